Context: an optimization exercise on an open-source flow, tuned for small area and few clock cycles per item. The choices shown serve that exercise and are no tape-out recipe.
Where RTL was checked, it was by simulation tests only, not by an equivalence proof against the original.
Order is by start time. A run may have started before the one above it ended, and the first run may already hold edits.
The series may have gaps, and a smaller design here may also do less where the tests do not look.
The RTL of runs 8, 16 and 17 was laid out without a check of its function.

[flow/constraint.sdc]
create_clock -name core_clock -period 7.5 [get_ports {aclk}]
set_input_delay 1.5000 -clock core_clock [delete_from_list [all_inputs] [get_ports {aclk}]]
set_output_delay 1.5000 -clock core_clock [all_outputs]
set_load 0.01 [all_outputs]
[flow/design.v]
package dct8c_pkg;
    localparam int STAGES = 6;
    localparam logic signed [14:0] K_C1 = 15'sd11362;
    localparam logic signed [14:0] K_C3 = 15'sd9632;
    localparam logic signed [14:0] K_C5 = 15'sd6436;
    localparam logic signed [14:0] K_C7 = 15'sd2260;
    localparam logic signed [14:0] K_C2 = 15'sd10703;
    localparam logic signed [14:0] K_C6 = 15'sd4433;
    localparam logic signed [16:0] K_C0  = 17'sd46341;
    localparam logic signed [16:0] K_RND = 17'sd32767;
    typedef struct packed {
        logic [STAGES-1:0] load;
        logic [STAGES-1:0] valid;
    } pipe_ctl_t;
endpackage
import dct8c_pkg::*;
module dct8c_ctrl
(
    input  logic      aclk,
    input  logic      aresetn,
    input  logic      in_valid,
    input  logic      out_ready,
    output dct8c_pkg::pipe_ctl_t ctl
);
    logic [STAGES-1:0] valid_reg;
    logic [STAGES-1:0] valid_next;
    logic [STAGES-1:0] load;
    logic [STAGES:0]   ready_chain;
    logic [STAGES-1:0] feed;
    always_comb begin
        ready_chain[STAGES] = out_ready;
        for (int i = STAGES - 1; i >= 0; i--) begin
            load[i]        = !valid_reg[i] || ready_chain[i+1];
            ready_chain[i] = load[i];
        end
    end
    assign feed = {valid_reg[STAGES-2:0], in_valid};
    always_comb begin
        valid_next = valid_reg;
        for (int i = 0; i < STAGES; i++) begin
            if (load[i]) begin
                valid_next[i] = feed[i];
            end
        end
    end
    always_ff @(posedge aclk) begin
        if (!aresetn) begin
            valid_reg <= '0;
        end else begin
            valid_reg <= valid_next;
        end
    end
    assign ctl.load  = load;
    assign ctl.valid = valid_reg;
endmodule
import dct8c_pkg::*;
module dct8_column_fixed_point
(
    input  logic                aclk,
    input  logic                aresetn,
    input  logic                s_valid,
    output logic                s_ready,
    input  logic signed [15:0]  s_sample_0,
    input  logic signed [15:0]  s_sample_1,
    input  logic signed [15:0]  s_sample_2,
    input  logic signed [15:0]  s_sample_3,
    input  logic signed [15:0]  s_sample_4,
    input  logic signed [15:0]  s_sample_5,
    input  logic signed [15:0]  s_sample_6,
    input  logic signed [15:0]  s_sample_7,
    output logic                m_valid,
    input  logic                m_ready,
    output logic signed [18:0]  m_coef_0,
    output logic signed [17:0]  m_coef_1,
    output logic signed [17:0]  m_coef_2,
    output logic signed [17:0]  m_coef_3,
    output logic signed [18:0]  m_coef_4,
    output logic signed [17:0]  m_coef_5,
    output logic signed [17:0]  m_coef_6,
    output logic signed [17:0]  m_coef_7
);
    dct8c_pkg::pipe_ctl_t ctl;
    dct8c_ctrl u_ctrl (
        .aclk      (aclk),
        .aresetn   (aresetn),
        .in_valid  (s_valid),
        .out_ready (m_ready),
        .ctl       (ctl)
    );
    assign s_ready = ctl.load[0];
    assign m_valid = ctl.valid[STAGES-1];
    logic signed [16:0] g0_reg, g1_reg, h0_reg, h1_reg;
    logic signed [15:0] h2_reg, h3_reg, g2_reg, g3_reg;
    always_ff @(posedge aclk) begin
        if (ctl.load[0]) begin
            g0_reg <= 17'(s_sample_0) + 17'(s_sample_7);
            g1_reg <= 17'(s_sample_1) + 17'(s_sample_6);
            h1_reg <= 17'(s_sample_2) + 17'(s_sample_5);
            h0_reg <= 17'(s_sample_3) + 17'(s_sample_4);
            h2_reg <= s_sample_0 - s_sample_7;
            h3_reg <= s_sample_1 - s_sample_6;
            g3_reg <= s_sample_2 - s_sample_5;
            g2_reg <= s_sample_3 - s_sample_4;
        end
    end
    logic signed [17:0] p0_reg, p1_reg;
    logic signed [15:0] r0_reg, r1_reg, q1_s2_reg, s1_s2_reg, sa_reg, qa_reg;
    always_ff @(posedge aclk) begin
        if (ctl.load[1]) begin
            p0_reg    <= 18'(g0_reg) + 18'(h0_reg);
            p1_reg    <= 18'(g1_reg) + 18'(h1_reg);
            r0_reg    <= 16'(g0_reg - h0_reg);
            r1_reg    <= 16'(g1_reg - h1_reg);
            q1_s2_reg <= g2_reg;
            s1_s2_reg <= h2_reg;
            sa_reg    <= h3_reg + g3_reg;
            qa_reg    <= h3_reg - g3_reg;
        end
    end
    logic signed [18:0] e0_s3_reg, e4_s3_reg;
    logic signed [30:0] m6r1_reg, m2r0_reg, m6r0_reg, m2r1_reg;
    logic signed [32:0] psa_reg, pqa_reg;
    logic signed [15:0] q1_s3_reg, s1_s3_reg;
    always_ff @(posedge aclk) begin
        if (ctl.load[2]) begin
            e0_s3_reg <= 19'(p0_reg) + 19'(p1_reg);
            e4_s3_reg <= 19'(p0_reg) - 19'(p1_reg);
            m6r1_reg  <= 31'(K_C6) * 31'(r1_reg);
            m2r0_reg  <= 31'(K_C2) * 31'(r0_reg);
            m6r0_reg  <= 31'(K_C6) * 31'(r0_reg);
            m2r1_reg  <= 31'(K_C2) * 31'(r1_reg);
            psa_reg   <= 33'(K_C0) * 33'(sa_reg);
            pqa_reg   <= 33'(K_C0) * 33'(qa_reg);
            q1_s3_reg <= q1_s2_reg;
            s1_s3_reg <= s1_s2_reg;
        end
    end
    logic signed [32:0] s0_round;
    logic signed [32:0] q0_round;
    logic signed [15:0] s0_val, q0_val;
    logic signed [31:0] e2_sum, e6_sum;
    always_comb begin
        s0_round = psa_reg + 33'(K_RND);
        q0_round = pqa_reg + 33'(K_RND);
        s0_val   = s0_round[31:16];
        q0_val   = q0_round[31:16];
        e2_sum   = 32'(m6r1_reg) + 32'(m2r0_reg);
        e6_sum   = 32'(m6r0_reg) - 32'(m2r1_reg);
    end
    logic signed [18:0] e0_s4_reg, e4_s4_reg;
    logic signed [17:0] e2_s4_reg, e6_s4_reg;
    logic signed [15:0] oq1_reg, oq0_reg, os1_reg, os0_reg;
    always_ff @(posedge aclk) begin
        if (ctl.load[3]) begin
            e0_s4_reg <= e0_s3_reg;
            e4_s4_reg <= e4_s3_reg;
            e2_s4_reg <= e2_sum[30:13];
            e6_s4_reg <= e6_sum[30:13];
            oq1_reg   <= q1_s3_reg + q0_val;
            oq0_reg   <= q1_s3_reg - q0_val;
            os1_reg   <= s1_s3_reg + s0_val;
            os0_reg   <= s1_s3_reg - s0_val;
        end
    end
    logic signed [18:0] e0_s5_reg, e4_s5_reg;
    logic signed [17:0] e2_s5_reg, e6_s5_reg;
    logic signed [30:0] m7q1_reg, m1s1_reg, m7s1_reg, m1q1_reg;
    logic signed [30:0] m3q0_reg, m5s0_reg, m3s0_reg, m5q0_reg;
    always_ff @(posedge aclk) begin
        if (ctl.load[4]) begin
            e0_s5_reg <= e0_s4_reg;
            e4_s5_reg <= e4_s4_reg;
            e2_s5_reg <= e2_s4_reg;
            e6_s5_reg <= e6_s4_reg;
            m7q1_reg  <= 31'(K_C7) * 31'(oq1_reg);
            m1s1_reg  <= 31'(K_C1) * 31'(os1_reg);
            m7s1_reg  <= 31'(K_C7) * 31'(os1_reg);
            m1q1_reg  <= 31'(K_C1) * 31'(oq1_reg);
            m3q0_reg  <= 31'(K_C3) * 31'(oq0_reg);
            m5s0_reg  <= 31'(K_C5) * 31'(os0_reg);
            m3s0_reg  <= 31'(K_C3) * 31'(os0_reg);
            m5q0_reg  <= 31'(K_C5) * 31'(oq0_reg);
        end
    end
    logic signed [31:0] o1_sum, o7_sum, o5_sum, o3_sum;
    always_comb begin
        o1_sum = 32'(m7q1_reg) + 32'(m1s1_reg);
        o7_sum = 32'(m7s1_reg) - 32'(m1q1_reg);
        o5_sum = 32'(m3q0_reg) + 32'(m5s0_reg);
        o3_sum = 32'(m3s0_reg) - 32'(m5q0_reg);
    end
    logic signed [18:0] coef0_reg, coef4_reg;
    logic signed [17:0] coef1_reg, coef2_reg, coef3_reg;
    logic signed [17:0] coef5_reg, coef6_reg, coef7_reg;
    always_ff @(posedge aclk) begin
        if (ctl.load[5]) begin
            coef0_reg <= e0_s5_reg;
            coef4_reg <= e4_s5_reg;
            coef2_reg <= e2_s5_reg;
            coef6_reg <= e6_s5_reg;
            coef1_reg <= o1_sum[30:13];
            coef7_reg <= o7_sum[30:13];
            coef5_reg <= o5_sum[30:13];
            coef3_reg <= o3_sum[30:13];
        end
    end
    assign m_coef_0 = coef0_reg;
    assign m_coef_1 = coef1_reg;
    assign m_coef_2 = coef2_reg;
    assign m_coef_3 = coef3_reg;
    assign m_coef_4 = coef4_reg;
    assign m_coef_5 = coef5_reg;
    assign m_coef_6 = coef6_reg;
    assign m_coef_7 = coef7_reg;
endmodule
[flow/run.sh]
#!/bin/bash
# synth_recipe.tcl (not shown) runs the flow's synth.tcl, then flattens the netlist and writes it again
# the make line also repeats each setting of config.mk as NAME=value (left out here)
make -C /OpenROAD-flow-scripts/flow DESIGN_CONFIG=/design/flow/config.mk WORK_HOME=/design/flow/orfs CLKGATE_MAP_FILE= SYNTH_SCRIPT=/design/flow/synth_recipe.tcl finish
[flow/config.mk]
export PLATFORM = sky130hd
export DESIGN_NAME = dct8_column_fixed_point
export DESIGN_NICKNAME = dct8_column_fixed_point
export VERILOG_FILES = /design/flow/design.v
export SDC_FILE = /design/flow/constraint.sdc
export NUM_CORES = 4
export LEC_CHECK = 0
export CAP_MARGIN = 20
export CORE_MARGIN = 2
export CORE_UTILIZATION = 40
export SLEW_MARGIN = 20
==> run notes, run 1 <==
Max stage delay cell, worst path edfxtp_1; CP Capture Type flop; worst slew pin tran 991.2 ps; vias in the first global route 68740; Setup Fix Bufs, Post-CTS 0; Mapped Area 101500 um^2; reg2reg start r1_reg[12]$_DFFE_PP_; final critical-path share of the clock period 0.8403; Clk Latency, worst-skew pair 810 ps; Hold WC Path Type reg2reg; Hold Vio Cnt, Final 0; most area-consuming cells after synthesis edfxtp_1 32%, ha_1 21%, fa_1 15%, inv_1 6.5%, xnor2_1 4.7%; Worst Path Arrival 6860 ps; synth unique cells 97; Post-synth ARST share 0; fin nets 12340; Warnings, synthesis 2; CP Cell Sequence fa_1 > ha_1 > inv_1 > fa_1 > fa_1 > inv_1 > fa_1 > fa_1 > ha_1 > and4_1 > a211oi_1 > o31a_1 > o211ai_1 > a21oi_1 > o311ai_1 > a31o_2 > a21oi_1 > xnor2_1; Die W 507.8 um; Synth Register Bits 1077; Die Area 257800 um^2; Die Y 507.8 um; row count 184; Routed Antenna Nets 0; CTS tree done; DR iter-0 viols 3602; Post-Synthesis Cells 9369; most frequent CP cell fa_1; HPWL after DPL 203.8 mm; largest net degree at the start of global routing 131; final global-route overflow total 0; WS Path Type reg2reg; EDFF count, synth 1071; FF/Latch Area 32280 um^2; I/O Buffers 279; Post-Syn Area per Cell 10.83 um^2; worst reg2reg setup slack 1200 ps; pins over their slew limit 0; sequential-to-total area share from yosys stat 0.3180; reg2reg path depth 18; footprint of the multi-input gates 62250 um^2; Final setup viols 0; Layout Skew 51.21 ps; Top Ports 280; Main synth FF type edfxtp_1; RSZ-0062 raised after global routing false; CTS Root Cell clkbuf_16; per-cell routed wire length 18.86 um; number of buffers created by CTS 131; H-tree Lvls 4; total track usage 0.1932; area delta synth->final 11.22%; final WL 248.7 mm; Initial Util 0.4030; critical path endpoint m2r1_reg[29]$_DFFE_PP_; worst reg2reg path endpoint m2r1_reg[29]$_DFFE_PP_; post-cts gate resize count 0; final estimated routing congestion in global placement 0.9152; data required time of the worst path 8060 ps; initial antenna violation count 26; share of layout cells above drive strength 1 0.03492; Critical Path Max Stage Delay 810 ps; DR pass1 iterations 7; status complete, no violations; critical path launch point r1_reg[12]$_DFFE_PP_; Core Region 251900 um^2; Bufs on Longest Clock Path 3; Min Clock Period, post-route 6302 ps; Reg clk slew, reported paths 70 ps; Fmax 0.1587 GHz; area leader, netlist edfxtp_1; CP Launch Type flop; fillers 23330; via count 67030; DRC viols 0; maxcap violations 0; CTS sink count 1077; Post-CTS Hold Buffers 0; CP max FO 13; first-pass GRT wire length 388.0 mm; Max-slew headroom 0.3392; Synth top area share 0.3168; setup TNS 0 ps; Via density 5.082
-- routing by layer --
| metal | track usage | vias to the layer above | share of wire |
|---|---|---|---|
| li1 | - | 32920 | - |
| met1 | 0.2460 | 32670 | 0.44 |
| met2 | 0.3344 | 1116 | 0.49 |
| met3 | 0.02042 | 327 | 0.029 |
| met4 | 0.07819 | 0 | 0.041 |
| met5 | 0 | - | 0 |
-- cell usage after synthesis, types with 42 or more instances --
library cell / number
o21ai_0: 250
a31oi_1: 63
or3_1: 49
ha_1: 1711
nand2b_1: 77
nand4_1: 42
nor2b_1: 92
o21a_1: 70
fa_1: 777
edfxtp_1: 1071
and3_1: 92
a211oi_1: 57
a21o_1: 168
clkbuf_1: 87
nor3_1: 162
nand3_1: 121
xor2_1: 221
xnor2_1: 550
nand2_1: 264
o21bai_1: 93
a21oi_1: 522
nor2_1: 449
o211ai_1: 57
inv_1: 1767
-- cells in the final DEF (no fill, tap or decap), types with 63 or more instances in the layout --
cell,n
nor3_1,162
clkbuf_16,133
and3_1,92
ha_1,1711
a21o_1,168
nor2b_1,92
xnor2_1,550
a31oi_1,63
edfxtp_1,1071
nand2b_1,77
nand2_1,262
nand3_1,120
a21oi_1,522
o21bai_1,93
clkdlybuf4s50_1,279
o21a_1,70
nor2_1,449
xor2_1,221
fa_1,777
inv_1,1764
o21ai_0,250
-- area by class of cell --
type	instances	share of cell area
multi-input cells	6423	0.5513
flip-flops and latches	1077	0.2859
inverters	1771	0.05903
well taps	3348	0.03710
clock buffers	151	0.03017
repair buffers	312	0.02737
clock inverters	89	0.008655
diodes	19	0.0004211
-- stage by stage --
stage / area, um^2 / instances / setup slack (ps) / hold WS [ps] / util
final: 112900 / 13190 / 1198 / 403.5 / 0.4483
after global routing: 112900 / 13190 / 919.4 / 402.8 / 0.4482
after CTS: 112900 / 13170 / 1219 / 398.6 / 0.4481
after detailed placement: 108500 / 12930 / 1227 / 404.5 / 0.4307
after global placement: 108500 / 12930 / 1231 / 401.2 / 0.4307
after floorplan: 101500 / 9369 / 74.56 / 400.3 / -
-- cells by family (layout without fill, tap and decap cells) --
kind of cell,count (synthesis),in the layout,synth area share
AND/OR/NAND/NOR,1500,1500,0.07288
multiplexers,37,37,0.003710
AO/OA/AOI/OAI,1627,1627,0.1056
other,0,19,0
XOR/XNOR,771,771,0.06652
buffers and inverters,1869,2323,0.06917
flip-flops,1077,1077,0.3180
adder cells (fa/ha/maj),2488,2488,0.3641
-- critical path, delay by kind of cell, from the launching register on --
family          cells  cell delay, ps
compound gates      7            1610
xor+xnor            1              80
fa+ha+maj           7            3220
buf+inv             2             110
flops               1             810
simple gates        1             220
-- how the worst min path moves through the flow --
stage	from	endpoint	slack [ps]	cells past startpoint
after floorplan	e0_s5_reg[0]$_DFFE_PP_	coef0_reg[0]$_DFFE_PP_	400	0
after global placement	q1_s2_reg[0]$_DFFE_PP_	q1_s3_reg[0]$_DFFE_PP_	400	0
after detailed placement	e0_s5_reg[12]$_DFFE_PP_	coef0_reg[12]$_DFFE_PP_	400	0
after CTS	q1_s2_reg[0]$_DFFE_PP_	q1_s3_reg[0]$_DFFE_PP_	400	0
after global routing	q1_s2_reg[0]$_DFFE_PP_	q1_s3_reg[0]$_DFFE_PP_	400	0
final	g2_reg[13]$_DFFE_PP_	q1_s2_reg[13]$_DFFE_PP_	400	0
Testbench counts, summed over its fixed seeds: cycles 32,048, columns 32,000.
Power of run 1 is not shown: default switching activity piles up to over one toggle a cycle in this logic, so the estimate is an artifact.
==> run 2: too many edits to list; what changed since run 1 <==
flow/design.v: 215 -> 2816 lines; modules unchanged: 0
  dct8c_ctrl: edited, 39 -> 21 lines
  dct8_column_fixed_point: edited, 159 -> 2773 lines, shown in part
  dct8c_fa: new, 11 lines
  code outside the modules changed too, not shown
==> module dct8c_ctrl as of run 2 <==
module dct8c_ctrl
(
    input  logic aclk,
    input  logic aresetn,
    input  logic in_valid,
    input  logic out_ready,
    output logic load,
    output logic valid
);
    logic valid1;
    assign load = !valid || out_ready;
    always_ff @(posedge aclk) begin
        if (!aresetn) begin
            valid1 <= 1'b0;
            valid  <= 1'b0;
        end else if (load) begin
            valid1 <= in_valid;
            valid  <= valid1;
        end
    end
endmodule
==> module dct8_column_fixed_point, changes in run 2, first 46 of 2866 lines <==
@@ -25,3 +25,3 @@
 );
-    dct8c_pkg::pipe_ctl_t ctl;
+    logic load;
     dct8c_ctrl u_ctrl (
@@ -31,129 +31,2743 @@
         .out_ready (m_ready),
-        .ctl       (ctl)
+        .load      (load),
+        .valid     (m_valid)
     );
-    assign s_ready = ctl.load[0];
-    assign m_valid = ctl.valid[STAGES-1];
-    logic signed [16:0] g0_reg, g1_reg, h0_reg, h1_reg;
-    logic signed [15:0] h2_reg, h3_reg, g2_reg, g3_reg;
+    assign s_ready = load;
+    logic signed [16:0] g0, g1, h0, h1;
+    logic signed [15:0] h3, g3;
+    assign g0 = 17'(s_sample_0) + 17'(s_sample_7);
+    assign g1 = 17'(s_sample_1) + 17'(s_sample_6);
+    assign h1 = 17'(s_sample_2) + 17'(s_sample_5);
+    assign h0 = 17'(s_sample_3) + 17'(s_sample_4);
+    assign h3 = s_sample_1 - s_sample_6;
+    assign g3 = s_sample_2 - s_sample_5;
+    logic signed [17:0] p0_reg, p1_reg;
+    logic signed [15:0] r0_reg, r1_reg, g2_reg, h2_reg, sa_reg, qa_reg;
     always_ff @(posedge aclk) begin
-        if (ctl.load[0]) begin
-            g0_reg <= 17'(s_sample_0) + 17'(s_sample_7);
-            g1_reg <= 17'(s_sample_1) + 17'(s_sample_6);
-            h1_reg <= 17'(s_sample_2) + 17'(s_sample_5);
-            h0_reg <= 17'(s_sample_3) + 17'(s_sample_4);
+        if (load) begin
+            p0_reg <= 18'(g0) + 18'(h0);
+            p1_reg <= 18'(g1) + 18'(h1);
+            r0_reg <= 16'(g0 - h0);
+            r1_reg <= 16'(g1 - h1);
             h2_reg <= s_sample_0 - s_sample_7;
-            h3_reg <= s_sample_1 - s_sample_6;
-            g3_reg <= s_sample_2 - s_sample_5;
             g2_reg <= s_sample_3 - s_sample_4;
+            sa_reg <= h3 + g3;
+            qa_reg <= h3 - g3;
         end
     end
-    logic signed [17:0] p0_reg, p1_reg;
==> module dct8c_fa as of run 2 <==
module dct8c_fa
(
    input  logic a,
    input  logic b,
    input  logic c,
    output logic s,
    output logic co
);
    assign s  = a ^ b ^ c;
    assign co = (a & b) | (a & c) | (b & c);
endmodule
--- a/flow/config.mk
+++ b/flow/config.mk
@@ -11 +11,2 @@
 export SLEW_MARGIN = 20
+export SYNTH_HIERARCHICAL = 1
==> run notes, run 2 <==
reg2reg path depth 23; Via density 5.177; Initial Util 0.4017; sequential-to-total area share from yosys stat 0.1610; row count 129; Die Area 126500 um^2; Hold Vio Cnt, Final 0; Core Region 123200 um^2; vias in the first global route 36320; CP Launch Type flop; final critical-path share of the clock period 0.9801; worst slew pin tran 1040 ps; most common cell after layout, fill and taps aside fa_1; share of layout cells above drive strength 1 0.06421; Bufs on Longest Clock Path 3; largest net degree at the start of global routing 162; HPWL after DPL 112.7 mm; Hold Crit Depth 2; CTS Root Cell clkbuf_16; fin nets 6743; fillers 11480; most frequent cells in the layout 849 x fa_1, 782 x inv_1, 661 x ha_1, 274 x xnor2_1, 264 x edfxtp_1; pins over their slew limit 0; final estimated routing congestion in global placement 0.9441; Min Clock Period, post-route 7351 ps; status complete, no violations; Die Y 355.7 um; DR pass1 iterations 5; Top Ports 280; post-route cell area 56850 um^2; area delta synth->final 14.90%; cell with the most instances after synthesis fa_1; EDFF count, synth 264; Fmax 0.1360 GHz; data required time of the worst path 6000 ps; Synth top area share 0.3464; CP Capture Type output pin; CP max FO 3; HP Start u_ctrl.valid1$_SDFFE_PN0P_; pre-CTS WS 172.4 ps; synth unique cells 84; CTS tree done; number of buffers created by CTS 35; Post-Syn Area per Cell 10.66 um^2; maxcap violations 0; CP top delay family adder cells; Routed Antenna Nets 0; Final setup viols 0; most frequent CP cell fa_1; per-cell routed wire length 19.83 um; H-tree Lvls 2; Die W 355.7 um; Post-synth ARST share 0; via count 34940; worst setup margin 148.9 ps; Mapped Area 49480 um^2; Hold WC Path Type reg2reg; worst-case hold path end point u_ctrl.valid1$_SDFFE_PN0P_; Synth Register Bits 266; commonest cells in the netlist 856 x fa_1, 784 x inv_1, 672 x ha_1; CP Cell Sequence fa_1 > fa_1 > fa_2 > fa_1 > fa_1 > ha_4 > and2_4 > a221o_1 > a211oi_2 > o21ai_1 > a21oi_2 > buf_4 > nand2_2 > a2111o_1 > a32oi_1 > buf_2; total track usage 0.2144; WS Path Type reg2out; most area-consuming cells after synthesis fa_1 35%, ha_1 17%, edfxtp_1 16%, inv_1 5.9%, xnor2_1 4.9%; CTS sink count 266; reg2reg start sa_reg[14]$_DFFE_PP_; worst reg2reg setup slack 730 ps; I/O Buffers 279; max FFs per register 19; Post-Synthesis Cells 4640; Main synth FF type edfxtp_1; Warnings, synthesis 8; Buf/Inv on CP 2; Clk Latency, worst-skew pair 560 ps; Max-slew headroom 0.3067; Critical Path Max Stage Delay 580 ps; setup TNS 0 ps; initial antenna violation count 14; final WL 133.9 mm; DR iter-0 viols 2205; area leader, netlist fa_1; placed inst area 55090 um^2; worst reg2reg path endpoint os1_reg[14]$_DFFE_PP_; Layout Skew 36.37 ps; first-pass GRT wire length 209.5 mm; Reg clk slew, reported paths 60 ps; Max stage delay cell, worst path fa_1; Worst Path Arrival 5850 ps; final global-route overflow total 0; DRC viols 0
-- run 2: cell type report --
type	instances	area [um^2]	share of cell area
repair buffers	440	4018	0.07067
diodes	4	10.01	0.0001761
clock inverters	17	211.5	0.003720
well taps	1637	2048	0.03603
flip-flops and latches	266	7968	0.1402
clock buffers	45	934.6	0.01644
multi-input cells	3556	38710	0.6810
inverters	784	2947	0.05183
-- run 2: what timing repair did --
item | in CTS | in global routing
setup buffers | 30 | 13
setup endpoints to repair | 39 | 44
gates resized for setup | 72 | 62
hold buffers | 0 | 0
pin swaps | 24 | 32
-- run 2: modules after synthesis, one instance, submodules excluded --
module                   cells  area, um^2  times used  flip-flops and latches
dct8c_fa                     1       20.02         836                       0
dct8c_ctrl                   8       82.58           1                       2
dct8_column_fixed_point   3796       32660           1                     264
-- run 2: through the flow --
stage | std cells | hold slack (ps) | utilization
2_1_floorplan | 4668 | 438.3 | -
5_1_grt | 6745 | 478.1 | 0.4615
6_report | 6749 | 462.5 | 0.4616
3_3_place_gp | 6641 | 446.4 | 0.4473
3_5_place_dp | 6641 | 461.9 | 0.4473
4_1_cts | 6733 | 469.4 | 0.4594
-- run 2: how the worst max path moves through the flow --
stage,startpoint,to,slack [ps],cells after the start
CTS,os0_reg[2]$_DFFE_PP_,m_coef_3[10],3,15
global placement,os1_reg[12]$_DFFE_PP_,m_coef_7[16],200,15
detailed placement,os1_reg[12]$_DFFE_PP_,m_coef_7[16],170,15
floorplan,os1_reg[12]$_DFFE_PP_,m_coef_7[16],700,14
global route,oq1_reg[10]$_DFFE_PP_,m_coef_1[15],-30,21
finish,os1_reg[11]$_DFFE_PP_,m_coef_7[16],150,16
-- run 2: cells by family after synthesis --
| group | synth area share |
|---|---|
| mux | 0.0008345 |
| compound gates | 0.1175 |
| other cells | 0.00007579 |
| xor+xnor | 0.06585 |
| simple gates | 0.07405 |
| buf+inv | 0.06433 |
| flops | 0.1610 |
| fa+ha+maj | 0.5163 |
-- run 2: worst reg2reg max path, stage by stage (launching register included) --
cell,delay (ps)
edfxtp_1,430
inv_1,140
ha_1,280
inv_1,170
fa_1,480
fa_1,540
fa_1,560
ha_1,220
and2_1,170
a221o_1,360
nor2_1,130
a32oi_2,200
a21oi_1,270
xnor2_1,260
ha_1,390
nor2b_1,160
o21ai_0,200
a21boi_0,150
o21ai_0,230
a21boi_0,160
o21ai_0,260
a31oi_1,160
o41ai_1,350
xnor2_1,220
-- run 2: metal layers --
layer | track usage | vias up | share of wire
li1 | - | 16380 | -
met3 | 0.04123 | 135 | 0.066
met4 | 0.04373 | 20 | 0.021
met2 | 0.3392 | 820 | 0.45
met1 | 0.3061 | 17580 | 0.46
met5 | 0 | - | 0.00078
Testbench counts for the RTL of run 2, summed over its fixed seeds: cycles 32,016, columns 32,000.
Power of run 2 is left out for the same reason.
## Run 3: large edit since run 2, in outline
flow/design.v: 2816 -> 5231 lines; modules unchanged: 2
  dct8_column_fixed_point: edited, 2773 -> 5188 lines, shown in part
==> module dct8_column_fixed_point, changes in run 3, first 38 of 7751 lines <==
@@ -35,11 +35,1329 @@
     assign s_ready = load;
-    logic signed [16:0] g0, g1, h0, h1;
-    logic signed [15:0] h3, g3;
-    assign g0 = 17'(s_sample_0) + 17'(s_sample_7);
-    assign g1 = 17'(s_sample_1) + 17'(s_sample_6);
-    assign h1 = 17'(s_sample_2) + 17'(s_sample_5);
-    assign h0 = 17'(s_sample_3) + 17'(s_sample_4);
-    assign h3 = s_sample_1 - s_sample_6;
-    assign g3 = s_sample_2 - s_sample_5;
+    logic signed [16:0] g0, g1, h0, h1, rs;
+    logic signed [15:0] h2, g2, h3, g3, r0, r1, sa, qa;
+    logic signed [17:0] p0, p1;
+    wire p_1 = s_sample_0[0] ^ s_sample_7[0];
+    wire g_18 = s_sample_0[0] & s_sample_7[0];
+    wire p_2 = s_sample_0[1] ^ s_sample_7[1];
+    wire g_19 = s_sample_0[1] & s_sample_7[1];
+    wire p_3 = s_sample_0[2] ^ s_sample_7[2];
+    wire g_20 = s_sample_0[2] & s_sample_7[2];
+    wire p_4 = s_sample_0[3] ^ s_sample_7[3];
+    wire g_21 = s_sample_0[3] & s_sample_7[3];
+    wire p_5 = s_sample_0[4] ^ s_sample_7[4];
+    wire g_22 = s_sample_0[4] & s_sample_7[4];
+    wire p_6 = s_sample_0[5] ^ s_sample_7[5];
+    wire g_23 = s_sample_0[5] & s_sample_7[5];
+    wire p_7 = s_sample_0[6] ^ s_sample_7[6];
+    wire g_24 = s_sample_0[6] & s_sample_7[6];
+    wire p_8 = s_sample_0[7] ^ s_sample_7[7];
+    wire g_25 = s_sample_0[7] & s_sample_7[7];
+    wire p_9 = s_sample_0[8] ^ s_sample_7[8];
+    wire g_26 = s_sample_0[8] & s_sample_7[8];
+    wire p_10 = s_sample_0[9] ^ s_sample_7[9];
+    wire g_27 = s_sample_0[9] & s_sample_7[9];
+    wire p_11 = s_sample_0[10] ^ s_sample_7[10];
+    wire g_28 = s_sample_0[10] & s_sample_7[10];
+    wire p_12 = s_sample_0[11] ^ s_sample_7[11];
+    wire g_29 = s_sample_0[11] & s_sample_7[11];
+    wire p_13 = s_sample_0[12] ^ s_sample_7[12];
--- a/flow/config.mk
+++ b/flow/config.mk
@@ -9,3 +9,3 @@
 export CORE_MARGIN = 2
-export CORE_UTILIZATION = 40
+export CORE_UTILIZATION = 60
 export SLEW_MARGIN = 20
==> run notes, run 3 <==
status complete, no violations; Bufs on Longest Clock Path 3; most common cell after layout, fill and taps aside fa_1; H-tree Lvls 2; max FFs per register 19; Max stage delay cell, worst path fa_2; first-pass GRT wire length 179.0 mm; maxcap violations 0; initial antenna violation count 10; Via density 5.493; final WL 112.1 mm; Most Used Layer, Global Route met2; worst reg2reg path endpoint oq0_reg[15]$_DFFE_PP_; Mapped Area 46720 um^2; per-cell routed wire length 21.00 um; WS Path Type reg2out; row count 102; reg2reg path depth 25; final estimated routing congestion in global placement 0.9099; final critical-path share of the clock period 0.9775; HP Start u_ctrl.valid1$_SDFFE_PN0P_; vias in the first global route 32230; most area-consuming cells after synthesis fa_1 43%, edfxtp_1 18%, ha_1 17%, inv_1 5.2%, xnor2_1 2.3%; worst reg2reg setup slack 420 ps; Max-slew headroom 0.4252; cell with the most instances after synthesis fa_1; synth unique cells 86; DR pass1 iterations 5; Worst Path Arrival 5830 ps; worst setup margin 168.7 ps; worst slew pin tran 851.1 ps; Post-CTS Hold Buffers 0; CTS Root Cell clkbuf_16; Main synth FF type edfxtp_1; area delta synth->final 15.17%; met2 usage 0.5020; HPWL after DPL 95.89 mm; Hold Crit Depth 2; largest net degree at the start of global routing 149; pre-CTS WS 96.05 ps; final global-route overflow total 0; Fmax 0.1364 GHz; EDFF count, synth 281; critical path launch point os1_reg[14]$_DFFE_PP_; data required time of the worst path 6000 ps; CTS tree done; pins over their slew limit 0; DR iter-0 viols 1602; critical path endpoint m_coef_7[16]; Post-Syn Area per Cell 12.50 um^2; CP max FO 5; total track usage 0.2912; Die W 283.1 um; Layout Skew 22.01 ps; CP Launch Type flop; Die Y 283.1 um; area leader, netlist fa_1; Final setup viols 0; Routed Antenna Nets 0; number of buffers created by CTS 36; Reg clk slew, reported paths 50 ps; fin nets 6033; reg2reg start qa_reg[14]$_DFFE_PP_; Hold Vio Cnt, Final 0; sequential-to-total area share from yosys stat 0.1815; Top Ports 280; Synth top area share 0.4319; via count 29320; Hold WC Path Type reg2reg; CP Cell Sequence buf_4 > buf_4 > fa_1 > fa_1 > fa_2 > fa_1 > fa_2 > ha_4 > and3_4 > nand2_2 > o311ai_4 > buf_4 > nand3_1 > a211o_1 > a211oi_1 > buf_2; grt met3 use 0.03293; Clk Latency, worst-skew pair 560 ps; Warnings, synthesis 8; DRC viols 0; I/O Buffers 279; Synth Register Bits 283; CTS sink count 283; commonest cells in the netlist 1008 x fa_1, 643 x inv_1, 627 x ha_1; Min Clock Period, post-route 7331 ps; worst hold slack 456.2 ps; Post-Synthesis Cells 3737; Initial Util 0.6051; Critical Path Max Stage Delay 580 ps; Die Area 80120 um^2; share of layout cells above drive strength 1 0.07757; Post-synth ARST share 0; global routing usage on met1 0.3945; CP Capture Type output pin; most frequent cells in the layout 1003 x fa_1, 642 x inv_1, 611 x ha_1, 281 x edfxtp_1, 243 x clkdlybuf4s50_1; Core Region 77210 um^2
==> run 3: kinds of logic after synthesis <==
family / synth area share
other cells: 0.00008026
xor+xnor: 0.04461
fa+ha+maj: 0.5998
buf+inv: 0.05326
flops: 0.1815
mux: 0.0004552
simple gates: 0.04247
compound gates: 0.07785
==> run 3: routing by layer <==
| metal | wire length, um | vias up |
|---|---|---|
| li1 | - | 13300 |
| met4 | 3251 | 10 |
| met5 | 68 | - |
| met3 | 5375 | 185 |
| met2 | 57020 | 709 |
| met1 | 46380 | 15120 |
==> run 3: worst min path at each step <==
stage,to
after floorplan,u_ctrl.valid1$_SDFFE_PN0P_
after global placement,u_ctrl.valid1$_SDFFE_PN0P_
after detailed placement,u_ctrl.valid1$_SDFFE_PN0P_
after CTS,u_ctrl.valid1$_SDFFE_PN0P_
after global routing,u_ctrl.valid1$_SDFFE_PN0P_
final,u_ctrl.valid1$_SDFFE_PN0P_
==> run 3: area by class of cell <==
cell class                 instances  area, um^2
timing repair buffer             459        4188
fill                            5781       23400
inverter                         648        2436
tap                             1040        1301
multi-input combinational       2838       36270
clock inverter                    16       126.4
antenna                            5       12.51
clock buffer                      49       992.2
sequential                       283        8478
==> run 3: Yosys stat by module (local to each module, per instance) <==
module / cell area, um^2 / flip-flops and latches / copies in the design
dct8c_fa: 20.02 / 0 / 804
dct8c_ctrl: 82.58 / 2 / 1
dct8_column_fixed_point: 30540 / 281 / 1
==> run 3: timing repair <==
item                                    CTS  global route
pin swaps                                13            32
endpoints found under the setup margin   39            46
setup buffers                            43            17
hold endpoints to repair                  0             0
resized for setup                        49            61
==> run 3: worst max-delay path, delay by kind of cell, from the launching register on <==
family | cells | cell delay, ps
AO/OA/AOI/OAI | 3 | 890
adder cells (fa/ha/maj) | 6 | 2880
buffers and inverters | 4 | 650
flip-flops | 1 | 480
AND/OR/NAND/NOR | 3 | 360
==> run 3: per-stage QoR <==
step,util,std cells,setup TNS (ps),instance area [um^2]
5_1_grt,0.6968,5336,-59.67,53800
6_report,0.6969,5338,0,53810
3_5_place_dp,0.6717,5208,0,51860
4_1_cts,0.6926,5316,0,53470
2_1_floorplan,-,3783,0,46900
3_3_place_gp,0.6717,5208,0,51860
Testbench counts for the RTL of run 3, summed over its fixed seeds: cycles 32,016, columns 32,000.
Power of run 3 is left out for the same reason.
==> inputs of run 4 (changes only) <==
--- a/flow/config.mk
+++ b/flow/config.mk
@@ -10,2 +10,4 @@
 export CORE_UTILIZATION = 60
+export CTS_BUF_LIST = sky130_fd_sc_hd__clkbuf_8
+export CTS_CLUSTER_SIZE = 30
 export SLEW_MARGIN = 20
==> run notes, run 4 <==
status complete, no violations; worst slew pin tran 824.7 ps; CTS tree done; Reg clk slew, reported paths 60 ps; H-tree Lvls 2; dpl cells 5208; commonest cells in the netlist 1008 x fa_1, 643 x inv_1, 627 x ha_1; Post-Synthesis Cells 3737; maxcap violations 0; Non-Filler Instances 5385; Main synth FF type edfxtp_1; Post-CTS Hold Buffers 0; Critical Path Max Stage Delay 560 ps; WS Path Type reg2out; Synth Register Bits 283; Mapped Area 46720 um^2; Hold WC Path Type reg2reg; most frequent CP cell fa_1; Initial Util 0.6051; share of layout cells above drive strength 1 0.09127; largest net degree at the start of global routing 149; CP Launch Type flop; Die Y 283.1 um; max FFs per register 19; Layout Skew 53.74 ps; row count 102; footprint of the multi-input gates 36390 um^2; Clk Latency, worst-skew pair 670 ps; Worst Path Arrival 5860 ps; area leader, netlist fa_1; Warnings, synthesis 8; Die W 283.1 um; Synth top area share 0.4319; DRC viols 0; most frequent cells in the layout 999 x fa_1, 657 x inv_1, 604 x ha_1, 281 x edfxtp_1, 236 x clkdlybuf4s50_1; vias in the first global route 32420; total track usage 0.2915; Max-slew headroom 0.4430; final WL 112.5 mm; Via density 5.459; pins over their slew limit 0; Max stage delay cell, worst path fa_1; most common cell after layout, fill and taps aside fa_1; RSZ-0062 raised after global routing true; number of buffers created by CTS 53; HPWL after DPL 95.89 mm; final estimated routing congestion in global placement 0.9099; via count 29400; Fmax 0.1359 GHz; area delta synth->final 15.63%; EDFF count, synth 281; I/O Buffers 279; Post-synth ARST share 0; CP Cell Sequence buf_6 > fa_1 > fa_1 > fa_1 > fa_1 > fa_1 > ha_4 > a21o_1 > a21o_1 > a21o_1 > a22oi_2 > nand2_2 > o211ai_1 > nand4b_1 > a21o_1 > buf_4 > a21oi_2 > buf_2; Bufs on Longest Clock Path 3; Top Ports 280; fin nets 6067; CTS sink count 283; fillers 5754; Min Clock Period, post-route 7358 ps; Hold Vio Cnt, Final 0; DR pass1 iterations 5; Final setup viols 0; Buf/Inv on CP 3; DR iter-0 viols 1672; Post-Syn Area per Cell 12.50 um^2; final critical-path share of the clock period 0.9811; data required time of the worst path 6000 ps; CP max FO 5; initial antenna violation count 11; FF/Latch Area 8478 um^2; synth unique cells 86; first-pass GRT wire length 179.1 mm; final global-route overflow total 0; Routed Antenna Nets 0; per-cell routed wire length 20.88 um; worst hold slack 458.7 ps; CP top delay family adder cells; most area-consuming cells after synthesis fa_1 43%, edfxtp_1 18%, ha_1 17%, inv_1 5.2%, xnor2_1 2.3%; CP Capture Type output pin; sequential-to-total area share from yosys stat 0.1815; cell with the most instances after synthesis fa_1; CTS Root Cell clkbuf_8; Die Area 80120 um^2; Core Region 77210 um^2
[run 4: cell counts after synthesis]
No cell type changed its count.
[run 4: path summary, 6_finish.rpt]
check | cells after the start | slack, ps | start | endpoint
max reg2reg | 25 | 410 | qa_reg[14]$_DFFE_PP_ | oq0_reg[15]$_DFFE_PP_
max | 18 | 140 | oq1_reg[11]$_DFFE_PP_ | m_coef_1[17]
min reg2reg | 2 | 460 | u_ctrl.valid1$_SDFFE_PN0P_ | u_ctrl.valid1$_SDFFE_PN0P_
min | 2 | 460 | u_ctrl.valid1$_SDFFE_PN0P_ | u_ctrl.valid1$_SDFFE_PN0P_
[run 4: final cells by class]
cell class / instances / area share
Clock buffer: 58 / 0.01478
Multi-Input combinational cell: 2838 / 0.6735
Tap cell: 1040 / 0.02409
Antenna cell: 6 / 0.0002779
Inverter: 648 / 0.04509
Clock inverter: 36 / 0.005466
Timing Repair Buffer: 476 / 0.07983
Sequential cell: 283 / 0.1569
[run 4: per-stage QoR]
stage | utilization | setup WS (ps) | area [um^2] | setup TNS, ps
6_report | 0.6997 | 142.0 | 54020 | 0
5_1_grt | 0.6996 | -111.4 | 54020 | -303.5
4_1_cts | 0.6941 | 2.525 | 53590 | 0
3_5_place_dp | 0.6717 | 96.05 | 51860 | 0
3_3_place_gp | 0.6717 | 224.6 | 51860 | 0
2_1_floorplan | - | 720.0 | 46900 | 0
[run 4: kinds of logic (layout without fill, tap and decap cells)]
family,Yosys count,in the layout,synth area share
compound gates,516,516,0.07785
xor+xnor,238,238,0.04461
fa+ha+maj,1635,1635,0.5998
buf+inv,662,1218,0.05326
flops,283,283,0.1815
mux,2,2,0.0004552
other cells,1,53,0.00008026
simple gates,400,400,0.04247
[run 4: tightest hold or removal path: cells and delay by family, from the launching register on]
kind             cells  cell delay, ps
AND/OR/NAND/NOR      1              50
flip-flops           1             310
multiplexers         1              50
[run 4: metal layers]
metal | vias up | wire length (um) | GRT usage | share of wire
met5 | - | 70 | 0 | 0.00062
met4 | 10 | 3240 | 0.07897 | 0.029
met1 | 15170 | 47060 | 0.3952 | 0.42
met3 | 179 | 5130 | 0.03776 | 0.046
met2 | 670 | 56960 | 0.4994 | 0.51
li1 | 13370 | - | - | -
[run 4: per-module statistics from Yosys, one instance, submodules excluded]
module                   flops+latches  area, um^2  copies in the design
dct8_column_fixed_point            281       30540                     1
dct8c_ctrl                           2       82.58                     1
dct8c_fa                             0       20.02                   804
[run 4: timing repair]
item                                    in CTS  in global routing
hold endpoints to repair                     0                  0
gates resized for setup                     76                 86
pin swaps                                   22                 61
gates cloned                                 0                  1
setup buffers                               50                 26
endpoints found under the setup margin      45                 46
Power of run 4 is left out for the same reason.
==> inputs of run 5 (changes only) <==
--- a/flow/config.mk
+++ b/flow/config.mk
@@ -9,5 +9,3 @@
 export CORE_MARGIN = 2
-export CORE_UTILIZATION = 60
-export CTS_BUF_LIST = sky130_fd_sc_hd__clkbuf_8
-export CTS_CLUSTER_SIZE = 30
+export CORE_UTILIZATION = 68
 export SLEW_MARGIN = 20
==> run notes, run 5 <==
data required time of the worst path 6000 ps; maxcap violations 0; Mapped Area 46720 um^2; fillers 4333; EDFF count, synth 281; most area-consuming cells after synthesis fa_1 43%, edfxtp_1 18%, ha_1 17%, inv_1 5.2%, xnor2_1 2.3%; final critical-path share of the clock period 0.9899; final WL 111.6 mm; Die W 266.1 um; pins over their slew limit 0; Die Area 70820 um^2; CTS Root Cell clkbuf_16; H-tree Lvls 1; Non-Filler Instances 5180; worst slew pin tran 871.3 ps; cell with the most instances after synthesis fa_1; Max-slew headroom 0.4191; Post-synth ARST share 0; most frequent cells in the layout 1002 x fa_1, 642 x inv_1, 601 x ha_1, 281 x edfxtp_1, 240 x clkdlybuf4s50_1; Via density 5.753; Clk Latency, worst-skew pair 620 ps; Hold Vio Cnt, Final 0; first-pass GRT wire length 174.8 mm; reg2reg start sa_reg[13]$_DFFE_PP_; Worst Path Arrival 5920 ps; most common cell after layout, fill and taps aside fa_1; Warnings, synthesis 8; CTS sink count 283; largest net degree at the start of global routing 133; Core Region 68350 um^2; CTS tree done; Layout Utilization 0.7865; Top Ports 280; Hold WC Path Type reg2reg; worst reg2reg path endpoint os0_reg[15]$_DFFE_PP_; post-route cell area 53750 um^2; via count 29800; area delta synth->final 15.04%; Min Clock Period, post-route 7424 ps; Fmax 0.1347 GHz; Bufs on Longest Clock Path 3; worst-case hold path end point u_ctrl.valid1$_SDFFE_PN0P_; Post-Synthesis Cells 3737; status complete, no violations; CP Launch Type flop; sequential-to-total area share from yosys stat 0.1815; Die Y 266.1 um; Layout Skew 24.71 ps; I/O Buffers 279; Hold Crit Depth 2; vias in the first global route 32470; Reg clk slew, reported paths 60 ps; Routed Antenna Nets 0; total track usage 0.3262; share of layout cells above drive strength 1 0.08392; placed inst area 51540 um^2; number of buffers created by CTS 31; CP max FO 6; reg2reg path depth 23; HP Start u_ctrl.valid1$_SDFFE_PN0P_; Synth Register Bits 283; dpl cells 5034; DR iter-0 viols 1859; max FFs per register 19; DRC viols 0; Final setup viols 0; row count 96; Post-Syn Area per Cell 12.50 um^2; WS Path Type reg2out; final estimated routing congestion in global placement 0.9632; fin nets 6032; pre-CTS WS 122.2 ps; RSZ-0062 raised after global routing true; Initial Util 0.6836; commonest cells in the netlist 1008 x fa_1, 643 x inv_1, 627 x ha_1; Synth top area share 0.4319; HPWL after DPL 93.35 mm; area leader, netlist fa_1; initial antenna violation count 11; synth unique cells 86; final global-route overflow total 0; Main synth FF type edfxtp_1; worst setup margin 75.91 ps; DR pass1 iterations 5; per-cell routed wire length 21.55 um; CP Capture Type output pin; worst reg2reg setup slack 460 ps
## run 5: cell counts after synthesis
No cell type changed its count.
## run 5: area by class of cell
type                       count  area (um^2)  area share
clock buffer                  33        783.3     0.01457
timing repair buffer         463         4232     0.07872
multi-input combinational   2838        36450      0.6781
inverter                     648         2436     0.04532
tap                          882         1104     0.02053
antenna                        8        20.02   0.0003724
clock inverter                25        251.5    0.004679
sequential                   283         8478      0.1577
## run 5: how the worst max path moves through the flow
stage | start | endpoint | slack [ps] | depth (start not counted)
floorplan | os1_reg[12]$_DFFE_PP_ | m_coef_7[16] | 720 | 14
global placement | s_sample_1[0] | rs_reg[14]$_DFFE_PP_ | 240 | 21
detailed placement | s_sample_5[0] | rs_reg[13]$_DFFE_PP_ | 120 | 23
CTS | os0_reg[12]$_DFFE_PP_ | m_coef_3[13] | 6 | 15
global route | os1_reg[8]$_DFFE_PP_ | m_coef_7[16] | -70 | 15
finish | os1_reg[8]$_DFFE_PP_ | m_coef_7[16] | 80 | 15
## run 5: per-module statistics from Yosys (local to each module, per instance)
module	cells	copies in the design	flops+latches	cell area, um^2
dct8c_fa	1	804	0	20.02
dct8_column_fixed_point	2925	1	281	30540
dct8c_ctrl	8	1	2	82.58
## run 5: stage by stage
stage	hold WS, ps	setup TNS (ps)
global placement	452.2	0
CTS	470.4	0
global route	494.0	-429.5
finish	468.0	0
floorplan	438.3	0
detailed placement	461.2	0
## run 5: cells by family after synthesis
| logic type | share of synthesized area |
|---|---|
| fa+ha+maj | 0.5998 |
| buf+inv | 0.05326 |
| compound gates | 0.07785 |
| simple gates | 0.04247 |
| flops | 0.1815 |
| xor+xnor | 0.04461 |
| mux | 0.0004552 |
| other cells | 0.00008026 |
## run 5: what timing repair did
| item | in CTS | in global routing |
|---|---|---|
| resized for setup | 75 | 74 |
| endpoints found under the hold margin | 0 | 0 |
| endpoints found under the setup margin | 45 | 46 |
| setup buffers | 47 | 33 |
| pin swaps | 17 | 49 |
| hold buffers | 0 | 0 |
## run 5: worst max-delay path: stages (launching register included)
cell and delay (ps):
edfxtp_1 460, buf_4 210, fa_1 530, fa_1 620, fa_1 450, fa_1 560
fa_1 470, ha_4 320, nand4_1 120, or2_4 290, o311ai_4 340, buf_4 180
nand3_1 80, a211o_1 310, a211oi_2 210, buf_2 170
## run 5: metal layers
metal  track usage  up-vias  share of wire
li1              -    13300              -
met1        0.4267    15260           0.39
met2        0.5620      955           0.51
met3       0.04741      272          0.060
met4        0.1146        6          0.042
met5             0        -        0.00030
Power of run 5 is left out for the same reason.
==> inputs of run 6 (changes only) <==
--- a/flow/config.mk
+++ b/flow/config.mk
@@ -9,3 +9,5 @@
 export CORE_MARGIN = 2
-export CORE_UTILIZATION = 68
+export CORE_UTILIZATION = 60
+export CTS_CLUSTER_DIAMETER = 80
+export CTS_CLUSTER_SIZE = 20
 export SLEW_MARGIN = 20
==> run notes, run 6 <==
Warnings, synthesis 8; CP Launch Type flop; post-synthesis compound-gate area fraction 0.07785; DR iter-0 viols 1593; area delta synth->final 14.89%; EDFF count, synth 281; share of layout cells above drive strength 1 0.07969; fillers 5790; Min Clock Period, post-route 7329 ps; Initial Util 0.6051; Clk Latency, worst-skew pair 580 ps; post-route cell area 53680 um^2; sequential-to-total area share from yosys stat 0.1815; row count 102; status complete, no violations; XOR/XNOR Fraction of Synth Area 0.04461; most common cell after layout, fill and taps aside fa_1; DR pass1 iterations 5; max FFs per register 19; Die W 283.1 um; Core Region 77210 um^2; final WL 111.1 mm; WS Path Type reg2out; vias in the first global route 32120; Bufs on Longest Clock Path 3; DRC viols 0; Die Y 283.1 um; mux cell area share after synthesis 0.0004553; CTS Root Cell clkbuf_16; largest net degree at the start of global routing 149; number of buffers created by CTS 26; via count 29180; initial antenna violation count 10; worst hold slack 461.2 ps; Post-Synthesis Cells 3737; Adder-Cell Fraction of Synth Area 0.5998; first-pass GRT wire length 177.8 mm; Hold WC Path Type reg2reg; worst slew pin tran 834.1 ps; per-cell routed wire length 20.87 um; I/O Buffers 279; Post-synth ARST share 0; area leader, netlist fa_1; H-tree Lvls 1; Worst Path Arrival 5830 ps; CP Capture Type output pin; Max-slew headroom 0.4367; footprint of the multi-input gates 36310 um^2; fin nets 6028; commonest cells in the netlist 1008 x fa_1, 643 x inv_1, 627 x ha_1; placed inst area 51860 um^2; Via density 5.481; Post-CTS Hold Buffers 0; Hold Vio Cnt, Final 0; CTS tree done; cell with the most instances after synthesis fa_1; CP max FO 5; area fraction in and, or, nand and nor cells after synthesis 0.04247; final critical-path share of the clock period 0.9773; data required time of the worst path 6000 ps; final global-route overflow total 0; FF/Latch Area 8478 um^2; Die Area 80120 um^2; HPWL after DPL 95.89 mm; total track usage 0.2880; CTS sink count 283; synth unique cells 86; most area-consuming cells after synthesis fa_1 43%, edfxtp_1 18%, ha_1 17%, inv_1 5.2%, xnor2_1 2.3%; Main synth FF type edfxtp_1; Top Ports 280; Synth Register Bits 283; Post-Syn Area per Cell 12.50 um^2; most frequent cells in the layout 1002 x fa_1, 642 x inv_1, 609 x ha_1, 281 x edfxtp_1, 240 x clkdlybuf4s50_1; maxcap violations 0; Synth top area share 0.4319; Routed Antenna Nets 0; largest family of logic cells by synthesized area adder cells; Non-Filler Instances 5324; Final setup viols 0; Mapped Area 46720 um^2; dpl cells 5208; Fmax 0.1364 GHz; Reg clk slew, reported paths 80 ps; final estimated routing congestion in global placement 0.9099; Layout Skew 30.23 ps; pins over their slew limit 0
[run 6: routing by layer]
layer	share of wire	vias to the layer above	track usage
met2	0.51	639	0.5000
met3	0.045	157	0.03003
li1	-	13270	-
met4	0.025	10	0.06839
met1	0.42	15100	0.3934
met5	0.00060	-	0
[run 6: logic make-up after synthesis]
| kind of cell | count (synthesis) |
|---|---|
| AO/OA/AOI/OAI | 516 |
| XOR/XNOR | 238 |
| adder cells (fa/ha/maj) | 1635 |
| buffers and inverters | 662 |
| flip-flops | 283 |
| multiplexers | 2 |
| other | 1 |
| AND/OR/NAND/NOR | 400 |
[run 6: metrics by stage]
step	setup TNS, ps	setup WS, ps	utilization
after detailed placement	0	96.05	0.6717
after CTS	-22.75	-22.75	0.6901
after global placement	0	224.6	0.6717
final	0	170.6	0.6952
after floorplan	0	720.0	-
after global routing	-80.34	-38.17	0.6951
[run 6: Yosys stat by module (local to each module, per instance)]
module / flip-flops and latches / copies in the design
dct8c_ctrl: 2 / 1
dct8_column_fixed_point: 281 / 1
dct8c_fa: 0 / 804
[run 6: timing repair]
item                       CTS  global route
resized for setup           53            73
setup buffers               46            19
pin swaps                   16            31
setup endpoints to repair   42            46
[run 6: worst max-delay path, stage by stage, from the launching register on]
cell	delay, ps
edfxtp_1	480
buf_4	190
fa_1	470
fa_1	570
fa_1	460
fa_2	610
fa_2	440
ha_4	310
nand4_1	100
or3_1	370
a21oi_2	150
o2111ai_2	210
a31oi_4	270
a221o_1	230
xor2_1	150
clkdlybuf4s15_1	250
[run 6: final timing paths]
path / from / end / slack [ps] / cells after the start
worst min-delay path: u_ctrl.valid1$_SDFFE_PN0P_ / u_ctrl.valid1$_SDFFE_PN0P_ / 460 / 2
worst max register to register: qa_reg[14]$_DFFE_PP_ / oq0_reg[15]$_DFFE_PP_ / 410 / 25
worst min register to register: u_ctrl.valid1$_SDFFE_PN0P_ / u_ctrl.valid1$_SDFFE_PN0P_ / 460 / 2
worst max-delay path: os0_reg[8]$_DFFE_PP_ / m_coef_3[16] / 170 / 15
[run 6: final cells by class]
type                       instances  share of cell area
inverter                         648             0.04538
antenna                            5           0.0002331
tap                             1040             0.02424
clock inverter                    18            0.004452
timing repair buffer             464             0.07872
sequential                       283              0.1579
clock buffer                      28             0.01266
multi-input combinational       2838              0.6764
Power of run 6 is left out for the same reason.
==> inputs of run 7 (changes only) <==
--- a/flow/config.mk
+++ b/flow/config.mk
@@ -10,4 +10,4 @@
 export CORE_UTILIZATION = 60
-export CTS_CLUSTER_DIAMETER = 80
-export CTS_CLUSTER_SIZE = 20
+export CTS_CLUSTER_DIAMETER = 100
+export CTS_CLUSTER_SIZE = 24
 export SLEW_MARGIN = 20
==> run notes, run 7 <==
status complete, no violations; area leader, netlist fa_1; Warnings, synthesis 8; pre-CTS WS 96.05 ps; Synth Register Bits 283; number of buffers created by CTS 20; row count 102; Fmax 0.1365 GHz; HP Start u_ctrl.valid1$_SDFFE_PN0P_; post-route cell area 53480 um^2; Die Y 283.1 um; Initial Util 0.6051; data required time of the worst path 6000 ps; Hold WC Path Type reg2reg; Die W 283.1 um; reg2reg path depth 25; Max stage delay cell, worst path fa_1; WS Path Type reg2out; Top Ports 280; max FFs per register 19; initial antenna violation count 10; Die Area 80120 um^2; Routed Antenna Nets 0; Mapped Area 46720 um^2; Main synth FF type edfxtp_1; Bufs on Longest Clock Path 3; vias in the first global route 31920; final estimated routing congestion in global placement 0.9099; HPWL after DPL 95.89 mm; mux cell area share after synthesis 0.0004553; Core Region 77210 um^2; WP depth 18; final critical-path share of the clock period 0.9771; largest family of logic cells by synthesized area adder cells; CP top delay family adder cells; Hold Crit Depth 2; share of layout cells above drive strength 1 0.07725; H-tree Lvls 1; worst setup margin 171.6 ps; via count 29110; I/O Buffers 279; Min Clock Period, post-route 7328 ps; Worst Path Arrival 5830 ps; area delta synth->final 14.47%; total track usage 0.2873; most area-consuming cells after synthesis fa_1 43%, edfxtp_1 18%, ha_1 17%, inv_1 5.2%, xnor2_1 2.3%; post-synthesis compound-gate area fraction 0.07785; most frequent CP cell fa_1; Buf/Inv on CP 4; pins over their slew limit 0; first-pass GRT wire length 177.4 mm; XOR/XNOR Fraction of Synth Area 0.04461; Final setup viols 0; per-cell routed wire length 20.83 um; Hold Vio Cnt, Final 0; reg2reg start qa_reg[14]$_DFFE_PP_; fillers 5815; CTS tree done; final global-route overflow total 0; RSZ-0062 raised after global routing true; worst reg2reg path endpoint oq0_reg[15]$_DFFE_PP_; most frequent cells in the layout 1003 x fa_1, 642 x inv_1, 608 x ha_1, 281 x edfxtp_1, 241 x clkdlybuf4s50_1; worst-case hold path end point u_ctrl.valid1$_SDFFE_PN0P_; Adder-Cell Fraction of Synth Area 0.5998; synth unique cells 86; CP Cell Sequence buf_4 > fa_1 > fa_1 > fa_1 > fa_1 > fa_1 > ha_1 > buf_4 > and3_1 > nand2_2 > nor2_1 > a21oi_2 > o311ai_4 > a41oi_2 > buf_4 > o21bai_1 > xor2_1 > clkdlybuf4s15_1; commonest cells in the netlist 1008 x fa_1, 643 x inv_1, 627 x ha_1; sequential-to-total area share from yosys stat 0.1815; CP Capture Type output pin; fin nets 6026; final WL 110.7 mm; CP Launch Type flop; CTS Root Cell clkbuf_16; Synth top area share 0.4319; Critical Path Max Stage Delay 590 ps; DR iter-0 viols 1456; worst slew pin tran 845.7 ps; Clk Latency, worst-skew pair 580 ps; Post-synth ARST share 0; cell with the most instances after synthesis fa_1; Post-Synthesis Cells 3737; CTS sink count 283; area fraction in and, or, nand and nor cells after synthesis 0.04247; worst reg2reg setup slack 430 ps; DR pass1 iterations 5; largest net degree at the start of global routing 149; Layout Skew 51.93 ps; DRC viols 0; most common cell after layout, fill and taps aside fa_1; CP max FO 4; EDFF count, synth 281; Via density 5.474; Reg clk slew, reported paths 90 ps; maxcap violations 0; Post-Syn Area per Cell 12.50 um^2; Post-CTS Hold Buffers 0; Max-slew headroom 0.4362; placed inst area 51860 um^2
## run 7: changes by cell type in the layout (fill, tap and decap cells not counted), sizes merged
| cell | before | now |
|---|---|---|
| bufinv | 1 | 0 |
| buf | 186 | 190 |
| clkdlybuf4s15 | 3 | 2 |
| clkbuf | 34 | 24 |
| clkdlybuf4s50 | 240 | 241 |
| inv | 656 | 654 |
| dlygate4sd2 | 11 | 14 |
| clkinvlp | 3 | 2 |
## run 7: metal layers
metal	up-vias	share of wire	GRT usage
met4	10	0.025	0.06495
li1	13270	-	-
met3	151	0.044	0.02979
met2	614	0.51	0.4996
met5	-	0.00059	0
met1	15070	0.42	0.3932
## run 7: worst register-to-register path, cell delays in order, from the launching register on
cell      delay, ps
edfxtp_1        440
buf_4           210
fa_1            570
fa_1            460
fa_1            520
fa_1            480
ha_1            360
a21oi_1         190
nor2b_1         190
nand2_1          60
o21ai_0          70
a21oi_1          60
a21oi_1         240
inv_1            80
fa_1            710
inv_1            90
ha_1            180
o21bai_1        150
a21o_1          210
a21oi_1         150
nor2_1           70
o31ai_1         330
a21oi_1         180
a221o_1         340
fa_1            380
xnor2_1         130
## run 7: worst max-delay path by stage
stage | start | end | slack, ps
6_report | os1_reg[13]$_DFFE_PP_ | m_coef_7[14] | 170
5_1_grt | oq1_reg[7]$_DFFE_PP_ | m_coef_1[4] | -110
4_1_cts | oq1_reg[8]$_DFFE_PP_ | m_coef_1[4] | -10
3_5_place_dp | s_sample_2[0] | rs_reg[13]$_DFFE_PP_ | 100
3_3_place_gp | s_sample_1[0] | rs_reg[14]$_DFFE_PP_ | 220
2_1_floorplan | os1_reg[12]$_DFFE_PP_ | m_coef_7[16] | 720
## run 7: metrics by stage
stage	instances	setup TNS (ps)	hold slack, ps	util
after detailed placement	5208	0	457.0	0.6717
after global placement	5208	0	451.0	0.6717
after global routing	5315	-267.3	504.0	0.6926
after floorplan	3783	0	438.3	-
after CTS	5287	-13.22	470.4	0.6866
final	5317	0	463.6	0.6927
## run 7: area by class of cell
| class | instances | area [um^2] | area share |
|---|---|---|---|
| Antenna cell | 5 | 12.51 | 0.0002339 |
| Clock buffer | 21 | 504.2 | 0.009428 |
| Clock inverter | 14 | 163.9 | 0.003065 |
| Inverter | 648 | 2436 | 0.04555 |
| Multi-Input combinational cell | 2838 | 36320 | 0.6792 |
| Sequential cell | 283 | 8478 | 0.1585 |
| Tap cell | 1040 | 1301 | 0.02433 |
| Timing Repair Buffer | 468 | 4263 | 0.07970 |
## run 7: cells by family after synthesis
family | Yosys count
other cells | 1
mux | 2
fa+ha+maj | 1635
compound gates | 516
xor+xnor | 238
flops | 283
simple gates | 400
buf+inv | 662
## run 7: modules after synthesis (local to each module, per instance)
module | times used | cell area (um^2) | cells | flops+latches
dct8c_ctrl | 1 | 82.58 | 8 | 2
dct8_column_fixed_point | 1 | 30540 | 2925 | 281
dct8c_fa | 804 | 20.02 | 1 | 0
## run 7: timing repair
item | 4_1_cts | 5_1_grt
pin swaps | 14 | 39
setup endpoints to repair | 42 | 44
resized for setup | 51 | 66
setup buffers | 44 | 25
Power of run 7 is left out for the same reason.
## Run 8: large edit since run 7, in outline
flow/design.v: 5231 -> 5300 lines; modules unchanged: 2
  dct8_column_fixed_point: edited, 5188 -> 5257 lines, shown in part
==> module dct8_column_fixed_point as of run 8, first 47 of 5257 lines <==
module dct8_column_fixed_point
(
    input  logic                aclk,
    input  logic                aresetn,
    input  logic                s_valid,
    output logic                s_ready,
    input  logic signed [15:0]  s_sample_0,
    input  logic signed [15:0]  s_sample_1,
    input  logic signed [15:0]  s_sample_2,
    input  logic signed [15:0]  s_sample_3,
    input  logic signed [15:0]  s_sample_4,
    input  logic signed [15:0]  s_sample_5,
    input  logic signed [15:0]  s_sample_6,
    input  logic signed [15:0]  s_sample_7,
    output logic                m_valid,
    input  logic                m_ready,
    output logic signed [18:0]  m_coef_0,
    output logic signed [17:0]  m_coef_1,
    output logic signed [17:0]  m_coef_2,
    output logic signed [17:0]  m_coef_3,
    output logic signed [18:0]  m_coef_4,
    output logic signed [17:0]  m_coef_5,
    output logic signed [17:0]  m_coef_6,
    output logic signed [17:0]  m_coef_7
);
    logic load;
    dct8c_ctrl u_ctrl (
        .aclk      (aclk),
        .aresetn   (aresetn),
        .in_valid  (s_valid),
        .out_ready (m_ready),
        .load      (load),
        .valid     (m_valid)
    );
    assign s_ready = load;
    logic signed [16:0] g0, g1, h0, h1, eu, ev;
    logic signed [15:0] h2, g2, h3, g3, r0, r1, sa, qa;
    logic signed [17:0] p0, p1;
    wire p_1 = s_sample_0[0] ^ s_sample_7[0];
    wire p_2 = s_sample_0[1] ^ s_sample_7[1];
    wire p_3 = s_sample_0[2] ^ s_sample_7[2];
    wire p_4 = s_sample_0[3] ^ s_sample_7[3];
    wire p_5 = s_sample_0[4] ^ s_sample_7[4];
    wire p_6 = s_sample_0[5] ^ s_sample_7[5];
    wire p_7 = s_sample_0[6] ^ s_sample_7[6];
    wire p_8 = s_sample_0[7] ^ s_sample_7[7];
    wire p_9 = s_sample_0[8] ^ s_sample_7[8];
==> run notes, run 8 <==
CTS tree done; worst-case hold path end point p1_r2[13]$_DFFE_PP_; Initial Util 0.6068; Hold Crit Depth 0; Final setup viols 3; DR pass1 iterations 6; H-tree Lvls 1; Post-synth ARST share 0; worst reg2reg path endpoint os1_r2[14]$_DFFE_PP_; DRC viols 0; Mapped Area 46080 um^2; Post-Synthesis Cells 3886; final WL 109.1 mm; most area-consuming cells after synthesis fa_1 41%, ha_1 19%, edfxtp_1 17%, inv_1 7.1%, xnor2_1 2.4%; reg2reg path depth 26; vias in the first global route 31580; area leader, netlist fa_1; fin nets 6239; most frequent CP cell fa_1; initial antenna violation count 4; final estimated routing congestion in global placement 0.9529; EDFF count, synth 262; Min Clock Period, post-route 7561 ps; WP depth 20; Fail Reasons negative setup slack; Worst Path Arrival 6060 ps; setup TNS -129.1 ps; status complete, but fails checks; HP Start p1_r1[13]$_DFFE_PP_; I/O Buffers 279; Die W 281.1 um; Warnings, synthesis 8; Max stage delay cell, worst path fa_1; Hold Vio Cnt, Final 0; Die Area 79040 um^2; Bufs on Longest Clock Path 3; Max-slew headroom 0.3498; DR iter-0 viols 1489; largest net degree at the start of global routing 121; Hold WC Path Type reg2reg; worst hold slack 420.1 ps; RSZ-0062 raised after global routing true; CP Launch Type flop; commonest cells in the netlist 943 x fa_1, 877 x inv_1, 691 x ha_1; row count 101; Via density 5.321; final critical-path share of the clock period 1.008; most frequent cells in the layout 929 x fa_1, 876 x inv_1, 671 x ha_1, 289 x buf_4, 262 x edfxtp_1; pins over their slew limit 0; synth unique cells 68; Synth top area share 0.4096; Routed Antenna Nets 0; CTS sink count 264; CP top delay family adder cells; worst slew pin tran 975.4 ps; Synth Register Bits 264; area delta synth->final 15.95%; met2 usage 0.4770; Post-Syn Area per Cell 11.86 um^2; Critical Path Max Stage Delay 560 ps; CTS Root Cell clkbuf_16; Die Y 281.1 um; final global-route overflow total 0; reg2reg start sa_r1[5]$_DFFE_PP_; data required time of the worst path 6000 ps; HPWL after DPL 95.20 mm; Top Ports 280; via count 29330; share of layout cells above drive strength 1 0.1005; maxcap violations 0; sequential-to-total area share from yosys stat 0.1716; Fmax 0.1323 GHz; first-pass GRT wire length 172.9 mm; grt met3 use 0.03783; Layout Skew 24.78 ps; cell with the most instances after synthesis fa_1; global routing usage on met1 0.4158; per-cell routed wire length 19.80 um; CP Cell Sequence buf_6 > fa_1 > fa_1 > fa_1 > fa_1 > fa_1 > ha_4 > a21o_1 > a21o_1 > a21o_1 > or3_1 > o211ai_1 > buf_4 > buf_6 > nand2b_4 > a21o_1 > buf_6 > a21oi_4 > xnor2_2 > buf_2; total track usage 0.2891; Core Region 75950 um^2; pre-CTS WS -124.9 ps; WS Path Type reg2out; Non-Filler Instances 5511; number of buffers created by CTS 17; worst setup margin -60.96 ps; Most Used Layer, Global Route met2; Clk Latency, worst-skew pair 530 ps; CP max FO 2; most common cell after layout, fill and taps aside fa_1; dpl cells 5400; Reg clk slew, reported paths 90 ps; Buf/Inv on CP 5; worst reg2reg setup slack 380 ps; CP Capture Type output pin; Main synth FF type edfxtp_1
[run 8: kinds of logic after synthesis]
logic type | share of synthesized area
flops | 0.1716
fa+ha+maj | 0.5973
mux | 0.0002172
buf+inv | 0.07282
compound gates | 0.07675
simple gates | 0.03481
xor+xnor | 0.04656
[run 8: layer usage]
layer,vias up,share of wire
li1,13620,-
met1,14910,0.45
met2,689,0.48
met3,108,0.056
met5,-,0.00010
met4,2,0.018
[run 8: per-module statistics from Yosys (local to each module, per instance)]
module	cells inside	flip-flops and latches	cell area [um^2]	times used
dct8c_ctrl	8	2	82.58	1
dct8_column_fixed_point	3147	262	31370	1
dct8c_fa	1	0	20.02	731
[run 8: timing repair]
action,4_1_cts,5_1_grt
gates cloned,0,0
setup buffers,42,45
hold buffers,0,0
endpoints found under the setup margin,50,62
pin swaps,47,81
resized for setup,105,109
[run 8: worst max path at each step]
stage                              start            to  slack (ps)
finish              oq1_r2[10]$_DFFE_PP_  m_coef_7[10]         -60
global route        oq1_r2[10]$_DFFE_PP_  m_coef_7[10]        -210
CTS                 oq1_r2[10]$_DFFE_PP_  m_coef_7[11]         -40
detailed placement   os1_r2[9]$_DFFE_PP_  m_coef_7[17]        -120
global placement     os1_r2[9]$_DFFE_PP_  m_coef_7[17]         -30
floorplan           oq1_r2[10]$_DFFE_PP_  m_coef_7[12]         530
[run 8: layout make-up]
| type | count | area [um^2] |
|---|---|---|
| Clock buffer | 17 | 425.4 |
| Inverter | 877 | 3296 |
| Sequential cell | 264 | 7908 |
| Clock inverter | 8 | 95.09 |
| Fill cell | 5743 | 22520 |
| Multi-Input combinational cell | 2730 | 35320 |
| Antenna cell | 2 | 5.005 |
| Tap cell | 1030 | 1289 |
| Timing Repair Buffer | 583 | 5099 |
[run 8: through the flow]
stage,utilization,area (um^2)
floorplan,-,46090
global placement,0.6818,51780
detailed placement,0.6818,51780
CTS,0.6940,52710
global route,0.7035,53430
finish,0.7035,53430
Power of run 8 is left out for the same reason.
==> inputs of run 9 (changes only) <==
==> flow/design.v: back to that of run 3 <==
--- a/flow/config.mk
+++ b/flow/config.mk
@@ -10,4 +10,4 @@
 export CORE_UTILIZATION = 60
-export CTS_CLUSTER_DIAMETER = 100
-export CTS_CLUSTER_SIZE = 24
+export CTS_CLUSTER_DIAMETER = 110
+export CTS_CLUSTER_SIZE = 28
 export SLEW_MARGIN = 20
==> run notes, run 9 <==
final WL 111.0 mm; setup TNS 0 ps; final estimated routing congestion in global placement 0.9099; CP Cell Sequence buf_4 > fa_1 > fa_1 > fa_1 > fa_1 > fa_1 > ha_4 > a21o_1 > a21o_1 > a21o_1 > a22oi_2 > nand2_2 > o211ai_1 > nand4b_1 > a21o_1 > xor2_1 > dlygate4sd2_1; CTS tree done; Post-Synthesis Cells 3737; highest metal used met5; area leader, netlist fa_1; Final setup viols 0; DR pass1 iterations 6; total track usage 0.2873; HPWL after DPL 95.89 mm; first-pass GRT wire length 177.3 mm; vias in the first global route 31930; met2 wire len 56.71 mm; pins over their slew limit 0; Mapped Area 46720 um^2; Post-synth ARST share 0; most frequent CP cell fa_1; Clk Latency, worst-skew pair 550 ps; reg2reg start sa_reg[13]$_DFFE_PP_; DRC viols 0; HP Start u_ctrl.valid1$_SDFFE_PN0P_; Max-slew headroom 0.4223; met3 wire length 4.868 mm; via count 29190; final global-route overflow total 0; Routed Antenna Nets 0; number of buffers created by CTS 17; Min Clock Period, post-route 7359 ps; Warnings, synthesis 8; worst hold slack 465.3 ps; Layout Utilization 0.6902; status complete, no violations; most area-consuming cells after synthesis fa_1 43%, edfxtp_1 18%, ha_1 17%, inv_1 5.2%, xnor2_1 2.3%; Core Region 77210 um^2; Post-Syn Area per Cell 12.50 um^2; Worst Path Arrival 5860 ps; Layout Skew 35.79 ps; synth unique cells 86; per-cell routed wire length 20.93 um; Synth top area share 0.4319; Post-Route M1 WL 46.39 mm; largest net degree at the start of global routing 149; Max stage delay cell, worst path fa_1; EDFF count, synth 281; WS Path Type reg2out; Top Ports 280; area delta synth->final 14.06%; Main synth FF type edfxtp_1; final critical-path share of the clock period 0.9812; Bufs on Longest Clock Path 3; Fmax 0.1359 GHz; I/O Buffers 279; sequential-to-total area share from yosys stat 0.1815; critical path launch point oq1_reg[13]$_DFFE_PP_; Synth Register Bits 283; DR iter-0 viols 1497; maxcap violations 0; Die Y 283.1 um; worst slew pin tran 866.6 ps; initial antenna violation count 10; Buf/Inv on CP 2; placed inst area 51860 um^2; Hold WC Path Type reg2reg; Die Area 80120 um^2; CP top delay family adder cells; H-tree Lvls 1; Reg clk slew, reported paths 110 ps; Hold Vio Cnt, Final 0; Initial Util 0.6051; Post-CTS Hold Buffers 0; Via density 5.504; CTS Root Cell clkbuf_16; data required time of the worst path 6000 ps; share of layout cells above drive strength 1 0.07421; CP Launch Type flop; post-route cell area 53290 um^2; most common cell after layout, fill and taps aside fa_1; CTS sink count 283; CP max FO 5; max FFs per register 19; Critical Path Max Stage Delay 550 ps; CP Capture Type output pin; commonest cells in the netlist 1008 x fa_1, 643 x inv_1, 627 x ha_1; row count 102; cell with the most instances after synthesis fa_1; fin nets 6016; most frequent cells in the layout 1004 x fa_1, 642 x inv_1, 609 x ha_1, 281 x edfxtp_1, 242 x clkdlybuf4s50_1; Die W 283.1 um
run 9: changes by cell type after synthesis, moves of 8 or more:
cell / previous run / this run
inv_1: 877 / 643
fa_1: 943 / 1008
ha_1: 691 / 627
nor3_1: 30 / 52
edfxtp_1: 262 / 281
a21oi_1: 163 / 145
o21ai_0: 57 / 40
o21bai_1: 58 / 41
nand2_1: 49 / 64
o21ai_1: 4 / 17
nand3_1: 20 / 31
nor2_1: 112 / 122
o211ai_1: 13 / 5
o31ai_1: 3 / 11
run 9: modules after synthesis (local to each module, per instance):
module                   cell area, um^2  cells  flip-flops and latches  copies in the design
dct8c_ctrl                         82.58      8                       2                     1
dct8_column_fixed_point            30540   2925                     281                     1
dct8c_fa                           20.02      1                       0                   804
run 9: per-stage QoR:
| step | setup slack (ps) | std cells |
|---|---|---|
| floorplan | 720.0 | 3783 |
| finish | 140.7 | 5303 |
| global placement | 224.6 | 5208 |
| CTS | 0.2238 | 5276 |
| global route | -25.26 | 5301 |
| detailed placement | 96.05 | 5208 |
run 9: worst register-to-register path: stages, from the launching register on:
cell      delay [ps]
edfxtp_1         440
fa_1             590
fa_1             450
fa_1             520
fa_1             510
ha_1             310
nand3_1          100
nor3_1           190
o31ai_1          100
o211a_2          150
a21oi_1          300
fa_1             600
ha_1             350
o21bai_1          80
a21oi_1          250
o21bai_1          90
a21o_1           210
a21oi_1          150
nor2_1            70
o31ai_1          300
a221oi_1         200
a221o_1          340
fa_1             380
xnor2_1          140
run 9: area by class of cell:
cell class | instances | area, um^2
multi-input combinational | 2838 | 36300
tap | 1040 | 1301
antenna | 5 | 12.51
fill | 5831 | 23920
clock inverter | 10 | 135.1
inverter | 648 | 2436
clock buffer | 18 | 429.2
timing repair buffer | 461 | 4202
sequential | 283 | 8478
run 9: cell families (layout without fill, tap and decap cells):
group | Yosys count | in the layout | synth area share
fa+ha+maj | 1635 | 1635 | 0.5998
buf+inv | 662 | 1137 | 0.05326
compound gates | 516 | 516 | 0.07785
simple gates | 400 | 400 | 0.04247
flops | 283 | 283 | 0.1815
xor+xnor | 238 | 238 | 0.04461
mux | 2 | 2 | 0.0004552
other cells | 1 | 52 | 0.00008026
run 9: final timing paths:
path	endpoint	cells after the start	slack (ps)
max	m_coef_1[15]	17	140
min	u_ctrl.valid1$_SDFFE_PN0P_	2	470
max reg2reg	os0_reg[15]$_DFFE_PP_	23	420
min reg2reg	u_ctrl.valid1$_SDFFE_PN0P_	2	470
run 9: timing repair:
item | 4_1_cts | 5_1_grt
pin swaps | 15 | 35
setup buffers | 40 | 22
resized for setup | 51 | 60
endpoints found under the setup margin | 41 | 47
run 9: per-layer routing:
| metal | up-vias | global-route usage |
|---|---|---|
| met3 | 154 | 0.02899 |
| met2 | 657 | 0.4987 |
| met5 | - | 0 |
| met4 | 10 | 0.06944 |
| li1 | 13240 | - |
| met1 | 15130 | 0.3927 |
Testbench counts for the RTL of run 9, summed over its fixed seeds: cycles 32,016, columns 32,000.
Power of run 9 is left out for the same reason.
--- run 10: outline of the changes from run 9 ---
flow/design.v: 5231 -> 5262 lines; modules unchanged: 2
  dct8_column_fixed_point: edited, 5188 -> 5219 lines, shown in part
==> module dct8_column_fixed_point as of run 10, first 47 of 5219 lines <==
module dct8_column_fixed_point
(
    input  logic                aclk,
    input  logic                aresetn,
    input  logic                s_valid,
    output logic                s_ready,
    input  logic signed [15:0]  s_sample_0,
    input  logic signed [15:0]  s_sample_1,
    input  logic signed [15:0]  s_sample_2,
    input  logic signed [15:0]  s_sample_3,
    input  logic signed [15:0]  s_sample_4,
    input  logic signed [15:0]  s_sample_5,
    input  logic signed [15:0]  s_sample_6,
    input  logic signed [15:0]  s_sample_7,
    output logic                m_valid,
    input  logic                m_ready,
    output logic signed [18:0]  m_coef_0,
    output logic signed [17:0]  m_coef_1,
    output logic signed [17:0]  m_coef_2,
    output logic signed [17:0]  m_coef_3,
    output logic signed [18:0]  m_coef_4,
    output logic signed [17:0]  m_coef_5,
    output logic signed [17:0]  m_coef_6,
    output logic signed [17:0]  m_coef_7
);
    logic load;
    dct8c_ctrl u_ctrl (
        .aclk      (aclk),
        .aresetn   (aresetn),
        .in_valid  (s_valid),
        .out_ready (m_ready),
        .load      (load),
        .valid     (m_valid)
    );
    assign s_ready = load;
    logic signed [16:0] g0, g1, h0, h1, eu, ev;
    logic signed [15:0] h2, g2, h3, g3, r0, r1, sa, qa;
    logic signed [17:0] p0, p1;
    wire p_1 = s_sample_0[0] ^ s_sample_7[0];
    wire p_2 = s_sample_0[1] ^ s_sample_7[1];
    wire p_3 = s_sample_0[2] ^ s_sample_7[2];
    wire p_4 = s_sample_0[3] ^ s_sample_7[3];
    wire p_5 = s_sample_0[4] ^ s_sample_7[4];
    wire p_6 = s_sample_0[5] ^ s_sample_7[5];
    wire p_7 = s_sample_0[6] ^ s_sample_7[6];
    wire p_8 = s_sample_0[7] ^ s_sample_7[7];
    wire p_9 = s_sample_0[8] ^ s_sample_7[8];
==> run notes, run 10 <==
Warnings, synthesis 8; Main synth FF type edfxtp_1; worst slew pin tran 889.2 ps; RSZ-0062 raised after global routing true; vias in the first global route 31320; via count 28830; max FFs per register 19; Clk Latency, worst-skew pair 560 ps; Core Region 76080 um^2; Top Ports 280; maxcap violations 0; commonest cells in the netlist 987 x fa_1, 709 x inv_1, 647 x ha_1; H-tree Lvls 1; Initial Util 0.6069; share of layout cells above drive strength 1 0.06642; Reg clk slew, reported paths 90 ps; Fmax 0.1345 GHz; WS Path Type reg2out; per-cell routed wire length 20.00 um; placed inst area 51280 um^2; footprint of the multi-input gates 35870 um^2; Post-Syn Area per Cell 12.20 um^2; EDFF count, synth 266; final WL 106.5 mm; Min Clock Period, post-route 7435 ps; fillers 5797; I/O Buffers 279; most common cell after layout, fill and taps aside fa_1; DRC viols 0; status complete, no violations; most frequent cells in the layout 984 x fa_1, 707 x inv_1, 639 x ha_1, 266 x edfxtp_1, 244 x clkdlybuf4s50_1; CTS sink count 268; most area-consuming cells after synthesis fa_1 43%, ha_1 18%, edfxtp_1 17%, inv_1 5.8%, xor2_1 2.4%; first-pass GRT wire length 168.7 mm; reg2reg path depth 22; largest net degree at the start of global routing 144; dpl cells 5239; Hold Vio Cnt, Final 0; Via density 5.416; CP Capture Type output pin; CP max FO 9; sequential-to-total area share from yosys stat 0.1739; DR iter-0 viols 1457; Post-synth ARST share 0; Final setup viols 0; final estimated routing congestion in global placement 0.8817; Non-Filler Instances 5324; post-route cell area 52600 um^2; final critical-path share of the clock period 0.9913; Die Y 281.4 um; initial antenna violation count 10; data required time of the worst path 6000 ps; row count 101; total track usage 0.2813; Hold Crit Depth 2; synth unique cells 68; Die W 281.4 um; Synth top area share 0.4280; Die Area 79190 um^2; area delta synth->final 13.93%; pins over their slew limit 0; worst reg2reg setup slack 370 ps; Synth Register Bits 268; worst hold slack 471.1 ps; reg2reg start sa_r1[12]$_DFFE_PP_; DR pass1 iterations 5; FF/Latch Area 8028 um^2; Worst Path Arrival 5930 ps; CP Launch Type flop; critical path launch point oq1_r2[10]$_DFFE_PP_; HP Start u_ctrl.valid1$_SDFFE_PN0P_; Bufs on Longest Clock Path 3; worst-case hold path end point u_ctrl.valid1$_SDFFE_PN0P_; CTS Root Cell clkbuf_16; Mapped Area 46170 um^2; Routed Antenna Nets 0; Max-slew headroom 0.4072; Layout Utilization 0.6914; area leader, netlist fa_1; final global-route overflow total 0; fin nets 6049; number of buffers created by CTS 16; Post-Synthesis Cells 3785; Layout Skew 41.26 ps; Hold WC Path Type reg2reg; worst reg2reg path endpoint os0_r2[15]$_DFFE_PP_; HPWL after DPL 91.64 mm; cell with the most instances after synthesis fa_1; CTS tree done
==> run 10: routing by layer <==
layer  routed length (um)  global-route usage  vias up
met5                   63                   0        -
met4                 3327             0.07870       10
met3                 5675             0.04160      155
met2                53520              0.4831      607
met1                43900              0.3751    14800
li1                     -                   -    13260
==> run 10: worst max-delay path by stage <==
stage                           to  cells past startpoint
2_1_floorplan         m_coef_3[11]                     15
3_3_place_gp   eu_r1[14]$_DFFE_PP_                     24
3_5_place_dp   eu_r1[14]$_DFFE_PP_                     25
4_1_cts               m_coef_7[10]                     16
5_1_grt               m_coef_7[10]                     16
6_report              m_coef_7[10]                     16
==> run 10: area by class of cell <==
class | instances | area share
inverter | 709 | 0.05067
multi-input combinational | 2832 | 0.6820
antenna | 3 | 0.0001427
clock buffer | 17 | 0.008088
tap | 1030 | 0.02450
sequential | 268 | 0.1526
clock inverter | 9 | 0.002141
timing repair buffer | 456 | 0.07988
==> run 10: cells by family (layout without fill, tap and decap cells) <==
logic type	count (synthesis)	after routing	share of synthesized area
buf+inv	728	1191	0.05927
flops	268	268	0.1739
compound gates	527	527	0.07658
other cells	1	47	0.00008122
mux	3	3	0.0006504
fa+ha+maj	1634	1634	0.6033
simple gates	382	382	0.04035
xor+xnor	242	242	0.04591
==> run 10: repair_timing <==
action,CTS,global route
setup buffers,40,16
resized for setup,52,63
pin swaps,8,18
endpoints found under the setup margin,39,45
gates cloned,0,0
hold buffers,0,0
==> run 10: metrics by stage <==
stage | setup WS, ps | setup TNS, ps
2_1_floorplan | 743.1 | 0
3_3_place_gp | 8.336 | 0
3_5_place_dp | -53.37 | -53.37
4_1_cts | 1.195 | 0
5_1_grt | -184.4 | -271.6
6_report | 65.36 | 0
==> run 10: per-module statistics from Yosys (local to each module, per instance) <==
module,copies in the design,area (um^2),flops+latches
dct8_column_fixed_point,1,30570,266
dct8c_fa,775,20.02,0
dct8c_ctrl,1,82.58,2
==> run 10: critical path, stage by stage, from the launching register on <==
cell             delay [ps]
edfxtp_1                430
buf_4                   170
buf_4                   200
fa_1                    490
fa_1                    590
fa_1                    460
fa_1                    530
fa_1                    490
ha_1                    320
o21a_1                  120
nor2_1                   50
o31a_1                  320
buf_4                   160
o21ai_2                 160
a21o_1                  170
xor2_1                  170
clkdlybuf4s50_1         570
Testbench counts for the RTL of run 10, summed over its fixed seeds: cycles 32,016, columns 32,000.
Power of run 10 is left out for the same reason.
==> inputs of run 11 (changes only) <==
--- a/flow/config.mk
+++ b/flow/config.mk
@@ -12,2 +12,3 @@
 export CTS_CLUSTER_SIZE = 28
+export PLACE_DENSITY = 0.72
 export SLEW_MARGIN = 20
==> run notes, run 11 <==
Reg clk slew, reported paths 110 ps; I/O Buffers 279; Fmax 0.1364 GHz; DR pass1 iterations 5; placed inst area 51370 um^2; Clk Latency, worst-skew pair 540 ps; maxcap violations 0; reg2reg path depth 25; area fraction in and, or, nand and nor cells after synthesis 0.04035; area leader, netlist fa_1; synth unique cells 68; Post-synth ARST share 0; RSZ-0062 raised after global routing true; Min Clock Period, post-route 7330 ps; via count 29140; vias in the first global route 31340; Top Ports 280; Initial Util 0.6069; Hold Crit Depth 2; Max-slew headroom 0.3544; post-synthesis compound-gate area fraction 0.07658; DRC viols 0; CP Launch Type flop; max FFs per register 19; per-cell routed wire length 19.94 um; Die W 281.4 um; sequential-to-total area share from yosys stat 0.1739; final critical-path share of the clock period 0.9773; CTS Root Cell clkbuf_16; Layout Skew 39.63 ps; Bufs on Longest Clock Path 3; post-route cell area 52680 um^2; pins over their slew limit 0; Hold Vio Cnt, Final 0; share of layout cells above drive strength 1 0.07000; worst slew pin tran 968.4 ps; area delta synth->final 14.10%; HPWL after DPL 91.80 mm; CTS sink count 268; fin nets 6074; CTS tree done; Core Region 76080 um^2; Final setup viols 0; cell with the most instances after synthesis fa_1; Post-Synthesis Cells 3785; status complete, no violations; Routed Antenna Nets 0; number of buffers created by CTS 15; dpl cells 5255; final WL 106.7 mm; most common cell after layout, fill and taps aside fa_1; row count 101; Die Area 79190 um^2; largest net degree at the start of global routing 78; first-pass GRT wire length 169.1 mm; most area-consuming cells after synthesis fa_1 43%, ha_1 18%, edfxtp_1 17%, inv_1 5.8%, xor2_1 2.4%; final global-route overflow total 0; Main synth FF type edfxtp_1; EDFF count, synth 266; Worst Path Arrival 5830 ps; Via density 5.444; initial antenna violation count 17; Warnings, synthesis 8; Post-Syn Area per Cell 12.20 um^2; Synth Register Bits 268; data required time of the worst path 6000 ps; Mapped Area 46170 um^2; final estimated routing congestion in global placement 0.8829; WS Path Type reg2out; CP max FO 3; most frequent cells in the layout 984 x fa_1, 708 x inv_1, 636 x ha_1, 266 x edfxtp_1, 245 x clkdlybuf4s50_1; commonest cells in the netlist 987 x fa_1, 709 x inv_1, 647 x ha_1; DR iter-0 viols 1474; total track usage 0.2811; Adder-Cell Fraction of Synth Area 0.6033; mux cell area share after synthesis 0.0006504; Hold WC Path Type reg2reg; largest family of logic cells by synthesized area adder cells; H-tree Lvls 1; Synth top area share 0.4280; XOR/XNOR Fraction of Synth Area 0.04591; Non-Filler Instances 5353; Post-CTS Hold Buffers 0; CP Capture Type output pin; Die Y 281.4 um
-- run 11: worst max-delay path, stage by stage, from the launching register on --
cell and delay (ps):
edfxtp_1 480, fa_1 520, fa_1 550, fa_1 460, fa_1 580, fa_1 460
ha_4 250, a211oi_2 190, o211ai_1 220, a2111oi_2 340, buf_4 170, nor3_1 40
buf_4 160, o21ai_4 170, a211oi_2 110, o21ai_1 170, o31a_1 150, dlygate4sd2_1 260
-- run 11: kinds of logic (layout without fill, tap and decap cells) --
family          after synthesis  in the layout
mux                           3              3
flops                       268            268
xor+xnor                    242            242
other cells                   1             53
simple gates                382            382
compound gates              527            527
buf+inv                     728           1214
fa+ha+maj                  1634           1634
-- run 11: routing by layer --
metal / routed length [um] / share of wire / track usage / up-vias
met5: 108 / 0.0010 / 0 / -
met4: 4014 / 0.038 / 0.08674 / 18
met3: 7304 / 0.068 / 0.04715 / 155
met2: 52330 / 0.49 / 0.4740 / 752
met1: 42990 / 0.40 / 0.3758 / 14920
li1: - / - / - / 13300
-- run 11: stage by stage --
stage                     TNS, ps    util  setup slack [ps]  hold slack (ps)
after floorplan                 0       -             743.1            438.3
final                           0  0.6925             170.0            466.1
after CTS                       0  0.6873             1.331            472.6
after detailed placement        0  0.6753             38.27            457.0
after global routing       -185.5  0.6922            -64.06            508.8
after global placement          0  0.6753             137.1            449.5
-- run 11: path summary, 6_finish.rpt --
path / end / startpoint / slack (ps)
worst min register to register: u_ctrl.valid1$_SDFFE_PN0P_ / u_ctrl.valid1$_SDFFE_PN0P_ / 470
worst max-delay path: m_coef_1[15] / oq1_r2[11]$_DFFE_PP_ / 170
worst max register to register: os0_r2[15]$_DFFE_PP_ / sa_r1[12]$_DFFE_PP_ / 330
worst min-delay path: u_ctrl.valid1$_SDFFE_PN0P_ / u_ctrl.valid1$_SDFFE_PN0P_ / 470
-- run 11: modules after synthesis (local to each module, per instance) --
module                   cells inside  area [um^2]  copies in the design
dct8_column_fixed_point          3002        30570                     1
dct8c_ctrl                          8        82.58                     1
dct8c_fa                            1        20.02                   775
-- run 11: what timing repair did --
item,CTS,global route
setup buffers,47,19
setup endpoints to repair,35,47
resized for setup,38,78
pin swaps,10,26
endpoints found under the hold margin,0,0
-- run 11: cell type report --
| class | instances | area [um^2] |
|---|---|---|
| multi-input combinational | 2832 | 35840 |
| fill | 5659 | 23390 |
| sequential | 268 | 8028 |
| timing repair buffer | 482 | 4360 |
| inverter | 709 | 2665 |
| tap | 1030 | 1289 |
| clock buffer | 18 | 386.6 |
| clock inverter | 5 | 87.58 |
| antenna | 9 | 22.52 |
Power of run 11 is left out for the same reason.
==> inputs of run 12 (changes only) <==
--- a/flow/config.mk
+++ b/flow/config.mk
@@ -9,6 +9,5 @@
 export CORE_MARGIN = 2
-export CORE_UTILIZATION = 60
+export CORE_UTILIZATION = 54
 export CTS_CLUSTER_DIAMETER = 110
 export CTS_CLUSTER_SIZE = 28
-export PLACE_DENSITY = 0.72
 export SLEW_MARGIN = 20
==> run notes, run 12 <==
Core Region 85010 um^2; fillers 6974; DRC viols 0; XOR/XNOR Fraction of Synth Area 0.04591; CTS Root Cell clkbuf_16; Routed Antenna Nets 0; Via density 5.247; share of layout cells above drive strength 1 0.07545; DR pass1 iterations 6; Synth top area share 0.4280; synth unique cells 68; CP Capture Type output pin; Die Y 296.4 um; mux cell area share after synthesis 0.0006504; area leader, netlist fa_1; largest family of logic cells by synthesized area adder cells; vias in the first global route 31160; most area-consuming cells after synthesis fa_1 43%, ha_1 18%, edfxtp_1 17%, inv_1 5.8%, xor2_1 2.4%; fin nets 6090; worst reg2reg setup slack 370 ps; area delta synth->final 14.82%; I/O Buffers 279; cell with the most instances after synthesis fa_1; Die Area 87860 um^2; Post-synth ARST share 0; CP Launch Type flop; Warnings, synthesis 8; HPWL after DPL 93.74 mm; final critical-path share of the clock period 0.9759; Bufs on Longest Clock Path 3; row count 107; via count 28760; Min Clock Period, post-route 7320 ps; final global-route overflow total 0; Synth Register Bits 268; Fmax 0.1366 GHz; Main synth FF type edfxtp_1; Reg clk slew, reported paths 100 ps; Worst Path Arrival 5820 ps; total track usage 0.2593; largest net degree at the start of global routing 136; number of buffers created by CTS 16; final estimated routing congestion in global placement 0.8992; CP max FO 6; Final setup viols 0; maxcap violations 0; EDFF count, synth 266; Initial Util 0.5431; Post-Syn Area per Cell 12.20 um^2; Clk Latency, worst-skew pair 550 ps; initial antenna violation count 12; CTS tree done; H-tree Lvls 1; Layout Skew 23.23 ps; post-synthesis compound-gate area fraction 0.07658; Max-slew headroom 0.4019; setup TNS 0 ps; worst slew pin tran 897.2 ps; per-cell routed wire length 19.87 um; data required time of the worst path 6000 ps; Hold WC Path Type reg2reg; commonest cells in the netlist 987 x fa_1, 709 x inv_1, 647 x ha_1; Layout Utilization 0.6236; final WL 108.9 mm; Die W 296.4 um; first-pass GRT wire length 171.6 mm; Post-Synthesis Cells 3785; sequential-to-total area share from yosys stat 0.1739; WS Path Type reg2out; most frequent cells in the layout 983 x fa_1, 708 x inv_1, 636 x ha_1, 266 x edfxtp_1, 244 x clkdlybuf4s50_1; Mapped Area 46170 um^2; DR iter-0 viols 1234; area fraction in and, or, nand and nor cells after synthesis 0.04035; most common cell after layout, fill and taps aside fa_1; CTS sink count 268; Top Ports 280; Hold Vio Cnt, Final 0; status complete, no violations; pins over their slew limit 0; Adder-Cell Fraction of Synth Area 0.6033; max FFs per register 19
run 12: per-module statistics from Yosys (local to each module, per instance):
module | cells inside | cell area (um^2) | flops+latches
dct8c_ctrl | 8 | 82.58 | 2
dct8_column_fixed_point | 3002 | 30570 | 266
dct8c_fa | 1 | 20.02 | 0
run 12: cell families after synthesis:
group | after synthesis
DFF | 268
adders and majority gates | 1634
muxes | 3
buffers and inverters | 728
AOI/OAI and AO/OA | 527
and+or+nand+nor | 382
xor gates and xnor gates | 242
other | 1
run 12: metrics by stage:
stage	instances	area, um^2	setup slack [ps]	hold WS (ps)
2_1_floorplan	3828	46340	743.1	438.3
3_3_place_gp	5391	51700	68.21	448.9
3_5_place_dp	5391	51700	-27.60	457.8
4_1_cts	5466	52720	-7.049	472.7
5_1_grt	5478	53010	-64.74	498.7
6_report	5480	53010	180.5	469.1
run 12: final cells by class:
cell class                 count  area, um^2  share of cell area
timing repair buffer         497        4488             0.08466
inverter                     709        2665             0.05027
clock inverter                12       166.4            0.003139
tap                         1144        1431             0.02700
clock buffer                  16       400.4            0.007552
multi-input combinational   2832       35830              0.6759
sequential                   268        8028              0.1514
antenna                        2       5.005          0.00009440
run 12: routing by layer:
| metal | wire, um | vias up | GRT usage |
|---|---|---|---|
| met4 | 2138 | 20 | 0.04964 |
| met5 | 117 | - | 0 |
| met2 | 54430 | 511 | 0.4475 |
| met3 | 5830 | 107 | 0.04079 |
| li1 | - | 13330 | - |
| met1 | 46350 | 14790 | 0.3505 |
run 12: path summary, 6_finish.rpt:
check / from / end / cells past startpoint
worst min register to register: u_ctrl.valid1$_SDFFE_PN0P_ / u_ctrl.valid1$_SDFFE_PN0P_ / 2
worst max-delay path: os0_r2[9]$_DFFE_PP_ / m_coef_3[11] / 17
worst min-delay path: u_ctrl.valid1$_SDFFE_PN0P_ / u_ctrl.valid1$_SDFFE_PN0P_ / 2
worst max register to register: sa_r1[12]$_DFFE_PP_ / os0_r2[15]$_DFFE_PP_ / 22
run 12: timing repair:
item	in CTS	in global routing
pin swaps	9	26
hold buffers	0	0
gates resized for setup	57	61
endpoints found under the setup margin	35	48
setup buffers	47	12
run 12: worst max-delay path, stage by stage (launching register included):
cell and delay (ps):
edfxtp_1 460, buf_4 180, fa_1 510, fa_1 580, fa_1 430, fa_1 530, fa_2 430, ha_1 230
a21o_1 210, a21oi_4 190, nand2_1 70, o31a_1 280, a21o_1 190, and2_1 170, o21a_1 180, or2_1 220
xor2_1 130, dlygate4sd2_1 280
Power of run 12 is left out for the same reason.
==> inputs of run 13 (changes only) <==
--- a/flow/config.mk
+++ b/flow/config.mk
@@ -9,3 +9,3 @@
 export CORE_MARGIN = 2
-export CORE_UTILIZATION = 54
+export CORE_UTILIZATION = 66
 export CTS_CLUSTER_DIAMETER = 110
==> run notes, run 13 <==
status complete, no violations; cell with the most instances after synthesis fa_1; Post-Synthesis Cells 3785; WS Path Type reg2out; first-pass GRT wire length 169.1 mm; Post-CTS Hold Buffers 0; HP Start u_ctrl.valid1$_SDFFE_PN0P_; Die Area 72090 um^2; via count 29220; worst reg2reg setup slack 280 ps; Top Ports 280; maxcap violations 0; CP Launch Type flop; Post-synth ARST share 0; XOR/XNOR Fraction of Synth Area 0.04591; Reg clk slew, reported paths 100 ps; Layout Skew 32.33 ps; largest family of logic cells by synthesized area adder cells; Bufs on Longest Clock Path 3; Via density 5.574; CP max FO 3; Hold WC Path Type reg2reg; CP top delay family adder cells; worst reg2reg path endpoint os0_r2[15]$_DFFE_PP_; Critical Path Max Stage Delay 600 ps; sequential-to-total area share from yosys stat 0.1739; pins over their slew limit 0; area leader, netlist fa_1; Core Region 68950 um^2; CTS tree done; synth unique cells 68; row count 96; Die W 268.5 um; WP depth 19; post-route cell area 52450 um^2; area fraction in and, or, nand and nor cells after synthesis 0.04035; commonest cells in the netlist 987 x fa_1, 709 x inv_1, 647 x ha_1; number of buffers created by CTS 15; Clk Latency, worst-skew pair 540 ps; Hold Crit Depth 2; Buf/Inv on CP 5; highest metal used met5; DRC viols 0; share of layout cells above drive strength 1 0.06834; final critical-path share of the clock period 0.9785; Post-Syn Area per Cell 12.20 um^2; post-synthesis compound-gate area fraction 0.07658; worst hold slack 465.2 ps; final WL 105.8 mm; vias in the first global route 31440; Warnings, synthesis 8; HPWL after DPL 91.31 mm; CP Capture Type output pin; Hold Vio Cnt, Final 0; RSZ-0062 raised after global routing true; largest net degree at the start of global routing 147; Max-slew headroom 0.3737; Mapped Area 46170 um^2; Synth top area share 0.4280; final estimated routing congestion in global placement 0.9292; mux cell area share after synthesis 0.0006504; Fmax 0.1363 GHz; DR iter-0 viols 1584; placed inst area 51190 um^2; Post-Route M1 WL 43.07 mm; worst slew pin tran 939.5 ps; I/O Buffers 279; Min Clock Period, post-route 7339 ps; Worst Path Arrival 5840 ps; Adder-Cell Fraction of Synth Area 0.6033; worst setup margin 161.3 ps; CP Cell Sequence buf_4 > fa_1 > fa_1 > fa_1 > fa_2 > fa_1 > ha_2 > a211oi_2 > o211ai_1 > a2111oi_2 > buf_4 > nor3_4 > o21ai_2 > buf_4 > buf_4 > a21oi_1 > nor2_1 > nor2_1 > dlygate4sd2_1; final global-route overflow total 0; worst-case hold path end point u_ctrl.valid1$_SDFFE_PN0P_; Layout Utilization 0.7607; Initial Util 0.6697; H-tree Lvls 1; initial antenna violation count 12; Max stage delay cell, worst path fa_2; EDFF count, synth 266; reg2reg start sa_r1[12]$_DFFE_PP_; most common cell after layout, fill and taps aside fa_1; CTS Root Cell clkbuf_16; critical path launch point oq1_r2[10]$_DFFE_PP_; max FFs per register 19; fin nets 6064; met2 wire len 53.63 mm; data required time of the worst path 6000 ps; total track usage 0.3084; met3 wire length 5.277 mm; CTS sink count 268; area delta synth->final 13.59%; Final setup viols 0; Synth Register Bits 268; per-cell routed wire length 20.18 um; Main synth FF type edfxtp_1; pre-CTS WS -291.3 ps; Die Y 268.5 um; DR pass1 iterations 7; most area-consuming cells after synthesis fa_1 43%, ha_1 18%, edfxtp_1 17%, inv_1 5.8%, xor2_1 2.4%; Routed Antenna Nets 0; reg2reg path depth 22; most frequent cells in the layout 982 x fa_1, 708 x inv_1, 640 x ha_1, 266 x edfxtp_1, 242 x clkdlybuf4s50_1
run 13: cell count changes in the layout (fill, tap and decap cells not counted), moves of 4 or more:
cell	before	now
buf_4	208	185
diode_2	2	9
dlymetal6s2s_1	10	16
ha_1	636	640
ha_4	9	5
run 13: stage by stage:
step	cells	TNS, ps
global route	5235	-85.52
finish	5242	0
detailed placement	5144	-499.1
global placement	5144	-12.22
floorplan	3828	0
CTS	5219	-162.9
run 13: worst register-to-register path, cell delays in order, from the launching register on:
cell and delay [ps]:
edfxtp_1 500, fa_1 520, fa_1 590, fa_1 460, fa_1 480, ha_1 310, a21o_1 170, a21oi_1 240
inv_1 90, o2111ai_1 370, nand2_1 90, a21o_1 220, a21o_1 180, a21o_1 180, fa_1 370, xor2_1 250
ha_1 360, o21ai_0 280, a2111oi_0 150, a221o_1 320, o31a_1 270, fa_1 380, xnor2_1 160
run 13: per-layer routing:
layer	vias up	track usage
met3	165	0.03105
li1	13280	-
met2	670	0.5292
met4	8	0.09805
met1	15090	0.4187
met5	-	0
run 13: what timing repair did:
action	CTS	global route
endpoints found under the setup margin	37	55
pin swaps	3	18
gates resized for setup	41	67
setup buffers	54	14
run 13: how the worst max path moves through the flow:
stage | to
floorplan | m_coef_3[11]
global placement | eu_r1[14]$_DFFE_PP_
detailed placement | eu_r1[14]$_DFFE_PP_
CTS | m_coef_3[11]
global route | m_coef_1[14]
finish | m_coef_1[14]
run 13: Yosys stat by module (local to each module, per instance):
module                   flops+latches  copies in the design
dct8c_fa                             0                   775
dct8_column_fixed_point            266                     1
dct8c_ctrl                           2                     1
run 13: cell type report:
class / instances / area (um^2)
Antenna cell: 9 / 22.52
Clock buffer: 15 / 375.4
Clock inverter: 6 / 77.57
Fill cell: 4768 / 16500
Inverter: 709 / 2665
Multi-Input combinational cell: 2832 / 35820
Sequential cell: 268 / 8028
Tap cell: 931 / 1165
Timing Repair Buffer: 472 / 4298
run 13: cell families after synthesis:
logic type,count (synthesis)
adder cells (fa/ha/maj),1634
buffers and inverters,728
AO/OA/AOI/OAI,527
AND/OR/NAND/NOR,382
flip-flops,268
XOR/XNOR,242
multiplexers,3
other,1
Power of run 13 is left out for the same reason.
==> inputs of run 14 (changes only) <==
--- a/flow/config.mk
+++ b/flow/config.mk
@@ -7,5 +7,6 @@
 export LEC_CHECK = 0
+export ABC_CLOCK_PERIOD_IN_PS = 6000
 export CAP_MARGIN = 20
 export CORE_MARGIN = 2
-export CORE_UTILIZATION = 66
+export CORE_UTILIZATION = 60
 export CTS_CLUSTER_DIAMETER = 110
==> run notes, run 14 <==
CP top delay family adder cells; Via density 5.416; via count 28830; Hold Vio Cnt, Final 0; pins over their slew limit 0; area leader, netlist fa_1; most area-consuming cells after synthesis fa_1 43%, ha_1 18%, edfxtp_1 17%, inv_1 5.8%, xor2_1 2.4%; share of layout cells above drive strength 1 0.06642; most common cell after layout, fill and taps aside fa_1; Fmax 0.1345 GHz; synth unique cells 68; total track usage 0.2813; Post-synth ARST share 0; reg2reg path depth 22; Min Clock Period, post-route 7435 ps; Final setup viols 0; Die W 281.4 um; Hold WC Path Type reg2reg; maxcap violations 0; Hold Crit Depth 2; Warnings, synthesis 8; I/O Buffers 279; highest metal used met5; H-tree Lvls 1; EDFF count, synth 266; initial antenna violation count 10; per-cell routed wire length 20.00 um; Max stage delay cell, worst path fa_1; Critical Path Max Stage Delay 590 ps; Synth top area share 0.4280; Post-Syn Area per Cell 12.20 um^2; met3 wire length 5.675 mm; largest net degree at the start of global routing 144; fin nets 6049; CTS sink count 268; Die Y 281.4 um; Clk Latency, worst-skew pair 560 ps; Routed Antenna Nets 0; cell with the most instances after synthesis fa_1; WP depth 16; Max-slew headroom 0.4072; CP Capture Type output pin; CTS tree done; reg2reg start sa_r1[12]$_DFFE_PP_; DR iter-0 viols 1457; CP max FO 9; Mapped Area 46170 um^2; Bufs on Longest Clock Path 3; Core Region 76080 um^2; Post-Route M1 WL 43.90 mm; CP Launch Type flop; max FFs per register 19; met2 wire len 53.52 mm; worst slew pin tran 889.2 ps; DRC viols 0; final critical-path share of the clock period 0.9913; Synth Register Bits 268; first-pass GRT wire length 168.7 mm; Die Area 79190 um^2; sequential-to-total area share from yosys stat 0.1739; Post-CTS Hold Buffers 0; row count 101; worst reg2reg setup slack 370 ps; worst reg2reg path endpoint os0_r2[15]$_DFFE_PP_; WS Path Type reg2out; final WL 106.5 mm; Layout Skew 41.26 ps; worst hold slack 471.1 ps; setup TNS 0 ps; post-route cell area 52600 um^2; status complete, no violations; area delta synth->final 13.93%; RSZ-0062 raised after global routing true; Worst Path Arrival 5930 ps; Initial Util 0.6069; Main synth FF type edfxtp_1; HP Start u_ctrl.valid1$_SDFFE_PN0P_; CP Cell Sequence buf_4 > buf_4 > fa_1 > fa_1 > fa_1 > fa_1 > fa_1 > ha_1 > o21a_1 > nor2_1 > o31a_1 > buf_4 > o21ai_2 > a21o_1 > xor2_1 > clkdlybuf4s50_1; number of buffers created by CTS 16; final global-route overflow total 0; pre-CTS WS -53.37 ps; worst setup margin 65.36 ps; HPWL after DPL 91.64 mm; vias in the first global route 31320; DR pass1 iterations 5; placed inst area 51280 um^2; Reg clk slew, reported paths 90 ps; data required time of the worst path 6000 ps; most frequent CP cell fa_1; Post-Synthesis Cells 3785; final estimated routing congestion in global placement 0.8817; most frequent cells in the layout 984 x fa_1, 707 x inv_1, 639 x ha_1, 266 x edfxtp_1, 244 x clkdlybuf4s50_1; worst-case hold path end point u_ctrl.valid1$_SDFFE_PN0P_; CTS Root Cell clkbuf_16; commonest cells in the netlist 987 x fa_1, 709 x inv_1, 647 x ha_1; Top Ports 280; Buf/Inv on CP 4
-- run 14: cell counts after synthesis --
Identical to the previous run, type by type.
-- run 14: worst register-to-register path, cell delays in order (launching register included) --
cell       delay (ps)
edfxtp_1          500
fa_1              520
fa_1              510
fa_1              570
fa_1              440
ha_1              310
a21o_1            160
a21oi_1           270
inv_1              80
o2111ai_1         270
nand2_1            80
a21o_1            210
a21o_1            180
a21o_1            180
fa_1              380
xor2_1            260
ha_1              360
o21ai_0           280
a2111oi_0         160
a221o_1           330
o31a_1            270
fa_1              370
xnor2_1           270
-- run 14: cells by family after synthesis --
group,Yosys count,synth area share
buf+inv,728,0.05927
fa+ha+maj,1634,0.6033
flops,268,0.1739
other cells,1,0.00008122
mux,3,0.0006504
xor+xnor,242,0.04591
simple gates,382,0.04035
compound gates,527,0.07658
-- run 14: metal layers --
metal  vias to the layer above  track usage
met2                       607       0.4831
li1                      13260            -
met1                     14800       0.3751
met3                       155      0.04160
met5                         -            0
met4                        10      0.07870
-- run 14: through the flow --
stage | util | std cells
after floorplan | - | 3828
after global placement | 0.6740 | 5239
after detailed placement | 0.6740 | 5239
after CTS | 0.6869 | 5305
after global routing | 0.6913 | 5321
final | 0.6914 | 5324
-- run 14: worst max path at each step --
stage / from / end / slack [ps]
6_report: oq1_r2[10]$_DFFE_PP_ / m_coef_7[10] / 70
3_3_place_gp: s_sample_3[0] / eu_r1[14]$_DFFE_PP_ / 8
3_5_place_dp: s_sample_7[0] / eu_r1[14]$_DFFE_PP_ / -50
4_1_cts: os1_r2[7]$_DFFE_PP_ / m_coef_7[10] / 1
2_1_floorplan: os0_r2[10]$_DFFE_PP_ / m_coef_3[11] / 740
5_1_grt: os1_r2[11]$_DFFE_PP_ / m_coef_7[10] / -180
-- run 14: area by class of cell --
class	count	area (um^2)
Multi-Input combinational cell	2832	35870
Fill cell	5797	23480
Sequential cell	268	8028
Timing Repair Buffer	456	4202
Inverter	709	2665
Tap cell	1030	1289
Clock buffer	17	425.4
Clock inverter	9	112.6
Antenna cell	3	7.507
-- run 14: timing repair --
action                     4_1_cts  5_1_grt
setup endpoints to repair       39       45
resized for setup               52       63
setup buffers                   40       16
pin swaps                        8       18
hold endpoints to repair         0        0
-- run 14: Yosys stat by module, one instance, submodules excluded --
module                   area, um^2  cells inside  flip-flops and latches  copies in the design
dct8_column_fixed_point       30570          3002                     266                     1
dct8c_ctrl                    82.58             8                       2                     1
dct8c_fa                      20.02             1                       0                   775
Power of run 14 is left out for the same reason.
==> inputs of run 15 (changes only) <==
--- a/flow/config.mk
+++ b/flow/config.mk
@@ -7,3 +7,3 @@
 export LEC_CHECK = 0
-export ABC_CLOCK_PERIOD_IN_PS = 6000
+export ABC_CLOCK_PERIOD_IN_PS = 10000
 export CAP_MARGIN = 20
==> run notes, run 15 <==
synth unique cells 68; vias in the first global route 31320; Post-Synthesis Cells 3785; Min Clock Period, post-route 7435 ps; max FFs per register 19; Worst Path Arrival 5930 ps; worst slew pin tran 889.2 ps; total track usage 0.2813; CTS sink count 268; worst reg2reg setup slack 370 ps; Core Region 76080 um^2; Fmax 0.1345 GHz; most frequent cells in the layout 984 x fa_1, 707 x inv_1, 639 x ha_1, 266 x edfxtp_1, 244 x clkdlybuf4s50_1; row count 101; Top Ports 280; CTS Root Cell clkbuf_16; HP Start u_ctrl.valid1$_SDFFE_PN0P_; Synth Register Bits 268; status complete, no violations; share of layout cells above drive strength 1 0.06642; final global-route overflow total 0; most common cell after layout, fill and taps aside fa_1; HPWL after DPL 91.64 mm; Synth top area share 0.4280; Reg clk slew, reported paths 90 ps; final WL 106.5 mm; via count 28830; largest net degree at the start of global routing 144; maxcap violations 0; Hold Vio Cnt, Final 0; Clk Latency, worst-skew pair 560 ps; DR iter-0 viols 1457; reg2reg start sa_r1[12]$_DFFE_PP_; area leader, netlist fa_1; critical path launch point oq1_r2[10]$_DFFE_PP_; Die Area 79190 um^2; Die Y 281.4 um; cell with the most instances after synthesis fa_1; Initial Util 0.6069; CP Capture Type output pin; Post-Syn Area per Cell 12.20 um^2; sequential-to-total area share from yosys stat 0.1739; Routed Antenna Nets 0; Hold WC Path Type reg2reg; Mapped Area 46170 um^2; most area-consuming cells after synthesis fa_1 43%, ha_1 18%, edfxtp_1 17%, inv_1 5.8%, xor2_1 2.4%; per-cell routed wire length 20.00 um; RSZ-0062 raised after global routing true; DRC viols 0; Warnings, synthesis 8; worst-case hold path end point u_ctrl.valid1$_SDFFE_PN0P_; CTS tree done; pins over their slew limit 0; final critical-path share of the clock period 0.9913; commonest cells in the netlist 987 x fa_1, 709 x inv_1, 647 x ha_1; EDFF count, synth 266; I/O Buffers 279; number of buffers created by CTS 16; first-pass GRT wire length 168.7 mm; WS Path Type reg2out; Non-Filler Instances 5324; final estimated routing congestion in global placement 0.8817; Hold Crit Depth 2; Die W 281.4 um; Post-CTS Hold Buffers 0; Post-synth ARST share 0; worst reg2reg path endpoint os0_r2[15]$_DFFE_PP_; initial antenna violation count 10; CP Launch Type flop; fin nets 6049; Max-slew headroom 0.4072; Bufs on Longest Clock Path 3; reg2reg path depth 22; Main synth FF type edfxtp_1; data required time of the worst path 6000 ps; H-tree Lvls 1; dpl cells 5239; DR pass1 iterations 5; Via density 5.416; CP max FO 9; Layout Skew 41.26 ps; area delta synth->final 13.93%; Final setup viols 0
==> run 15: cell counts in the layout (fill, tap and decap cells not counted) <==
No cell type changed its count.
==> run 15: worst max path at each step <==
stage,end,slack (ps),cells after the start
global route,m_coef_7[10],-180,16
global placement,eu_r1[14]$_DFFE_PP_,8,24
finish,m_coef_7[10],70,16
detailed placement,eu_r1[14]$_DFFE_PP_,-50,25
CTS,m_coef_7[10],1,16
floorplan,m_coef_3[11],740,15
==> run 15: cells by family after synthesis <==
group,count (synthesis),share of synthesized area
compound gates,527,0.07658
xor+xnor,242,0.04591
fa+ha+maj,1634,0.6033
buf+inv,728,0.05927
flops,268,0.1739
mux,3,0.0006504
other cells,1,0.00008122
simple gates,382,0.04035
==> run 15: timing repair <==
item                       CTS  global route
pin swaps                    8            18
setup buffers               40            16
setup endpoints to repair   39            45
gates resized for setup     52            63
==> run 15: metrics by stage <==
stage / instance area (um^2) / utilization / setup WS, ps / hold WS [ps] / TNS (ps)
final: 52600 / 0.6914 / 65.36 / 471.1 / 0
after global routing: 52590 / 0.6913 / -184.4 / 486.9 / -271.6
after CTS: 52250 / 0.6869 / 1.195 / 476.1 / 0
after detailed placement: 51280 / 0.6740 / -53.37 / 455.7 / -53.37
after global placement: 51280 / 0.6740 / 8.336 / 453.9 / 0
after floorplan: 46340 / - / 743.1 / 438.3 / 0
==> run 15: worst max-delay path: stages, from the launching register on <==
cell,delay [ps]
edfxtp_1,430
buf_4,170
buf_4,200
fa_1,490
fa_1,590
fa_1,460
fa_1,530
fa_1,490
ha_1,320
o21a_1,120
nor2_1,50
o31a_1,320
buf_4,160
o21ai_2,160
a21o_1,170
xor2_1,170
clkdlybuf4s50_1,570
==> run 15: per-layer routing <==
| layer | vias to the layer above | wire [um] | GRT usage |
|---|---|---|---|
| li1 | 13260 | - | - |
| met2 | 607 | 53520 | 0.4831 |
| met5 | - | 63 | 0 |
| met4 | 10 | 3327 | 0.07870 |
| met1 | 14800 | 43900 | 0.3751 |
| met3 | 155 | 5675 | 0.04160 |
==> run 15: final cells by class <==
class / instances / area, um^2
Timing Repair Buffer: 456 / 4202
Multi-Input combinational cell: 2832 / 35870
Clock inverter: 9 / 112.6
Inverter: 709 / 2665
Tap cell: 1030 / 1289
Sequential cell: 268 / 8028
Antenna cell: 3 / 7.507
Clock buffer: 17 / 425.4
Fill cell: 5797 / 23480
==> run 15: modules after synthesis, one instance, submodules excluded <==
module	area, um^2	flops+latches
dct8c_fa	20.02	0
dct8_column_fixed_point	30570	266
dct8c_ctrl	82.58	2
Power of run 15 is left out for the same reason.
==> inputs of run 16 (changes only) <==
--- a/flow/design.v
+++ b/flow/design.v
@@ -2712,61 +2712,71 @@
     logic signed [15:0] oq1_r2, oq0_r2, os1_r2, os0_r2;
-    logic signed [18:0] c0, c4, c0_r2, c4_r2;
-    logic signed [17:0] c2, c6, c2_r2, c6_r2;
-    wire p_2445 = p0_r1[0] ^ p1_r1[0];
-    wire p_2446 = p0_r1[1] ^ p1_r1[1];
-    wire p_2447 = p0_r1[2] ^ p1_r1[2];
-    wire p_2448 = p0_r1[3] ^ p1_r1[3];
-    wire p_2449 = p0_r1[4] ^ p1_r1[4];
-    wire p_2450 = p0_r1[5] ^ p1_r1[5];
-    wire p_2451 = p0_r1[6] ^ p1_r1[6];
-    wire p_2452 = p0_r1[7] ^ p1_r1[7];
-    wire p_2453 = p0_r1[8] ^ p1_r1[8];
-    wire p_2454 = p0_r1[9] ^ p1_r1[9];
-    wire p_2455 = p0_r1[10] ^ p1_r1[10];
-    wire p_2456 = p0_r1[11] ^ p1_r1[11];
-    wire p_2457 = p0_r1[12] ^ p1_r1[12];
-    wire p_2458 = p0_r1[13] ^ p1_r1[13];
-    wire p_2459 = p0_r1[14] ^ p1_r1[14];
-    wire p_2460 = p0_r1[15] ^ p1_r1[15];
-    wire p_2461 = p0_r1[16] ^ p1_r1[16];
-    wire p_2462 = p0_r1[17] ^ p1_r1[17];
-    wire p_2463 = p0_r1[17] ^ p1_r1[17];
-    wire g_2464 = p0_r1[0] & p1_r1[0];
-    wire g_2465 = p0_r1[1] & p1_r1[1];
-    wire g_2466 = p0_r1[2] & p1_r1[2];
-    wire g_2467 = p0_r1[3] & p1_r1[3];
-    wire g_2468 = p0_r1[4] & p1_r1[4];
-    wire g_2469 = p0_r1[5] & p1_r1[5];
-    wire g_2470 = p0_r1[6] & p1_r1[6];
-    wire g_2471 = p0_r1[7] & p1_r1[7];
-    wire g_2472 = p0_r1[8] & p1_r1[8];
-    wire g_2473 = p0_r1[9] & p1_r1[9];
-    wire g_2474 = p0_r1[10] & p1_r1[10];
-    wire g_2475 = p0_r1[11] & p1_r1[11];
-    wire g_2476 = p0_r1[12] & p1_r1[12];
-    wire g_2477 = p0_r1[13] & p1_r1[13];
-    wire g_2478 = p0_r1[14] & p1_r1[14];
-    wire g_2479 = p0_r1[15] & p1_r1[15];
-    wire g_2480 = p0_r1[16] & p1_r1[16];
-    wire g_2481 = p0_r1[17] & p1_r1[17];
-    wire g_2482 = p0_r1[17] & p1_r1[17];
-    wire gs_2483 = p0_r1[0] | ~p1_r1[0];
-    wire gs_2484 = p0_r1[1] & ~p1_r1[1];
-    wire gs_2485 = p0_r1[2] & ~p1_r1[2];
-    wire gs_2486 = p0_r1[3] & ~p1_r1[3];
-    wire gs_2487 = p0_r1[4] & ~p1_r1[4];
-    wire gs_2488 = p0_r1[5] & ~p1_r1[5];
-    wire gs_2489 = p0_r1[6] & ~p1_r1[6];
-    wire gs_2490 = p0_r1[7] & ~p1_r1[7];
-    wire gs_2491 = p0_r1[8] & ~p1_r1[8];
-    wire gs_2492 = p0_r1[9] & ~p1_r1[9];
-    wire gs_2493 = p0_r1[10] & ~p1_r1[10];
-    wire gs_2494 = p0_r1[11] & ~p1_r1[11];
-    wire gs_2495 = p0_r1[12] & ~p1_r1[12];
-    wire gs_2496 = p0_r1[13] & ~p1_r1[13];
-    wire gs_2497 = p0_r1[14] & ~p1_r1[14];
-    wire gs_2498 = p0_r1[15] & ~p1_r1[15];
-    wire gs_2499 = p0_r1[16] & ~p1_r1[16];
-    wire gs_2500 = p0_r1[17] & ~p1_r1[17];
-    wire gs_2501 = p0_r1[17] & ~p1_r1[17];
+    always_ff @(posedge aclk) begin
+        if (load) begin
+            p0_r2 <= p0_r1;
+            p1_r2 <= p1_r1;
+            eu_r2 <= eu_r1;
+            ev_r2 <= ev_r1;
+            oq1_r2 <= oq1;
+            oq0_r2 <= oq0;
+            os1_r2 <= os1;
+            os0_r2 <= os0;
+        end
+    end
+    wire p_2445 = p0_r2[0] ^ p1_r2[0];
+    wire p_2446 = p0_r2[1] ^ p1_r2[1];
+    wire p_2447 = p0_r2[2] ^ p1_r2[2];
+    wire p_2448 = p0_r2[3] ^ p1_r2[3];
+    wire p_2449 = p0_r2[4] ^ p1_r2[4];
+    wire p_2450 = p0_r2[5] ^ p1_r2[5];
+    wire p_2451 = p0_r2[6] ^ p1_r2[6];
+    wire p_2452 = p0_r2[7] ^ p1_r2[7];
+    wire p_2453 = p0_r2[8] ^ p1_r2[8];
+    wire p_2454 = p0_r2[9] ^ p1_r2[9];
+    wire p_2455 = p0_r2[10] ^ p1_r2[10];
+    wire p_2456 = p0_r2[11] ^ p1_r2[11];
+    wire p_2457 = p0_r2[12] ^ p1_r2[12];
+    wire p_2458 = p0_r2[13] ^ p1_r2[13];
+    wire p_2459 = p0_r2[14] ^ p1_r2[14];
+    wire p_2460 = p0_r2[15] ^ p1_r2[15];
+    wire p_2461 = p0_r2[16] ^ p1_r2[16];
+    wire p_2462 = p0_r2[17] ^ p1_r2[17];
+    wire p_2463 = p0_r2[17] ^ p1_r2[17];
+    wire g_2464 = p0_r2[0] & p1_r2[0];
+    wire g_2465 = p0_r2[1] & p1_r2[1];
+    wire g_2466 = p0_r2[2] & p1_r2[2];
+    wire g_2467 = p0_r2[3] & p1_r2[3];
+    wire g_2468 = p0_r2[4] & p1_r2[4];
+    wire g_2469 = p0_r2[5] & p1_r2[5];
+    wire g_2470 = p0_r2[6] & p1_r2[6];
+    wire g_2471 = p0_r2[7] & p1_r2[7];
+    wire g_2472 = p0_r2[8] & p1_r2[8];
+    wire g_2473 = p0_r2[9] & p1_r2[9];
+    wire g_2474 = p0_r2[10] & p1_r2[10];
+    wire g_2475 = p0_r2[11] & p1_r2[11];
+    wire g_2476 = p0_r2[12] & p1_r2[12];
+    wire g_2477 = p0_r2[13] & p1_r2[13];
+    wire g_2478 = p0_r2[14] & p1_r2[14];
+    wire g_2479 = p0_r2[15] & p1_r2[15];
+    wire g_2480 = p0_r2[16] & p1_r2[16];
+    wire g_2481 = p0_r2[17] & p1_r2[17];
+    wire g_2482 = p0_r2[17] & p1_r2[17];
+    wire gs_2483 = p0_r2[0] | ~p1_r2[0];
+    wire gs_2484 = p0_r2[1] & ~p1_r2[1];
+    wire gs_2485 = p0_r2[2] & ~p1_r2[2];
+    wire gs_2486 = p0_r2[3] & ~p1_r2[3];
+    wire gs_2487 = p0_r2[4] & ~p1_r2[4];
+    wire gs_2488 = p0_r2[5] & ~p1_r2[5];
+    wire gs_2489 = p0_r2[6] & ~p1_r2[6];
+    wire gs_2490 = p0_r2[7] & ~p1_r2[7];
+    wire gs_2491 = p0_r2[8] & ~p1_r2[8];
+    wire gs_2492 = p0_r2[9] & ~p1_r2[9];
+    wire gs_2493 = p0_r2[10] & ~p1_r2[10];
+    wire gs_2494 = p0_r2[11] & ~p1_r2[11];
+    wire gs_2495 = p0_r2[12] & ~p1_r2[12];
+    wire gs_2496 = p0_r2[13] & ~p1_r2[13];
+    wire gs_2497 = p0_r2[14] & ~p1_r2[14];
+    wire gs_2498 = p0_r2[15] & ~p1_r2[15];
+    wire gs_2499 = p0_r2[16] & ~p1_r2[16];
+    wire gs_2500 = p0_r2[17] & ~p1_r2[17];
+    wire gs_2501 = p0_r2[17] & ~p1_r2[17];
     wire G_2502 = g_2465 | (p_2446 & g_2464);
@@ -2910,90 +2920,90 @@
     wire P_2640 = ps_2580 & P_2622;
-    assign c0 = {(p_2463 ^ G_2542), (p_2462 ^ G_2558), (p_2461 ^ G_2532), (p_2460 ^ G_2556), (p_2459 ^ G_2540), (p_2458 ^ G_2554), (p_2457 ^ G_2534), (p_2456 ^ G_2552), (p_2455 ^ G_2538), (p_2454 ^ G_2550), (p_2453 ^ G_2528), (p_2452 ^ G_2548), (p_2451 ^ G_2536), (p_2450 ^ G_2546), (p_2449 ^ G_2520), (p_2448 ^ G_2544), (p_2447 ^ G_2502), (p_2446 ^ g_2464), p_2445};
-    assign c4 = {~(p_2463 ^ G_2621), ~(p_2462 ^ G_2637), ~(p_2461 ^ G_2611), ~(p_2460 ^ G_2635), ~(p_2459 ^ G_2619), ~(p_2458 ^ G_2633), ~(p_2457 ^ G_2613), ~(p_2456 ^ G_2631), ~(p_2455 ^ G_2617), ~(p_2454 ^ G_2629), ~(p_2453 ^ G_2607), ~(p_2452 ^ G_2627), ~(p_2451 ^ G_2615), ~(p_2450 ^ G_2625), ~(p_2449 ^ G_2599), ~(p_2448 ^ G_2623), ~(p_2447 ^ G_2581), ~(p_2446 ^ gs_2483), p_2445};
+    assign m_coef_0 = {(p_2463 ^ G_2542), (p_2462 ^ G_2558), (p_2461 ^ G_2532), (p_2460 ^ G_2556), (p_2459 ^ G_2540), (p_2458 ^ G_2554), (p_2457 ^ G_2534), (p_2456 ^ G_2552), (p_2455 ^ G_2538), (p_2454 ^ G_2550), (p_2453 ^ G_2528), (p_2452 ^ G_2548), (p_2451 ^ G_2536), (p_2450 ^ G_2546), (p_2449 ^ G_2520), (p_2448 ^ G_2544), (p_2447 ^ G_2502), (p_2446 ^ g_2464), p_2445};
+    assign m_coef_4 = {~(p_2463 ^ G_2621), ~(p_2462 ^ G_2637), ~(p_2461 ^ G_2611), ~(p_2460 ^ G_2635), ~(p_2459 ^ G_2619), ~(p_2458 ^ G_2633), ~(p_2457 ^ G_2613), ~(p_2456 ^ G_2631), ~(p_2455 ^ G_2617), ~(p_2454 ^ G_2629), ~(p_2453 ^ G_2607), ~(p_2452 ^ G_2627), ~(p_2451 ^ G_2615), ~(p_2450 ^ G_2625), ~(p_2449 ^ G_2599), ~(p_2448 ^ G_2623), ~(p_2447 ^ G_2581), ~(p_2446 ^ gs_2483), p_2445};
     wire s_2641, c_2642;
-    assign s_2641 = eu_r1[5] ^ eu_r1[3];
-    assign c_2642 = eu_r1[5] & eu_r1[3];
+    assign s_2641 = eu_r2[5] ^ eu_r2[3];
+    assign c_2642 = eu_r2[5] & eu_r2[3];
     wire s_2643, c_2644;
-    dct8c_fa u_s_2643 (.a(eu_r1[9]), .b(eu_r1[0]), .c(ev_r1[13]), .s(s_2643), .co(c_2644));
+    dct8c_fa u_s_2643 (.a(eu_r2[9]), .b(eu_r2[0]), .c(ev_r2[13]), .s(s_2643), .co(c_2644));
     wire s_2645, c_2646;
-    assign s_2645 = ev_r1[3] ^ ~eu_r1[6];
-    assign c_2646 = ev_r1[3] & ~eu_r1[6];
+    assign s_2645 = ev_r2[3] ^ ~eu_r2[6];
+    assign c_2646 = ev_r2[3] & ~eu_r2[6];
     wire s_2647, c_2648;
-    dct8c_fa u_s_2647 (.a(eu_r1[10]), .b(eu_r1[1]), .c(ev_r1[14]), .s(s_2647), .co(c_2648));
+    dct8c_fa u_s_2647 (.a(eu_r2[10]), .b(eu_r2[1]), .c(ev_r2[14]), .s(s_2647), .co(c_2648));
     wire s_2649, c_2650;
-    dct8c_fa u_s_2649 (.a(eu_r1[7]), .b(eu_r1[5]), .c(ev_r1[8]), .s(s_2649), .co(c_2650));
+    dct8c_fa u_s_2649 (.a(eu_r2[7]), .b(eu_r2[5]), .c(ev_r2[8]), .s(s_2649), .co(c_2650));
     wire s_2651, c_2652;
-    dct8c_fa u_s_2651 (.a(eu_r1[11]), .b(eu_r1[2]), .c(ev_r1[15]), .s(s_2651), .co(c_2652));
+    dct8c_fa u_s_2651 (.a(eu_r2[11]), .b(eu_r2[2]), .c(ev_r2[15]), .s(s_2651), .co(c_2652));
     wire s_2653, c_2654;
-    dct8c_fa u_s_2653 (.a(eu_r1[8]), .b(eu_r1[6]), .c(ev_r1[9]), .s(s_2653), .co(c_2654));
+    dct8c_fa u_s_2653 (.a(eu_r2[8]), .b(eu_r2[6]), .c(ev_r2[9]), .s(s_2653), .co(c_2654));
     wire s_2655, c_2656;
-    assign s_2655 = eu_r1[9] ^ eu_r1[7];
-    assign c_2656 = eu_r1[9] & eu_r1[7];
+    assign s_2655 = eu_r2[9] ^ eu_r2[7];
+    assign c_2656 = eu_r2[9] & eu_r2[7];
     wire s_2657, c_2658;
-    dct8c_fa u_s_2657 (.a(ev_r1[16]), .b(ev_r1[10]), .c(ev_r1[4]), .s(s_2657), .co(c_2658));
+    dct8c_fa u_s_2657 (.a(ev_r2[16]), .b(ev_r2[10]), .c(ev_r2[4]), .s(s_2657), .co(c_2658));
     wire s_2659, c_2660;
-    assign s_2659 = eu_r1[12] ^ eu_r1[3];
-    assign c_2660 = eu_r1[12] & eu_r1[3];
+    assign s_2659 = eu_r2[12] ^ eu_r2[3];
+    assign c_2660 = eu_r2[12] & eu_r2[3];
     wire s_2661, c_2662;
-    assign s_2661 = eu_r1[10] ^ eu_r1[8];
-    assign c_2662 = eu_r1[10] & eu_r1[8];
+    assign s_2661 = eu_r2[10] ^ eu_r2[8];
+    assign c_2662 = eu_r2[10] & eu_r2[8];
     wire s_2663, c_2664;
-    dct8c_fa u_s_2663 (.a(eu_r1[13]), .b(eu_r1[4]), .c(ev_r1[7]), .s(s_2663), .co(c_2664));
+    dct8c_fa u_s_2663 (.a(eu_r2[13]), .b(eu_r2[4]), .c(ev_r2[7]), .s(s_2663), .co(c_2664));
     wire s_2665, c_2666;
-    assign s_2665 = ~ev_r1[11] ^ ~ev_r1[5];
-    assign c_2666 = ~ev_r1[11] & ~ev_r1[5];
+    assign s_2665 = ~ev_r2[11] ^ ~ev_r2[5];
+    assign c_2666 = ~ev_r2[11] & ~ev_r2[5];
     wire s_2667, c_2668;
-    assign s_2667 = eu_r1[11] ^ eu_r1[9];
-    assign c_2668 = eu_r1[11] & eu_r1[9];
+    assign s_2667 = eu_r2[11] ^ eu_r2[9];
+    assign c_2668 = eu_r2[11] & eu_r2[9];
     wire s_2669, c_2670;
-    dct8c_fa u_s_2669 (.a(eu_r1[14]), .b(eu_r1[5]), .c(ev_r1[8]), .s(s_2669), .co(c_2670));
+    dct8c_fa u_s_2669 (.a(eu_r2[14]), .b(eu_r2[5]), .c(ev_r2[8]), .s(s_2669), .co(c_2670));
     wire s_2671, c_2672;
-    assign s_2671 = ~ev_r1[12] ^ ~ev_r1[6];
-    assign c_2672 = ~ev_r1[12] & ~ev_r1[6];
+    assign s_2671 = ~ev_r2[12] ^ ~ev_r2[6];
+    assign c_2672 = ~ev_r2[12] & ~ev_r2[6];
     wire s_2673, c_2674;
-    assign s_2673 = eu_r1[12] ^ eu_r1[10];
-    assign c_2674 = eu_r1[12] & eu_r1[10];
+    assign s_2673 = eu_r2[12] ^ eu_r2[10];
+    assign c_2674 = eu_r2[12] & eu_r2[10];
     wire s_2675, c_2676;
-    dct8c_fa u_s_2675 (.a(eu_r1[15]), .b(eu_r1[6]), .c(ev_r1[9]), .s(s_2675), .co(c_2676));
+    dct8c_fa u_s_2675 (.a(eu_r2[15]), .b(eu_r2[6]), .c(ev_r2[9]), .s(s_2675), .co(c_2676));
     wire s_2677, c_2678;
-    assign s_2677 = ~ev_r1[13] ^ ~ev_r1[7];
-    assign c_2678 = ~ev_r1[13] & ~ev_r1[7];
+    assign s_2677 = ~ev_r2[13] ^ ~ev_r2[7];
+    assign c_2678 = ~ev_r2[13] & ~ev_r2[7];
     wire s_2679, c_2680;
-    dct8c_fa u_s_2679 (.a(eu_r1[16]), .b(eu_r1[13]), .c(eu_r1[11]), .s(s_2679), .co(c_2680));
+    dct8c_fa u_s_2679 (.a(eu_r2[16]), .b(eu_r2[13]), .c(eu_r2[11]), .s(s_2679), .co(c_2680));
     wire s_2681, c_2682;
-    dct8c_fa u_s_2681 (.a(eu_r1[7]), .b(ev_r1[10]), .c(~ev_r1[14]), .s(s_2681), .co(c_2682));
+    dct8c_fa u_s_2681 (.a(eu_r2[7]), .b(ev_r2[10]), .c(~ev_r2[14]), .s(s_2681), .co(c_2682));
     wire s_2683, c_2684;
-    assign s_2683 = eu_r1[14] ^ eu_r1[12];
-    assign c_2684 = eu_r1[14] & eu_r1[12];
+    assign s_2683 = eu_r2[14] ^ eu_r2[12];
+    assign c_2684 = eu_r2[14] & eu_r2[12];
     wire s_2685, c_2686;
-    assign s_2685 = eu_r1[8] ^ ev_r1[11];
-    assign c_2686 = eu_r1[8] & ev_r1[11];
+    assign s_2685 = eu_r2[8] ^ ev_r2[11];
+    assign c_2686 = eu_r2[8] & ev_r2[11];
     wire s_2687, c_2688;
-    dct8c_fa u_s_2687 (.a(eu_r1[9]), .b(ev_r1[16]), .c(ev_r1[12]), .s(s_2687), .co(c_2688));
+    dct8c_fa u_s_2687 (.a(eu_r2[9]), .b(ev_r2[16]), .c(ev_r2[12]), .s(s_2687), .co(c_2688));
     wire s_2689, c_2690;
-    assign s_2689 = eu_r1[3] ^ ev_r1[7];
-    assign c_2690 = eu_r1[3] & ev_r1[7];
+    assign s_2689 = eu_r2[3] ^ ev_r2[7];
+    assign c_2690 = eu_r2[3] & ev_r2[7];
     wire s_2691, c_2692;
-    assign s_2691 = eu_r1[4] ^ ev_r1[8];
-    assign c_2692 = eu_r1[4] & ev_r1[8];
+    assign s_2691 = eu_r2[4] ^ ev_r2[8];
+    assign c_2692 = eu_r2[4] & ev_r2[8];
     wire s_2693, c_2694;
-    assign s_2693 = eu_r1[2] ^ eu_r1[0];
-    assign c_2694 = eu_r1[2] & eu_r1[0];
+    assign s_2693 = eu_r2[2] ^ eu_r2[0];
+    assign c_2694 = eu_r2[2] & eu_r2[0];
     wire s_2695, c_2696;
-    assign s_2695 = eu_r1[5] ^ ev_r1[9];
-    assign c_2696 = eu_r1[5] & ev_r1[9];
+    assign s_2695 = eu_r2[5] ^ ev_r2[9];
+    assign c_2696 = eu_r2[5] & ev_r2[9];
     wire s_2697, c_2698;
-    dct8c_fa u_s_2697 (.a(eu_r1[6]), .b(ev_r1[10]), .c(ev_r1[0]), .s(s_2697), .co(c_2698));
+    dct8c_fa u_s_2697 (.a(eu_r2[6]), .b(ev_r2[10]), .c(ev_r2[0]), .s(s_2697), .co(c_2698));
     wire s_2699, c_2700;
-    dct8c_fa u_s_2699 (.a(eu_r1[3]), .b(eu_r1[1]), .c(ev_r1[4]), .s(s_2699), .co(c_2700));
+    dct8c_fa u_s_2699 (.a(eu_r2[3]), .b(eu_r2[1]), .c(ev_r2[4]), .s(s_2699), .co(c_2700));
     wire s_2701, c_2702;
-    dct8c_fa u_s_2701 (.a(eu_r1[7]), .b(ev_r1[11]), .c(ev_r1[1]), .s(s_2701), .co(c_2702));
+    dct8c_fa u_s_2701 (.a(eu_r2[7]), .b(ev_r2[11]), .c(ev_r2[1]), .s(s_2701), .co(c_2702));
     wire s_2703, c_2704;
-    dct8c_fa u_s_2703 (.a(eu_r1[4]), .b(eu_r1[2]), .c(ev_r1[5]), .s(s_2703), .co(c_2704));
+    dct8c_fa u_s_2703 (.a(eu_r2[4]), .b(eu_r2[2]), .c(ev_r2[5]), .s(s_2703), .co(c_2704));
     wire s_2705, c_2706;
-    dct8c_fa u_s_2705 (.a(eu_r1[8]), .b(ev_r1[12]), .c(ev_r1[2]), .s(s_2705), .co(c_2706));
+    dct8c_fa u_s_2705 (.a(eu_r2[8]), .b(ev_r2[12]), .c(ev_r2[2]), .s(s_2705), .co(c_2706));
     wire s_2707, c_2708;
-    dct8c_fa u_s_2707 (.a(ev_r1[6]), .b(ev_r1[0]), .c(s_2641), .s(s_2707), .co(c_2708));
+    dct8c_fa u_s_2707 (.a(ev_r2[6]), .b(ev_r2[0]), .c(s_2641), .s(s_2707), .co(c_2708));
     wire s_2709, c_2710;
-    dct8c_fa u_s_2709 (.a(eu_r1[4]), .b(ev_r1[7]), .c(ev_r1[1]), .s(s_2709), .co(c_2710));
+    dct8c_fa u_s_2709 (.a(eu_r2[4]), .b(ev_r2[7]), .c(ev_r2[1]), .s(s_2709), .co(c_2710));
     wire s_2711, c_2712;
@@ -3001,11 +3011,11 @@
     wire s_2713, c_2714;
-    dct8c_fa u_s_2713 (.a(ev_r1[4]), .b(s_2647), .c(c_2644), .s(s_2713), .co(c_2714));
+    dct8c_fa u_s_2713 (.a(ev_r2[4]), .b(s_2647), .c(c_2644), .s(s_2713), .co(c_2714));
     wire s_2715, c_2716;
-    dct8c_fa u_s_2715 (.a(~c_2646), .b(ev_r1[2]), .c(s_2649), .s(s_2715), .co(c_2716));
+    dct8c_fa u_s_2715 (.a(~c_2646), .b(ev_r2[2]), .c(s_2649), .s(s_2715), .co(c_2716));
     wire s_2717, c_2718;
-    dct8c_fa u_s_2717 (.a(ev_r1[5]), .b(s_2651), .c(c_2648), .s(s_2717), .co(c_2718));
+    dct8c_fa u_s_2717 (.a(ev_r2[5]), .b(s_2651), .c(c_2648), .s(s_2717), .co(c_2718));
     wire s_2719, c_2720;
-    dct8c_fa u_s_2719 (.a(ev_r1[3]), .b(s_2653), .c(c_2650), .s(s_2719), .co(c_2720));
+    dct8c_fa u_s_2719 (.a(ev_r2[3]), .b(s_2653), .c(c_2650), .s(s_2719), .co(c_2720));
     wire s_2721, c_2722;
-    dct8c_fa u_s_2721 (.a(ev_r1[6]), .b(s_2659), .c(c_2652), .s(s_2721), .co(c_2722));
+    dct8c_fa u_s_2721 (.a(ev_r2[6]), .b(s_2659), .c(c_2652), .s(s_2721), .co(c_2722));
     wire s_2723, c_2724;
@@ -3027,5 +3037,5 @@
     wire s_2739, c_2740;
-    dct8c_fa u_s_2739 (.a(ev_r1[8]), .b(s_2679), .c(c_2674), .s(s_2739), .co(c_2740));
+    dct8c_fa u_s_2739 (.a(ev_r2[8]), .b(s_2679), .c(c_2674), .s(s_2739), .co(c_2740));
     wire s_2741, c_2742;
-    dct8c_fa u_s_2741 (.a(ev_r1[15]), .b(ev_r1[9]), .c(s_2683), .s(s_2741), .co(c_2742));
+    dct8c_fa u_s_2741 (.a(ev_r2[15]), .b(ev_r2[9]), .c(s_2683), .s(s_2741), .co(c_2742));
     wire s_2743, c_2744;
@@ -3033,3 +3043,3 @@
     wire s_2745, c_2746;
-    dct8c_fa u_s_2745 (.a(eu_r1[15]), .b(eu_r1[13]), .c(ev_r1[10]), .s(s_2745), .co(c_2746));
+    dct8c_fa u_s_2745 (.a(eu_r2[15]), .b(eu_r2[13]), .c(ev_r2[10]), .s(s_2745), .co(c_2746));
     wire s_2747, c_2748;
@@ -3037,23 +3047,23 @@
     wire s_2749, c_2750;
-    dct8c_fa u_s_2749 (.a(eu_r1[16]), .b(eu_r1[10]), .c(ev_r1[13]), .s(s_2749), .co(c_2750));
+    dct8c_fa u_s_2749 (.a(eu_r2[16]), .b(eu_r2[10]), .c(ev_r2[13]), .s(s_2749), .co(c_2750));
     wire s_2751, c_2752;
-    dct8c_fa u_s_2751 (.a(~c_2688), .b(eu_r1[14]), .c(ev_r1[11]), .s(s_2751), .co(c_2752));
+    dct8c_fa u_s_2751 (.a(~c_2688), .b(eu_r2[14]), .c(ev_r2[11]), .s(s_2751), .co(c_2752));
     wire s_2753, c_2754;
-    assign s_2753 = eu_r1[15] ^ ev_r1[12];
-    assign c_2754 = eu_r1[15] & ev_r1[12];
+    assign s_2753 = eu_r2[15] ^ ev_r2[12];
+    assign c_2754 = eu_r2[15] & ev_r2[12];
     wire s_2755, c_2756;
-    assign s_2755 = eu_r1[11] ^ ev_r1[14];
-    assign c_2756 = eu_r1[11] & ev_r1[14];
+    assign s_2755 = eu_r2[11] ^ ev_r2[14];
+    assign c_2756 = eu_r2[11] & ev_r2[14];
     wire s_2757, c_2758;
-    dct8c_fa u_s_2757 (.a(eu_r1[16]), .b(eu_r1[12]), .c(ev_r1[15]), .s(s_2757), .co(c_2758));
+    dct8c_fa u_s_2757 (.a(eu_r2[16]), .b(eu_r2[12]), .c(ev_r2[15]), .s(s_2757), .co(c_2758));
     wire s_2759, c_2760;
-    assign s_2759 = eu_r1[2] ^ ev_r1[6];
-    assign c_2760 = eu_r1[2] & ev_r1[6];
+    assign s_2759 = eu_r2[2] ^ ev_r2[6];
+    assign c_2760 = eu_r2[2] & ev_r2[6];
     wire s_2761, c_2762;
-    assign s_2761 = eu_r1[0] ^ ev_r1[1];
-    assign c_2762 = eu_r1[0] & ev_r1[1];
+    assign s_2761 = eu_r2[0] ^ ev_r2[1];
+    assign c_2762 = eu_r2[0] & ev_r2[1];
     wire s_2763, c_2764;
-    dct8c_fa u_s_2763 (.a(s_2691), .b(c_2690), .c(~eu_r1[1]), .s(s_2763), .co(c_2764));
+    dct8c_fa u_s_2763 (.a(s_2691), .b(c_2690), .c(~eu_r2[1]), .s(s_2763), .co(c_2764));
     wire s_2765, c_2766;
-    dct8c_fa u_s_2765 (.a(s_2695), .b(c_2692), .c(~ev_r1[3]), .s(s_2765), .co(c_2766));
+    dct8c_fa u_s_2765 (.a(s_2695), .b(c_2692), .c(~ev_r2[3]), .s(s_2765), .co(c_2766));
     wire s_2767, c_2768;
@@ -3089,11 +3099,11 @@
     wire s_2797, c_2798;
-    dct8c_fa u_s_2797 (.a(s_2757), .b(c_2756), .c(~ev_r1[13]), .s(s_2797), .co(c_2798));
+    dct8c_fa u_s_2797 (.a(s_2757), .b(c_2756), .c(~ev_r2[13]), .s(s_2797), .co(c_2798));
     wire s_2799, c_2800;
-    dct8c_fa u_s_2799 (.a(eu_r1[13]), .b(c_2758), .c(~ev_r1[16]), .s(s_2799), .co(c_2800));
+    dct8c_fa u_s_2799 (.a(eu_r2[13]), .b(c_2758), .c(~ev_r2[16]), .s(s_2799), .co(c_2800));
     wire s_2801, c_2802;
-    assign s_2801 = eu_r1[14] ^ ~ev_r1[15];
-    assign c_2802 = eu_r1[14] & ~ev_r1[15];
+    assign s_2801 = eu_r2[14] ^ ~ev_r2[15];
+    assign c_2802 = eu_r2[14] & ~ev_r2[15];
     wire s_2803, c_2804;
-    assign s_2803 = s_2759 ^ ~ev_r1[0];
-    assign c_2804 = s_2759 & ~ev_r1[0];
+    assign s_2803 = s_2759 ^ ~ev_r2[0];
+    assign c_2804 = s_2759 & ~ev_r2[0];
     wire s_2805, c_2806;
@@ -3101,3 +3111,3 @@
     wire s_2807, c_2808;
-    dct8c_fa u_s_2807 (.a(~s_2763), .b(ev_r1[2]), .c(c_2762), .s(s_2807), .co(c_2808));
+    dct8c_fa u_s_2807 (.a(~s_2763), .b(ev_r2[2]), .c(c_2762), .s(s_2807), .co(c_2808));
     wire s_2809, c_2810;
@@ -3137,3 +3147,3 @@
     wire s_2843, c_2844;
-    dct8c_fa u_s_2843 (.a(s_2799), .b(c_2798), .c(~ev_r1[14]), .s(s_2843), .co(c_2844));
+    dct8c_fa u_s_2843 (.a(s_2799), .b(c_2798), .c(~ev_r2[14]), .s(s_2843), .co(c_2844));
     wire s_2845, c_2846;
@@ -3141,16 +3151,16 @@
     wire s_2847, c_2848;
-    dct8c_fa u_s_2847 (.a(eu_r1[15]), .b(ev_r1[16]), .c(c_2802), .s(s_2847), .co(c_2848));
+    dct8c_fa u_s_2847 (.a(eu_r2[15]), .b(ev_r2[16]), .c(c_2802), .s(s_2847), .co(c_2848));
     wire [30:0] ta_2849, tb_2850;
-    assign ta_2849[0] = ev_r1[0];
+    assign ta_2849[0] = ev_r2[0];
     assign tb_2850[0] = 1'b0;
-    assign ta_2849[1] = ev_r1[1];
+    assign ta_2849[1] = ev_r2[1];
     assign tb_2850[1] = 1'b0;
-    assign ta_2849[2] = ev_r1[2];
+    assign ta_2849[2] = ev_r2[2];
     assign tb_2850[2] = 1'b0;
-    assign ta_2849[3] = ev_r1[3];
+    assign ta_2849[3] = ev_r2[3];
     assign tb_2850[3] = 1'b0;
-    assign ta_2849[4] = eu_r1[0];
-    assign tb_2850[4] = ev_r1[4];
-    assign ta_2849[5] = eu_r1[1];
-    assign tb_2850[5] = ev_r1[5];
+    assign ta_2849[4] = eu_r2[0];
+    assign tb_2850[4] = ev_r2[4];
+    assign ta_2849[5] = eu_r2[1];
+    assign tb_2850[5] = ev_r2[5];
     assign ta_2849[6] = 1'b1;
@@ -3201,3 +3211,3 @@
     assign tb_2850[28] = c_2846;
-    assign ta_2849[29] = ~eu_r1[16];
+    assign ta_2849[29] = ~eu_r2[16];
     assign tb_2850[29] = c_2848;
@@ -3371,93 +3381,93 @@
     wire P_3016 = p_2881 & P_2986;
-    assign c2 = {(p_2881 ^ G_2985), (p_2880 ^ G_3013), (p_2879 ^ G_2971), (p_2878 ^ G_3011), (p_2877 ^ G_2983), (p_2876 ^ G_3009), (p_2875 ^ G_2965), (p_2874 ^ G_3007), (p_2873 ^ G_2981), (p_2872 ^ G_3005), (p_2871 ^ G_2969), (p_2870 ^ G_3003), (p_2869 ^ G_2979), (p_2868 ^ G_3001), (p_2867 ^ G_2963), (p_2866 ^ G_2999), (p_2865 ^ G_2977), (p_2864 ^ G_2997)};
+    assign m_coef_2 = {(p_2881 ^ G_2985), (p_2880 ^ G_3013), (p_2879 ^ G_2971), (p_2878 ^ G_3011), (p_2877 ^ G_2983), (p_2876 ^ G_3009), (p_2875 ^ G_2965), (p_2874 ^ G_3007), (p_2873 ^ G_2981), (p_2872 ^ G_3005), (p_2871 ^ G_2969), (p_2870 ^ G_3003), (p_2869 ^ G_2979), (p_2868 ^ G_3001), (p_2867 ^ G_2963), (p_2866 ^ G_2999), (p_2865 ^ G_2977), (p_2864 ^ G_2997)};
     wire s_3017, c_3018;
-    dct8c_fa u_s_3017 (.a(eu_r1[12]), .b(eu_r1[2]), .c(ev_r1[5]), .s(s_3017), .co(c_3018));
+    dct8c_fa u_s_3017 (.a(eu_r2[12]), .b(eu_r2[2]), .c(ev_r2[5]), .s(s_3017), .co(c_3018));
     wire s_3019, c_3020;
-    assign s_3019 = eu_r1[7] ^ eu_r1[1];
-    assign c_3020 = eu_r1[7] & eu_r1[1];
+    assign s_3019 = eu_r2[7] ^ eu_r2[1];
+    assign c_3020 = eu_r2[7] & eu_r2[1];
     wire s_3021, c_3022;
-    dct8c_fa u_s_3021 (.a(eu_r1[13]), .b(eu_r1[3]), .c(ev_r1[6]), .s(s_3021), .co(c_3022));
+    dct8c_fa u_s_3021 (.a(eu_r2[13]), .b(eu_r2[3]), .c(ev_r2[6]), .s(s_3021), .co(c_3022));
     wire s_3023, c_3024;
-    dct8c_fa u_s_3023 (.a(eu_r1[14]), .b(eu_r1[4]), .c(ev_r1[7]), .s(s_3023), .co(c_3024));
+    dct8c_fa u_s_3023 (.a(eu_r2[14]), .b(eu_r2[4]), .c(ev_r2[7]), .s(s_3023), .co(c_3024));
     wire s_3025, c_3026;
-    dct8c_fa u_s_3025 (.a(eu_r1[8]), .b(eu_r1[2]), .c(ev_r1[10]), .s(s_3025), .co(c_3026));
+    dct8c_fa u_s_3025 (.a(eu_r2[8]), .b(eu_r2[2]), .c(ev_r2[10]), .s(s_3025), .co(c_3026));
     wire s_3027, c_3028;
-    dct8c_fa u_s_3027 (.a(eu_r1[15]), .b(eu_r1[5]), .c(ev_r1[8]), .s(s_3027), .co(c_3028));
+    dct8c_fa u_s_3027 (.a(eu_r2[15]), .b(eu_r2[5]), .c(ev_r2[8]), .s(s_3027), .co(c_3028));
     wire s_3029, c_3030;
-    dct8c_fa u_s_3029 (.a(eu_r1[9]), .b(eu_r1[3]), .c(ev_r1[11]), .s(s_3029), .co(c_3030));
+    dct8c_fa u_s_3029 (.a(eu_r2[9]), .b(eu_r2[3]), .c(ev_r2[11]), .s(s_3029), .co(c_3030));
     wire s_3031, c_3032;
-    assign s_3031 = eu_r1[16] ^ eu_r1[10];
-    assign c_3032 = eu_r1[16] & eu_r1[10];
+    assign s_3031 = eu_r2[16] ^ eu_r2[10];
+    assign c_3032 = eu_r2[16] & eu_r2[10];
     wire s_3033, c_3034;
-    dct8c_fa u_s_3033 (.a(eu_r1[4]), .b(ev_r1[12]), .c(ev_r1[3]), .s(s_3033), .co(c_3034));
+    dct8c_fa u_s_3033 (.a(eu_r2[4]), .b(ev_r2[12]), .c(ev_r2[3]), .s(s_3033), .co(c_3034));
     wire s_3035, c_3036;
-    assign s_3035 = eu_r1[6] ^ ev_r1[9];
-    assign c_3036 = eu_r1[6] & ev_r1[9];
+    assign s_3035 = eu_r2[6] ^ ev_r2[9];
+    assign c_3036 = eu_r2[6] & ev_r2[9];
     wire s_3037, c_3038;
-    assign s_3037 = eu_r1[11] ^ eu_r1[5];
-    assign c_3038 = eu_r1[11] & eu_r1[5];
+    assign s_3037 = eu_r2[11] ^ eu_r2[5];
+    assign c_3038 = eu_r2[11] & eu_r2[5];
     wire s_3039, c_3040;
-    dct8c_fa u_s_3039 (.a(eu_r1[7]), .b(ev_r1[10]), .c(ev_r1[8]), .s(s_3039), .co(c_3040));
+    dct8c_fa u_s_3039 (.a(eu_r2[7]), .b(ev_r2[10]), .c(ev_r2[8]), .s(s_3039), .co(c_3040));
     wire s_3041, c_3042;
-    assign s_3041 = ~ev_r1[13] ^ ~ev_r1[4];
-    assign c_3042 = ~ev_r1[13] & ~ev_r1[4];
+    assign s_3041 = ~ev_r2[13] ^ ~ev_r2[4];
+    assign c_3042 = ~ev_r2[13] & ~ev_r2[4];
     wire s_3043, c_3044;
-    assign s_3043 = eu_r1[12] ^ eu_r1[6];
-    assign c_3044 = eu_r1[12] & eu_r1[6];
+    assign s_3043 = eu_r2[12] ^ eu_r2[6];
+    assign c_3044 = eu_r2[12] & eu_r2[6];
     wire s_3045, c_3046;
-    dct8c_fa u_s_3045 (.a(eu_r1[8]), .b(ev_r1[11]), .c(ev_r1[9]), .s(s_3045), .co(c_3046));
+    dct8c_fa u_s_3045 (.a(eu_r2[8]), .b(ev_r2[11]), .c(ev_r2[9]), .s(s_3045), .co(c_3046));
     wire s_3047, c_3048;
-    assign s_3047 = ~ev_r1[14] ^ ~ev_r1[5];
-    assign c_3048 = ~ev_r1[14] & ~ev_r1[5];
+    assign s_3047 = ~ev_r2[14] ^ ~ev_r2[5];
+    assign c_3048 = ~ev_r2[14] & ~ev_r2[5];
     wire s_3049, c_3050;
-    assign s_3049 = eu_r1[13] ^ eu_r1[7];
-    assign c_3050 = eu_r1[13] & eu_r1[7];
+    assign s_3049 = eu_r2[13] ^ eu_r2[7];
+    assign c_3050 = eu_r2[13] & eu_r2[7];
     wire s_3051, c_3052;
-    dct8c_fa u_s_3051 (.a(eu_r1[9]), .b(ev_r1[12]), .c(ev_r1[10]), .s(s_3051), .co(c_3052));
+    dct8c_fa u_s_3051 (.a(eu_r2[9]), .b(ev_r2[12]), .c(ev_r2[10]), .s(s_3051), .co(c_3052));
     wire s_3053, c_3054;
-    assign s_3053 = ~ev_r1[15] ^ ~ev_r1[6];
-    assign c_3054 = ~ev_r1[15] & ~ev_r1[6];
+    assign s_3053 = ~ev_r2[15] ^ ~ev_r2[6];
+    assign c_3054 = ~ev_r2[15] & ~ev_r2[6];
     wire s_3055, c_3056;
-    dct8c_fa u_s_3055 (.a(eu_r1[10]), .b(ev_r1[16]), .c(ev_r1[13]), .s(s_3055), .co(c_3056));
+    dct8c_fa u_s_3055 (.a(eu_r2[10]), .b(ev_r2[16]), .c(ev_r2[13]), .s(s_3055), .co(c_3056));
     wire s_3057, c_3058;
-    dct8c_fa u_s_3057 (.a(eu_r1[14]), .b(eu_r1[8]), .c(ev_r1[7]), .s(s_3057), .co(c_3058));
+    dct8c_fa u_s_3057 (.a(eu_r2[14]), .b(eu_r2[8]), .c(ev_r2[7]), .s(s_3057), .co(c_3058));
     wire s_3059, c_3060;
-    assign s_3059 = eu_r1[15] ^ eu_r1[9];
-    assign c_3060 = eu_r1[15] & eu_r1[9];
+    assign s_3059 = eu_r2[15] ^ eu_r2[9];
+    assign c_3060 = eu_r2[15] & eu_r2[9];
     wire s_3061, c_3062;
-    assign s_3061 = eu_r1[11] ^ ev_r1[14];
-    assign c_3062 = eu_r1[11] & ev_r1[14];
+    assign s_3061 = eu_r2[11] ^ ev_r2[14];
+    assign c_3062 = eu_r2[11] & ev_r2[14];
     wire s_3063, c_3064;
-    dct8c_fa u_s_3063 (.a(eu_r1[16]), .b(eu_r1[12]), .c(ev_r1[15]), .s(s_3063), .co(c_3064));
+    dct8c_fa u_s_3063 (.a(eu_r2[16]), .b(eu_r2[12]), .c(ev_r2[15]), .s(s_3063), .co(c_3064));
     wire s_3065, c_3066;
-    assign s_3065 = eu_r1[9] ^ ev_r1[2];
-    assign c_3066 = eu_r1[9] & ev_r1[2];
+    assign s_3065 = eu_r2[9] ^ ev_r2[2];
+    assign c_3066 = eu_r2[9] & ev_r2[2];
     wire s_3067, c_3068;
-    dct8c_fa u_s_3067 (.a(eu_r1[10]), .b(eu_r1[0]), .c(ev_r1[3]), .s(s_3067), .co(c_3068));
+    dct8c_fa u_s_3067 (.a(eu_r2[10]), .b(eu_r2[0]), .c(ev_r2[3]), .s(s_3067), .co(c_3068));
     wire s_3069, c_3070;
-    assign s_3069 = ev_r1[1] ^ ~eu_r1[4];
-    assign c_3070 = ev_r1[1] & ~eu_r1[4];
+    assign s_3069 = ev_r2[1] ^ ~eu_r2[4];
+    assign c_3070 = ev_r2[1] & ~eu_r2[4];
     wire s_3071, c_3072;
-    dct8c_fa u_s_3071 (.a(eu_r1[11]), .b(eu_r1[1]), .c(ev_r1[4]), .s(s_3071), .co(c_3072));
+    dct8c_fa u_s_3071 (.a(eu_r2[11]), .b(eu_r2[1]), .c(ev_r2[4]), .s(s_3071), .co(c_3072));
     wire s_3073, c_3074;
-    dct8c_fa u_s_3073 (.a(~ev_r1[2]), .b(eu_r1[5]), .c(ev_r1[7]), .s(s_3073), .co(c_3074));
+    dct8c_fa u_s_3073 (.a(~ev_r2[2]), .b(eu_r2[5]), .c(ev_r2[7]), .s(s_3073), .co(c_3074));
     wire s_3075, c_3076;
-    assign s_3075 = eu_r1[6] ^ eu_r1[0];
-    assign c_3076 = eu_r1[6] & eu_r1[0];
+    assign s_3075 = eu_r2[6] ^ eu_r2[0];
+    assign c_3076 = eu_r2[6] & eu_r2[0];
     wire s_3077, c_3078;
-    dct8c_fa u_s_3077 (.a(ev_r1[3]), .b(s_3017), .c(~ev_r1[8]), .s(s_3077), .co(c_3078));
+    dct8c_fa u_s_3077 (.a(ev_r2[3]), .b(s_3017), .c(~ev_r2[8]), .s(s_3077), .co(c_3078));
     wire s_3079, c_3080;
-    dct8c_fa u_s_3079 (.a(ev_r1[4]), .b(s_3021), .c(c_3018), .s(s_3079), .co(c_3080));
+    dct8c_fa u_s_3079 (.a(ev_r2[4]), .b(s_3021), .c(c_3018), .s(s_3079), .co(c_3080));
     wire s_3081, c_3082;
-    dct8c_fa u_s_3081 (.a(ev_r1[9]), .b(ev_r1[0]), .c(s_3019), .s(s_3081), .co(c_3082));
+    dct8c_fa u_s_3081 (.a(ev_r2[9]), .b(ev_r2[0]), .c(s_3019), .s(s_3081), .co(c_3082));
     wire s_3083, c_3084;
-    dct8c_fa u_s_3083 (.a(ev_r1[5]), .b(s_3023), .c(c_3022), .s(s_3083), .co(c_3084));
+    dct8c_fa u_s_3083 (.a(ev_r2[5]), .b(s_3023), .c(c_3022), .s(s_3083), .co(c_3084));
     wire s_3085, c_3086;
-    dct8c_fa u_s_3085 (.a(ev_r1[1]), .b(s_3025), .c(c_3020), .s(s_3085), .co(c_3086));
+    dct8c_fa u_s_3085 (.a(ev_r2[1]), .b(s_3025), .c(c_3020), .s(s_3085), .co(c_3086));
     wire s_3087, c_3088;
-    dct8c_fa u_s_3087 (.a(ev_r1[6]), .b(s_3027), .c(c_3024), .s(s_3087), .co(c_3088));
+    dct8c_fa u_s_3087 (.a(ev_r2[6]), .b(s_3027), .c(c_3024), .s(s_3087), .co(c_3088));
     wire s_3089, c_3090;
-    dct8c_fa u_s_3089 (.a(ev_r1[2]), .b(s_3029), .c(c_3026), .s(s_3089), .co(c_3090));
+    dct8c_fa u_s_3089 (.a(ev_r2[2]), .b(s_3029), .c(c_3026), .s(s_3089), .co(c_3090));
     wire s_3091, c_3092;
-    dct8c_fa u_s_3091 (.a(ev_r1[7]), .b(s_3035), .c(c_3028), .s(s_3091), .co(c_3092));
+    dct8c_fa u_s_3091 (.a(ev_r2[7]), .b(s_3035), .c(c_3028), .s(s_3091), .co(c_3092));
     wire s_3093, c_3094;
@@ -3477,3 +3487,3 @@
     wire s_3107, c_3108;
-    dct8c_fa u_s_3107 (.a(ev_r1[11]), .b(s_3055), .c(c_3052), .s(s_3107), .co(c_3108));
+    dct8c_fa u_s_3107 (.a(ev_r2[11]), .b(s_3055), .c(c_3052), .s(s_3107), .co(c_3108));
     wire s_3109, c_3110;
@@ -3481,30 +3491,30 @@
     wire s_3111, c_3112;
-    dct8c_fa u_s_3111 (.a(ev_r1[12]), .b(s_3061), .c(c_3056), .s(s_3111), .co(c_3112));
+    dct8c_fa u_s_3111 (.a(ev_r2[12]), .b(s_3061), .c(c_3056), .s(s_3111), .co(c_3112));
     wire s_3113, c_3114;
-    dct8c_fa u_s_3113 (.a(ev_r1[8]), .b(s_3059), .c(c_3058), .s(s_3113), .co(c_3114));
+    dct8c_fa u_s_3113 (.a(ev_r2[8]), .b(s_3059), .c(c_3058), .s(s_3113), .co(c_3114));
     wire s_3115, c_3116;
-    dct8c_fa u_s_3115 (.a(ev_r1[13]), .b(s_3063), .c(c_3062), .s(s_3115), .co(c_3116));
+    dct8c_fa u_s_3115 (.a(ev_r2[13]), .b(s_3063), .c(c_3062), .s(s_3115), .co(c_3116));
     wire s_3117, c_3118;
-    dct8c_fa u_s_3117 (.a(eu_r1[10]), .b(ev_r1[9]), .c(c_3060), .s(s_3117), .co(c_3118));
+    dct8c_fa u_s_3117 (.a(eu_r2[10]), .b(ev_r2[9]), .c(c_3060), .s(s_3117), .co(c_3118));
     wire s_3119, c_3120;
-    dct8c_fa u_s_3119 (.a(eu_r1[13]), .b(ev_r1[14]), .c(c_3064), .s(s_3119), .co(c_3120));
+    dct8c_fa u_s_3119 (.a(eu_r2[13]), .b(ev_r2[14]), .c(c_3064), .s(s_3119), .co(c_3120));
     wire s_3121, c_3122;
-    dct8c_fa u_s_3121 (.a(eu_r1[11]), .b(ev_r1[16]), .c(ev_r1[10]), .s(s_3121), .co(c_3122));
+    dct8c_fa u_s_3121 (.a(eu_r2[11]), .b(ev_r2[16]), .c(ev_r2[10]), .s(s_3121), .co(c_3122));
     wire s_3123, c_3124;
-    assign s_3123 = eu_r1[12] ^ ev_r1[11];
-    assign c_3124 = eu_r1[12] & ev_r1[11];
+    assign s_3123 = eu_r2[12] ^ ev_r2[11];
+    assign c_3124 = eu_r2[12] & ev_r2[11];
     wire s_3125, c_3126;
-    assign s_3125 = eu_r1[14] ^ ev_r1[15];
-    assign c_3126 = eu_r1[14] & ev_r1[15];
+    assign s_3125 = eu_r2[14] ^ ev_r2[15];
+    assign c_3126 = eu_r2[14] & ev_r2[15];
     wire s_3127, c_3128;
-    dct8c_fa u_s_3127 (.a(eu_r1[13]), .b(ev_r1[16]), .c(ev_r1[12]), .s(s_3127), .co(c_3128));
+    dct8c_fa u_s_3127 (.a(eu_r2[13]), .b(ev_r2[16]), .c(ev_r2[12]), .s(s_3127), .co(c_3128));
     wire s_3129, c_3130;
-    assign s_3129 = eu_r1[0] ^ ev_r1[2];
-    assign c_3130 = eu_r1[0] & ev_r1[2];
+    assign s_3129 = eu_r2[0] ^ ev_r2[2];
+    assign c_3130 = eu_r2[0] & ev_r2[2];
     wire s_3131, c_3132;
-    dct8c_fa u_s_3131 (.a(eu_r1[7]), .b(ev_r1[0]), .c(~eu_r1[1]), .s(s_3131), .co(c_3132));
+    dct8c_fa u_s_3131 (.a(eu_r2[7]), .b(ev_r2[0]), .c(~eu_r2[1]), .s(s_3131), .co(c_3132));
     wire s_3133, c_3134;
-    dct8c_fa u_s_3133 (.a(eu_r1[8]), .b(ev_r1[1]), .c(~eu_r1[2]), .s(s_3133), .co(c_3134));
+    dct8c_fa u_s_3133 (.a(eu_r2[8]), .b(ev_r2[1]), .c(~eu_r2[2]), .s(s_3133), .co(c_3134));
     wire s_3135, c_3136;
-    dct8c_fa u_s_3135 (.a(ev_r1[0]), .b(s_3065), .c(~eu_r1[3]), .s(s_3135), .co(c_3136));
+    dct8c_fa u_s_3135 (.a(ev_r2[0]), .b(s_3065), .c(~eu_r2[3]), .s(s_3135), .co(c_3136));
     wire s_3137, c_3138;
@@ -3540,25 +3550,25 @@
     wire s_3167, c_3168;
-    dct8c_fa u_s_3167 (.a(eu_r1[15]), .b(c_3126), .c(~s_3127), .s(s_3167), .co(c_3168));
+    dct8c_fa u_s_3167 (.a(eu_r2[15]), .b(c_3126), .c(~s_3127), .s(s_3167), .co(c_3168));
     wire s_3169, c_3170;
-    dct8c_fa u_s_3169 (.a(eu_r1[16]), .b(eu_r1[14]), .c(ev_r1[13]), .s(s_3169), .co(c_3170));
+    dct8c_fa u_s_3169 (.a(eu_r2[16]), .b(eu_r2[14]), .c(ev_r2[13]), .s(s_3169), .co(c_3170));
     wire s_3171, c_3172;
-    assign s_3171 = eu_r1[15] ^ ev_r1[14];
-    assign c_3172 = eu_r1[15] & ev_r1[14];
+    assign s_3171 = eu_r2[15] ^ ev_r2[14];
+    assign c_3172 = eu_r2[15] & ev_r2[14];
     wire s_3173, c_3174;
-    assign s_3173 = eu_r1[4] ^ ~ev_r1[0];
-    assign c_3174 = eu_r1[4] & ~ev_r1[0];
+    assign s_3173 = eu_r2[4] ^ ~ev_r2[0];
+    assign c_3174 = eu_r2[4] & ~ev_r2[0];
     wire s_3175, c_3176;
-    assign s_3175 = eu_r1[5] ^ ~ev_r1[1];
-    assign c_3176 = eu_r1[5] & ~ev_r1[1];
+    assign s_3175 = eu_r2[5] ^ ~ev_r2[1];
+    assign c_3176 = eu_r2[5] & ~ev_r2[1];
     wire s_3177, c_3178;
-    assign s_3177 = eu_r1[6] ^ ~s_3129;
-    assign c_3178 = eu_r1[6] & ~s_3129;
+    assign s_3177 = eu_r2[6] ^ ~s_3129;
+    assign c_3178 = eu_r2[6] & ~s_3129;
     wire s_3179, c_3180;
-    dct8c_fa u_s_3179 (.a(~s_3131), .b(ev_r1[3]), .c(c_3130), .s(s_3179), .co(c_3180));
+    dct8c_fa u_s_3179 (.a(~s_3131), .b(ev_r2[3]), .c(c_3130), .s(s_3179), .co(c_3180));
     wire s_3181, c_3182;
-    dct8c_fa u_s_3181 (.a(s_3133), .b(c_3132), .c(~ev_r1[4]), .s(s_3181), .co(c_3182));
+    dct8c_fa u_s_3181 (.a(s_3133), .b(c_3132), .c(~ev_r2[4]), .s(s_3181), .co(c_3182));
     wire s_3183, c_3184;
-    dct8c_fa u_s_3183 (.a(s_3135), .b(c_3134), .c(~ev_r1[5]), .s(s_3183), .co(c_3184));
+    dct8c_fa u_s_3183 (.a(s_3135), .b(c_3134), .c(~ev_r2[5]), .s(s_3183), .co(c_3184));
     wire s_3185, c_3186;
-    dct8c_fa u_s_3185 (.a(s_3137), .b(c_3136), .c(~ev_r1[6]), .s(s_3185), .co(c_3186));
+    dct8c_fa u_s_3185 (.a(s_3137), .b(c_3136), .c(~ev_r2[6]), .s(s_3185), .co(c_3186));
     wire s_3187, c_3188;
@@ -3599,11 +3609,11 @@
     wire s_3221, c_3222;
-    dct8c_fa u_s_3221 (.a(~eu_r1[16]), .b(ev_r1[15]), .c(c_3172), .s(s_3221), .co(c_3222));
+    dct8c_fa u_s_3221 (.a(~eu_r2[16]), .b(ev_r2[15]), .c(c_3172), .s(s_3221), .co(c_3222));
     wire [30:0] ta_3223, tb_3224;
-    assign ta_3223[0] = eu_r1[0];
+    assign ta_3223[0] = eu_r2[0];
     assign tb_3224[0] = 1'b0;
-    assign ta_3223[1] = eu_r1[1];
+    assign ta_3223[1] = eu_r2[1];
     assign tb_3224[1] = 1'b0;
-    assign ta_3223[2] = eu_r1[2];
+    assign ta_3223[2] = eu_r2[2];
     assign tb_3224[2] = 1'b0;
-    assign ta_3223[3] = eu_r1[3];
+    assign ta_3223[3] = eu_r2[3];
     assign tb_3224[3] = 1'b0;
@@ -3659,3 +3669,3 @@
     assign tb_3224[28] = c_3220;
-    assign ta_3223[29] = ev_r1[16];
+    assign ta_3223[29] = ev_r2[16];
     assign tb_3224[29] = ~c_3222;
@@ -3829,19 +3839,3 @@
     wire P_3390 = p_3255 & P_3360;
-    assign c6 = {(p_3255 ^ G_3359), (p_3254 ^ G_3387), (p_3253 ^ G_3345), (p_3252 ^ G_3385), (p_3251 ^ G_3357), (p_3250 ^ G_3383), (p_3249 ^ G_3339), (p_3248 ^ G_3381), (p_3247 ^ G_3355), (p_3246 ^ G_3379), (p_3245 ^ G_3343), (p_3244 ^ G_3377), (p_3243 ^ G_3353), (p_3242 ^ G_3375), (p_3241 ^ G_3337), (p_3240 ^ G_3373), (p_3239 ^ G_3351), (p_3238 ^ G_3371)};
-    always_ff @(posedge aclk) begin
-        if (load) begin
-            c0_r2 <= c0;
-            c4_r2 <= c4;
-            c2_r2 <= c2;
-            c6_r2 <= c6;
-            oq1_r2 <= oq1;
-            oq0_r2 <= oq0;
-            os1_r2 <= os1;
-            os0_r2 <= os0;
-        end
-    end
-    assign m_coef_0 = c0_r2;
-    assign m_coef_4 = c4_r2;
-    assign m_coef_2 = c2_r2;
-    assign m_coef_6 = c6_r2;
+    assign m_coef_6 = {(p_3255 ^ G_3359), (p_3254 ^ G_3387), (p_3253 ^ G_3345), (p_3252 ^ G_3385), (p_3251 ^ G_3357), (p_3250 ^ G_3383), (p_3249 ^ G_3339), (p_3248 ^ G_3381), (p_3247 ^ G_3355), (p_3246 ^ G_3379), (p_3245 ^ G_3343), (p_3244 ^ G_3377), (p_3243 ^ G_3353), (p_3242 ^ G_3375), (p_3241 ^ G_3337), (p_3240 ^ G_3373), (p_3239 ^ G_3351), (p_3238 ^ G_3371)};
     wire s_3391, c_3392;
@@ -5262 +5256,13 @@
 endmodule
+module dct8c_pc
+(
+    input  logic g,
+    input  logic p,
+    input  logic gl,
+    input  logic pl,
+    output logic go,
+    output logic po
+);
+    assign go = g | (p & gl);
+    assign po = p & pl;
+endmodule
--- a/flow/config.mk
+++ b/flow/config.mk
@@ -7,3 +7,2 @@
 export LEC_CHECK = 0
-export ABC_CLOCK_PERIOD_IN_PS = 10000
 export CAP_MARGIN = 20
==> run notes, run 16 <==
Top Ports 280; most area-consuming cells after synthesis fa_1 43%, ha_1 18%, edfxtp_1 17%, inv_1 5.8%, xor2_1 2.4%; status complete, no violations; I/O Buffers 279; HPWL after DPL 96.53 mm; WS Path Type reg2out; EDFF count, synth 262; Synth top area share 0.4290; CTS tree done; Routed Antenna Nets 0; CP Launch Type flop; synth unique cells 68; final estimated routing congestion in global placement 0.9671; Hold Vio Cnt, Final 0; worst slew pin tran 930.4 ps; CP max FO 4; DR pass1 iterations 5; commonest cells in the netlist 987 x fa_1, 709 x inv_1, 647 x ha_1; via count 29480; data required time of the worst path 6000 ps; largest net degree at the start of global routing 151; Via density 5.434; Hold WC Path Type reg2reg; area delta synth->final 16.08%; RSZ-0062 raised after global routing true; Fmax 0.1352 GHz; fin nets 6157; H-tree Lvls 1; sequential-to-total area share from yosys stat 0.1717; total track usage 0.2905; per-cell routed wire length 20.28 um; Worst Path Arrival 5900 ps; Post-CTS Hold Buffers 0; DR iter-0 viols 1673; Die Area 78990 um^2; Synth Register Bits 264; Layout Skew 49.16 ps; Adder-Cell Fraction of Synth Area 0.6048; most common cell after layout, fill and taps aside fa_1; Post-synth ARST share 0; row count 101; Die Y 281.1 um; maxcap violations 0; area fraction in and, or, nand and nor cells after synthesis 0.04045; first-pass GRT wire length 173.1 mm; Warnings, synthesis 8; pins over their slew limit 0; Die W 281.1 um; Final setup viols 0; Main synth FF type edfxtp_1; XOR/XNOR Fraction of Synth Area 0.04602; Core Region 75950 um^2; Post-Synthesis Cells 3782; Clk Latency, worst-skew pair 530 ps; dpl cells 5300; vias in the first global route 31110; reg2reg start qa_r1[14]$_DFFE_PP_; largest family of logic cells by synthesized area adder cells; Bufs on Longest Clock Path 3; CTS Root Cell clkbuf_16; final global-route overflow total 0; final critical-path share of the clock period 0.9862; share of layout cells above drive strength 1 0.09629; DRC viols 0; Initial Util 0.6064; area leader, netlist fa_1; most frequent cells in the layout 977 x fa_1, 707 x inv_1, 630 x ha_1, 269 x buf_4, 262 x edfxtp_1; mux cell area share after synthesis 0.0006520; Max-slew headroom 0.3798; CP Capture Type output pin; cell with the most instances after synthesis fa_1; Post-Syn Area per Cell 12.18 um^2; Mapped Area 46060 um^2; number of buffers created by CTS 14; critical path launch point os1_r2[13]$_DFFE_PP_; HP Start p0_r1[8]$_DFFE_PP_; initial antenna violation count 8; Min Clock Period, post-route 7396 ps; final WL 110.0 mm; Non-Filler Instances 5424; CTS sink count 264; post-synthesis compound-gate area fraction 0.07677; Reg clk slew, reported paths 110 ps
[run 16: logic make-up after synthesis]
| group | Yosys count |
|---|---|
| and+or+nand+nor | 382 |
| xor gates and xnor gates | 242 |
| AOI/OAI and AO/OA | 527 |
| other | 1 |
| buffers and inverters | 729 |
| muxes | 3 |
| DFF | 264 |
| adders and majority gates | 1634 |
[run 16: timing repair]
item	4_1_cts	5_1_grt
resized for setup	69	107
setup buffers	52	53
pin swaps	20	40
endpoints found under the setup margin	44	66
[run 16: worst max-delay path, stage by stage, from the launching register on]
cell	delay, ps
edfxtp_1	510
buf_4	190
buf_6	110
fa_1	510
fa_1	580
fa_1	460
fa_1	530
fa_1	530
ha_4	310
nand4_1	70
o31a_1	340
a211oi_2	230
buf_4	170
a221o_1	190
buf_4	140
xor2_2	190
dlygate4sd2_1	300
[run 16: final cells by class]
class	instances	area, um^2
Antenna cell	1	2.502
Clock buffer	15	375.4
Clock inverter	3	76.32
Fill cell	5653	22490
Inverter	709	2665
Multi-Input combinational cell	2832	36020
Sequential cell	264	7908
Tap cell	1030	1289
Timing Repair Buffer	570	5127
[run 16: final timing paths]
check	end	slack [ps]	cells past startpoint
max	m_coef_7[14]	100	16
min	p0_r2[8]$_DFFE_PP_	430	0
max reg2reg	oq1_r2[14]$_DFFE_PP_	350	24
min reg2reg	p0_r2[8]$_DFFE_PP_	430	0
[run 16: stage by stage]
stage	hold slack [ps]	area (um^2)	setup slack, ps	util	setup TNS (ps)
floorplan	400.3	46220	743.1	-	0
CTS	428.0	52770	1.683	0.6948	0
finish	425.9	53460	103.8	0.7039	0
global route	432.1	53460	-50.49	0.7039	-234.6
global placement	402.6	51680	98.49	0.6805	0
detailed placement	404.5	51680	53.45	0.6805	0
[run 16: Yosys stat by module, one instance, submodules excluded]
module	flops+latches	times used	cells	cell area, um^2
dct8_column_fixed_point	262	1	2999	30460
dct8c_ctrl	2	1	8	82.58
dct8c_fa	0	775	1	20.02
[run 16: per-layer routing]
metal | track usage | vias to the layer above | routed length (um)
li1 | - | 13470 | -
met3 | 0.04373 | 86 | 7083
met4 | 0.04497 | 10 | 1791
met1 | 0.4277 | 15170 | 49430
met5 | 0 | - | 53
met2 | 0.4698 | 740 | 51660
Power of run 16 is left out for the same reason.
==> inputs of run 17 (changes only) <==
--- a/flow/config.mk
+++ b/flow/config.mk
@@ -9,3 +9,3 @@
 export CORE_MARGIN = 2
-export CORE_UTILIZATION = 60
+export CORE_UTILIZATION = 66
 export CTS_CLUSTER_DIAMETER = 110
==> run notes, run 17 <==
Mapped Area 46060 um^2; data required time of the worst path 6000 ps; final global-route overflow total 0; fillers 4587; worst slew pin tran 1165 ps; maxcap violations 0; CTS sink count 264; number of buffers created by CTS 14; largest net degree at the start of global routing 168; total track usage 0.3138; final WL 109.0 mm; Die W 268.2 um; Top Ports 280; DR pass1 iterations 5; Non-Filler Instances 5309; most frequent CP cell fa_1; Post-synth ARST share 0; per-cell routed wire length 20.53 um; DRC viols 0; Initial Util 0.6692; most area-consuming cells after synthesis fa_1 43%, ha_1 18%, edfxtp_1 17%, inv_1 5.8%, xor2_1 2.4%; Post-Syn Area per Cell 12.18 um^2; area delta synth->final 15.27%; first-pass GRT wire length 170.9 mm; post-route cell area 53090 um^2; Synth Register Bits 264; share of layout cells above drive strength 1 0.08686; Post-Synthesis Cells 3782; final critical-path share of the clock period 0.9843; Die Area 71910 um^2; CP top delay family adder cells; H-tree Lvls 1; synth unique cells 68; most frequent cells in the layout 983 x fa_1, 706 x inv_1, 634 x ha_1, 262 x edfxtp_1, 252 x buf_4; CP Capture Type output pin; HPWL after DPL 94.56 mm; area leader, netlist fa_1; I/O Buffers 279; Core Region 68830 um^2; Die Y 268.2 um; Buf/Inv on CP 2; Via density 5.601; final estimated routing congestion in global placement 0.9594; commonest cells in the netlist 987 x fa_1, 709 x inv_1, 647 x ha_1; pins over their slew limit 0; FF/Latch Area 7908 um^2; CP max FO 4; Warnings, synthesis 8; sequential-to-total area share from yosys stat 0.1717; Layout Skew 45.57 ps; Worst Path Arrival 5880 ps; Post-CTS Hold Buffers 0; placed inst area 51330 um^2; Critical Path Max Stage Delay 560 ps; Min Clock Period, post-route 7382 ps; Routed Antenna Nets 0; via count 29740; Final setup viols 0; Synth top area share 0.4290; Main synth FF type edfxtp_1; most common cell after layout, fill and taps aside fa_1; vias in the first global route 31410; row count 96; Fmax 0.1355 GHz; footprint of the multi-input gates 35920 um^2; Max-slew headroom 0.2233; status complete, no violations; Clk Latency, worst-skew pair 530 ps; Hold WC Path Type reg2reg; Max stage delay cell, worst path clkdlybuf4s50_1; CTS Root Cell clkbuf_16; CP Cell Sequence buf_4 > fa_1 > fa_1 > fa_1 > fa_1 > ha_4 > a21o_1 > a21o_1 > a21o_1 > a31o_2 > nand2_1 > o31a_1 > nand2b_1 > a21o_1 > fa_1 > xor2_1 > clkdlybuf4s50_1; Layout Utilization 0.7714; WS Path Type reg2out; CP Launch Type flop; initial antenna violation count 8; Hold Vio Cnt, Final 0; DR iter-0 viols 2112; cell with the most instances after synthesis fa_1; dpl cells 5176; Bufs on Longest Clock Path 3; Reg clk slew, reported paths 100 ps; EDFF count, synth 262; fin nets 6137; CTS tree done
run 17: what timing repair did:
action | in CTS | in global routing
setup endpoints to repair | 38 | 63
pin swaps | 15 | 37
gates resized for setup | 48 | 89
setup buffers | 49 | 60
run 17: metal layers:
| layer | share of wire | vias up | global-route usage |
|---|---|---|---|
| met5 | 0.00048 | - | 0 |
| met4 | 0.019 | 8 | 0.05783 |
| met3 | 0.072 | 111 | 0.04197 |
| met2 | 0.47 | 899 | 0.5059 |
| met1 | 0.43 | 15300 | 0.4658 |
| li1 | - | 13420 | - |
run 17: through the flow:
step	worst slack (ps)	hold WS (ps)	setup TNS, ps
2_1_floorplan	743.1	400.3	0
4_1_cts	-17.63	419.2	-34.90
6_report	117.6	425.9	0
5_1_grt	-47.31	436.5	-139.3
3_5_place_dp	-33.04	404.5	-33.04
3_3_place_gp	92.26	401.0	0
run 17: logic make-up (layout without fill, tap and decap cells):
logic type | count (synthesis) | in the layout | synth area share
AO/OA/AOI/OAI | 527 | 527 | 0.07677
adder cells (fa/ha/maj) | 1634 | 1634 | 0.6048
buffers and inverters | 729 | 1279 | 0.05957
XOR/XNOR | 242 | 242 | 0.04602
flip-flops | 264 | 264 | 0.1717
other | 1 | 47 | 0.00008142
AND/OR/NAND/NOR | 382 | 382 | 0.04045
multiplexers | 3 | 3 | 0.0006520
run 17: worst register-to-register path, cell delays in order, from the launching register on:
cell	delay, ps
edfxtp_1	520
fa_1	620
fa_1	460
fa_1	520
fa_1	510
ha_1	320
o2111ai_1	210
and2_1	260
fa_1	620
inv_1	100
ha_1	210
fa_1	410
o21bai_1	160
a21oi_1	110
o21bai_1	160
a21o_1	170
a21oi_1	90
o21ai_1	260
a2111oi_2	130
or2_2	330
o31a_1	250
fa_1	480
inv_1	40
run 17: layout make-up:
class,count,share of cell area
timing repair buffer,550,0.09396
multi-input combinational,2832,0.6766
inverter,709,0.05020
clock inverter,4,0.001037
sequential,264,0.1489
tap,931,0.02194
antenna,3,0.0001414
clock buffer,16,0.007141
run 17: path summary, 6_finish.rpt:
path,start,endpoint,slack (ps),cells after the start
setup / recovery,eu_r2[9]$_DFFE_PP_,m_coef_2[12],120,17
hold / removal,ev_r1[2]$_DFFE_PP_,ev_r2[2]$_DFFE_PP_,430,0
setup reg to reg,qa_r1[13]$_DFFE_PP_,oq0_r2[14]$_DFFE_PP_,310,22
hold reg to reg,ev_r1[2]$_DFFE_PP_,ev_r2[2]$_DFFE_PP_,430,0
run 17: modules after synthesis, one instance, submodules excluded:
module / cell area (um^2) / flops+latches / cells
dct8c_fa: 20.02 / 0 / 1
dct8c_ctrl: 82.58 / 2 / 8
dct8_column_fixed_point: 30460 / 262 / 2999
Power of run 17 is left out for the same reason.

port drivers added, routing unchanged:
No port has a modelled driver above. Below, the same layouts with a new extraction and two added sets of constraints.
Step 1 assumes that a clkbuf_16 drives the clock port and a buf_2 every other input.
Step 2, shift: input delay + t, output delay - t, t = (earliest + latest rising clock arrival at the registers) / 2. This alone moves slack from input paths to output paths.
a / b / c = no drivers / after step 1 / after step 2; a / b = the first two.
run	t (ns)	slack for setup (ns)	slew at the worst register clock pin (ns)	worst data-port slew with drivers (ns)	cell pins on the clock port's net
run 1	0.887	1.198 / 1.198 / 1.198	0.07 / 0.07	0.24	1
run 2	0.607	0.149 / 0.086 / 0.693	0.06 / 0.06	0.20	1
run 3	0.622	0.169 / 0.101 / 0.065	0.07 / 0.07	0.13	1
run 4	0.714	0.142 / 0.076 / 0.073	0.08 / 0.08	0.15	1
run 5	0.671	0.076 / 0.009 / 0.079	0.07 / 0.07	0.14	1
run 6	0.633	0.171 / 0.103 / 0.063	0.08 / 0.08	0.15	1
run 7	0.621	0.172 / 0.106 / 0.088	0.10 / 0.10	0.16	1
run 8	0.575	-0.061 / -0.120 / 0.036	0.10 / 0.10	0.14	1
run 9	0.599	0.141 / 0.075 / 0.088	0.12 / 0.12	0.14	1
run 10	0.605	0.065 / 0.004 / -0.098	0.12 / 0.12	0.19	1
run 11	0.582	0.170 / 0.109 / -0.010	0.12 / 0.12	0.17	1
run 12	0.610	0.180 / 0.114 / -0.093	0.11 / 0.11	0.18	1
run 13	0.589	0.161 / 0.098 / -0.176	0.11 / 0.11	0.15	1
run 14	0.605	0.065 / 0.004 / -0.098	0.12 / 0.12	0.19	1
run 15	0.605	0.065 / 0.004 / -0.098	0.12 / 0.12	0.19	1
run 16	0.565	0.104 / 0.046 / -0.009	0.12 / 0.12	0.14	1
run 17	0.566	0.118 / 0.057 / -0.152	0.11 / 0.11	0.10	1
With both steps, setup timing fails in 8 of these runs, where it was met with ideal ports. The setup slack of run 13, which loses most, moves by -0.063 ns with the drivers and by -0.337 ns with both steps.
